From an optimization exercise on the open Yosys and OpenROAD flow, aimed at small area; shortcuts taken in it are not production practice. Where RTL was checked, it was by simulation tests only, not by an equivalence proof against the original. Runs are listed by start time; runs that overlapped did not see each other's results, and the first one shown may already differ from the original design. The series may have gaps, and a smaller design here may also do less where the tests do not look. No functional check of the RTL was part of runs 2, 5, 9 and 10. Power figures rest on the tool's default switching activity, not on a simulated workload. The clock port is modelled as an ideal driver; clocking choices that lean on that would not hold on a real chip.

[design/flow/constraint.sdc]
create_clock -name core_clock -period 8.0 [get_ports {clk}]
set_input_delay 1.6000 -clock core_clock [delete_from_list [all_inputs] [get_ports {clk}]]
set_output_delay 1.6000 -clock core_clock [all_outputs]
set_load 0.01 [all_outputs]
[design/flow/run.sh]
#!/bin/bash
# synth_recipe.tcl (not shown) runs the flow's synth.tcl, then flattens the netlist and writes it again
# the make line also repeats each setting of config.mk as NAME=value (left out here)
make -C /OpenROAD-flow-scripts/flow DESIGN_CONFIG=/design/flow/config.mk WORK_HOME=/design/flow/orfs CLKGATE_MAP_FILE= SYNTH_SCRIPT=/design/flow/synth_recipe.tcl finish
[design/flow/config.mk]
export PLATFORM = sky130hd
export DESIGN_NAME = mem_responder
export DESIGN_NICKNAME = mem_responder
export VERILOG_FILES = /design/flow/design.v
export SDC_FILE = /design/flow/constraint.sdc
export NUM_CORES = 8
export LEC_CHECK = 0
export CAP_MARGIN = 20
export CELL_PAD_IN_SITES_DETAIL_PLACEMENT = 1
export CELL_PAD_IN_SITES_GLOBAL_PLACEMENT = 2
export CORE_MARGIN = 2
export CORE_UTILIZATION = 18
export PLACE_DENSITY = 0.25
export SLEW_MARGIN = 20
[design/flow/design.v]
module mem_responder #(
  parameter int unsigned AW      = 8,
  parameter int unsigned DEPTH   = 256,
  parameter int unsigned LATENCY = 1
) (
  input  logic          clk,
  input  logic          rst,
  input  logic          if_req,
  input  logic [AW-1:0] if_addr,
  output logic          if_gnt,
  output logic          if_rvalid,
  output logic [31:0]   if_rdata,
  input  logic          d_req,
  input  logic          d_we,
  input  logic [1:0]    d_size,
  input  logic          d_signed,
  input  logic [AW-1:0] d_addr,
  input  logic [31:0]   d_wdata,
  output logic          d_gnt,
  output logic          d_rvalid,
  output logic [31:0]   d_rdata,
  output logic          d_err,
  output logic          busy
);
  typedef enum logic [1:0] {StIdle, StWait, StResp} state_e;
  localparam logic [3:0] LatM1 = (LATENCY == 0) ? 4'd0 : 4'(LATENCY - 1);
  state_e        state;
  logic [3:0]    wait_cnt;
  logic [7:0]    mem [DEPTH];
  logic          fetch_q;
  logic [AW-1:0] addr_q;
  logic          we_q;
  logic [1:0]    size_q;
  logic          signed_q;
  logic [31:0]   wdata_q;
  logic          cur_fetch;
  logic [AW-1:0] cur_addr;
  logic          cur_we;
  logic [1:0]    cur_size;
  logic          cur_signed;
  logic          cur_mis;
  logic [31:0]   rd_word;
  logic [31:0]   load_data;
  logic [31:0]   d_resp;
  int unsigned   nbytes;
  logic          unused_if_addr_lsb;
  assign unused_if_addr_lsb = if_addr[0];
  function automatic logic [AW-1:0] byte_idx(input logic [AW-1:0] a, input logic [31:0] i);
    logic [31:0] s;
    s = ({{(32-AW){1'b0}}, a} + i) % DEPTH;
    byte_idx = s[AW-1:0];
  endfunction
  assign d_gnt  = d_req & (state == StIdle);
  assign if_gnt = if_req & ~d_req & (state == StIdle);
  assign busy   = (state != StIdle);
  always_comb begin
    if (state == StIdle) begin
      cur_fetch  = ~d_req;
      cur_addr   = d_req ? d_addr : {if_addr[AW-1:1], 1'b0};
      cur_we     = d_req & d_we;
      cur_size   = d_size;
      cur_signed = d_signed;
    end else begin
      cur_fetch  = fetch_q;
      cur_addr   = addr_q;
      cur_we     = we_q;
      cur_size   = size_q;
      cur_signed = signed_q;
    end
  end
  assign cur_mis = ~cur_fetch & (((cur_size == 2'b01) & cur_addr[0]) |
                                 (cur_size[1] & (cur_addr[1:0] != 2'b00)));
  always_comb begin
    rd_word = '0;
    for (int i = 0; i < 4; i++) begin
      rd_word[8*i +: 8] = mem[byte_idx(cur_addr, i)];
    end
  end
  always_comb begin
    case (cur_size)
      2'b00:   load_data = {{24{cur_signed & rd_word[7]}}, rd_word[7:0]};
      2'b01:   load_data = {{16{cur_signed & rd_word[15]}}, rd_word[15:0]};
      default: load_data = rd_word;
    endcase
    d_resp = (cur_we | cur_mis) ? 32'd0 : load_data;
  end
  always_comb begin
    case (size_q)
      2'b00:   nbytes = 1;
      2'b01:   nbytes = 2;
      default: nbytes = 4;
    endcase
  end
  always_ff @(posedge clk) begin
    if (state == StResp && we_q && !fetch_q && !cur_mis) begin
      for (int i = 0; i < 4; i++) begin
        if (i < nbytes) mem[byte_idx(addr_q, i)] <= wdata_q[8*i +: 8];
      end
    end
  end
  always_ff @(posedge clk or negedge rst) begin
    if (!rst) begin
      state     <= StIdle;
      wait_cnt  <= 4'd0;
      fetch_q   <= 1'b0;
      addr_q    <= '0;
      we_q      <= 1'b0;
      size_q    <= 2'b00;
      signed_q  <= 1'b0;
      wdata_q   <= 32'd0;
      if_rvalid <= 1'b0;
      if_rdata  <= 32'd0;
      d_rvalid  <= 1'b0;
      d_rdata   <= 32'd0;
      d_err     <= 1'b0;
    end else begin
      if_rvalid <= 1'b0;
      if_rdata  <= 32'd0;
      d_rvalid  <= 1'b0;
      d_rdata   <= 32'd0;
      d_err     <= 1'b0;
      unique case (state)
        StIdle: begin
          if (d_gnt || if_gnt) begin
            fetch_q  <= cur_fetch;
            addr_q   <= cur_addr;
            we_q     <= cur_we;
            size_q   <= d_size;
            signed_q <= d_signed;
            wdata_q  <= d_wdata;
            wait_cnt <= 4'd0;
            if (LATENCY == 0) begin
              state     <= StResp;
              if_rvalid <= cur_fetch;
              if_rdata  <= cur_fetch ? rd_word : 32'd0;
              d_rvalid  <= ~cur_fetch;
              d_rdata   <= cur_fetch ? 32'd0 : d_resp;
              d_err     <= cur_mis;
            end else begin
              state <= StWait;
            end
          end
        end
        StWait: begin
          if (wait_cnt == LatM1) begin
            state     <= StResp;
            if_rvalid <= cur_fetch;
            if_rdata  <= cur_fetch ? rd_word : 32'd0;
            d_rvalid  <= ~cur_fetch;
            d_rdata   <= cur_fetch ? 32'd0 : d_resp;
            d_err     <= cur_mis;
          end else begin
            wait_cnt <= wait_cnt + 4'd1;
          end
        end
        StResp: begin
          state <= StIdle;
        end
        default: state <= StIdle;
      endcase
    end
  end
endmodule
==> summary.txt, run 1 <==
Num rows: 400
Post-synthesis average cell area: 7.69 um^2
Final worst setup slack: 195 ps
GR Util All Layers: 0.359
Most frequent CP cell: buf_4
Max IR drop VDD: 666 uV
Pwr per Cell Area: 646 nW/um^2
Clock Sinks: 2166
Die Width: 1090 um
Seq cells post-synth: 2166
Post-CTS setup buffers: 0
Remaining DRCs: 0
Worst path max stage delay: 740 ps
Ys Warns: 1
Static Leak: 0.0972 uW
Synth Flop Type: edfxtp_1
1st-iter DRT viols: 31300
WP data required: 9020 ps
Number of global-route vias before repair: 235000
Core area: 1190000 um^2
Clock slew at reported path FFs: 50 ps
Synth top cells by count: nand2_1 (7609), nand3_1 (2951), nor2_1 (2697), a21o_1 (2051), edfxtp_1 (2048)
Fmax: 128 MHz
DRT antenna net count: 0
DR pass1 iterations: 6
Layout cell share with drive strength beyond 1: 0.131
Count of final max-slew check failures: 0
Ys async rst share: 0.0545
Footprint of the multi-input gates: 138000 um^2
Detailed Route WL: 2240000 um
HP Class: input port to asynchronous set/reset pin
Yosys cell types: 110
# fillers: 139000
Initial antenna violation count: 372
Fin nets: 27100
CTS H-tree depth: 5
Register area: 64600 um^2
Startpoint Class: input port
Tcrit/Tclk final: 0.976
Synth-to-layout area growth: 18.5%
Largest net degree at the start of global routing: 146
IO Count: 126
Die Y: 1090 um
Root Buffer: clkbuf_16
Synth top area share: 0.287
TNS Setup: 0 ps
Mapped Area: 214000 um^2
Die area: 1200000 um^2
CP Max Fanout: 41
Slowest cell on the critical path: nand3_1
Total number of vias: 249000
Crit end category: register
Ranking of synthesized cells by area: edfxtp_1 (29%), nand2_1 (13%), a21o_1 (7.2%)
Dpl ws: -530 ps
Most common cell in the netlist: nand2_1
First-pass GRT wire length: 2810000 um
CTS tree: built
Post-synthesis cell count: 27800
Final HPWL DP: 1590000 um
RSZ-0062 raised after global routing: no
TritonCTS Buffers: 360
GP Congestion: 0.930
Hold_buf cts: 0
Via density: 5.76
I/O Buffers: 124
Wire length per cell: 51.7 um
Post-synth top area cell: edfxtp_1
Critical Path AT: 8820 ps
Register area share after synthesis: 0.301
Maxcap violations: 0
Clock skew: 129 ps
Initial core utilization: 0.180
CTS resizes: 0
Worst Setup Path Type: input port to register
Worst-Skew Late Latency: 1210 ps
Final core occ: 0.214
Run status: timing/DRC/antenna clean
Tmin final: 7810 ps
Clock Path Buffers: 5
Tightest Pin Transition: 1330 ps
Crit-path cells: clkdlybuf4s50_1 -> mux2_4 -> a21oi_4 -> inv_8 -> ha_4 -> and2_1 -> a221oi_2 -> xnor2_2 -> nor2_4 -> buf_12 -> nand3_1 -> and3_1 -> a221oi_1 -> nand3_1 -> buf_4 -> a32oi_1 -> buf_4 -> a221oi_1 -> buf_4 -> o21ba_1
Mapped Nets: 27900
Number of flops mapped to enable cells by yosys: 2048
GRT Residual Overflow: 0
Final setup violation count: 0
Final-report hold violation count: 0
Relative slew slack: 0.114
worst paths after layout:
check                           start      endpoint  slack (ps)  cells after the start
hold / removal                    rst    wdata_q[7]         480                      1
max in group asynchronous         rst   d_rdata[25]        6010                      2
min in group core_clock      signed_q      signed_q         530                      2
setup reg to reg             state[0]  if_rdata[30]         360                     18
setup / recovery           if_addr[2]   d_rdata[30]         190                     20
hold reg to reg              signed_q      signed_q         530                      2
critical path, delay by kind of cell:
family | cells | cell delay [ps]
and+or+nand+nor | 5 | 2000
buffers and inverters | 6 | 1970
AOI/OAI and AO/OA | 6 | 1830
muxes | 1 | 400
xor gates and xnor gates | 1 | 360
adders and majority gates | 1 | 200
cell type report:
type,count,share of cell area
Multi-Input combinational cell,22500,0.544
Inverter,55,0.000938
Clock inverter,187,0.00652
Antenna cell,277,0.00274
Sequential cell,2166,0.255
Tap cell,15700,0.0774
Clock buffer,460,0.0379
Timing Repair Buffer,1976,0.0753
cells by family after synthesis:
kind of cell             synth area share
XOR/XNOR                          0.00195
adder cells (fa/ha/maj)          0.000526
multiplexers                        0.137
flip-flops                          0.301
buffers and inverters              0.0650
AO/OA/AOI/OAI                       0.218
AND/OR/NAND/NOR                     0.276
sequential cells by signal, indices dropped and copies added, names as in the netlist, 2 cells and up:
signal	cells
mem	2048
d_rdata	32
if_rdata	32
wdata_q	32
addr_q	8
wait_cnt	4
size_q	2
state	2
report_power, final:
group	leakage [uW]	internal [uW]	switching, uW	total [uW]
Combinational	0.0716	32500	99000	132000
Clock	0.00550	9210	7220	16400
Sequential	0.0201	14200	1720	15900
Total	0.0972	55900	108000	164000
metrics by stage:
step                      power [uW]  instances  instance area (um^2)  hold slack (ps)
after floorplan                65200      27800                214000              469
after global placement        143000      42300                241000              497
after detailed placement      144000      42300                241000              504
after CTS                     161000      43000                253000              463
after global routing          164000      43100                253000              494
final                         164000      43300                253000              485
layer usage:
metal  share of wire  wire length (um)  GRT usage
met5         0.00025               551          0
met4           0.051            115000      0.165
met3           0.064            143000     0.0681
met2            0.43            971000      0.547
met1            0.45           1010000      0.489
cell usage in the layout (no fill, tap or decap), drive strengths merged, types with 29 or more instances in the layout:
master	Yosys	routed
nand2	7624	7624
nand3	2951	2951
nor2	2832	2832
a21o	2051	2051
edfxtp	2048	2048
buf	1092	1853
mux2i	1453	1453
a311oi	1250	1250
a211oi	1148	1148
mux4	647	647
clkbuf	2022	461
o21ai	413	413
a21oi	370	370
and3	328	328
a31oi	325	325
diode	0	277
o211ai	221	221
clkinv	1	141
clkdlybuf4s50	0	122
dfrtp	118	118
o221ai	107	107
nand4	95	95
inv	54	68
nor3	54	54
a32oi	51	51
nand3b	47	47
o22ai	37	37
xnor2	32	32
and2	29	29
==> run 2, diff against run 1 <==
==> design/flow/design.v (replaced) <==
module mem_responder #(
  parameter int unsigned AW      = 8,
  parameter int unsigned DEPTH   = 256,
  parameter int unsigned LATENCY = 1
) (
  input  logic          clk,
  input  logic          rst,
  input  logic          if_req,
  input  logic [AW-1:0] if_addr,
  output logic          if_gnt,
  output logic          if_rvalid,
  output logic [31:0]   if_rdata,
  input  logic          d_req,
  input  logic          d_we,
  input  logic [1:0]    d_size,
  input  logic          d_signed,
  input  logic [AW-1:0] d_addr,
  input  logic [31:0]   d_wdata,
  output logic          d_gnt,
  output logic          d_rvalid,
  output logic [31:0]   d_rdata,
  output logic          d_err,
  output logic          busy
);
  localparam int NW = 22;   
  localparam int NR = 32;   
  function automatic int wport_pos(input int i);
    wport_pos = (i < 21) ? 3 * i : 62;
  endfunction
  function automatic bit is_wport(input int j);
    is_wport = 1'b0;
    for (int i = 0; i < NW; i++) if (j == wport_pos(i)) is_wport = 1'b1;
  endfunction
  function automatic bit inv_stage(input int j);
    int k;
    k = 0;
    for (int i = 0; i < NW; i++) if (j >= wport_pos(i)) k = i;
    inv_stage = (k % 2) == 0;
  endfunction
  logic s1, s2;    
  logic idle;
  assign idle   = ~(s1 | s2);
  assign busy   = s1 | s2;
  assign d_gnt  = d_req & idle;
  assign if_gnt = if_req & ~d_req & idle;
  always_ff @(posedge clk or negedge rst) begin
    if (!rst) begin
      s1 <= 1'b0;
      s2 <= 1'b0;
    end else begin
      s1 <= d_gnt | if_gnt;
      s2 <= s1;
    end
  end
  logic [5:0] ph;
  always_ff @(posedge clk) ph <= ph + 6'd1;
  logic        in_mis, in_st;
  logic [7:0]  in_addr;
  logic [3:0]  in_be;
  logic [31:0] in_wd;
  assign in_addr = d_req ? d_addr : {if_addr[7:1], 1'b0};
  assign in_mis = ((d_size == 2'b01) & d_addr[0]) | (d_size[1] & (d_addr[1:0] != 2'b00));
  assign in_st = d_req & d_we & ~in_mis;
  always_comb begin
    case (d_size)
      2'b00:   in_be = 4'b0001 << d_addr[1:0];
      2'b01:   in_be = d_addr[1] ? 4'b1100 : 4'b0011;
      default: in_be = 4'b1111;
    endcase
    case (d_size)
      2'b00:   in_wd = {4{d_wdata[7:0]}};
      2'b01:   in_wd = {2{d_wdata[15:0]}};
      default: in_wd = d_wdata;
    endcase
  end
  logic       fetch_q, st_q, zero_q;
  logic [3:0] be_q;
  logic [7:0] addr_q;
  logic [1:0] size_q;
  logic       signed_q;
  always_ff @(posedge clk) begin
    if (idle) begin
      fetch_q  <= ~d_req;
      st_q     <= in_st;
      zero_q   <= d_we | in_mis;
      be_q     <= in_be;
      addr_q   <= in_addr;
      size_q   <= d_size;
      signed_q <= d_signed;
    end
  end
  logic        wr;
  logic [3:0]  wbe;
  logic [5:0]  wpos;
  logic [31:0] wd;
  logic [31:0] xq;    
  assign wr   = idle ? (in_st & rst) : st_q;
  assign wbe  = idle ? in_be : be_q;
  assign wpos = (idle ? d_addr[7:2] : addr_q[7:2]) + ph + 6'd1;
  assign wd   = idle ? in_wd : xq;
  logic [15:0] ring_e [64];
  logic [15:0] ring_o [64];
  logic [15:0] nxt_e [64];
  logic [15:0] nxt_o [64];
  for (genvar j = 0; j < 64; j++) begin : g_stage
    if (is_wport(j)) begin : g_port
      logic hit;
      logic [3:0] sel;
      assign hit = wr & (wpos == 6'(j));
      assign sel = {4{hit}} & wbe;
      for (genvar b = 0; b < 2; b++) begin : g_byte
        for (genvar k = 0; k < 8; k++) begin : g_bit
          mem_responder_oai22 u_e (
            .a1(ring_e[(j + 63) % 64][8*b+k]),
            .a2(sel[b]),
            .b1(wd[8*b+k] ^ ~inv_stage(j)),
            .b2(~sel[b]),
            .y (nxt_e[j][8*b+k])
          );
          mem_responder_oai22 u_o (
            .a1(ring_o[(j + 63) % 64][8*b+k]),
            .a2(sel[2+b]),
            .b1(wd[16+8*b+k] ^ ~inv_stage(j)),
            .b2(~sel[2+b]),
            .y (nxt_o[j][8*b+k])
          );
        end
      end
    end else begin : g_pass
      assign nxt_e[j] = ring_e[(j + 63) % 64];
      assign nxt_o[j] = ring_o[(j + 63) % 64];
    end
  end
  always_ff @(posedge clk) begin
    for (int j = 0; j < 64; j++) begin
      ring_e[j] <= nxt_e[j];
      ring_o[j] <= nxt_o[j];
    end
  end
  logic [7:0]  ra;
  logic [5:0]  rpos_e, rpos_o;
  logic [NR-1:0] rsel_e, rsel_o;
  logic [15:0] net_e, net_o;
  assign ra     = idle ? in_addr : addr_q;
  assign rpos_e = ra[7:2] + {5'd0, ra[1]} + ph;
  assign rpos_o = ra[7:2] + ph;
  always_comb begin
    for (int i = 0; i < NR; i++) begin
      rsel_e[i] = (rpos_e[5:1] == 5'(i)) ^ inv_stage(2 * i);
      rsel_o[i] = (rpos_o[5:1] == 5'(i)) ^ inv_stage(2 * i);
    end
  end
  for (genvar k = 0; k < 16; k++) begin : g_rbit
    logic [NR-1:0] fe, fo;
    for (genvar i = 0; i < NR; i++) begin : g_in
      assign fe[i] = ring_e[2*i][k];
      assign fo[i] = ring_o[2*i][k];
    end
    mem_responder_rnet u_e (.s(rsel_e), .f(fe), .y(net_e[k]));
    mem_responder_rnet u_o (.s(rsel_o), .f(fo), .y(net_o[k]));
  end
  logic        h0, cap_lo, cap_hi;
  logic [15:0] rd_lo, rd_hi;
  logic [31:0] rd;
  logic [7:0]  rbyte;
  logic        rsign, ldb, ldh;
  assign h0     = ra[1];
  assign rd_lo  = h0 ? net_o : net_e;
  assign rd_hi  = h0 ? net_e : net_o;
  assign cap_lo = h0 ? ~rpos_o[0] : ~rpos_e[0];
  assign cap_hi = h0 ? ~rpos_e[0] : ~rpos_o[0];
  logic       l_fetch, l_signed;
  logic [1:0] l_size;
  logic       l_a0;
  assign l_fetch  = idle ? ~d_req : fetch_q;
  assign l_size   = idle ? d_size : size_q;
  assign l_signed = idle ? d_signed : signed_q;
  assign l_a0     = ra[0];
  assign ldb      = ~l_fetch & (l_size == 2'b00);
  assign ldh      = ~l_fetch & (l_size == 2'b01);
  assign rbyte    = l_a0 ? rd_lo[15:8] : rd_lo[7:0];
  assign rsign    = l_signed & (ldb ? rbyte[7] : rd_lo[15]);
  assign rd[7:0]   = ldb ? rbyte : rd_lo[7:0];
  assign rd[15:8]  = ldb ? {8{rsign}} : rd_lo[15:8];
  assign rd[31:16] = (ldb | ldh) ? {16{rsign}} : rd_hi;
  logic cap_up;
  assign cap_up = (ldb | ldh) ? cap_lo : cap_hi;
  always_ff @(posedge clk) begin
    if (idle && in_st) begin
      xq <= in_wd;
    end else if (idle || (s1 && !st_q)) begin
      if (cap_lo) xq[15:0] <= rd[15:0];
      if (cap_up) xq[31:16] <= rd[31:16];
    end
  end
  assign if_rvalid = s2 & fetch_q;
  assign d_rvalid  = s2 & ~fetch_q;
  assign if_rdata  = xq;
  assign d_rdata   = zero_q ? 32'd0 : xq;
  assign d_err     = ~st_q & zero_q;
endmodule
module mem_responder_rnet (
  input  logic [31:0] s,
  input  logic [31:0] f,
  output logic        y
);
  logic h0;
  mem_responder_oai22 u_h0 (.a1(s[0]), .a2(f[0]), .b1(s[1]), .b2(f[1]), .y(h0));
  logic h1;
  mem_responder_oai22 u_h1 (.a1(s[3]), .a2(f[3]), .b1(s[4]), .b2(f[4]), .y(h1));
  logic h2;
  mem_responder_oai22 u_h2 (.a1(s[6]), .a2(f[6]), .b1(s[7]), .b2(f[7]), .y(h2));
  logic h3;
  mem_responder_oai22 u_h3 (.a1(s[9]), .a2(f[9]), .b1(s[10]), .b2(f[10]), .y(h3));
  logic h4;
  mem_responder_oai22 u_h4 (.a1(s[12]), .a2(f[12]), .b1(s[13]), .b2(f[13]), .y(h4));
  logic h5;
  mem_responder_oai22 u_h5 (.a1(s[15]), .a2(f[15]), .b1(s[16]), .b2(f[16]), .y(h5));
  logic h6;
  mem_responder_oai22 u_h6 (.a1(s[18]), .a2(f[18]), .b1(s[19]), .b2(f[19]), .y(h6));
  logic h7;
  mem_responder_oai22 u_h7 (.a1(s[21]), .a2(f[21]), .b1(s[22]), .b2(f[22]), .y(h7));
  logic h8;
  mem_responder_oai22 u_h8 (.a1(s[24]), .a2(f[24]), .b1(s[25]), .b2(f[25]), .y(h8));
  logic h9;
  mem_responder_oai22 u_h9 (.a1(s[27]), .a2(f[27]), .b1(s[28]), .b2(f[28]), .y(h9));
  logic h10;
  mem_responder_nor2 u_h10 (.a(s[30]), .b(f[30]), .y(h10));
  logic l0;
  mem_responder_aoi222 u_l0 (.a1(s[2]), .a2(f[2]), .b1(s[5]), .b2(f[5]), .c1(s[8]), .c2(f[8]), .y(l0));
  logic l1;
  mem_responder_aoi222 u_l1 (.a1(s[11]), .a2(f[11]), .b1(s[14]), .b2(f[14]), .c1(s[17]), .c2(f[17]), .y(l1));
  logic l2;
  mem_responder_aoi222 u_l2 (.a1(s[20]), .a2(f[20]), .b1(s[23]), .b2(f[23]), .c1(s[26]), .c2(f[26]), .y(l2));
  logic l3;
  mem_responder_aoi22 u_l3 (.a1(s[29]), .a2(f[29]), .b1(s[31]), .b2(f[31]), .y(l3));
  logic g0;
  assign g0 = ~(h0 | h1 | h2 | h3);
  logic g1;
  assign g1 = ~(h4 | h5 | h6 | h7);
  logic g2;
  assign g2 = ~(h8 | h9 | h10);
  assign y = ~(l0 & l1 & l2 & l3 & g0 & g1 & g2);
endmodule
module mem_responder_oai22 (
  input  logic a1,
  input  logic a2,
  input  logic b1,
  input  logic b2,
  output logic y
);
  assign y = ~((a1 | a2) & (b1 | b2));
endmodule
module mem_responder_aoi222 (
  input  logic a1,
  input  logic a2,
  input  logic b1,
  input  logic b2,
  input  logic c1,
  input  logic c2,
  output logic y
);
  assign y = ~((a1 & a2) | (b1 & b2) | (c1 & c2));
endmodule
module mem_responder_aoi22 (
  input  logic a1,
  input  logic a2,
  input  logic b1,
  input  logic b2,
  output logic y
);
  assign y = ~((a1 & a2) | (b1 & b2));
endmodule
module mem_responder_nor2 (
  input  logic a,
  input  logic b,
  output logic y
);
  assign y = ~(a | b);
endmodule
module mem_responder_nand2 (
  input  logic a,
  input  logic b,
  output logic y
);
  assign y = ~(a & b);
endmodule
==> design/flow/config.mk (replaced) <==
export PLATFORM = sky130hd
export DESIGN_NAME = mem_responder
export DESIGN_NICKNAME = mem_responder
export VERILOG_FILES = /design/flow/design.v
export SDC_FILE = /design/flow/constraint.sdc
export NUM_CORES = 8
export LEC_CHECK = 0
export CAP_MARGIN = 20
export CELL_PAD_IN_SITES_DETAIL_PLACEMENT = 0
export CELL_PAD_IN_SITES_GLOBAL_PLACEMENT = 0
export CORE_MARGIN = 2
export CORE_UTILIZATION = 60
export GPL_TIMING_DRIVEN = 0
export PLACE_DENSITY = 0.7
export SLEW_MARGIN = 20
export SYNTH_HIERARCHICAL = 1
export SYNTH_MINIMUM_KEEP_SIZE = 0
==> run 2 against run 1 <==
  * Now fails the layout checks on setup timing
  * Global-route usage is 4.6 points higher
  * Power is 76% lower
  * Register-to-register slack worse by 150 ps
  * Clock power is 44% lower
  * Clock-buffer cell count is 182 lower
  * Synthesized cell count is 85% lower
  * Sequential cell count is 60 lower
  * Sequential share of layout area is 37 points higher
  * Worst hold slack worse by 170 ps
  * Critical endpoint is now xq[28]
  * Largest cell class is now flip-flops and latches
  * Largest power group is now sequential cells
==> summary.txt, run 2 <==
Mapped Area: 57300 um^2
Clock Sinks: 2106
Crit end category: register
Ranking of synthesized cells by area: dfxtp_1 (72%), o22ai_1 (11%), edfxtp_1 (1.8%)
Worst Setup Path Type: input port to register
Static Leak: 0.0261 uW
Post-synth top area cell: dfxtp_1
GRT Residual Overflow: 0
Fmax: 125 MHz
Yosys cell types: 67
Core area: 94900 um^2
Simple-gate area share of the yosys netlist: 0.0682
Final HPWL DP: 138000 um
Total number of vias: 41800
Mapped Nets: 4363
CP Max Fanout: 16
Via density: 6.83
Final instance area: 68000 um^2
Number of global-route vias before repair: 40800
Pwr per Cell Area: 588 nW/um^2
Clock skew: 28.5 ps
TritonCTS Buffers: 186
Commonest cells after routing, fill and taps aside: dfxtp_1 (2070), o22ai_1 (1024), clkbuf_16 (192)
DR pass1 iterations: 10
Layout cell share with drive strength beyond 1: 0.147
TNS Setup: -6.39 ps
Final-report hold violation count: 0
I/O Buffers: 122
R2R cell count: 21
Post-synthesis mux area share: 0.0158
Count of final max-slew check failures: 0
Xor/xnor share of the synthesized area: 0.00469
Final worst setup slack: -6.39 ps
Post-synthesis cell count: 4291
Detailed Route WL: 203000 um
CTS H-tree depth: 4
Largest regs: ring_e x1024, ring_o x1024, xq x32
Reg2reg end: xq[9]
Die Width: 313 um
Worst-Skew Late Latency: 800 ps
Synth Flop Type: dfxtp_1
GP Congestion: 1.06
Post-synthesis average cell area: 13.4 um^2
Commonest non-fill, non-tap cell in the layout: dfxtp_1
Root Buffer: clkbuf_16
Fin nets: 4776
1st-iter DRT viols: 5711
Run status: failed layout checks
# fillers: 6459
Max IR drop VDD: 318 uV
Ys async rst share: 0.000950
Num rows: 113
Largest family of logic cells by synthesized area: compound AO/OA/AOI/OAI gates
Hold_buf cts: 0
Number of flops mapped to enable cells by yosys: 34
Clock Path Buffers: 3
Remaining DRCs: 0
Wire length per cell: 33.2 um
Adder-cell share of the synthesized area: 0.00402
Register area share after synthesis: 0.742
Maxcap violations: 0
DP Cell Count: 5771
Die Y: 313 um
Dpl ws: -1640 ps
Synth-to-layout area growth: 18.7%
Final std cells w/o fill: 6128
HP Class: register to register
Violated checks: setup timing
Initial antenna violation count: 5
Tcrit/Tclk final: 1.00
R2R Setup Slk: 210 ps
Initial core utilization: 0.604
Die area: 98000 um^2
WP data required: 8610 ps
Ys Warns: 15
Most common cell in the netlist: dfxtp_1
Relative slew slack: 0.150
Clock slew at reported path FFs: 70 ps
Post-synthesis compound-gate area fraction: 0.156
Critical Path AT: 8610 ps
Final setup violation count: 1
Seq cells post-synth: 2106
Synth top cells by count: dfxtp_1 (2070), o22ai_1 (1024), nand4_1 (97), a222oi_1 (96), mux2i_1 (78)
Worst R2R Start: s1
Tmin final: 8010 ps
Largest net degree at the start of global routing: 17
Synth top area share: 0.723
First-pass GRT wire length: 284000 um
Startpoint Class: input port
IO Count: 126
CP endpoint: xq[28]
Critical path startpoint: d_addr[1]
CTS tree: built
Tightest Pin Transition: 1270 ps
GR Util All Layers: 0.405
DRT antenna net count: 0
Area after DPL: 61400 um^2
==> run 2: cell types whose count changed after synthesis, moves of 646 or more <==
cell,delta
a211oi_1,-1145
a21o_1,-2026
mux2i_1,-1374
mux4_2,-646
a311oi_1,-1250
edfxtp_1,-2014
nand2_1,-7564
buf_2,-676
clkbuf_1,-1967
nor2_1,-2621
o22ai_1,+987
dfxtp_1,+2070
nand3_1,-2885
==> run 2: how the worst min path moves through the flow <==
stage                               from              to  slack (ps)  depth (start not counted)
after global placement     ring_o[55][2]   ring_o[56][2]         310                          0
after floorplan             ring_e[9][0]   ring_e[10][0]         310                          0
after CTS                  ring_o[7][14]   ring_o[8][14]         310                          0
final                      ring_o[49][7]   ring_o[50][7]         320                          0
after detailed placement  ring_e[33][15]  ring_e[34][15]         310                          0
after global routing      ring_e[27][10]  ring_e[28][10]         320                          0
==> run 2: what timing repair did <==
| item | in CTS | in global routing |
|---|---|---|
| endpoints found under the hold margin | 0 | 0 |
| pin swaps | 6 | 6 |
| cloned | 0 | 0 |
| setup buffers | 4 | 5 |
| endpoints found under the setup margin | 32 | 32 |
| gates resized for setup | 32 | 18 |
==> run 2: layer usage <==
layer | vias up | part of all wire | GRT usage
met3 | 730 | 0.13 | 0.159
met1 | 20600 | 0.38 | 0.512
met2 | 3026 | 0.43 | 0.604
met4 | 6 | 0.057 | 0.202
li1 | 17500 | - | -
met5 | - | 0.00040 | 0.00725
==> run 2: critical path, cell delays in order <==
cell and delay [ps]:
clkdlybuf4s50_1 690, mux2_2 450, o21ai_1 320, buf_4 360
clkbuf_4 340, inv_1 150, fa_1 510, inv_1 100
fa_1 260, nor2b_1 70, o21ai_0 220, a21boi_1 240
nor3_2 730, nand3_2 750, o22ai_1 380, nor3_1 150
nand4_1 110, buf_4 170, o211ai_1 170, o311ai_2 160
o2111ai_4 300, buf_6 260, o221ai_1 70
==> run 2: final cells by class <==
class | instances | area, um^2 | area share
inverters | 52 | 198 | 0.00291
well taps | 1265 | 1580 | 0.0233
multi-input cells | 2050 | 15100 | 0.222
clock inverters | 66 | 843 | 0.0124
plain buffers | 83 | 367 | 0.00539
repair buffers | 225 | 1920 | 0.0282
flip-flops and latches | 2106 | 42500 | 0.625
clock buffers | 278 | 5510 | 0.0810
diodes | 3 | 7.51 | 0.000110
==> run 2: stage by stage <==
stage                     hold WS (ps)   util  total power [uW]
after detailed placement           312  0.647             29400
after global routing               321  0.717             40900
final                              315  0.717             40000
after floorplan                    310      -             23000
after CTS                          309  0.715             38900
after global placement             310  0.634             28800
==> run 2: Yosys stat by module (local to each module, per instance) <==
module	flip-flops and latches	copies in the design	cells	cell area, um^2
mem_responder_rnet	0	32	5	48.8
mem_responder_aoi222	0	96	1	10.0
mem_responder_aoi22	0	32	1	12.5
mem_responder_oai22	0	1024	1	6.26
mem_responder_nor2	0	32	1	3.75
mem_responder	2106	1	2947	47900
==> run 2: power by group <==
group	switching (uW)	internal, uW
clock	3910	5270
sequential	1890	14900
combinational	9700	4380
==> run 2: cell families (layout without fill, tap and decap cells) <==
family	Yosys count	after routing
buffers and inverters	135	704
muxes	89	89
and+or+nand+nor	598	598
DFF	2106	2106
xor gates and xnor gates	26	26
other	0	3
adders and majority gates	16	16
AOI/OAI and AO/OA	1321	1321
==> run 3, diff against run 2 <==
--- a/design/flow/design.v
+++ b/design/flow/design.v
@@ -39,18 +39,23 @@
   endfunction
   logic s1, s2;    
-  logic idle;
-  assign idle   = ~(s1 | s2);
-  assign busy   = s1 | s2;
-  assign d_gnt  = d_req & idle;
-  assign if_gnt = if_req & ~d_req & idle;
+  logic idle_q;    
+  logic s3;        
+  logic gnt;
+  assign busy   = ~idle_q;
+  assign d_gnt  = d_req & idle_q;
+  assign if_gnt = if_req & ~d_req & idle_q;
+  assign gnt    = (d_req | if_req) & idle_q;
   always_ff @(posedge clk or negedge rst) begin
     if (!rst) begin
-      s1 <= 1'b0;
-      s2 <= 1'b0;
+      s1     <= 1'b0;
+      s2     <= 1'b0;
+      idle_q <= 1'b1;
     end else begin
-      s1 <= d_gnt | if_gnt;
-      s2 <= s1;
+      s1     <= gnt;
+      s2     <= s1;
+      idle_q <= ~(gnt | s1);
     end
   end
+  always_ff @(posedge clk) s3 <= s2;
   logic [5:0] ph;
   always_ff @(posedge clk) ph <= ph + 6'd1;
@@ -59,4 +64,5 @@
   logic [3:0]  in_be;
   logic [31:0] in_wd;
+  logic [5:0]  in_pe, in_po;
   assign in_addr = d_req ? d_addr : {if_addr[7:1], 1'b0};
   assign in_mis = ((d_size == 2'b01) & d_addr[0]) | (d_size[1] & (d_addr[1:0] != 2'b00));
@@ -74,4 +80,6 @@
     endcase
   end
+  assign in_pe = in_addr[7:2] + {5'd0, in_addr[1]} + ph + 6'd1;
+  assign in_po = in_addr[7:2] + ph + 6'd1;
   logic       fetch_q, st_q, zero_q;
   logic [3:0] be_q;
@@ -79,6 +87,8 @@
   logic [1:0] size_q;
   logic       signed_q;
+  logic [4:0] ri_e, ri_o;    
+  logic       r1_e, r1_o;    
   always_ff @(posedge clk) begin
-    if (idle) begin
+    if (idle_q) begin
       fetch_q  <= ~d_req;
       st_q     <= in_st;
@@ -88,15 +98,15 @@
       size_q   <= d_size;
       signed_q <= d_signed;
+      ri_e     <= 5'((7'(in_pe) + 7'd1) >> 1);
+      ri_o     <= 5'((7'(in_po) + 7'd1) >> 1);
+      r1_e     <= ~in_pe[0];
+      r1_o     <= ~in_po[0];
     end
   end
   logic        wr;
-  logic [3:0]  wbe;
   logic [5:0]  wpos;
-  logic [31:0] wd;
   logic [31:0] xq;    
-  assign wr   = idle ? (in_st & rst) : st_q;
-  assign wbe  = idle ? in_be : be_q;
-  assign wpos = (idle ? d_addr[7:2] : addr_q[7:2]) + ph + 6'd1;
-  assign wd   = idle ? in_wd : xq;
+  assign wr   = st_q & (s1 | s2 | s3);
+  assign wpos = addr_q[7:2] + ph + 6'd1;
   logic [15:0] ring_e [64];
   logic [15:0] ring_o [64];
@@ -108,5 +118,5 @@
       logic [3:0] sel;
       assign hit = wr & (wpos == 6'(j));
-      assign sel = {4{hit}} & wbe;
+      assign sel = {4{hit}} & be_q;
       for (genvar b = 0; b < 2; b++) begin : g_byte
         for (genvar k = 0; k < 8; k++) begin : g_bit
@@ -114,5 +124,5 @@
             .a1(ring_e[(j + 63) % 64][8*b+k]),
             .a2(sel[b]),
-            .b1(wd[8*b+k] ^ ~inv_stage(j)),
+            .b1(xq[8*b+k] ^ ~inv_stage(j)),
             .b2(~sel[b]),
             .y (nxt_e[j][8*b+k])
@@ -121,5 +131,5 @@
             .a1(ring_o[(j + 63) % 64][8*b+k]),
             .a2(sel[2+b]),
-            .b1(wd[16+8*b+k] ^ ~inv_stage(j)),
+            .b1(xq[16+8*b+k] ^ ~inv_stage(j)),
             .b2(~sel[2+b]),
             .y (nxt_o[j][8*b+k])
@@ -138,15 +148,10 @@
     end
   end
-  logic [7:0]  ra;
-  logic [5:0]  rpos_e, rpos_o;
   logic [NR-1:0] rsel_e, rsel_o;
-  logic [15:0] net_e, net_o;
-  assign ra     = idle ? in_addr : addr_q;
-  assign rpos_e = ra[7:2] + {5'd0, ra[1]} + ph;
-  assign rpos_o = ra[7:2] + ph;
+  logic [15:0]   net_e, net_o;
   always_comb begin
     for (int i = 0; i < NR; i++) begin
-      rsel_e[i] = (rpos_e[5:1] == 5'(i)) ^ inv_stage(2 * i);
-      rsel_o[i] = (rpos_o[5:1] == 5'(i)) ^ inv_stage(2 * i);
+      rsel_e[i] = (ri_e == 5'(i)) ^ inv_stage(2 * i);
+      rsel_o[i] = (ri_o == 5'(i)) ^ inv_stage(2 * i);
     end
   end
@@ -160,43 +165,36 @@
     mem_responder_rnet u_o (.s(rsel_o), .f(fo), .y(net_o[k]));
   end
-  logic        h0, cap_lo, cap_hi;
-  logic [15:0] rd_lo, rd_hi;
-  logic [31:0] rd;
-  logic [7:0]  rbyte;
-  logic        rsign, ldb, ldh;
-  assign h0     = ra[1];
-  assign rd_lo  = h0 ? net_o : net_e;
-  assign rd_hi  = h0 ? net_e : net_o;
-  assign cap_lo = h0 ? ~rpos_o[0] : ~rpos_e[0];
-  assign cap_hi = h0 ? ~rpos_e[0] : ~rpos_o[0];
-  logic       l_fetch, l_signed;
-  logic [1:0] l_size;
-  logic       l_a0;
-  assign l_fetch  = idle ? ~d_req : fetch_q;
-  assign l_size   = idle ? d_size : size_q;
-  assign l_signed = idle ? d_signed : signed_q;
-  assign l_a0     = ra[0];
-  assign ldb      = ~l_fetch & (l_size == 2'b00);
-  assign ldh      = ~l_fetch & (l_size == 2'b01);
-  assign rbyte    = l_a0 ? rd_lo[15:8] : rd_lo[7:0];
-  assign rsign    = l_signed & (ldb ? rbyte[7] : rd_lo[15]);
-  assign rd[7:0]   = ldb ? rbyte : rd_lo[7:0];
-  assign rd[15:8]  = ldb ? {8{rsign}} : rd_lo[15:8];
-  assign rd[31:16] = (ldb | ldh) ? {16{rsign}} : rd_hi;
-  logic cap_up;
-  assign cap_up = (ldb | ldh) ? cap_lo : cap_hi;
   always_ff @(posedge clk) begin
-    if (idle && in_st) begin
-      xq <= in_wd;
-    end else if (idle || (s1 && !st_q)) begin
-      if (cap_lo) xq[15:0] <= rd[15:0];
-      if (cap_up) xq[31:16] <= rd[31:16];
+    if (idle_q) begin
+      if (in_st) xq <= in_wd;
+    end else if (s1 && !st_q) begin
+      if (r1_e) xq[15:0] <= net_e;
+      if (r1_o) xq[31:16] <= net_o;
     end
   end
+  logic [15:0] val_e, val_o;
+  logic [31:0] rword;
+  logic [7:0]  rbyte;
+  logic        rsign;
+  assign val_e = r1_e ? xq[15:0] : net_e;
+  assign val_o = r1_o ? xq[31:16] : net_o;
+  assign rword = addr_q[1] ? {val_e, val_o} : {val_o, val_e};
+  assign rbyte = addr_q[0] ? rword[15:8] : rword[7:0];
+  assign rsign = signed_q & ((size_q == 2'b00) ? rbyte[7] : rword[15]);
   assign if_rvalid = s2 & fetch_q;
   assign d_rvalid  = s2 & ~fetch_q;
-  assign if_rdata  = xq;
-  assign d_rdata   = zero_q ? 32'd0 : xq;
+  assign if_rdata  = rword;
   assign d_err     = ~st_q & zero_q;
+  always_comb begin
+    if (zero_q)
+      d_rdata = 32'd0;
+    else begin
+      case (size_q)
+        2'b00:   d_rdata = {{24{rsign}}, rbyte};
+        2'b01:   d_rdata = {{16{rsign}}, rword[15:0]};
+        default: d_rdata = rword;
+      endcase
+    end
+  end
 endmodule
 module mem_responder_rnet (
@@ -234,12 +232,18 @@
   mem_responder_aoi222 u_l2 (.a1(s[20]), .a2(f[20]), .b1(s[23]), .b2(f[23]), .c1(s[26]), .c2(f[26]), .y(l2));
   logic l3;
-  mem_responder_aoi22 u_l3 (.a1(s[29]), .a2(f[29]), .b1(s[31]), .b2(f[31]), .y(l3));
-  logic g0;
-  assign g0 = ~(h0 | h1 | h2 | h3);
-  logic g1;
-  assign g1 = ~(h4 | h5 | h6 | h7);
-  logic g2;
-  assign g2 = ~(h8 | h9 | h10);
-  assign y = ~(l0 & l1 & l2 & l3 & g0 & g1 & g2);
+  mem_responder_nand2 u_l3 (.a(s[29]), .b(f[29]), .y(l3));
+  logic l4;
+  mem_responder_nand2 u_l4 (.a(s[31]), .b(f[31]), .y(l4));
+  logic o0;
+  mem_responder_or4 u_o0 (.a(h0), .b(h1), .c(h2), .d(h3), .y(o0));
+  logic o1;
+  mem_responder_or4 u_o1 (.a(h4), .b(h5), .c(h6), .d(h7), .y(o1));
+  logic o2;
+  mem_responder_or3 u_o2 (.a(h8), .b(h9), .c(h10), .y(o2));
+  logic lx;
+  mem_responder_and2 u_lx (.a(l3), .b(l4), .y(lx));
+  logic o3;
+  mem_responder_nand4 u_o3 (.a(l0), .b(l1), .c(l2), .d(lx), .y(o3));
+  mem_responder_or4 u_y (.a(o0), .b(o1), .c(o2), .d(o3), .y(y));
 endmodule
 module mem_responder_oai22 (
@@ -263,12 +267,36 @@
   assign y = ~((a1 & a2) | (b1 & b2) | (c1 & c2));
 endmodule
-module mem_responder_aoi22 (
-  input  logic a1,
-  input  logic a2,
-  input  logic b1,
-  input  logic b2,
+module mem_responder_or4 (
+  input  logic a,
+  input  logic b,
+  input  logic c,
+  input  logic d,
+  output logic y
+);
+  assign y = a | b | c | d;
+endmodule
+module mem_responder_or3 (
+  input  logic a,
+  input  logic b,
+  input  logic c,
+  output logic y
+);
+  assign y = a | b | c;
+endmodule
+module mem_responder_nand4 (
+  input  logic a,
+  input  logic b,
+  input  logic c,
+  input  logic d,
+  output logic y
+);
+  assign y = ~(a & b & c & d);
+endmodule
+module mem_responder_and2 (
+  input  logic a,
+  input  logic b,
   output logic y
 );
-  assign y = ~((a1 & a2) | (b1 & b2));
+  assign y = a & b;
 endmodule
 module mem_responder_nor2 (
--- a/design/flow/config.mk
+++ b/design/flow/config.mk
@@ -11,4 +11,6 @@
 export CORE_MARGIN = 2
 export CORE_UTILIZATION = 60
+export CTS_CLUSTER_DIAMETER = 80
+export CTS_CLUSTER_SIZE = 30
 export GPL_TIMING_DRIVEN = 0
 export PLACE_DENSITY = 0.7
==> run 3 against run 2 <==
  * Still fails the layout checks on setup timing
  * Maximum frequency hardly changed
  * Critical path type is now register to output port
  * Global-route usage is 0.82 points lower
  * Sequential share of layout area is 5.8 points higher
  * Sequential cell count is 14 higher
  * Clock-buffer cell count is 179 lower
  * Critical path depth is 12 lower
  * Power is 41% lower
  * First-iteration DRC count is 14% higher
  * Final area is 7.3% lower
  * Wire length is 1.2% lower
  * Highest routed layer unchanged
  * Clock skew is 4.3 ps higher
==> summary.txt, run 3 <==
Number of global-route vias before repair: 38500
Startpoint Class: register
GP Congestion: 1.03
Final-report hold violation count: 0
CTS tree: built
Yosys cell types: 57
Number of flops mapped to enable cells by yosys: 62
Mapped Area: 57500 um^2
Count of final max-slew check failures: 0
Tightest Pin Transition: 1300 ps
Layout cell share with drive strength beyond 1: 0.0540
Synth top cells by count: dfxtp_1 (2055), o22ai_1 (1024), nand2_1 (174), nand4_1 (108), or4_1 (105)
Relative slew slack: 0.123
CP Max Fanout: 16
Static Leak: 0.0242 uW
Fin nets: 4665
GR Util All Layers: 0.396
Pwr per Cell Area: 372 nW/um^2
Clock Sinks: 2120
Ranking of synthesized cells by area: dfxtp_1 (72%), o22ai_1 (11%), edfxtp_1 (3.2%)
Wire length per cell: 34.1 um
Ys Warns: 15
Crit end category: output port
DRT antenna net count: 0
Final setup violation count: 1
Max IR drop VDD: 279 uV
I/O Buffers: 124
Tcrit/Tclk final: 1.00
Worst Setup Path Type: register to output port
Most common cell in the netlist: dfxtp_1
Post-synthesis average cell area: 13.2 um^2
Register area share after synthesis: 0.750
Die area: 98300 um^2
Synth top area share: 0.716
Clock slew at reported path FFs: 120 ps
Num rows: 113
Ys async rst share: 0.00142
Commonest cells after routing, fill and taps aside: dfxtp_1 (2055), o22ai_1 (1024), nand2_1 (149)
Maxcap violations: 0
WP data required: 6400 ps
Final std cells w/o fill: 5882
Largest regs: ring_e x1024, ring_o x1024, xq x32
Critical Path AT: 6410 ps
DR pass1 iterations: 9
Via density: 6.96
Initial antenna violation count: 5
Seq cells post-synth: 2120
Initial core utilization: 0.605
IO Count: 126
Commonest non-fill, non-tap cell in the layout: dfxtp_1
Worst-Skew Late Latency: 730 ps
HP Class: register to register
Post-synthesis cell count: 4351
Core area: 95000 um^2
Dpl ws: 512 ps
Total number of vias: 40900
Die Width: 313 um
Run status: failed layout checks
Synth-to-layout area growth: 9.73%
# fillers: 7264
Detailed Route WL: 201000 um
RSZ-0062 raised after global routing: no
Die Y: 313 um
Root Buffer: clkbuf_16
Hold_buf cts: 0
Post-synth top area cell: dfxtp_1
Mapped Nets: 4430
1st-iter DRT viols: 6486
Largest net degree at the start of global routing: 32
Final worst setup slack: -9.54 ps
Final HPWL DP: 134000 um
DP Cell Count: 5764
First-pass GRT wire length: 275000 um
Remaining DRCs: 0
CTS H-tree depth: 3
Violated checks: setup timing
Synth Flop Type: dfxtp_1
Tmin final: 8010 ps
Clock Path Buffers: 3
GRT Residual Overflow: 0
Fmax: 125 MHz
TritonCTS Buffers: 81
TNS Setup: -9.54 ps
Clock skew: 32.8 ps
-- run 3: logic make-up after synthesis --
group,after synthesis,share of synthesized area
simple gates,709,0.0726
flops,2120,0.750
fa+ha+maj,23,0.00566
xor+xnor,22,0.00348
mux,112,0.0203
buf+inv,153,0.0106
compound gates,1212,0.138
-- run 3: layout make-up --
cell class	count	area (um^2)	share of cell area
multi-input cells	2078	14000	0.222
plain buffers	98	400	0.00635
repair buffers	152	1490	0.0236
clock buffers	99	2180	0.0346
inverters	55	206	0.00327
well taps	1265	1580	0.0251
diodes	9	22.5	0.000357
clock inverters	6	67.6	0.00107
flip-flops and latches	2120	43100	0.683
-- run 3: final timing paths --
kind / startpoint / endpoint / slack, ps / cells after the start
max: ri_e[0] / d_rdata[4] / -10 / 11
min: ring_e[13][14] / ring_e[14][14] / 320 / 0
max reg2reg: ph[0] / ring_o[6][12] / 3260 / 9
min reg2reg: ring_e[13][14] / ring_e[14][14] / 320 / 0
max in group asynchronous: rst / idle_q / 6720 / 1
min in group asynchronous: rst / s1 / 1060 / 1
-- run 3: worst max-delay path: stages (launching register included) --
cell             delay, ps
edfxtp_1               360
clkbuf_1               460
nor2b_1                710
and2_1                 990
a222oi_1               460
nand4_1                160
or4_1                  190
mux2i_1                220
mux2i_2                950
nand2_1                140
a21oi_1                420
clkdlybuf4s50_1        630
-- run 3: routing by layer --
metal | vias to the layer above | track usage | part of all wire
met2 | 3102 | 0.581 | 0.42
met4 | 6 | 0.227 | 0.071
met1 | 19900 | 0.514 | 0.37
met5 | - | 0.00774 | 0.0011
met3 | 841 | 0.133 | 0.14
li1 | 17000 | - | -
-- run 3: timing repair --
item	CTS	global route
endpoints found under the setup margin	10	10
gates resized for setup	18	0
gates cloned	0	0
setup buffers	0	1
pin swaps	0	2
-- run 3: report_power, final --
| part | total [uW] | switching (uW) | internal, uW |
|---|---|---|---|
| Clock | 5090 | 3120 | 1960 |
| Sequential | 13600 | 1110 | 12500 |
| Combinational | 4760 | 3220 | 1540 |
-- run 3: modules after synthesis (local to each module, per instance), excerpt --
module                flops+latches  area [um^2]  times used
mem_responder                  2120        48400           1
mem_responder_and2                0         6.26          32
mem_responder_aoi222              0         10.0          96
mem_responder_nand2               0         3.75          64
mem_responder_nand4               0         6.26          32
mem_responder_nor2                0         3.75          32
mem_responder_oai22               0         6.26        1024
mem_responder_or3                 0         6.26          32
mem_responder_or4                 0         7.51          96
-- run 3: metrics by stage --
step	total power, uW	utilization	hold WS, ps	cell area (um^2)
after floorplan	15500	-	310	57500
after global placement	18000	0.635	310	60300
after global routing	24000	0.663	324	63000
final	23500	0.664	318	63100
after detailed placement	18200	0.639	312	60700
after CTS	23100	0.663	320	63000
==> run 4, diff against run 3 <==
--- a/design/flow/config.mk
+++ b/design/flow/config.mk
@@ -11,7 +11,6 @@
 export CORE_MARGIN = 2
 export CORE_UTILIZATION = 60
-export CTS_CLUSTER_DIAMETER = 80
+export CTS_CLUSTER_DIAMETER = 60
 export CTS_CLUSTER_SIZE = 30
-export GPL_TIMING_DRIVEN = 0
 export PLACE_DENSITY = 0.7
 export SLEW_MARGIN = 20
==> run 4 against run 3 <==
  * Now clean on timing, DRC and antenna
  * Critical path depth shrank 1
  * Worst hold slack lost 2.7 ps
  * Register-to-register slack improved by 450 ps
  * Sequential power about the same
  * Synthesized cell count unchanged
  * Non-clock buffer count decreased by 17
  * Synthesized area unchanged
  * Sequential share of layout area is 2.0 points lower
  * Utilization grew 2.0 points
  * Clock skew rose by 11 ps
  * Critical endpoint is now d_rdata[30]
  * Largest power group unchanged
==> summary.txt, run 4 <==
I/O Buffers: 124
Tmin final: 7890 ps
Die Y: 313 um
Die area: 98300 um^2
Total number of vias: 39900
Die Width: 313 um
Via density: 6.69
CP Max Fanout: 16
Relative slew slack: 0.108
Layout cell share with drive strength beyond 1: 0.0792
Initial antenna violation count: 7
Run status: timing/DRC/antenna clean
Register area share after synthesis: 0.750
Commonest non-fill, non-tap cell in the layout: dfxtp_1
Max IR drop VDD: 260 uV
Post-synth top area cell: dfxtp_1
CTS H-tree depth: 3
Mapped Area: 57500 um^2
Synth top area share: 0.716
Commonest cells after routing, fill and taps aside: dfxtp_1 (2055), o22ai_1 (1024), nand2_1 (173)
RSZ-0062 raised after global routing: no
Synth Flop Type: dfxtp_1
Remaining DRCs: 0
# fillers: 6857
Most common cell in the netlist: dfxtp_1
Yosys cell types: 57
Crit end category: output port
GR Util All Layers: 0.370
Synth-to-layout area growth: 13.0%
Most frequent CP cell: or4_1
Ys Warns: 15
CTS resizes: 0
Detailed Route WL: 186000 um
Tcrit/Tclk final: 0.986
TritonCTS Buffers: 111
CTS tree: built
Fmax: 127 MHz
Critical Path AT: 6290 ps
WP data required: 6400 ps
Root Buffer: clkbuf_16
Mapped Nets: 4430
DRT antenna net count: 0
Crit-path cells: and3b_1 -> nand2_1 -> o22ai_1 -> or4_1 -> or4_1 -> mux2_2 -> mux4_2 -> nand3b_1 -> a21oi_1 -> clkdlybuf4s50_1
Number of global-route vias before repair: 37600
Initial core utilization: 0.605
First-pass GRT wire length: 262000 um
1st-iter DRT viols: 5873
Core area: 95000 um^2
Static Leak: 0.0252 uW
Final HPWL DP: 129000 um
Clock Sinks: 2120
IO Count: 126
Pwr per Cell Area: 387 nW/um^2
Dpl ws: 1110 ps
Clock Path Buffers: 3
Maxcap violations: 0
Wire length per cell: 31.2 um
Final-report hold violation count: 0
Slowest cell on the critical path: nand3b_1
Ranking of synthesized cells by area: dfxtp_1 (72%), o22ai_1 (11%), edfxtp_1 (3.2%)
Total power: 25100 uW
Ys async rst share: 0.00142
Post-synthesis average cell area: 13.2 um^2
TNS Setup: 0 ps
Num rows: 113
Synth top cells by count: dfxtp_1 (2055), o22ai_1 (1024), nand2_1 (174), nand4_1 (108), or4_1 (105)
Fin nets: 4678
GRT Residual Overflow: 0
Number of flops mapped to enable cells by yosys: 62
Largest regs: ring_e x1024, ring_o x1024, xq x32
Worst path max stage delay: 710 ps
Hold_buf cts: 0
Clock slew at reported path FFs: 110 ps
Clock skew: 44.2 ps
Post-synthesis cell count: 4351
Post-CTS setup buffers: 0
Startpoint Class: register
Footprint of the multi-input gates: 13900 um^2
Seq cells post-synth: 2120
Count of final max-slew check failures: 0
Tightest Pin Transition: 1300 ps
DR pass1 iterations: 7
GP Congestion: 0.985
Register area: 43100 um^2
Largest net degree at the start of global routing: 72
Worst Setup Path Type: register to output port
HP Class: register to register
Final worst setup slack: 112 ps
Worst-Skew Late Latency: 760 ps
Final setup violation count: 0
==> run 4: cell counts after synthesis <==
No cell type changed its count.
==> run 4: routing by layer <==
metal  track usage  up-vias  part of all wire
li1              -    17200                 -
met1         0.542    19500              0.41
met2         0.523     2738              0.41
met3        0.0882      463              0.13
met4         0.163        6             0.051
met5             0        -           0.00032
==> run 4: area by class of cell <==
cell class | instances | share of cell area
Timing Repair Buffer | 233 | 0.0317
Antenna cell | 3 | 0.000116
Clock buffer | 123 | 0.0443
Sequential cell | 2120 | 0.664
Multi-Input combinational cell | 2078 | 0.214
Tap cell | 1265 | 0.0244
Inverter | 55 | 0.00318
Clock inverter | 87 | 0.0187
==> run 4: per-module statistics from Yosys, one instance, submodules excluded, excerpt <==
| module | flip-flops and latches | copies in the design | cells inside | area (um^2) |
|---|---|---|---|---|
| mem_responder | 2120 | 1 | 2943 | 48400 |
| mem_responder_or4 | 0 | 96 | 1 | 7.51 |
| mem_responder_and2 | 0 | 32 | 1 | 6.26 |
| mem_responder_aoi222 | 0 | 96 | 1 | 10.0 |
| mem_responder_oai22 | 0 | 1024 | 1 | 6.26 |
| mem_responder_or3 | 0 | 32 | 1 | 6.26 |
| mem_responder_nand4 | 0 | 32 | 1 | 6.26 |
| mem_responder_nand2 | 0 | 64 | 1 | 3.75 |
| mem_responder_nor2 | 0 | 32 | 1 | 3.75 |
==> run 4: critical path: cells and delay by family (launching register included) <==
kind	cells	cell delay (ps)
simple gates	5	2890
mux	2	900
buf+inv	1	600
compound gates	2	570
flops	1	550
==> run 4: final timing paths <==
check	start	to	slack (ps)	cells past startpoint
min in group asynchronous	rst	s2	1030	1
worst min-delay path	ring_e[13][2]	ring_e[14][2]	320	0
worst max register to register	ph[0]	ring_e[21][1]	3710	8
max in group asynchronous	rst	idle_q	6750	1
worst min register to register	ring_e[13][2]	ring_e[14][2]	320	0
worst max-delay path	ri_o[3]	d_rdata[30]	110	10
==> run 4: through the flow <==
step	area, um^2	instances	hold WS, ps	util
after global routing	64900	5961	318	0.683
after global placement	60800	5749	310	0.640
after detailed placement	60800	5750	312	0.640
final	64900	5964	315	0.683
after CTS	64900	5960	317	0.683
after floorplan	57500	4351	310	-
==> run 4: cell families (layout without fill, tap and decap cells) <==
logic type,count (synthesis),after routing,share of synthesized area
other cells,0,3,0
compound gates,1212,1212,0.138
fa+ha+maj,23,23,0.00566
mux,112,112,0.0203
simple gates,709,709,0.0726
buf+inv,153,498,0.0106
flops,2120,2120,0.750
xor+xnor,22,22,0.00348
==> run 4: report_power, final <==
group	internal [uW]	switching [uW]	total, uW
clock network	2940	3930	6860
logic	1540	3160	4700
registers	12500	1030	13600
total	17000	8110	25100
==> run 5, diff against run 4 <==
==> design/flow/design.v (replaced) <==
module mem_responder #(
  parameter int unsigned AW      = 8,
  parameter int unsigned DEPTH   = 256,
  parameter int unsigned LATENCY = 1
) (
  input  logic          clk,
  input  logic          rst,
  input  logic          if_req,
  input  logic [AW-1:0] if_addr,
  output logic          if_gnt,
  output logic          if_rvalid,
  output logic [31:0]   if_rdata,
  input  logic          d_req,
  input  logic          d_we,
  input  logic [1:0]    d_size,
  input  logic          d_signed,
  input  logic [AW-1:0] d_addr,
  input  logic [31:0]   d_wdata,
  output logic          d_gnt,
  output logic          d_rvalid,
  output logic [31:0]   d_rdata,
  output logic          d_err,
  output logic          busy
);
  localparam int NW = 22;   
  localparam int NR = 32;   
  function automatic int wport_pos(input int i);
    case (i)
      0:       wport_pos = 0;
      1:       wport_pos = 2;
      2:       wport_pos = 5;
      3:       wport_pos = 7;
      default: wport_pos = 10 + 3 * (i - 4);
    endcase
  endfunction
  function automatic bit is_wport(input int j);
    is_wport = 1'b0;
    for (int i = 0; i < NW; i++) if (j == wport_pos(i)) is_wport = 1'b1;
  endfunction
  function automatic bit inv_stage(input int j);
    int k;
    k = 0;
    for (int i = 0; i < NW; i++) if (j >= wport_pos(i)) k = i;
    inv_stage = (k % 2) == 0;
  endfunction
  logic s1, s2;    
  logic idle_q;    
  logic s3;        
  logic gnt;
  assign busy   = ~idle_q;
  assign d_gnt  = d_req & idle_q;
  assign if_gnt = if_req & ~d_req & idle_q;
  assign gnt    = (d_req | if_req) & idle_q;
  always_ff @(posedge clk or negedge rst) begin
    if (!rst) begin
      s1     <= 1'b0;
      s2     <= 1'b0;
      idle_q <= 1'b1;
    end else begin
      s1     <= gnt;
      s2     <= s1;
      idle_q <= ~(gnt | s1);
    end
  end
  always_ff @(posedge clk) s3 <= s2;
  logic [5:0] ph;
  always_ff @(posedge clk) ph <= ph + 6'd1;
  logic        in_mis, in_st;
  logic [7:0]  in_addr;
  logic [31:0] in_wd;
  logic [5:0]  in_pe, in_po;
  assign in_addr = d_req ? d_addr : {if_addr[7:1], 1'b0};
  assign in_mis = ((d_size == 2'b01) & d_addr[0]) | (d_size[1] & (d_addr[1:0] != 2'b00));
  assign in_st = d_req & d_we & ~in_mis;
  always_comb begin
    case (d_size)
      2'b00:   in_wd = {4{d_wdata[7:0]}};
      2'b01:   in_wd = {2{d_wdata[15:0]}};
      default: in_wd = d_wdata;
    endcase
  end
  assign in_pe = in_addr[7:2] + {5'd0, in_addr[1]} + ph + 6'd1;
  assign in_po = in_addr[7:2] + ph + 6'd1;
  logic       fetch_q, st_q, zero_q;
  logic [7:0] addr_q;
  logic [1:0] size_q;
  logic       signed_q;
  logic [4:0] ri_e, ri_o;    
  logic       r1_e, r1_o;    
  always_ff @(posedge clk) begin
    if (idle_q) begin
      fetch_q  <= ~d_req;
      st_q     <= in_st;
      zero_q   <= d_we | in_mis;
      addr_q   <= in_addr;
      size_q   <= d_size;
      signed_q <= d_signed;
      ri_e     <= 5'((7'(in_pe) + 7'd1) >> 1);
      ri_o     <= 5'((7'(in_po) + 7'd1) >> 1);
      r1_e     <= ~in_pe[0];
      r1_o     <= ~in_po[0];
    end
  end
  logic h0;    
  assign h0 = addr_q[1];
  logic        wr;
  logic [3:0]  be;
  logic [5:0]  wpos;
  logic [31:0] xq;    
  assign wr   = st_q & (s1 | s2 | s3);
  assign wpos = addr_q[7:2] + ph + 6'd1;
  always_comb begin
    case (size_q)
      2'b00:   be = 4'b0001 << addr_q[1:0];
      2'b01:   be = addr_q[1] ? 4'b1100 : 4'b0011;
      default: be = 4'b1111;
    endcase
  end
  logic [15:0] ring_e [64];
  logic [15:0] ring_o [64];
  logic [15:0] nxt_e [64];
  logic [15:0] nxt_o [64];
  for (genvar j = 0; j < 64; j++) begin : g_stage
    if (is_wport(j)) begin : g_port
      logic hit;
      logic [3:0] sel;
      assign hit = wr & (wpos == 6'(j));
      assign sel = {4{hit}} & be;
      for (genvar b = 0; b < 2; b++) begin : g_byte
        for (genvar k = 0; k < 8; k++) begin : g_bit
          mem_responder_oai22 u_e (
            .a1(ring_e[(j + 63) % 64][8*b+k]),
            .a2(sel[b]),
            .b1(xq[8*b+k] ^ ~inv_stage(j)),
            .b2(~sel[b]),
            .y (nxt_e[j][8*b+k])
          );
          mem_responder_oai22 u_o (
            .a1(ring_o[(j + 63) % 64][8*b+k]),
            .a2(sel[2+b]),
            .b1(xq[16+8*b+k] ^ ~inv_stage(j)),
            .b2(~sel[2+b]),
            .y (nxt_o[j][8*b+k])
          );
        end
      end
    end else begin : g_pass
      assign nxt_e[j] = ring_e[(j + 63) % 64];
      assign nxt_o[j] = ring_o[(j + 63) % 64];
    end
  end
  always_ff @(posedge clk) begin
    for (int j = 0; j < 64; j++) begin
      ring_e[j] <= nxt_e[j];
      ring_o[j] <= nxt_o[j];
    end
  end
  logic          en_e, en_o;
  logic [3:0]    pa_e, pa_o;
  logic [7:0]    pb_e, pb_o;
  logic [NR-1:0] rsel_e, rsel_o;
  logic [15:0]   net_e, net_o;
  always_ff @(posedge clk) begin
    en_e <= ~(s1 & r1_e);
    en_o <= ~(s1 & r1_o);
  end
  always_comb begin
    for (int i = 0; i < 4; i++) begin
      pa_e[i] = (ri_e[1:0] == 2'(i));
      pa_o[i] = (ri_o[1:0] == 2'(i));
    end
    for (int i = 0; i < 8; i++) begin
      pb_e[i] = (ri_e[4:2] == 3'(i)) & en_e;
      pb_o[i] = (ri_o[4:2] == 3'(i)) & en_o;
    end
    for (int i = 0; i < NR; i++) begin
      rsel_e[i] = (pa_e[i % 4] & pb_e[i / 4]) ^ inv_stage(2 * i);
      rsel_o[i] = (pa_o[i % 4] & pb_o[i / 4]) ^ inv_stage(2 * i);
    end
  end
  for (genvar k = 0; k < 16; k++) begin : g_rbit
    logic [NR-1:0] fe, fo;
    for (genvar i = 0; i < NR; i++) begin : g_in
      assign fe[i] = ring_e[2*i][k];
      assign fo[i] = ring_o[2*i][k];
    end
    mem_responder_rnet u_e (.s(rsel_e), .f(fe), .y(net_e[k]));
    mem_responder_rnet u_o (.s(rsel_o), .f(fo), .y(net_o[k]));
  end
  logic c_lo_e, c_lo_o, c_hi_e, c_hi_o;
  assign c_lo_e = ~h0 & r1_e;
  assign c_lo_o = h0 & r1_o;
  assign c_hi_e = h0 & r1_e;
  assign c_hi_o = ~h0 & r1_o;
  always_ff @(posedge clk) begin
    if (idle_q)
      xq <= in_wd;
    else if (!st_q) begin
      xq[15:0]  <= ({16{c_lo_e}} & net_e) | ({16{c_lo_o}} & net_o);
      xq[31:16] <= ({16{c_hi_e}} & net_e) | ({16{c_hi_o}} & net_o);
    end
  end
  logic [31:0] rword;
  logic        byte_q, word_q, a0, sb;
  assign rword[15:0]  = ({16{~h0}} & net_e) | ({16{h0}} & net_o) | xq[15:0];
  assign rword[31:16] = ({16{h0}} & net_e) | ({16{~h0}} & net_o) | xq[31:16];
  assign byte_q = (size_q == 2'b00);
  assign word_q = size_q[1];
  assign a0     = addr_q[0];
  assign sb     = (byte_q & ~a0) ? rword[7] : rword[15];
  assign if_rvalid = s2 & fetch_q;
  assign d_rvalid  = s2 & ~fetch_q;
  assign if_rdata  = rword;
  assign d_err     = ~st_q & zero_q;
  assign d_rdata[7:0]   = {8{~zero_q}} & ((byte_q & a0) ? rword[15:8] : rword[7:0]);
  assign d_rdata[15:8]  = {8{~zero_q}} & (byte_q ? {8{signed_q & sb}} : rword[15:8]);
  assign d_rdata[31:16] = {16{~zero_q}} & (word_q ? rword[31:16] : {16{signed_q & sb}});
endmodule
module mem_responder_rnet (
  input  logic [31:0] s,
  input  logic [31:0] f,
  output logic        y
);
  logic h0;
  mem_responder_oai22 u_h0 (.a1(s[0]), .a2(f[0]), .b1(s[3]), .b2(f[3]), .y(h0));
  logic h1;
  mem_responder_oai22 u_h1 (.a1(s[5]), .a2(f[5]), .b1(s[6]), .b2(f[6]), .y(h1));
  logic h2;
  mem_responder_oai22 u_h2 (.a1(s[8]), .a2(f[8]), .b1(s[9]), .b2(f[9]), .y(h2));
  logic h3;
  mem_responder_oai22 u_h3 (.a1(s[11]), .a2(f[11]), .b1(s[12]), .b2(f[12]), .y(h3));
  logic h4;
  mem_responder_oai22 u_h4 (.a1(s[14]), .a2(f[14]), .b1(s[15]), .b2(f[15]), .y(h4));
  logic h5;
  mem_responder_oai22 u_h5 (.a1(s[17]), .a2(f[17]), .b1(s[18]), .b2(f[18]), .y(h5));
  logic h6;
  mem_responder_oai22 u_h6 (.a1(s[20]), .a2(f[20]), .b1(s[21]), .b2(f[21]), .y(h6));
  logic h7;
  mem_responder_oai22 u_h7 (.a1(s[23]), .a2(f[23]), .b1(s[24]), .b2(f[24]), .y(h7));
  logic h8;
  mem_responder_oai22 u_h8 (.a1(s[26]), .a2(f[26]), .b1(s[27]), .b2(f[27]), .y(h8));
  logic h9;
  mem_responder_oai22 u_h9 (.a1(s[29]), .a2(f[29]), .b1(s[30]), .b2(f[30]), .y(h9));
  logic z0;
  mem_responder_nor2 u_z0 (.a(h0), .b(h1), .y(z0));
  logic z1;
  mem_responder_nor2 u_z1 (.a(h2), .b(h3), .y(z1));
  logic z2;
  mem_responder_nor2 u_z2 (.a(h4), .b(h5), .y(z2));
  logic z3;
  mem_responder_nor2 u_z3 (.a(h6), .b(h7), .y(z3));
  logic z4;
  mem_responder_nor2 u_z4 (.a(h8), .b(h9), .y(z4));
  logic z5;
  mem_responder_aoi222 u_z5 (.a1(s[1]), .a2(f[1]), .b1(s[2]), .b2(f[2]), .c1(s[4]), .c2(f[4]), .y(z5));
  logic z6;
  mem_responder_aoi222 u_z6 (.a1(s[7]), .a2(f[7]), .b1(s[10]), .b2(f[10]), .c1(s[13]), .c2(f[13]), .y(z6));
  logic z7;
  mem_responder_aoi222 u_z7 (.a1(s[16]), .a2(f[16]), .b1(s[19]), .b2(f[19]), .c1(s[22]), .c2(f[22]), .y(z7));
  logic z8;
  mem_responder_aoi222 u_z8 (.a1(s[25]), .a2(f[25]), .b1(s[28]), .b2(f[28]), .c1(s[31]), .c2(f[31]), .y(z8));
  logic p0;
  logic p1;
  mem_responder_nand4 u_p0 (.a(z0), .b(z1), .c(z2), .d(z3), .y(p0));
  mem_responder_nand4 u_p1 (.a(z4), .b(z5), .c(z6), .d(z7), .y(p1));
  mem_responder_or3b u_y (.a(p0), .b(p1), .c_n(z8), .y(y));
endmodule
module mem_responder_oai22 (
  input  logic a1,
  input  logic a2,
  input  logic b1,
  input  logic b2,
  output logic y
);
  assign y = ~((a1 | a2) & (b1 | b2));
endmodule
module mem_responder_aoi222 (
  input  logic a1,
  input  logic a2,
  input  logic b1,
  input  logic b2,
  input  logic c1,
  input  logic c2,
  output logic y
);
  assign y = ~((a1 & a2) | (b1 & b2) | (c1 & c2));
endmodule
module mem_responder_nor2 (
  input  logic a,
  input  logic b,
  output logic y
);
  assign y = ~(a | b);
endmodule
module mem_responder_nand4 (
  input  logic a,
  input  logic b,
  input  logic c,
  input  logic d,
  output logic y
);
  assign y = ~(a & b & c & d);
endmodule
module mem_responder_or3b (
  input  logic a,
  input  logic b,
  input  logic c_n,
  output logic y
);
  assign y = a | b | ~c_n;
endmodule
==> design/flow/flow/run.sh (new file) <==
#!/bin/bash
# Layout flow: the standard flow (standard.sh, unchanged synthesis), with two changes to
# how the layout is built:
#   - ports are buffered with sky130_fd_sc_hd__buf_2 instead of the cell buffer_ports picks
#     by default (a delay cell);
#   - clock tree synthesis runs with the standard arguments plus -dont_use_dummy_load.
# Each tool's full output stays in the ORFS logs under orfs/logs; this script's own output
# goes to flow_run.log.
set -euo pipefail
export BUFFER_PORTS_ARGS="-buffer_cell sky130_fd_sc_hd__buf_2"
export CTS_ARGS="-sink_clustering_enable -repair_clock_nets -sink_clustering_size 30 -sink_clustering_max_diameter 60 -dont_use_dummy_load"
bash standard.sh > flow_run.log 2>&1
==> design/flow/standard.sh (new file) <==
#!/bin/bash
# synth_recipe.tcl (not shown) runs the flow's synth.tcl, then flattens the netlist and writes it again
# the make line also repeats each setting of config.mk as NAME=value (left out here)
make -C /OpenROAD-flow-scripts/flow DESIGN_CONFIG=/design/flow/config.mk WORK_HOME=/design/flow/orfs CLKGATE_MAP_FILE= SYNTH_SCRIPT=/design/flow/synth_recipe.tcl "${@:-finish}"
--- a/design/flow/config.mk
+++ b/design/flow/config.mk
@@ -13,4 +13,5 @@
 export CTS_CLUSTER_DIAMETER = 60
 export CTS_CLUSTER_SIZE = 30
+export GPL_TIMING_DRIVEN = 0
 export PLACE_DENSITY = 0.7
 export SLEW_MARGIN = 20
removed: design/flow/run.sh
==> run 5 against run 4 <==
  * Critical path depth increased by 4
  * Clock power shrank 18%
  * Sequential share of layout area increased by 1.4 points
  * Worst hold slack worse by 39 ps
  * Cell count increased by 0.40%
  * Die area is 0.50% lower
  * Via count grew 1.3%
  * Critical endpoint is now d_rdata[24]
==> summary.txt, run 5 <==
Commonest non-fill, non-tap cell in the layout: dfxtp_1
Max IR drop VDD: 222 uV
Synth top area share: 0.720
Maxcap violations: 0
Pwr per Cell Area: 397 nW/um^2
Wire length per cell: 30.7 um
Largest net degree at the start of global routing: 31
Static Leak: 0.0242 uW
Simple-gate area share of the yosys netlist: 0.0641
Number of flops mapped to enable cells by yosys: 58
Ys Warns: 15
Fin nets: 4803
HP Class: register to register
Initial core utilization: 0.604
Clock Sinks: 2118
Slowest cell on the critical path: nand2_1
Mapped Area: 57200 um^2
Die Width: 313 um
Yosys cell types: 60
Post-synthesis cell count: 4395
Die Y: 313 um
Critical Path AT: 5860 ps
Clock slew at reported path FFs: 110 ps
GR Util All Layers: 0.365
Worst Setup Path Type: register to output port
Post-synth top area cell: dfxtp_1
Mapped Nets: 4474
Final core occ: 0.670
Hold_buf cts: 0
Post-synthesis mux area share: 0.00799
Run status: timing/DRC/antenna clean
CTS tree: built
1st-iter DRT viols: 5463
CTS resizes: 0
Post-synthesis average cell area: 13.0 um^2
IO Count: 126
Layout cell share with drive strength beyond 1: 0.109
Total number of vias: 40400
Ranking of synthesized cells by area: dfxtp_1 (72%), o22ai_1 (11%), edfxtp_1 (3.0%)
Worst path max stage delay: 810 ps
Synth top cells by count: dfxtp_1 (2057), o22ai_1 (1024), nor2_1 (208), nand4_1 (145), a222oi_1 (128)
Worst-Skew Late Latency: 740 ps
CP Max Fanout: 16
Synth-to-layout area growth: 11.0%
Largest family of logic cells by synthesized area: compound AO/OA/AOI/OAI gates
RSZ-0062 raised after global routing: no
TNS Setup: 0 ps
First-pass GRT wire length: 261000 um
Startpoint Class: register
Crit end category: output port
Tightest Pin Transition: 1290 ps
CP bufs+invs: 3
Hold_ws: 277 ps
Count of final max-slew check failures: 0
Tmin final: 7460 ps
Die area: 97800 um^2
Final setup violation count: 0
DRT antenna net count: 0
Crit-path cells: nor2b_1 -> nand2_1 -> o22ai_1 -> nor2_1 -> nand4_1 -> or3b_1 -> nor2b_1 -> a211oi_2 -> buf_4 -> a211oi_1 -> o21bai_1 -> buf_2 -> a31oi_1 -> buf_2
Relative slew slack: 0.132
Via density: 6.75
Ys async rst share: 0.00142
Clock Path Buffers: 3
Final HPWL DP: 133000 um
I/O Buffers: 124
Seq cells post-synth: 2118
Delay-heaviest family, CP: simple AND/OR/NAND/NOR gates
Tcrit/Tclk final: 0.932
WP data required: 6400 ps
GRT Residual Overflow: 0
Post-CTS setup buffers: 0
Num rows: 113
Fmax: 134 MHz
TritonCTS Buffers: 112
Synth Flop Type: dfxtp_1
Remaining DRCs: 0
Core area: 94700 um^2
Root Buffer: clkbuf_16
Detailed Route WL: 184000 um
GP Congestion: 1.07
Largest regs: ring_e x1024, ring_o x1024, xq x32
DR pass1 iterations: 9
Most common cell in the netlist: dfxtp_1
Register area share after synthesis: 0.752
Initial antenna violation count: 2
Number of global-route vias before repair: 39100
Final-report hold violation count: 0
Clock skew: 68.1 ps
Post-synthesis compound-gate area fraction: 0.155
Adder-cell share of the synthesized area: 0.00556
Xor/xnor share of the synthesized area: 0.00484
CTS H-tree depth: 3
Commonest cells after routing, fill and taps aside: dfxtp_1 (2057), o22ai_1 (1024), buf_2 (219)
-- run 5: final cells by class --
cell class,count,area [um^2]
diodes,1,2.50
plain buffers,86,369
clock buffers,112,2800
fillers,7090,31300
inverters,64,240
multi-input cells,2127,14300
flip-flops and latches,2118,43000
well taps,1265,1580
repair buffers,215,1180
-- run 5: power breakdown --
group / leakage (uW) / switching [uW] / total (uW) / internal (uW)
Clock: 0.00138 / 3130 / 5610 / 2480
Sequential: 0.0177 / 1520 / 14500 / 13000
Combinational: 0.00513 / 3620 / 5110 / 1500
-- run 5: kinds of logic (layout without fill, tap and decap cells) --
family                   after synthesis  in the layout
multiplexers                          45             45
flip-flops                          2118           2118
AND/OR/NAND/NOR                      701            701
adder cells (fa/ha/maj)               23             23
AO/OA/AOI/OAI                       1329           1329
XOR/XNOR                              29             29
other                                  0              1
buffers and inverters                150            477
-- run 5: routing by layer --
layer	vias to the layer above	GRT usage	share of wire
met4	0	0.155	0.048
met2	2514	0.520	0.41
met5	-	0	0
met3	464	0.0814	0.12
met1	20000	0.537	0.42
li1	17500	-	-
-- run 5: path summary, 6_finish.rpt --
| check | endpoint | cells after the start | slack (ps) | from |
|---|---|---|---|---|
| max | d_rdata[24] | 14 | 540 | ri_e[0] |
| min in group asynchronous | s1 | 1 | 690 | rst |
| max in group asynchronous | idle_q | 1 | 7120 | rst |
| min | ring_o[56][7] | 0 | 280 | ring_o[55][7] |
| max reg2reg | ring_o[34][14] | 9 | 3450 | addr_q[3] |
| min reg2reg | ring_o[56][7] | 0 | 280 | ring_o[55][7] |
-- run 5: stage by stage --
stage	instances	instance area [um^2]	total power [uW]	setup slack [ps]
finish	5988	63500	25200	541
global route	5987	63500	26000	480
CTS	5987	63400	25000	746
detailed placement	5875	60600	19500	1490
global placement	5784	59400	19200	459
floorplan	4395	57200	16600	3090
-- run 5: Yosys stat by module, one instance, submodules excluded, a selection --
| module | copies in the design | flops+latches | cells |
|---|---|---|---|
| mem_responder_nand4 | 64 | 0 | 1 |
| mem_responder_or3b | 32 | 0 | 1 |
| mem_responder_oai22 | 1024 | 0 | 1 |
| mem_responder_nor2 | 160 | 0 | 1 |
| mem_responder | 1 | 2118 | 2987 |
| mem_responder_aoi222 | 128 | 0 | 1 |
==> run 6, diff against run 5 <==
--- a/design/flow/design.v
+++ b/design/flow/design.v
@@ -105,6 +105,7 @@
   assign h0 = addr_q[1];
   logic        wr;
-  logic [3:0]  be;
+  logic [3:0]  be, ben;
   logic [5:0]  wpos;
+  logic [7:0]  wa, wb;    
   logic [31:0] xq;    
   assign wr   = st_q & (s1 | s2 | s3);
@@ -116,4 +117,9 @@
       default: be = 4'b1111;
     endcase
+    ben = ~be;
+    for (int i = 0; i < 8; i++) begin
+      wa[i] = (wpos[2:0] == 3'(i));
+      wb[i] = (wpos[5:3] == 3'(i)) & wr;
+    end
   end
   logic [15:0] ring_e [64];
@@ -123,8 +129,12 @@
   for (genvar j = 0; j < 64; j++) begin : g_stage
     if (is_wport(j)) begin : g_port
-      logic hit;
-      logic [3:0] sel;
-      assign hit = wr & (wpos == 6'(j));
-      assign sel = {4{hit}} & be;
+      logic hit, hitn;
+      logic [3:0] sel, seln;
+      assign hit  = wa[j % 8] & wb[j / 8];
+      assign hitn = ~hit;
+      for (genvar b = 0; b < 4; b++) begin : g_sel
+        mem_responder_nor2  u_s  (.a(hitn), .b(ben[b]), .y(sel[b]));
+        mem_responder_nand2 u_sn (.a(hit), .b(be[b]), .y(seln[b]));
+      end
       for (genvar b = 0; b < 2; b++) begin : g_byte
         for (genvar k = 0; k < 8; k++) begin : g_bit
@@ -133,5 +143,5 @@
             .a2(sel[b]),
             .b1(xq[8*b+k] ^ ~inv_stage(j)),
-            .b2(~sel[b]),
+            .b2(seln[b]),
             .y (nxt_e[j][8*b+k])
           );
@@ -140,5 +150,5 @@
             .a2(sel[2+b]),
             .b1(xq[16+8*b+k] ^ ~inv_stage(j)),
-            .b2(~sel[2+b]),
+            .b2(seln[2+b]),
             .y (nxt_o[j][8*b+k])
           );
@@ -293,4 +303,11 @@
   assign y = ~(a | b);
 endmodule
+module mem_responder_nand2 (
+  input  logic a,
+  input  logic b,
+  output logic y
+);
+  assign y = ~(a & b);
+endmodule
 module mem_responder_nand4 (
   input  logic a,
==> run 6 against run 5 <==
  * Maximum frequency decreased by 2.3%
  * Worst hold slack about the same
  * Critical path type unchanged
  * Register-to-register slack got worse by 50 ps
  * Via count decreased by 3.4%
  * Largest power group unchanged
  * First-iteration DRC count decreased by 2.7%
  * Utilization decreased by 0.81 points
  * Global-route usage increased by 1.5 points
  * Combinational power decreased by 8.2%
  * Sequential cell count unchanged
  * Critical path depth decreased by 2
==> summary.txt, run 6 <==
Run status: timing/DRC/antenna clean
Number of flops mapped to enable cells by yosys: 58
CTS resizes: 0
Synth top area share: 0.728
Number of global-route vias before repair: 37200
Fin nets: 4688
Final instance area: 61800 um^2
Die Width: 311 um
DRT antenna net count: 0
HP Class: register to register
Detailed Route WL: 189000 um
Fmax: 131 MHz
Final setup violation count: 0
Largest regs: ring_e x1024, ring_o x1024, xq x32
Largest family of logic cells by synthesized area: compound AO/OA/AOI/OAI gates
Yosys cell types: 59
Clock slew at reported path FFs: 100 ps
Tmin final: 7630 ps
First-pass GRT wire length: 264000 um
Count of final max-slew check failures: 0
GR Util All Layers: 0.380
Seq cells post-synth: 2118
Commonest cells after routing, fill and taps aside: dfxtp_1 (2057), o22ai_1 (1024), nor2_1 (298)
Hold endpoint: ring_e[6][4]
Tightest Pin Transition: 1210 ps
Post-synthesis compound-gate area fraction: 0.155
Met2 WL: 80600 um
Max IR drop VDD: 266 uV
IO Count: 126
Startpoint Class: register
Worst path max stage delay: 870 ps
Crit end category: output port
Synth Flop Type: dfxtp_1
Die area: 96700 um^2
Wire length per cell: 32.2 um
1st-iter DRT viols: 5318
Initial antenna violation count: 6
Num rows: 112
Most common cell in the netlist: dfxtp_1
Synth-to-layout area growth: 9.25%
Most frequent CP cell: buf_2
Final-report hold violation count: 0
I/O Buffers: 124
Largest net degree at the start of global routing: 31
DR top layer: met5
Remaining DRCs: 0
Register area: 43000 um^2
Critical Path AT: 6030 ps
Static Leak: 0.0239 uW
Hold_sp: ring_e[5][4]
Maxcap violations: 0
CP Max Fanout: 16
Relative slew slack: 0.185
Reg2reg end: ring_o[19][12]
Post-CTS setup buffers: 0
Post-synthesis mux area share: 0.00828
TritonCTS Buffers: 105
Post-synth top area cell: dfxtp_1
Ys async rst share: 0.00142
Via density: 6.66
Clock Sinks: 2118
Pwr per Cell Area: 399 nW/um^2
Initial core utilization: 0.606
Critical path startpoint: ri_o[0]
Mapped Nets: 4431
Xor/xnor share of the synthesized area: 0.00358
Post-synthesis average cell area: 13.0 um^2
Final HPWL DP: 130000 um
Simple-gate area share of the yosys netlist: 0.0600
GRT Residual Overflow: 0
Post-synthesis cell count: 4352
WP data required: 6400 ps
Commonest non-fill, non-tap cell in the layout: dfxtp_1
Worst Setup Path Type: register to output port
Clock skew: 73.2 ps
TNS Setup: 0 ps
R2R cell count: 10
Area after DPL: 59100 um^2
Clock Path Buffers: 3
Root Buffer: clkbuf_16
Register area share after synthesis: 0.760
R2R Setup Slk: 3400 ps
Layout cell share with drive strength beyond 1: 0.0669
Core area: 93300 um^2
RSZ-0062 raised after global routing: no
Adder-cell share of the synthesized area: 0.00562
Dpl ws: 1360 ps
Footprint of the multi-input gates: 13300 um^2
Slowest cell on the critical path: a222oi_1
Synth top cells by count: dfxtp_1 (2057), o22ai_1 (1024), nor2_1 (308), nand2_1 (191), a222oi_1 (128)
Mapped Area: 56500 um^2
Met3 wire length: 23000 um
Worst R2R Start: ph[0]
Hold_buf cts: 0
Final worst setup slack: 367 ps
# fillers: 7249
Worst-Skew Late Latency: 750 ps
Ranking of synthesized cells by area: dfxtp_1 (73%), o22ai_1 (11%), edfxtp_1 (3.1%)
Total number of vias: 39100
Die Y: 311 um
M1 WL: 73300 um
Ys Warns: 15
GP Congestion: 0.999
Hold_ws: 277 ps
DR pass1 iterations: 7
CTS tree: built
Crit-path cells: nor2b_1 -> and2_1 -> a222oi_1 -> nand4_1 -> or3b_1 -> mux2_2 -> or4_1 -> o311a_1 -> o21bai_2 -> buf_2 -> a31oi_1 -> buf_2
Total power: 24700 uW
CTS H-tree depth: 3
Hold depth: 0
Tcrit/Tclk final: 0.954
[run 6: changes by cell type in the layout (fill, tap and decap cells not counted), sizes merged, moves of 6 or more]
cell / previous run / this run
xnor2: 16 / 8
clkbuf: 157 / 134
a21oi: 52 / 41
a21o: 8 / 0
and3: 3 / 19
nand4: 145 / 69
buf: 256 / 160
nand3: 7 / 20
nor2: 210 / 308
or4: 13 / 3
nand2: 114 / 191
nor4: 92 / 4
diode: 1 / 7
o21ai: 26 / 14
[run 6: worst max path at each step]
stage | end | slack (ps)
finish | d_rdata[26] | 370
global route | d_rdata[26] | 350
CTS | d_rdata[27] | 570
detailed placement | d_rdata[27] | 1360
global placement | d_rdata[26] | 840
floorplan | d_rdata[22] | 3200
[run 6: cells by family after synthesis]
| family | Yosys count |
|---|---|
| AOI/OAI and AO/OA | 1303 |
| xor gates and xnor gates | 20 |
| adders and majority gates | 23 |
| buffers and inverters | 108 |
| DFF | 2118 |
| muxes | 46 |
| and+or+nand+nor | 734 |
[run 6: modules after synthesis (local to each module, per instance), a selection]
module	flops+latches	times used
mem_responder	2118	1
mem_responder_aoi222	0	128
mem_responder_nand2	0	88
mem_responder_nand4	0	64
mem_responder_nor2	0	248
mem_responder_oai22	0	1024
mem_responder_or3b	0	32
[run 6: layout make-up]
cell class | instances | share of cell area
tap | 1254 | 0.0254
antenna | 7 | 0.000284
inverter | 69 | 0.00419
multi-input combinational | 2126 | 0.215
clock buffer | 105 | 0.0425
sequential | 2118 | 0.696
timing repair buffer | 150 | 0.0144
buffer | 39 | 0.00261
[run 6: through the flow]
| stage | util | instances |
|---|---|---|
| after CTS | 0.662 | 5861 |
| after global placement | 0.629 | 5730 |
| after floorplan | - | 4352 |
| after global routing | 0.662 | 5861 |
| final | 0.662 | 5868 |
| after detailed placement | 0.633 | 5756 |
[run 6: report_power, final]
group / internal [uW] / switching, uW
logic: 1390 / 3300
registers: 12900 / 1650
clock network: 2330 / 3130
[run 6: per-layer routing]
layer,track usage,vias up
met5,0,-
met4,0.201,4
met3,0.118,497
met2,0.560,2464
met1,0.503,19300
li1,-,16900
[run 6: worst max-delay path: cells and delay by family, from the launching register on]
kind	cells	cell delay (ps)
AOI/OAI and AO/OA	4	1810
buffers and inverters	2	540
DFF	1	580
muxes	1	400
and+or+nand+nor	5	1960
==> run 7, diff against run 6 <==
--- a/design/flow/config.mk
+++ b/design/flow/config.mk
@@ -10,9 +10,9 @@
 export CELL_PAD_IN_SITES_GLOBAL_PLACEMENT = 0
 export CORE_MARGIN = 2
-export CORE_UTILIZATION = 60
+export CORE_UTILIZATION = 75
 export CTS_CLUSTER_DIAMETER = 60
 export CTS_CLUSTER_SIZE = 30
 export GPL_TIMING_DRIVEN = 0
-export PLACE_DENSITY = 0.7
+export PLACE_DENSITY = 0.85
 export SLEW_MARGIN = 20
 export SYNTH_HIERARCHICAL = 1
==> run 7 against run 6 <==
  * Sequential power about the same
  * Non-clock buffer count down 4
  * Sequential cell count stayed put
  * Via count grew 5.4%
  * Worst hold slack worse by 16 ps
  * Worst setup slack better by 110 ps
  * Still clean
  * Synthesized area unchanged
  * Wire length grew 0.20%
==> summary.txt, run 7 <==
Wire length per cell: 33.9 um
Initial antenna violation count: 18
Clock slew at reported path FFs: 100 ps
Synth Flop Type: dfxtp_1
Final HPWL DP: 127000 um
Run status: timing/DRC/antenna clean
Post-synth top area cell: dfxtp_1
Yosys cell types: 59
Register area: 43000 um^2
Largest regs: ring_e x1024, ring_o x1024, xq x32
Synth top cells by count: dfxtp_1 (2057), o22ai_1 (1024), nor2_1 (308), nand2_1 (191), a222oi_1 (128)
Startpoint Class: register
Ys Warns: 15
Simple-gate area share of the yosys netlist: 0.0600
Post-synthesis average cell area: 13.0 um^2
Ranking of synthesized cells by area: dfxtp_1 (73%), o22ai_1 (11%), edfxtp_1 (3.1%)
Post-CTS setup buffers: 0
CTS tree: built
Via density: 7.38
Footprint of the multi-input gates: 13200 um^2
Pwr per Cell Area: 397 nW/um^2
Critical Path AT: 5930 ps
Sw frac: 0.327
Post-synthesis mux area share: 0.00828
Largest family of logic cells by synthesized area: compound AO/OA/AOI/OAI gates
Hold_buf cts: 0
Total power: 24300 uW
HP Class: register to register
Number of flops mapped to enable cells by yosys: 58
# fillers: 4125
Post-synthesis cell count: 4352
Tmin final: 7530 ps
Static Leak: 0.0237 uW
Commonest cells after routing, fill and taps aside: dfxtp_1 (2057), o22ai_1 (1024), nor2_1 (298)
I/O Buffers: 124
Largest net degree at the start of global routing: 33
1st-iter DRT viols: 7151
Critical path startpoint: ri_e[0]
Number of global-route vias before repair: 39200
RSZ-0062 raised after global routing: no
Die Width: 279 um
Crit end category: output port
Worst R2R Start: ph[0]
Detailed Route WL: 189000 um
Most common cell in the netlist: dfxtp_1
Global Route met3 Usage: 0.169
Fmax: 133 MHz
Final-report hold violation count: 0
GR Util All Layers: 0.477
Tcrit/Tclk final: 0.941
Int Power: 16300 uW
Synth top area share: 0.728
Met1 global-route usage: 0.600
Final setup violation count: 0
Worst Setup Path Type: register to output port
Relative slew slack: 0.119
Adder-cell share of the synthesized area: 0.00562
Initial core utilization: 0.758
Worst-Skew Late Latency: 720 ps
Clock Sinks: 2118
Comb power frac: 0.188
Count of final max-slew check failures: 0
GR Util met2: 0.684
IO Count: 126
Total number of vias: 41200
WP data required: 6400 ps
DR pass1 iterations: 10
Fin nets: 4672
CTS H-tree depth: 3
Max IR drop VDD: 330 uV
Maxcap violations: 0
Mapped Area: 56500 um^2
Hold_sp: ring_o[35][6]
GRT busiest layer: met2
Root Buffer: clkbuf_16
Commonest non-fill, non-tap cell in the layout: dfxtp_1
DP Cell Count: 5467
Sequential share of power: 0.600
Seq cells post-synth: 2118
Final std cells w/o fill: 5575
First-pass GRT wire length: 265000 um
GP Congestion: 1.03
Clock Power Share: 0.212
Layout cell share with drive strength beyond 1: 0.0629
Switch Pwr: 7940 uW
Tightest Pin Transition: 1320 ps
TNS Setup: 0 ps
CTS resizes: 0
Ys async rst share: 0.00142
Die Y: 279 um
Die area: 77600 um^2
Post-synthesis compound-gate area fraction: 0.155
TritonCTS Buffers: 93
Remaining DRCs: 0
Synth-to-layout area growth: 8.00%
CP Max Fanout: 16
Core area: 74600 um^2
Num rows: 100
Clock Path Buffers: 3
Clock skew: 78.6 ps
Register area share after synthesis: 0.760
Xor/xnor share of the synthesized area: 0.00358
DRT antenna net count: 0
GRT Residual Overflow: 0
Mapped Nets: 4431
==> run 7: cell counts after synthesis <==
No cell type changed its count.
==> run 7: final cells by class <==
type                       count  share of cell area
antenna                       15            0.000615
buffer                        39             0.00264
clock buffer                  93              0.0381
inverter                      69             0.00424
multi-input combinational   2126               0.217
sequential                  2118               0.704
tap                          969              0.0199
timing repair buffer         146              0.0137
==> run 7: logic make-up (layout without fill, tap and decap cells) <==
family | count (synthesis) | in the layout
flops | 2118 | 2118
compound gates | 1303 | 1303
simple gates | 734 | 734
buf+inv | 108 | 347
mux | 46 | 46
fa+ha+maj | 23 | 23
xor+xnor | 20 | 20
other cells | 0 | 15
==> run 7: metal layers <==
layer	vias to the layer above	part of all wire
met4	10	0.092
met1	19800	0.35
met3	926	0.15
met5	-	0.00036
li1	16800	-
met2	3551	0.41
==> run 7: worst max-delay path, stage by stage, from the launching register on <==
cell and delay [ps]:
edfxtp_1 560, nor2b_1 300, and2_1 490, a222oi_1 910, nand4_1 170, or3b_1 530
mux2_2 390, or4_1 420, o311a_1 150, o21bai_2 700, buf_2 350, a31oi_1 70
buf_2 180
==> run 7: power by group through the flow <==
stage / Sequential (uW) / Clock (uW) / Combinational [uW]
final: 14600 / 5140 / 4550
after global routing: 14600 / 5460 / 4590
after CTS: 14400 / 5090 / 4250
after detailed placement: 14600 / 0 / 4190
after global placement: 14500 / 0 / 4050
after floorplan: 13800 / 0 / 2380
==> run 7: path summary, 6_finish.rpt <==
check | endpoint | cells after the start | slack (ps)
max in group asynchronous | idle_q | 1 | 7080
worst max register to register | ring_e[22][6] | 10 | 3140
worst max-delay path | d_rdata[26] | 12 | 470
min in group asynchronous | s1 | 1 | 690
worst min register to register | ring_o[36][6] | 0 | 260
worst min-delay path | ring_o[36][6] | 0 | 260
==> run 7: per-stage QoR <==
stage	cell area, um^2	util	setup WS, ps	hold WS [ps]
2_1_floorplan	56500	-	3200	310
6_report	61100	0.819	472	261
4_1_cts	61000	0.818	811	260
3_5_place_dp	58700	0.787	1520	312
5_1_grt	61000	0.818	490	267
3_3_place_gp	58400	0.783	1000	310
==> run 7: modules after synthesis, one instance, submodules excluded, excerpt <==
module	times used	flip-flops and latches
mem_responder_aoi222	128	0
mem_responder_nand2	88	0
mem_responder_oai22	1024	0
mem_responder_nand4	64	0
mem_responder	1	2118
mem_responder_nor2	248	0
mem_responder_or3b	32	0
==> run 8, diff against run 7 <==
--- a/design/flow/config.mk
+++ b/design/flow/config.mk
@@ -10,9 +10,9 @@
 export CELL_PAD_IN_SITES_GLOBAL_PLACEMENT = 0
 export CORE_MARGIN = 2
-export CORE_UTILIZATION = 75
+export CORE_UTILIZATION = 85
 export CTS_CLUSTER_DIAMETER = 60
 export CTS_CLUSTER_SIZE = 30
 export GPL_TIMING_DRIVEN = 0
-export PLACE_DENSITY = 0.85
+export PLACE_DENSITY = 0.92
 export SLEW_MARGIN = 20
 export SYNTH_HIERARCHICAL = 1
==> run 8 against run 7 <==
  * The flow now stops in global routing
  * Synthesized area unchanged
  * Synthesized cell count did not move
==> summary.txt, run 8 <==
GR Util All Layers: 0.780
IO Count: 126
Post-synthesis average cell area: 13.0 um^2
CTS H-tree depth: 3
Synth Flop Type: dfxtp_1
Run status: aborted with a tool error
Fail Step: global routing
Largest net degree at the start of global routing: 33
Synth top area share: 0.728
Most common cell in the netlist: dfxtp_1
Post-GRT worst EP: d_rdata[14]
Run Error: [ERROR GRT-0232] Routing congestion too high. Check the congestion heatmap in the GUI.
Worst endpoint type: primary output
Final HPWL DP: 136000 um
Post-synthesis mux area share: 0.00828
Initial antenna violation count: 33
Mapped Nets: 4431
Hold_buf cts: 0
Die Y: 262 um
CTS resizes: 0
Ranking of synthesized cells by area: dfxtp_1 (73%), o22ai_1 (11%), edfxtp_1 (3.1%)
Root Buffer: clkbuf_16
GRT Residual Overflow: 22
Seq cells post-synth: 2118
Die Width: 262 um
Xor/xnor share of the synthesized area: 0.00358
Yosys cell types: 59
Number of flops mapped to enable cells by yosys: 58
Adder-cell share of the synthesized area: 0.00562
Largest family of logic cells by synthesized area: compound AO/OA/AOI/OAI gates
Ys Warns: 15
Post-synth top area cell: dfxtp_1
Num rows: 94
Synth top cells by count: dfxtp_1 (2057), o22ai_1 (1024), nor2_1 (308), nand2_1 (191), a222oi_1 (128)
TritonCTS Buffers: 84
Clock Sinks: 2118
Ys async rst share: 0.00142
Clock Path Buffers: 3
Simple-gate area share of the yosys netlist: 0.0600
Register area share after synthesis: 0.760
Post-CTS setup buffers: 0
Mapped Area: 56500 um^2
Post-synthesis cell count: 4352
Post-synthesis compound-gate area fraction: 0.155
Initial core utilization: 0.859
I/O Buffers: 124
GP Congestion: 1.03
-- run 8: worst max-delay path by stage --
stage                             end  depth (start not counted)  slack, ps  startpoint
after floorplan           d_rdata[22]                         12       3200     ri_e[3]
after global placement    d_rdata[24]                         12        950     ri_o[3]
after CTS                 d_rdata[30]                         13        510     ri_e[1]
after detailed placement  d_rdata[29]                         13       1420     ri_e[0]
-- run 8: logic make-up after synthesis --
logic type | after synthesis
DFF | 2118
buffers and inverters | 108
xor gates and xnor gates | 20
and+or+nand+nor | 734
muxes | 46
adders and majority gates | 23
AOI/OAI and AO/OA | 1303
-- run 8: metal layers --
layer  overflow  track usage
met3          1        0.651
met5          0        0.433
met4         11        0.739
met1          0        0.793
met2         10        0.919
-- run 8: metrics by stage --
step	utilization	instances	area [um^2]	worst slack [ps]	hold slack (ps)
floorplan	-	4352	56500	3200	310
global placement	0.884	5340	58200	949	309
detailed placement	0.889	5362	58600	1420	312
CTS	0.921	5446	60700	515	273
-- run 8: Yosys stat by module (local to each module, per instance), a selection --
module / area, um^2 / copies in the design / cells inside / flip-flops and latches
mem_responder_aoi222: 10.0 / 128 / 1 / 0
mem_responder_nand2: 3.75 / 88 / 1 / 0
mem_responder_nand4: 6.26 / 64 / 1 / 0
mem_responder_oai22: 6.26 / 1024 / 1 / 0
mem_responder_or3b: 8.76 / 32 / 1 / 0
mem_responder_nor2: 3.75 / 248 / 1 / 0
mem_responder: 46900 / 1 / 2768 / 2118
-- run 8: power by group through the flow --
stage	registers [uW]	clock network (uW)	logic (uW)
after detailed placement	14700	0	4330
after floorplan	13800	0	2380
after CTS	14600	4860	4530
after global placement	14500	0	4070
==> run 9, diff against run 8 <==
--- a/design/flow/design.v
+++ b/design/flow/design.v
@@ -26,11 +26,5 @@
   localparam int NR = 32;   
   function automatic int wport_pos(input int i);
-    case (i)
-      0:       wport_pos = 0;
-      1:       wport_pos = 2;
-      2:       wport_pos = 5;
-      3:       wport_pos = 7;
-      default: wport_pos = 10 + 3 * (i - 4);
-    endcase
+    wport_pos = 3 * i - ((i > 15) ? 1 : 0);
   endfunction
   function automatic bit is_wport(input int j);
@@ -96,8 +90,8 @@
       size_q   <= d_size;
       signed_q <= d_signed;
-      ri_e     <= 5'((7'(in_pe) + 7'd1) >> 1);
-      ri_o     <= 5'((7'(in_po) + 7'd1) >> 1);
-      r1_e     <= ~in_pe[0];
-      r1_o     <= ~in_po[0];
+      ri_e     <= in_pe[5:1];
+      ri_o     <= in_po[5:1];
+      r1_e     <= in_pe[0];
+      r1_o     <= in_po[0];
     end
   end
@@ -185,6 +179,6 @@
     end
     for (int i = 0; i < NR; i++) begin
-      rsel_e[i] = (pa_e[i % 4] & pb_e[i / 4]) ^ inv_stage(2 * i);
-      rsel_o[i] = (pa_o[i % 4] & pb_o[i / 4]) ^ inv_stage(2 * i);
+      rsel_e[i] = (pa_e[i % 4] & pb_e[i / 4]) ^ inv_stage(2 * i + 1);
+      rsel_o[i] = (pa_o[i % 4] & pb_o[i / 4]) ^ inv_stage(2 * i + 1);
     end
   end
@@ -192,38 +186,60 @@
     logic [NR-1:0] fe, fo;
     for (genvar i = 0; i < NR; i++) begin : g_in
-      assign fe[i] = ring_e[2*i][k];
-      assign fo[i] = ring_o[2*i][k];
+      assign fe[i] = ring_e[2*i+1][k];
+      assign fo[i] = ring_o[2*i+1][k];
     end
     mem_responder_rnet u_e (.s(rsel_e), .f(fe), .y(net_e[k]));
     mem_responder_rnet u_o (.s(rsel_o), .f(fo), .y(net_o[k]));
   end
-  logic c_lo_e, c_lo_o, c_hi_e, c_hi_o;
-  assign c_lo_e = ~h0 & r1_e;
-  assign c_lo_o = h0 & r1_o;
-  assign c_hi_e = h0 & r1_e;
-  assign c_hi_o = ~h0 & r1_o;
-  always_ff @(posedge clk) begin
-    if (idle_q)
-      xq <= in_wd;
-    else if (!st_q) begin
-      xq[15:0]  <= ({16{c_lo_e}} & net_e) | ({16{c_lo_o}} & net_o);
-      xq[31:16] <= ({16{c_hi_e}} & net_e) | ({16{c_hi_o}} & net_o);
-    end
+  logic        k_in, k_hold, k_lo_e, k_lo_o, k_hi_e, k_hi_o;
+  logic [31:0] xq_d;
+  assign k_in   = idle_q;
+  assign k_hold = ~idle_q & st_q;
+  assign k_lo_e = ~idle_q & ~st_q & ~h0 & r1_e;
+  assign k_lo_o = ~idle_q & ~st_q & h0 & r1_o;
+  assign k_hi_e = ~idle_q & ~st_q & h0 & r1_e;
+  assign k_hi_o = ~idle_q & ~st_q & ~h0 & r1_o;
+  for (genvar k = 0; k < 16; k++) begin : g_xq
+    mem_responder_ao2222 u_lo (
+      .a1(k_in), .a2(in_wd[k]), .b1(k_hold), .b2(xq[k]),
+      .c1(k_lo_e), .c2(net_e[k]), .d1(k_lo_o), .d2(net_o[k]), .y(xq_d[k])
+    );
+    mem_responder_ao2222 u_hi (
+      .a1(k_in), .a2(in_wd[16+k]), .b1(k_hold), .b2(xq[16+k]),
+      .c1(k_hi_e), .c2(net_e[k]), .d1(k_hi_o), .d2(net_o[k]), .y(xq_d[16+k])
+    );
   end
+  always_ff @(posedge clk) xq <= xq_d;
   logic [31:0] rword;
-  logic        byte_q, word_q, a0, sb;
-  assign rword[15:0]  = ({16{~h0}} & net_e) | ({16{h0}} & net_o) | xq[15:0];
-  assign rword[31:16] = ({16{h0}} & net_e) | ({16{~h0}} & net_o) | xq[31:16];
+  logic        byte_q, word_q, a0, sb, sbx, sbb;
+  logic        c_lo, c_lob, c_mid, c_up;
+  for (genvar k = 0; k < 16; k++) begin : g_rw
+    mem_responder_ao221 u_lo (.a1(~h0), .a2(net_e[k]), .b1(h0), .b2(net_o[k]), .c(xq[k]),
+                              .y(rword[k]));
+    mem_responder_ao221 u_hi (.a1(h0), .a2(net_e[k]), .b1(~h0), .b2(net_o[k]), .c(xq[16+k]),
+                              .y(rword[16+k]));
+  end
   assign byte_q = (size_q == 2'b00);
   assign word_q = size_q[1];
   assign a0     = addr_q[0];
   assign sb     = (byte_q & ~a0) ? rword[7] : rword[15];
+  assign sbb    = ~zero_q & byte_q & signed_q & sb;     
+  assign sbx    = ~zero_q & ~word_q & signed_q & sb;    
+  assign c_lo   = ~zero_q & ~(byte_q & a0);             
+  assign c_lob  = ~zero_q & byte_q & a0;                
+  assign c_mid  = ~zero_q & ~byte_q;                    
+  assign c_up   = ~zero_q & word_q;                     
   assign if_rvalid = s2 & fetch_q;
   assign d_rvalid  = s2 & ~fetch_q;
   assign if_rdata  = rword;
   assign d_err     = ~st_q & zero_q;
-  assign d_rdata[7:0]   = {8{~zero_q}} & ((byte_q & a0) ? rword[15:8] : rword[7:0]);
-  assign d_rdata[15:8]  = {8{~zero_q}} & (byte_q ? {8{signed_q & sb}} : rword[15:8]);
-  assign d_rdata[31:16] = {16{~zero_q}} & (word_q ? rword[31:16] : {16{signed_q & sb}});
+  for (genvar k = 0; k < 8; k++) begin : g_d0
+    mem_responder_ao22 u_d (.a1(c_lo), .a2(rword[k]), .b1(c_lob), .b2(rword[8+k]),
+                            .y(d_rdata[k]));
+    mem_responder_ao21 u_m (.a1(c_mid), .a2(rword[8+k]), .b(sbb), .y(d_rdata[8+k]));
+  end
+  for (genvar k = 16; k < 32; k++) begin : g_d2
+    mem_responder_ao21 u_u (.a1(c_up), .a2(rword[k]), .b(sbx), .y(d_rdata[k]));
+  end
 endmodule
 module mem_responder_rnet (
@@ -232,47 +248,41 @@
   output logic        y
 );
+  logic z0;
+  mem_responder_aoi222 u_z0 (.a1(s[1]), .a2(f[1]), .b1(s[2]), .b2(f[2]), .c1(s[4]), .c2(f[4]), .y(z0));
+  logic z1;
+  mem_responder_aoi222 u_z1 (.a1(s[5]), .a2(f[5]), .b1(s[7]), .b2(f[7]), .c1(s[8]), .c2(f[8]), .y(z1));
+  logic z2;
+  mem_responder_aoi222 u_z2 (.a1(s[10]), .a2(f[10]), .b1(s[11]), .b2(f[11]), .c1(s[13]), .c2(f[13]), .y(z2));
+  logic z3;
+  mem_responder_aoi222 u_z3 (.a1(s[14]), .a2(f[14]), .b1(s[16]), .b2(f[16]), .c1(s[17]), .c2(f[17]), .y(z3));
+  logic z4;
+  mem_responder_aoi222 u_z4 (.a1(s[19]), .a2(f[19]), .b1(s[20]), .b2(f[20]), .c1(s[22]), .c2(f[22]), .y(z4));
+  logic z5;
+  mem_responder_aoi222 u_z5 (.a1(s[25]), .a2(f[25]), .b1(s[28]), .b2(f[28]), .c1(s[31]), .c2(f[31]), .y(z5));
   logic h0;
   mem_responder_oai22 u_h0 (.a1(s[0]), .a2(f[0]), .b1(s[3]), .b2(f[3]), .y(h0));
   logic h1;
-  mem_responder_oai22 u_h1 (.a1(s[5]), .a2(f[5]), .b1(s[6]), .b2(f[6]), .y(h1));
+  mem_responder_oai22 u_h1 (.a1(s[6]), .a2(f[6]), .b1(s[9]), .b2(f[9]), .y(h1));
   logic h2;
-  mem_responder_oai22 u_h2 (.a1(s[8]), .a2(f[8]), .b1(s[9]), .b2(f[9]), .y(h2));
+  mem_responder_oai22 u_h2 (.a1(s[12]), .a2(f[12]), .b1(s[15]), .b2(f[15]), .y(h2));
   logic h3;
-  mem_responder_oai22 u_h3 (.a1(s[11]), .a2(f[11]), .b1(s[12]), .b2(f[12]), .y(h3));
+  mem_responder_oai22 u_h3 (.a1(s[18]), .a2(f[18]), .b1(s[21]), .b2(f[21]), .y(h3));
   logic h4;
-  mem_responder_oai22 u_h4 (.a1(s[14]), .a2(f[14]), .b1(s[15]), .b2(f[15]), .y(h4));
+  mem_responder_oai22 u_h4 (.a1(s[23]), .a2(f[23]), .b1(s[24]), .b2(f[24]), .y(h4));
   logic h5;
-  mem_responder_oai22 u_h5 (.a1(s[17]), .a2(f[17]), .b1(s[18]), .b2(f[18]), .y(h5));
+  mem_responder_oai22 u_h5 (.a1(s[26]), .a2(f[26]), .b1(s[27]), .b2(f[27]), .y(h5));
   logic h6;
-  mem_responder_oai22 u_h6 (.a1(s[20]), .a2(f[20]), .b1(s[21]), .b2(f[21]), .y(h6));
-  logic h7;
-  mem_responder_oai22 u_h7 (.a1(s[23]), .a2(f[23]), .b1(s[24]), .b2(f[24]), .y(h7));
-  logic h8;
-  mem_responder_oai22 u_h8 (.a1(s[26]), .a2(f[26]), .b1(s[27]), .b2(f[27]), .y(h8));
-  logic h9;
-  mem_responder_oai22 u_h9 (.a1(s[29]), .a2(f[29]), .b1(s[30]), .b2(f[30]), .y(h9));
-  logic z0;
-  mem_responder_nor2 u_z0 (.a(h0), .b(h1), .y(z0));
-  logic z1;
-  mem_responder_nor2 u_z1 (.a(h2), .b(h3), .y(z1));
-  logic z2;
-  mem_responder_nor2 u_z2 (.a(h4), .b(h5), .y(z2));
-  logic z3;
-  mem_responder_nor2 u_z3 (.a(h6), .b(h7), .y(z3));
-  logic z4;
-  mem_responder_nor2 u_z4 (.a(h8), .b(h9), .y(z4));
-  logic z5;
-  mem_responder_aoi222 u_z5 (.a1(s[1]), .a2(f[1]), .b1(s[2]), .b2(f[2]), .c1(s[4]), .c2(f[4]), .y(z5));
+  mem_responder_oai22 u_h6 (.a1(s[29]), .a2(f[29]), .b1(s[30]), .b2(f[30]), .y(h6));
   logic z6;
-  mem_responder_aoi222 u_z6 (.a1(s[7]), .a2(f[7]), .b1(s[10]), .b2(f[10]), .c1(s[13]), .c2(f[13]), .y(z6));
+  mem_responder_nor2 u_z6 (.a(h0), .b(h1), .y(z6));
   logic z7;
-  mem_responder_aoi222 u_z7 (.a1(s[16]), .a2(f[16]), .b1(s[19]), .b2(f[19]), .c1(s[22]), .c2(f[22]), .y(z7));
+  mem_responder_nor2 u_z7 (.a(h2), .b(h3), .y(z7));
   logic z8;
-  mem_responder_aoi222 u_z8 (.a1(s[25]), .a2(f[25]), .b1(s[28]), .b2(f[28]), .c1(s[31]), .c2(f[31]), .y(z8));
+  mem_responder_nor2 u_z8 (.a(h4), .b(h5), .y(z8));
   logic p0;
   logic p1;
   mem_responder_nand4 u_p0 (.a(z0), .b(z1), .c(z2), .d(z3), .y(p0));
   mem_responder_nand4 u_p1 (.a(z4), .b(z5), .c(z6), .d(z7), .y(p1));
-  mem_responder_or3b u_y (.a(p0), .b(p1), .c_n(z8), .y(y));
+  mem_responder_or4b u_y (.a(p0), .b(p1), .c(h6), .d_n(z8), .y(y));
 endmodule
 module mem_responder_oai22 (
@@ -319,10 +329,54 @@
   assign y = ~(a & b & c & d);
 endmodule
-module mem_responder_or3b (
+module mem_responder_or4b (
   input  logic a,
   input  logic b,
-  input  logic c_n,
+  input  logic c,
+  input  logic d_n,
+  output logic y
+);
+  assign y = a | b | c | ~d_n;
+endmodule
+module mem_responder_ao2222 (
+  input  logic a1,
+  input  logic a2,
+  input  logic b1,
+  input  logic b2,
+  input  logic c1,
+  input  logic c2,
+  input  logic d1,
+  input  logic d2,
+  output logic y
+);
+  logic abc_n, d_n;
+  mem_responder_aoi222 u_abc (.a1(a1), .a2(a2), .b1(b1), .b2(b2), .c1(c1), .c2(c2), .y(abc_n));
+  mem_responder_nand2 u_d (.a(d1), .b(d2), .y(d_n));
+  mem_responder_nand2 u_y (.a(abc_n), .b(d_n), .y(y));
+endmodule
+module mem_responder_ao221 (
+  input  logic a1,
+  input  logic a2,
+  input  logic b1,
+  input  logic b2,
+  input  logic c,
+  output logic y
+);
+  assign y = (a1 & a2) | (b1 & b2) | c;
+endmodule
+module mem_responder_ao22 (
+  input  logic a1,
+  input  logic a2,
+  input  logic b1,
+  input  logic b2,
+  output logic y
+);
+  assign y = (a1 & a2) | (b1 & b2);
+endmodule
+module mem_responder_ao21 (
+  input  logic a1,
+  input  logic a2,
+  input  logic b,
   output logic y
 );
-  assign y = a | b | ~c_n;
+  assign y = (a1 & a2) | b;
 endmodule
==> design/flow/flow/run.sh (replaced) <==
#!/bin/bash
# Layout flow: the standard flow (standard.sh, unchanged synthesis), with two changes to
# how the layout is built:
#   - ports are buffered with sky130_fd_sc_hd__buf_1 instead of the cell buffer_ports picks
#     by default (a delay cell);
#   - clock tree synthesis runs with the standard arguments plus -dont_use_dummy_load.
# Each tool's full output stays in the ORFS logs under orfs/logs; this script's own output
# goes to flow_run.log.
set -euo pipefail
export BUFFER_PORTS_ARGS="-buffer_cell sky130_fd_sc_hd__buf_1"
export CTS_ARGS="-sink_clustering_enable -repair_clock_nets -sink_clustering_size 30 -sink_clustering_max_diameter 60 -dont_use_dummy_load"
bash standard.sh > flow_run.log 2>&1
--- a/design/flow/config.mk
+++ b/design/flow/config.mk
@@ -10,9 +10,9 @@
 export CELL_PAD_IN_SITES_GLOBAL_PLACEMENT = 0
 export CORE_MARGIN = 2
-export CORE_UTILIZATION = 85
+export CORE_UTILIZATION = 75
 export CTS_CLUSTER_DIAMETER = 60
 export CTS_CLUSTER_SIZE = 30
 export GPL_TIMING_DRIVEN = 0
-export PLACE_DENSITY = 0.92
+export PLACE_DENSITY = 0.85
 export SLEW_MARGIN = 20
 export SYNTH_HIERARCHICAL = 1
==> run 9 against run 8 <==
  * The run now finishes clean
  * Synthesized cell count decreased by 3.7%
  * Synthesized area decreased by 1.3%
==> summary.txt, run 9 <==
Clock Sinks: 2118
DRT antenna net count: 0
Fin nets: 4520
WP data required: 6400 ps
Final std cells w/o fill: 5414
Root Buffer: clkbuf_16
Worst path max stage delay: 800 ps
Maxcap violations: 0
Pwr per Cell Area: 402 nW/um^2
IO Count: 126
First-pass GRT wire length: 259000 um
Register area share after synthesis: 0.764
RSZ-0062 raised after global routing: no
Post-synth top area cell: dfxtp_1
Synth Flop Type: dfxtp_1
CP Max Fanout: 16
Commonest cells after routing, fill and taps aside: dfxtp_1 (2089), o22ai_1 (928), a222oi_1 (224)
Max IR drop VDD: 424 uV
Fmax: 128 MHz
Clock skew: 48.4 ps
Seq cells post-synth: 2118
Final-report hold violation count: 0
Core area: 74100 um^2
I/O Buffers: 124
Startpoint Class: register
Most common cell in the netlist: dfxtp_1
Clock slew at reported path FFs: 110 ps
Die area: 76600 um^2
Remaining DRCs: 0
Static Leak: 0.0232 uW
Initial core utilization: 0.754
Clock Path Buffers: 3
Mapped Nets: 4270
Crit-path cells: clkbuf_1 -> nand2_1 -> nor2b_1 -> nand3_1 -> o22ai_1 -> nor2_1 -> nand4_1 -> or4b_1 -> a221o_1 -> mux2i_1 -> nor4b_2 -> nor2b_2 -> a21o_1 -> buf_1
Synth-to-layout area growth: 8.05%
Count of final max-slew check failures: 0
GR Util All Layers: 0.468
TNS Setup: 0 ps
Tightest Pin Transition: 1220 ps
GRT Residual Overflow: 0
Ranking of synthesized cells by area: dfxtp_1 (75%), o22ai_1 (10%), a222oi_1 (4.0%)
CTS H-tree depth: 3
Final core occ: 0.814
Final HPWL DP: 125000 um
CP bufs+invs: 2
Number of global-route vias before repair: 38300
Relative slew slack: 0.184
Detailed Route WL: 185000 um
Yosys cell types: 46
Num rows: 100
Die Y: 277 um
Total number of vias: 40500
Number of flops mapped to enable cells by yosys: 26
Ys Warns: 15
DR pass1 iterations: 13
Delay-heaviest family, CP: simple AND/OR/NAND/NOR gates
1st-iter DRT viols: 8300
DP Cell Count: 5319
Initial antenna violation count: 12
Worst-Skew Late Latency: 690 ps
Largest net degree at the start of global routing: 64
TritonCTS Buffers: 88
Tcrit/Tclk final: 0.978
Register area: 42700 um^2
Footprint of the multi-input gates: 13100 um^2
Slowest cell on the critical path: nand3_1
Crit end category: output port
Layout cell share with drive strength beyond 1: 0.0486
Wire length per cell: 34.1 um
Critical Path AT: 6230 ps
Run status: timing/DRC/antenna clean
Via density: 7.47
Ys async rst share: 0.00142
HP Class: register to register
Synth top area share: 0.749
Worst Setup Path Type: register to output port
Hold_buf cts: 0
# fillers: 4104
Post-synthesis average cell area: 13.3 um^2
Commonest non-fill, non-tap cell in the layout: dfxtp_1
Tmin final: 7830 ps
Total power: 24200 uW
Final setup violation count: 0
GP Congestion: 1.02
Die Width: 277 um
Post-synthesis cell count: 4192
CTS tree: built
Synth top cells by count: dfxtp_1 (2089), o22ai_1 (928), nor2_1 (253), a222oi_1 (224), nand2_1 (208)
Mapped Area: 55800 um^2
Largest regs: ring_e x1024, ring_o x1024, xq x32
[run 9: cells by family (layout without fill, tap and decap cells)]
logic type / count (synthesis) / in the layout / share of synthesized area
compound gates: 1245 / 1245 / 0.158
mux: 36 / 36 / 0.00690
fa+ha+maj: 22 / 22 / 0.00574
simple gates: 676 / 676 / 0.0562
buf+inv: 70 / 318 / 0.00486
other cells: 0 / 5 / 0
xor+xnor: 25 / 25 / 0.00392
flops: 2118 / 2118 / 0.764
[run 9: modules after synthesis (local to each module, per instance), excerpt]
| module | flip-flops and latches | times used |
|---|---|---|
| mem_responder_oai22 | 0 | 928 |
| mem_responder | 2118 | 1 |
| mem_responder_ao221 | 0 | 32 |
| mem_responder_nor2 | 0 | 184 |
| mem_responder_or4b | 0 | 32 |
| mem_responder_ao21 | 0 | 24 |
| mem_responder_nand4 | 0 | 64 |
| mem_responder_ao22 | 0 | 8 |
| mem_responder_aoi222 | 0 | 224 |
| mem_responder_nand2 | 0 | 152 |
[run 9: repair_timing]
action,in CTS,in global routing
setup buffers,0,0
resized for setup,0,1
setup endpoints to repair,0,3
[run 9: per-layer routing]
metal | part of all wire | track usage
met1 | 0.34 | 0.594
met2 | 0.41 | 0.675
met3 | 0.15 | 0.155
met4 | 0.092 | 0.335
met5 | 0.0018 | 0.0188
[run 9: final cells by class]
cell class,count,area share
Sequential cell,2118,0.708
Multi-Input combinational cell,2004,0.217
Clock buffer,88,0.0365
Tap cell,969,0.0201
Timing Repair Buffer,160,0.0138
Inverter,54,0.00336
Buffer,16,0.00116
Antenna cell,5,0.000207
[run 9: power breakdown]
group / total [uW] / internal (uW) / switching (uW)
Sequential: 14500 / 12800 / 1700
Clock: 5010 / 1980 / 3030
Combinational: 4690 / 1410 / 3280
[run 9: worst register-to-register path, stage by stage (launching register included)]
cell and delay (ps):
edfxtp_1 740, inv_2 720, nand2_1 110, nand2_1 920
inv_1 840, nor2_1 860, o22ai_1 200
[run 9: final timing paths]
kind / from / to / slack, ps / depth (start not counted)
hold / removal: ring_e[36][10] / ring_e[37][10] / 300 / 0
min in group asynchronous: rst / s2 / 720 / 1
max in group asynchronous: rst / idle_q / 7060 / 1
hold reg to reg: ring_e[36][10] / ring_e[37][10] / 300 / 0
setup / recovery: ri_o[2] / d_rdata[9] / 170 / 14
setup reg to reg: addr_q[1] / ring_e[18][6] / 3450 / 6
[run 9: metrics by stage]
step                      instance area [um^2]  setup WS [ps]  hold slack (ps)
final                                    60300            175              297
after detailed placement                 58100            953              312
after global placement                   57500          -2320              310
after floorplan                          55800           1930              310
after CTS                                60300            150              293
after global routing                     60300            173              295
==> run 10, diff against run 9 <==
--- a/design/flow/config.mk
+++ b/design/flow/config.mk
@@ -15,4 +15,5 @@
 export GPL_TIMING_DRIVEN = 0
 export PLACE_DENSITY = 0.85
+export SETUP_SLACK_MARGIN = 0.2
 export SLEW_MARGIN = 20
 export SYNTH_HIERARCHICAL = 1
==> run 10 against run 9 <==
  * Final area barely moved
  * Worst setup slack improved by 34 ps
  * Critical path depth decreased by 1
  * Largest power group unchanged
  * Still clean
  * Non-clock buffer count up 6
  * Critical endpoint unchanged
  * Combinational power about the same
  * First-iteration DRC count shrank 4.1%
==> summary.txt, run 10 <==
Run status: timing/DRC/antenna clean
WP data required: 6400 ps
Die area: 76600 um^2
Worst R2R Start: addr_q[1]
Commonest cells after routing, fill and taps aside: dfxtp_1 (2089), o22ai_1 (928), a222oi_1 (224)
Final instance area: 60400 um^2
Worst Setup Path Type: register to output port
Tmin final: 7790 ps
Pwr per Cell Area: 401 nW/um^2
Final core occ: 0.815
Final HPWL DP: 125000 um
Clock slew at reported path FFs: 110 ps
Most common cell in the netlist: dfxtp_1
Ranking of synthesized cells by area: dfxtp_1 (75%), o22ai_1 (10%), a222oi_1 (4.0%)
Commonest non-fill, non-tap cell in the layout: dfxtp_1
Mapped Nets: 4270
Max IR drop VDD: 422 uV
Mapped Area: 55800 um^2
GRT Residual Overflow: 0
Hold_sp: ring_e[34][15]
Seq cells post-synth: 2118
Critical Path Stages: 13
Static Leak: 0.0232 uW
Die Y: 277 um
Number of global-route vias before repair: 38400
Maxcap violations: 0
DRT antenna net count: 0
Worst-Skew Late Latency: 690 ps
RSZ-0062 raised after global routing: no
Startpoint Class: register
Ys async rst share: 0.00142
DR pass1 iterations: 15
Area after DPL: 58100 um^2
Clock Sinks: 2118
Wire length per cell: 34.2 um
Post-synthesis cell count: 4192
Worst path max stage delay: 800 ps
Yosys cell types: 46
Remaining DRCs: 0
CP endpoint: d_rdata[9]
Reg2reg end: ring_e[18][0]
Clock Path Buffers: 3
Initial antenna violation count: 13
Num rows: 100
1st-iter DRT viols: 7961
Layout cell share with drive strength beyond 1: 0.0502
Core area: 74100 um^2
Synth Flop Type: dfxtp_1
TritonCTS Buffers: 88
Critical Path AT: 6190 ps
Final-report hold violation count: 0
CP Max Fanout: 16
CTS tree: built
R2R Setup Slk: 3430 ps
Ys Warns: 15
CTS H-tree depth: 3
GR Util All Layers: 0.468
Crit-path cells: clkbuf_1 -> nor2b_1 -> nand3_1 -> o22ai_1 -> nor2_1 -> nand4_1 -> or4b_1 -> a221o_1 -> mux2i_1 -> nor4b_2 -> nor2b_2 -> a21o_1 -> buf_1
CP bufs+invs: 2
Initial core utilization: 0.754
Largest regs: ring_e x1024, ring_o x1024, xq x32
HP Class: register to register
I/O Buffers: 124
Number of flops mapped to enable cells by yosys: 26
Tightest Pin Transition: 1240 ps
Clock skew: 53.5 ps
Relative slew slack: 0.173
Via density: 7.47
Register area share after synthesis: 0.764
Tcrit/Tclk final: 0.974
Fmax: 128 MHz
Critical path startpoint: ri_o[0]
Slowest cell on the critical path: nand3_1
Root Buffer: clkbuf_16
Post-synthesis average cell area: 13.3 um^2
Post-synth top area cell: dfxtp_1
GP Congestion: 1.02
R2R cell count: 6
Delay-heaviest family, CP: simple AND/OR/NAND/NOR gates
Largest net degree at the start of global routing: 64
Total number of vias: 40500
Fin nets: 4526
Crit end category: output port
Detailed Route WL: 185000 um
Count of final max-slew check failures: 0
Hold_ws: 295 ps
Synth-to-layout area growth: 8.12%
TNS Setup: 0 ps
Final setup violation count: 0
Synth top cells by count: dfxtp_1 (2089), o22ai_1 (928), nor2_1 (253), a222oi_1 (224), nand2_1 (208)
IO Count: 126
Die Width: 277 um
Synth top area share: 0.749
Hold_buf cts: 0
First-pass GRT wire length: 260000 um
[run 10: cell counts after synthesis]
Identical to the previous run, type by type.
[run 10: repair_timing]
item                                    4_1_cts  5_1_grt
setup buffers                                 3        5
endpoints found under the setup margin        3        8
resized for setup                             0        2
endpoints found under the hold margin         0        0
pin swaps                                     1        1
[run 10: stage by stage]
stage	instances	power, uW	setup WS, ps
after floorplan	4192	16200	1930
after global placement	5285	18600	-2320
after detailed placement	5319	18900	953
after CTS	5410	23700	213
after global routing	5416	24600	280
final	5417	24200	209
[run 10: worst register-to-register path: cells and delay by family (launching register included)]
kind / cells / cell delay, ps
compound gates: 1 / 190
buf+inv: 2 / 1580
flops: 1 / 740
simple gates: 3 / 1890
[run 10: cell type report]
| type | count | area, um^2 |
|---|---|---|
| Multi-Input combinational cell | 2004 | 13100 |
| Inverter | 54 | 203 |
| Tap cell | 969 | 1210 |
| Fill cell | 4094 | 13700 |
| Clock buffer | 88 | 2200 |
| Antenna cell | 2 | 5.00 |
| Buffer | 16 | 70.1 |
| Timing Repair Buffer | 166 | 870 |
| Sequential cell | 2118 | 42700 |
[run 10: cells by family (layout without fill, tap and decap cells)]
logic type      after synthesis  after routing  synth area share
flops                      2118           2118             0.764
compound gates             1245           1245             0.158
simple gates                676            676            0.0562
buf+inv                      70            324           0.00486
mux                          36             36           0.00690
xor+xnor                     25             25           0.00392
fa+ha+maj                    22             22           0.00574
other cells                   0              2                 0
[run 10: report_power, final]
part           switching, uW  internal (uW)  total (uW)
clock                   3020           1980        5000
combinational           3280           1410        4690
sequential              1700          12800       14500
total                   8000          16200       24200
[run 10: how the worst min path moves through the flow]
stage                     slack [ps]             end  cells past startpoint
final                            300  ring_e[35][15]                      0
after global routing             290    ring_o[5][8]                      0
after CTS                        290    ring_o[5][8]                      0
after detailed placement         310   ring_e[37][9]                      0
after global placement           310  ring_e[43][15]                      0
after floorplan                  310   ring_e[11][0]                      0
[run 10: modules after synthesis (local to each module, per instance), excerpt]
module | cells | copies in the design | flops+latches | cell area (um^2)
mem_responder_aoi222 | 1 | 224 | 0 | 10.0
mem_responder_ao221 | 1 | 32 | 0 | 10.0
mem_responder_ao22 | 1 | 8 | 0 | 8.76
mem_responder | 2544 | 1 | 2118 | 45200
mem_responder_nand2 | 1 | 152 | 0 | 3.75
mem_responder_nand4 | 1 | 64 | 0 | 6.26
mem_responder_ao21 | 1 | 24 | 0 | 7.51
mem_responder_or4b | 1 | 32 | 0 | 10.0
mem_responder_oai22 | 1 | 928 | 0 | 6.26
[run 10: routing by layer]
layer	routed length [um]	track usage	vias up
met5	260	0.0119	-
met4	16700	0.346	14
met3	27500	0.155	885
met2	77200	0.672	3669
met1	63700	0.594	19400
li1	-	-	16500
==> run 11, diff against run 10 <==
--- a/design/flow/design.v
+++ b/design/flow/design.v
@@ -178,7 +178,12 @@
       pb_o[i] = (ri_o[4:2] == 3'(i)) & en_o;
     end
-    for (int i = 0; i < NR; i++) begin
-      rsel_e[i] = (pa_e[i % 4] & pb_e[i / 4]) ^ inv_stage(2 * i + 1);
-      rsel_o[i] = (pa_o[i % 4] & pb_o[i / 4]) ^ inv_stage(2 * i + 1);
+  end
+  for (genvar i = 0; i < NR; i++) begin : g_rsel
+    if (inv_stage(2 * i + 1)) begin : g_n
+      mem_responder_nand2 u_e (.a(pa_e[i % 4]), .b(pb_e[i / 4]), .y(rsel_e[i]));
+      mem_responder_nand2 u_o (.a(pa_o[i % 4]), .b(pb_o[i / 4]), .y(rsel_o[i]));
+    end else begin : g_p
+      mem_responder_and2 u_e (.a(pa_e[i % 4]), .b(pb_e[i / 4]), .y(rsel_e[i]));
+      mem_responder_and2 u_o (.a(pa_o[i % 4]), .b(pb_o[i / 4]), .y(rsel_o[i]));
     end
   end
@@ -213,5 +218,5 @@
   logic [31:0] rword;
   logic        byte_q, word_q, a0, sb, sbx, sbb;
-  logic        c_lo, c_lob, c_mid, c_up;
+  logic        c_lo, c_lob, c_mid, c_up, k_sel7, k_sx, k_sb;
   for (genvar k = 0; k < 16; k++) begin : g_rw
     mem_responder_ao221 u_lo (.a1(~h0), .a2(net_e[k]), .b1(h0), .b2(net_o[k]), .c(xq[k]),
@@ -223,7 +228,10 @@
   assign word_q = size_q[1];
   assign a0     = addr_q[0];
-  assign sb     = (byte_q & ~a0) ? rword[7] : rword[15];
-  assign sbb    = ~zero_q & byte_q & signed_q & sb;     
-  assign sbx    = ~zero_q & ~word_q & signed_q & sb;    
+  assign k_sel7 = byte_q & ~a0;                        
+  assign k_sb   = ~zero_q & byte_q & signed_q;          
+  assign k_sx   = ~zero_q & ~word_q & signed_q;         
+  assign sb     = k_sel7 ? rword[7] : rword[15];
+  mem_responder_and2 u_sbb (.a(sb), .b(k_sb), .y(sbb));
+  mem_responder_and2 u_sbx (.a(sb), .b(k_sx), .y(sbx));
   assign c_lo   = ~zero_q & ~(byte_q & a0);             
   assign c_lob  = ~zero_q & byte_q & a0;                
@@ -320,4 +328,11 @@
   assign y = ~(a & b);
 endmodule
+module mem_responder_and2 (
+  input  logic a,
+  input  logic b,
+  output logic y
+);
+  assign y = a & b;
+endmodule
 module mem_responder_nand4 (
   input  logic a,
--- a/design/flow/config.mk
+++ b/design/flow/config.mk
@@ -15,5 +15,4 @@
 export GPL_TIMING_DRIVEN = 0
 export PLACE_DENSITY = 0.85
-export SETUP_SLACK_MARGIN = 0.2
 export SLEW_MARGIN = 20
 export SYNTH_HIERARCHICAL = 1
==> run 11 against run 10 <==
  * Still clean
  * Die area about the same
  * Non-clock buffer count fell by 35
  * Register-to-register slack improved by 40 ps
  * Sequential cell count is the same
  * Synthesized cell count fell by 0.50%
  * Sequential share of layout area is 0.36 points higher
  * Sequential power about the same
  * Via count decreased by 0.58%
  * Global-route usage is 0.45 points lower
  * Power decreased by 0.66%
  * Largest cell class unchanged
  * Highest routed layer unchanged
==> summary.txt, run 11 <==
IO Count: 126
Commonest cells after routing, fill and taps aside: dfxtp_1 (2089), o22ai_1 (928), a222oi_1 (224)
Slowest cell on the critical path: a222oi_1
Synth top cells by count: dfxtp_1 (2089), o22ai_1 (928), nor2_1 (228), a222oi_1 (224), nand2_1 (213)
Hold_buf cts: 0
Critical path startpoint: ri_o[1]
CTS tree: built
Via density: 7.48
Crit-path cells: nor2b_1 -> and2_1 -> a222oi_1 -> nand4_1 -> or4b_1 -> a221o_1 -> mux2_2 -> and2_2 -> a21o_1 -> buf_1
Clock Path Buffers: 3
Total number of vias: 40200
Reg2reg end: ring_e[15][10]
Fin nets: 4479
Clock Power Share: 0.211
Ys Warns: 15
Fmax: 142 MHz
Layout cell share with drive strength beyond 1: 0.0373
GR Util All Layers: 0.464
DRT antenna net count: 0
Die area: 76600 um^2
Static Leak: 0.0232 uW
GP Congestion: 0.989
WP data required: 6400 ps
Ys async rst share: 0.00142
Initial antenna violation count: 12
Max IR drop VDD: 298 uV
Ranking of synthesized cells by area: dfxtp_1 (75%), o22ai_1 (10%), a222oi_1 (4.0%)
Initial core utilization: 0.753
Sw frac: 0.322
Worst-Skew Late Latency: 720 ps
Critical Path AT: 5440 ps
Die Width: 277 um
Dpl ws: 1610 ps
Register area share after synthesis: 0.765
First-pass GRT wire length: 256000 um
Synth Flop Type: dfxtp_1
Yosys cell types: 46
Relative slew slack: 0.210
R2R Setup Slk: 3470 ps
Post-synthesis cell count: 4171
I/O Buffers: 124
Footprint of the multi-input gates: 13000 um^2
Wire length per cell: 34.2 um
Final HPWL DP: 123000 um
Post-synthesis average cell area: 13.4 um^2
Hold_sp: ring_o[50][2]
Synth top area share: 0.749
Crit end category: output port
Delay-heaviest family, CP: simple AND/OR/NAND/NOR gates
Int Power: 16300 uW
Switch Pwr: 7760 uW
Most common cell in the netlist: dfxtp_1
Worst Setup Path Type: register to output port
Hold endpoint: ring_o[51][2]
GRT Residual Overflow: 0
Detailed Route WL: 184000 um
1st-iter DRT viols: 7729
Die Y: 277 um
Num rows: 100
Final setup violation count: 0
Final worst setup slack: 961 ps
Startpoint Class: register
CTS resizes: 0
Tightest Pin Transition: 1180 ps
Core area: 74100 um^2
Post-CTS setup buffers: 0
TritonCTS Buffers: 91
Number of global-route vias before repair: 38000
Tcrit/Tclk final: 0.880
# fillers: 4203
Register area: 42700 um^2
Remaining DRCs: 0
Comb power frac: 0.184
Worst R2R Start: ph[3]
Largest net degree at the start of global routing: 63
Commonest non-fill, non-tap cell in the layout: dfxtp_1
TNS Setup: 0 ps
CP bufs+invs: 1
Hold depth: 0
CP Max Fanout: 16
Pwr per Cell Area: 401 nW/um^2
HP Class: register to register
Mapped Nets: 4249
Count of final max-slew check failures: 0
CTS H-tree depth: 3
R2R cell count: 9
Clock Sinks: 2118
Clock skew: 89.2 ps
Clock slew at reported path FFs: 110 ps
Number of flops mapped to enable cells by yosys: 26
Final-report hold violation count: 0
Run status: timing/DRC/antenna clean
Post-synth top area cell: dfxtp_1
DR pass1 iterations: 12
Mapped Area: 55800 um^2
Maxcap violations: 0
Sequential share of power: 0.605
Tmin final: 7040 ps
Largest regs: ring_e x1024, ring_o x1024, xq x32
RSZ-0062 raised after global routing: no
Synth-to-layout area growth: 7.61%
Seq cells post-synth: 2118
Worst path max stage delay: 740 ps
Root Buffer: clkbuf_16
run 11: power groups by stage:
stage                     logic, uW  clock network, uW  registers (uW)
after global routing           4460               5380           14700
after global placement         3950                  0           14500
after detailed placement       4100                  0           14600
after floorplan                2390                  0           13900
after CTS                      4150               5030           14400
final                          4440               5070           14600
run 11: final cells by class:
cell class              instances  share of cell area
diodes                          8            0.000333
plain buffers                  10            0.000771
clock buffers                  91              0.0379
inverters                      53             0.00331
multi-input cells            1990               0.216
flip-flops and latches       2118               0.711
well taps                     969              0.0202
repair buffers                137              0.0103
run 11: worst max path at each step:
stage / end / slack (ps) / cells past startpoint
after floorplan: d_rdata[16] / 3270 / 9
after CTS: d_rdata[21] / 880 / 10
after detailed placement: d_rdata[21] / 1610 / 10
after global placement: d_rdata[16] / 1690 / 10
after global routing: d_rdata[17] / 940 / 12
final: d_rdata[21] / 960 / 10
run 11: kinds of logic after synthesis:
logic type / Yosys count / synth area share
AOI/OAI and AO/OA: 1247 / 0.158
DFF: 2118 / 0.765
xor gates and xnor gates: 26 / 0.00408
and+or+nand+nor: 659 / 0.0557
buffers and inverters: 63 / 0.00439
muxes: 36 / 0.00693
adders and majority gates: 22 / 0.00574
run 11: routing by layer:
metal / wire length [um] / GRT usage / vias to the layer above
met2: 78300 / 0.691 / 3562
met5: 323 / 0.0206 / -
met3: 26200 / 0.152 / 902
li1: - / - / 16300
met1: 62700 / 0.572 / 19400
met4: 16300 / 0.325 / 16
run 11: Yosys stat by module, one instance, submodules excluded, a selection:
| module | flip-flops and latches | cells | copies in the design | cell area (um^2) |
|---|---|---|---|---|
| mem_responder_ao21 | 0 | 1 | 24 | 7.51 |
| mem_responder_and2 | 0 | 1 | 38 | 6.26 |
| mem_responder_oai22 | 0 | 1 | 928 | 6.26 |
| mem_responder_aoi222 | 0 | 1 | 224 | 10.0 |
| mem_responder_nand2 | 0 | 1 | 180 | 3.75 |
| mem_responder_or4b | 0 | 1 | 32 | 10.0 |
| mem_responder_ao22 | 0 | 1 | 8 | 8.76 |
| mem_responder_nor2 | 0 | 1 | 184 | 3.75 |
| mem_responder_nand4 | 0 | 1 | 64 | 6.26 |
| mem_responder | 2118 | 2457 | 1 | 44900 |
| mem_responder_ao221 | 0 | 1 | 32 | 10.0 |
run 11: per-stage QoR:
| stage | utilization | power, uW | instance area, um^2 | hold WS, ps | cells |
|---|---|---|---|---|---|
| 6_report | 0.811 | 24100 | 60100 | 283 | 5376 |
| 4_1_cts | 0.810 | 23600 | 60000 | 279 | 5368 |
| 3_5_place_dp | 0.780 | 18700 | 57700 | 312 | 5277 |
| 5_1_grt | 0.811 | 24500 | 60000 | 280 | 5370 |
| 2_1_floorplan | - | 16300 | 55800 | 310 | 4171 |
| 3_3_place_gp | 0.776 | 18400 | 57500 | 310 | 5264 |
==> run 12, diff against run 11 <==
--- a/design/flow/flow/run.sh
+++ b/design/flow/flow/run.sh
@@ -9,4 +9,4 @@
 set -euo pipefail
 export BUFFER_PORTS_ARGS="-buffer_cell sky130_fd_sc_hd__buf_1"
-export CTS_ARGS="-sink_clustering_enable -repair_clock_nets -sink_clustering_size 30 -sink_clustering_max_diameter 60 -dont_use_dummy_load"
+export CTS_ARGS="-sink_clustering_enable -repair_clock_nets -sink_clustering_size 34 -sink_clustering_max_diameter 50 -dont_use_dummy_load"
 bash standard.sh > flow_run.log 2>&1
--- a/design/flow/config.mk
+++ b/design/flow/config.mk
@@ -11,6 +11,6 @@
 export CORE_MARGIN = 2
 export CORE_UTILIZATION = 75
-export CTS_CLUSTER_DIAMETER = 60
-export CTS_CLUSTER_SIZE = 30
+export CTS_CLUSTER_DIAMETER = 50
+export CTS_CLUSTER_SIZE = 34
 export GPL_TIMING_DRIVEN = 0
 export PLACE_DENSITY = 0.85
==> run 12 against run 11 <==
  * Critical path type unchanged
  * Maximum frequency down 3.0%
  * Worst hold slack gained 1.8 ps
  * Die area stayed put
  * Utilization rose by 1.4 points
  * Still clean
  * Highest routed layer unchanged
  * Wire length increased by 2.8%
  * Largest power group unchanged
  * Combinational power increased by 0.9%
  * Power increased by 5.0%
  * Synthesized cell count stayed put
  * Global-route usage rose by 1.7 points
==> summary.txt, run 12 <==
Run status: timing/DRC/antenna clean
IO Count: 126
GRT busiest layer: met2
HP Class: register to register
Tmin final: 7260 ps
Number of flops mapped to enable cells by yosys: 26
Reg2reg end: ring_o[15][4]
Worst Setup Path Type: register to output port
Yosys cell types: 46
Initial core utilization: 0.753
R2R cell count: 9
Sw frac: 0.319
Int Power: 17200 uW
CTS H-tree depth: 4
Num rows: 100
Synth top cells by count: dfxtp_1 (2089), o22ai_1 (928), nor2_1 (228), a222oi_1 (224), nand2_1 (213)
Synth top area share: 0.749
Post-synthesis cell count: 4171
Count of final max-slew check failures: 0
R2R Setup Slk: 3450 ps
Worst R2R Start: ph[3]
Sequential share of power: 0.577
Fmax: 138 MHz
Critical path startpoint: ri_e[1]
GRT Residual Overflow: 0
Via density: 7.54
Most common cell in the netlist: dfxtp_1
Root Buffer: clkbuf_16
Ys async rst share: 0.00142
Ranking of synthesized cells by area: dfxtp_1 (75%), o22ai_1 (10%), a222oi_1 (4.0%)
Global Route met3 Usage: 0.173
Startpoint Class: register
Wire length per cell: 34.9 um
Pwr per Cell Area: 414 nW/um^2
Post-CTS setup buffers: 0
Fin nets: 4523
Ys Warns: 15
Hold_ws: 284 ps
Commonest cells after routing, fill and taps aside: dfxtp_1 (2089), o22ai_1 (928), a222oi_1 (224)
Largest regs: ring_e x1024, ring_o x1024, xq x32
Die area: 76600 um^2
GP Congestion: 0.989
Post-synthesis average cell area: 13.4 um^2
Post-synth top area cell: dfxtp_1
Mapped Area: 55800 um^2
Die Width: 277 um
Seq cells post-synth: 2118
Synth-to-layout area growth: 9.51%
CP Max Fanout: 16
Hold_sp: ring_o[30][13]
Register area share after synthesis: 0.765
Static Leak: 0.0237 uW
DR pass1 iterations: 13
Largest net degree at the start of global routing: 63
I/O Buffers: 124
CTS resizes: 0
RSZ-0062 raised after global routing: no
Crit end category: output port
Initial antenna violation count: 10
1st-iter DRT viols: 7657
Relative slew slack: 0.0909
TritonCTS Buffers: 133
GR Util All Layers: 0.481
Final setup violation count: 0
CTS tree: built
Clock Power Share: 0.245
WP data required: 6400 ps
Hold endpoint: ring_o[31][13]
Tightest Pin Transition: 1360 ps
Critical Path AT: 5660 ps
Die Y: 277 um
GR Util met2: 0.702
DRT antenna net count: 0
Mapped Nets: 4249
Clock skew: 77.9 ps
Tcrit/Tclk final: 0.907
Met1 global-route usage: 0.579
Total number of vias: 40800
Clock slew at reported path FFs: 90 ps
Maxcap violations: 0
# fillers: 3995
Clock Sinks: 2118
Worst-Skew Late Latency: 760 ps
Switch Pwr: 8050 uW
Number of global-route vias before repair: 39300
Final-report hold violation count: 0
First-pass GRT wire length: 264000 um
Synth Flop Type: dfxtp_1
Hold depth: 0
Commonest non-fill, non-tap cell in the layout: dfxtp_1
Core area: 74100 um^2
Comb power frac: 0.177
Remaining DRCs: 0
Final HPWL DP: 123000 um
TNS Setup: 0 ps
Detailed Route WL: 189000 um
Hold_buf cts: 0
Layout cell share with drive strength beyond 1: 0.0468
Clock Path Buffers: 3
Final core occ: 0.825
Max IR drop VDD: 278 uV
-- run 12: critical path, stage by stage, from the launching register on --
cell	delay, ps
edfxtp_1	450
nor2b_1	260
and2_1	550
a222oi_1	900
nand4_1	300
or4b_1	700
a221o_1	560
mux2_2	350
and2_2	430
a21o_1	260
buf_1	120
-- run 12: power by group through the flow --
stage / clock network (uW) / logic, uW / registers [uW]
floorplan: 0 / 2390 / 13900
finish: 6200 / 4480 / 14600
CTS: 6140 / 4170 / 14500
detailed placement: 0 / 4100 / 14600
global placement: 0 / 3950 / 14500
global route: 6520 / 4490 / 14700
-- run 12: kinds of logic after synthesis --
family | after synthesis | share of synthesized area
flip-flops | 2118 | 0.765
AO/OA/AOI/OAI | 1247 | 0.158
AND/OR/NAND/NOR | 659 | 0.0557
buffers and inverters | 63 | 0.00439
multiplexers | 36 | 0.00693
XOR/XNOR | 26 | 0.00408
adder cells (fa/ha/maj) | 22 | 0.00574
-- run 12: worst max-delay path by stage --
stage	to	slack (ps)
floorplan	d_rdata[16]	3270
global placement	d_rdata[16]	1690
detailed placement	d_rdata[21]	1610
CTS	d_rdata[21]	810
global route	d_rdata[17]	780
finish	d_rdata[21]	740
-- run 12: layout make-up --
class,count,area (um^2),area share
well taps,969,1210,0.0198
diodes,6,15.0,0.000246
repair buffers,139,631,0.0103
multi-input cells,1990,13000,0.213
clock buffers,133,3330,0.0545
inverters,53,199,0.00326
plain buffers,10,46.3,0.000758
flip-flops and latches,2118,42700,0.698
-- run 12: per-layer routing --
layer,vias to the layer above,part of all wire
li1,16400,-
met1,19500,0.33
met2,3843,0.42
met3,1037,0.15
met4,8,0.097
met5,-,0.00054
-- run 12: Yosys stat by module, one instance, submodules excluded, a selection --
module / cell area, um^2 / flip-flops and latches / cells inside
mem_responder_ao21: 7.51 / 0 / 1
mem_responder_nand2: 3.75 / 0 / 1
mem_responder_nor2: 3.75 / 0 / 1
mem_responder_ao22: 8.76 / 0 / 1
mem_responder: 44900 / 2118 / 2457
mem_responder_aoi222: 10.0 / 0 / 1
mem_responder_oai22: 6.26 / 0 / 1
mem_responder_and2: 6.26 / 0 / 1
mem_responder_or4b: 10.0 / 0 / 1
mem_responder_nand4: 6.26 / 0 / 1
mem_responder_ao221: 10.0 / 0 / 1
-- run 12: through the flow --
stage | power [uW] | setup slack, ps | instances | cell area (um^2)
3_3_place_gp | 18400 | 1690 | 5264 | 57500
3_5_place_dp | 18700 | 1610 | 5277 | 57700
5_1_grt | 25700 | 784 | 5412 | 61100
4_1_cts | 24800 | 813 | 5410 | 61100
2_1_floorplan | 16300 | 3270 | 4171 | 55800
6_report | 25300 | 743 | 5418 | 61100
==> run 13, diff against run 12 <==
--- a/design/flow/flow/run.sh
+++ b/design/flow/flow/run.sh
@@ -9,4 +9,4 @@
 set -euo pipefail
 export BUFFER_PORTS_ARGS="-buffer_cell sky130_fd_sc_hd__buf_1"
-export CTS_ARGS="-sink_clustering_enable -repair_clock_nets -sink_clustering_size 34 -sink_clustering_max_diameter 50 -dont_use_dummy_load"
+export CTS_ARGS="-sink_clustering_enable -repair_clock_nets -sink_clustering_size 30 -sink_clustering_max_diameter 75 -dont_use_dummy_load"
 bash standard.sh > flow_run.log 2>&1
--- a/design/flow/config.mk
+++ b/design/flow/config.mk
@@ -11,6 +11,6 @@
 export CORE_MARGIN = 2
 export CORE_UTILIZATION = 75
-export CTS_CLUSTER_DIAMETER = 50
-export CTS_CLUSTER_SIZE = 34
+export CTS_CLUSTER_DIAMETER = 75
+export CTS_CLUSTER_SIZE = 30
 export GPL_TIMING_DRIVEN = 0
 export PLACE_DENSITY = 0.85
==> run 13 against run 12 <==
  * Non-clock buffer count is 2 lower
  * Clock-buffer cell count shrank 53
  * Synthesized area stayed put
  * Highest routed layer unchanged
  * Still clean
  * Die area stayed put
  * Global-route usage shrank 1.7 points
  * Synthesized cell count is the same
  * Via count fell by 2.1%
  * Sequential power is essentially flat
==> summary.txt, run 13 <==
Area after DPL: 57700 um^2
Most common cell in the netlist: dfxtp_1
Final instance area: 59800 um^2
GRT Residual Overflow: 0
Adder-cell share of the synthesized area: 0.00574
R2R cell count: 9
TNS Setup: 0 ps
Root Buffer: clkbuf_16
Number of flops mapped to enable cells by yosys: 26
Largest net degree at the start of global routing: 63
Final setup violation count: 0
CP Max Fanout: 16
Tcrit/Tclk final: 0.908
1st-iter DRT viols: 7358
Post-synthesis compound-gate area fraction: 0.158
First-pass GRT wire length: 256000 um
# fillers: 4244
I/O Buffers: 124
CP endpoint: d_rdata[25]
Clock Sinks: 2118
CP bufs+invs: 1
Number of global-route vias before repair: 37700
GP Congestion: 0.989
CTS resizes: 0
Die area: 76600 um^2
Static Leak: 0.0230 uW
Critical Path Stages: 10
Total power: 23800 uW
Worst R2R Start: ph[3]
Ranking of synthesized cells by area: dfxtp_1 (75%), o22ai_1 (10%), a222oi_1 (4.0%)
Tmin final: 7260 ps
Mapped Nets: 4249
Yosys cell types: 46
HP Class: register to register
Largest regs: ring_e x1024, ring_o x1024, xq x32
Detailed Route WL: 183000 um
Clock Path Buffers: 3
Core area: 74100 um^2
Wire length per cell: 34.1 um
Initial core utilization: 0.753
Final worst setup slack: 737 ps
Max IR drop VDD: 273 uV
Final HPWL DP: 123000 um
Remaining DRCs: 0
Hold_buf cts: 0
Die Y: 277 um
RSZ-0062 raised after global routing: no
Largest family of logic cells by synthesized area: compound AO/OA/AOI/OAI gates
Count of final max-slew check failures: 0
CTS H-tree depth: 3
Final core occ: 0.807
Critical Path AT: 5660 ps
IO Count: 126
TritonCTS Buffers: 80
R2R Setup Slk: 3470 ps
Post-CTS setup buffers: 0
Clock skew: 53.5 ps
Commonest cells after routing, fill and taps aside: dfxtp_1 (2089), o22ai_1 (928), a222oi_1 (224)
Fmax: 138 MHz
Initial antenna violation count: 11
Maxcap violations: 0
Xor/xnor share of the synthesized area: 0.00408
Synth top cells by count: dfxtp_1 (2089), o22ai_1 (928), nor2_1 (228), a222oi_1 (224), nand2_1 (213)
GR Util All Layers: 0.463
Crit-path cells: nor2b_1 -> and2_1 -> a222oi_1 -> nand4_1 -> or4b_1 -> a221o_1 -> mux2_2 -> and2_2 -> a21o_1 -> buf_1
CTS tree: built
Slowest cell on the critical path: a222oi_1
Dpl ws: 1610 ps
WP data required: 6400 ps
Startpoint Class: register
Post-synth top area cell: dfxtp_1
Die Width: 277 um
Worst-Skew Late Latency: 700 ps
Delay-heaviest family, CP: simple AND/OR/NAND/NOR gates
Critical path startpoint: ri_e[1]
Final-report hold violation count: 0
Crit end category: output port
Worst Setup Path Type: register to output port
Reg2reg end: ring_e[15][12]
Post-synthesis cell count: 4171
DR pass1 iterations: 13
DRT antenna net count: 0
Post-synthesis average cell area: 13.4 um^2
Register area share after synthesis: 0.765
Via density: 7.45
Num rows: 100
Simple-gate area share of the yosys netlist: 0.0557
Layout cell share with drive strength beyond 1: 0.0349
Synth Flop Type: dfxtp_1
Run status: timing/DRC/antenna clean
Ys Warns: 15
Pwr per Cell Area: 398 nW/um^2
Seq cells post-synth: 2118
Total number of vias: 40000
Commonest non-fill, non-tap cell in the layout: dfxtp_1
Post-synthesis mux area share: 0.00693
Mapped Area: 55800 um^2
Tightest Pin Transition: 1290 ps
Synth-to-layout area growth: 7.13%
Relative slew slack: 0.135
Ys async rst share: 0.00142
Worst path max stage delay: 940 ps
Clock slew at reported path FFs: 110 ps
Synth top area share: 0.749
Fin nets: 4468
[run 13: worst min-delay path by stage]
stage / slack [ps] / cells past startpoint / start / endpoint
2_1_floorplan: 310 / 0 / ring_e[10][0] / ring_e[11][0]
3_3_place_gp: 310 / 0 / ring_e[16][3] / ring_e[17][3]
3_5_place_dp: 310 / 0 / ring_o[22][4] / ring_o[23][4]
4_1_cts: 290 / 0 / ring_o[60][5] / ring_o[61][5]
5_1_grt: 300 / 0 / ring_o[60][5] / ring_o[61][5]
6_report: 310 / 0 / ring_o[60][5] / ring_o[61][5]
[run 13: cells by family (layout without fill, tap and decap cells)]
family,Yosys count,after routing
simple gates,659,659
flops,2118,2118
buf+inv,63,280
xor+xnor,26,26
mux,36,36
fa+ha+maj,22,22
other cells,0,9
compound gates,1247,1247
[run 13: area by class of cell]
class	count	area, um^2	share of cell area
flip-flops and latches	2118	42700	0.714
well taps	969	1210	0.0203
inverters	53	199	0.00333
repair buffers	137	621	0.0104
diodes	9	22.5	0.000377
clock buffers	80	2000	0.0335
multi-input cells	1990	13000	0.217
plain buffers	10	46.3	0.000774
[run 13: metrics by stage]
stage,cells,hold slack (ps)
global placement,5264,310
floorplan,4171,310
CTS,5357,291
global route,5357,297
finish,5366,309
detailed placement,5277,312
[run 13: Yosys stat by module, one instance, submodules excluded, excerpt]
module,flip-flops and latches,times used,area (um^2),cells
mem_responder_nor2,0,184,3.75,1
mem_responder_ao221,0,32,10.0,1
mem_responder_nand4,0,64,6.26,1
mem_responder_ao21,0,24,7.51,1
mem_responder_nand2,0,180,3.75,1
mem_responder_or4b,0,32,10.0,1
mem_responder_aoi222,0,224,10.0,1
mem_responder_ao22,0,8,8.76,1
mem_responder,2118,1,44900,2457
mem_responder_and2,0,38,6.26,1
mem_responder_oai22,0,928,6.26,1
[run 13: worst register-to-register path: cells and delay by family (launching register included)]
kind,cells,cell delay (ps)
AOI/OAI and AO/OA,3,840
adders and majority gates,1,300
buffers and inverters,1,150
DFF,1,510
muxes,1,610
and+or+nand+nor,3,1990
[run 13: power by group]
part           leakage, uW  switching (uW)  internal, uW
Clock             0.000986            2980          1810
Sequential          0.0177            1680         12900
Combinational      0.00434            3040          1390
Total               0.0230            7700         16100
[run 13: routing by layer]
| metal | vias up | GRT usage | wire length (um) |
|---|---|---|---|
| li1 | 16300 | - | - |
| met1 | 19400 | 0.578 | 63800 |
| met2 | 3439 | 0.693 | 78500 |
| met3 | 858 | 0.143 | 24700 |
| met4 | 8 | 0.323 | 16000 |
| met5 | - | 0.00438 | 58 |
==> run 14, diff against run 13 <==
--- a/design/flow/flow/run.sh
+++ b/design/flow/flow/run.sh
@@ -9,4 +9,4 @@
 set -euo pipefail
 export BUFFER_PORTS_ARGS="-buffer_cell sky130_fd_sc_hd__buf_1"
-export CTS_ARGS="-sink_clustering_enable -repair_clock_nets -sink_clustering_size 30 -sink_clustering_max_diameter 75 -dont_use_dummy_load"
+export CTS_ARGS="-sink_clustering_enable -repair_clock_nets -sink_clustering_size 30 -sink_clustering_max_diameter 60 -dont_use_dummy_load -buf_list sky130_fd_sc_hd__buf_12"
 bash standard.sh > flow_run.log 2>&1
--- a/design/flow/config.mk
+++ b/design/flow/config.mk
@@ -11,5 +11,5 @@
 export CORE_MARGIN = 2
 export CORE_UTILIZATION = 75
-export CTS_CLUSTER_DIAMETER = 75
+export CTS_CLUSTER_DIAMETER = 60
 export CTS_CLUSTER_SIZE = 30
 export GPL_TIMING_DRIVEN = 0
==> run 14 against run 13 <==
  * Synthesized cell count did not move
  * Non-clock buffer count is the same
  * Worst setup slack better by 220 ps
  * Cell count grew 0.22%
  * Utilization down 0.24 points
  * Die area stayed put
  * Maximum frequency grew 3.1%
  * Critical endpoint is now d_rdata[19]
==> summary.txt, run 14 <==
Wire length per cell: 33.9 um
Clock Sinks: 2118
Final setup violation count: 0
Post-synthesis average cell area: 13.4 um^2
Seq cells post-synth: 2118
1st-iter DRT viols: 7188
# fillers: 4288
Die Width: 277 um
Worst R2R Start: ph[3]
DR pass1 iterations: 12
Largest regs: ring_e x1024, ring_o x1024, xq x32
Relative slew slack: 0.0955
DRT antenna net count: 0
Yosys cell types: 46
R2R Setup Slk: 3420 ps
Dpl ws: 1610 ps
Crit-path cells: nor2b_1 -> and2_1 -> a222oi_1 -> nand4_1 -> or4b_1 -> a221o_1 -> mux2_2 -> and2_2 -> a21o_1 -> buf_1
Static Leak: 0.0229 uW
Clock slew at reported path FFs: 110 ps
GP Congestion: 0.989
GR Util met2: 0.684
Die area: 76600 um^2
GRT busiest layer: met2
Final HPWL DP: 123000 um
Most common cell in the netlist: dfxtp_1
Critical Path AT: 5440 ps
Layout cell share with drive strength beyond 1: 0.0373
First-pass GRT wire length: 254000 um
Number of global-route vias before repair: 38100
Startpoint Class: register
Run status: timing/DRC/antenna clean
Fmax: 142 MHz
TritonCTS Buffers: 91
I/O Buffers: 124
Pwr per Cell Area: 400 nW/um^2
Detailed Route WL: 182000 um
Post-CTS setup buffers: 0
Ys Warns: 15
Register area share after synthesis: 0.765
Initial core utilization: 0.753
Worst Setup Path Type: register to output port
Core area: 74100 um^2
Mapped Nets: 4249
Number of flops mapped to enable cells by yosys: 26
Worst path max stage delay: 760 ps
Reg2reg end: ring_e[15][15]
TNS Setup: 0 ps
Hold_sp: ring_o[50][2]
Footprint of the multi-input gates: 13000 um^2
Register area: 42700 um^2
IO Count: 126
Clock Path Buffers: 3
Tcrit/Tclk final: 0.881
Ys async rst share: 0.00142
Tmin final: 7040 ps
Remaining DRCs: 0
CP Max Fanout: 16
R2R cell count: 9
Critical path startpoint: ri_o[1]
Hold_buf cts: 0
RSZ-0062 raised after global routing: no
Via density: 7.43
Total number of vias: 39900
Final worst setup slack: 955 ps
HP Class: register to register
CP endpoint: d_rdata[19]
Root Buffer: buf_12
Largest net degree at the start of global routing: 63
CTS tree: built
Met1 global-route usage: 0.566
Crit end category: output port
Ranking of synthesized cells by area: dfxtp_1 (75%), o22ai_1 (10%), a222oi_1 (4.0%)
WP data required: 6400 ps
Commonest cells after routing, fill and taps aside: dfxtp_1 (2089), o22ai_1 (928), a222oi_1 (224)
Commonest non-fill, non-tap cell in the layout: dfxtp_1
GR Util All Layers: 0.461
CTS resizes: 0
Post-synthesis cell count: 4171
Clock skew: 105 ps
Synth top area share: 0.749
Post-synth top area cell: dfxtp_1
Die Y: 277 um
Maxcap violations: 0
Synth-to-layout area growth: 6.81%
Synth Flop Type: dfxtp_1
Count of final max-slew check failures: 0
Mapped Area: 55800 um^2
GRT Residual Overflow: 0
Final core occ: 0.805
Slowest cell on the critical path: a222oi_1
Final-report hold violation count: 0
CTS H-tree depth: 3
Global Route met3 Usage: 0.147
Fin nets: 4479
Num rows: 100
Initial antenna violation count: 13
Max IR drop VDD: 313 uV
Tightest Pin Transition: 1350 ps
Synth top cells by count: dfxtp_1 (2089), o22ai_1 (928), nor2_1 (228), a222oi_1 (224), nand2_1 (213)
Worst-Skew Late Latency: 670 ps
==> run 14: cell type report <==
type,count,share of cell area
sequential,2118,0.716
multi-input combinational,1990,0.218
clock buffer,91,0.0306
tap,969,0.0203
timing repair buffer,137,0.0104
inverter,53,0.00334
buffer,10,0.000777
antenna,10,0.000420
==> run 14: worst max-delay path: cells and delay by family, from the launching register on <==
| family | cells | cell delay, ps |
|---|---|---|
| and+or+nand+nor | 5 | 2270 |
| muxes | 1 | 350 |
| DFF | 1 | 510 |
| AOI/OAI and AO/OA | 3 | 1570 |
| buffers and inverters | 1 | 130 |
==> run 14: per-stage QoR <==
stage / hold WS (ps) / total power, uW / cell area (um^2) / instances
floorplan: 310 / 16300 / 55800 / 4171
global placement: 310 / 18400 / 57500 / 5264
detailed placement: 312 / 18700 / 57700 / 5277
CTS: 263 / 23400 / 59600 / 5368
global route: 275 / 24300 / 59600 / 5370
finish: 270 / 23800 / 59600 / 5378
==> run 14: where the power goes <==
| part | switching [uW] | internal, uW |
|---|---|---|
| Combinational | 3030 | 1390 |
| Sequential | 1670 | 12900 |
| Clock | 3070 | 1770 |
==> run 14: logic make-up (layout without fill, tap and decap cells) <==
kind of cell | Yosys count | count (layout) | synth area share
compound gates | 1247 | 1247 | 0.158
xor+xnor | 26 | 26 | 0.00408
fa+ha+maj | 22 | 22 | 0.00574
buf+inv | 63 | 291 | 0.00439
flops | 2118 | 2118 | 0.765
mux | 36 | 36 | 0.00693
other cells | 0 | 10 | 0
simple gates | 659 | 659 | 0.0557
==> run 14: worst min path at each step <==
stage | end | slack, ps | cells after the start
global placement | ring_e[17][3] | 310 | 0
detailed placement | ring_o[23][4] | 310 | 0
global route | ring_o[51][2] | 270 | 0
floorplan | ring_e[11][0] | 310 | 0
CTS | ring_o[51][2] | 260 | 0
finish | ring_o[51][2] | 270 | 0
==> run 14: modules after synthesis, one instance, submodules excluded, excerpt <==
module                times used  area, um^2  cells  flops+latches
mem_responder_nor2           184        3.75      1              0
mem_responder_and2            38        6.26      1              0
mem_responder_ao21            24        7.51      1              0
mem_responder_or4b            32        10.0      1              0
mem_responder_ao22             8        8.76      1              0
mem_responder                  1       44900   2457           2118
mem_responder_nand2          180        3.75      1              0
mem_responder_nand4           64        6.26      1              0
mem_responder_ao221           32        10.0      1              0
mem_responder_oai22          928        6.26      1              0
mem_responder_aoi222         224        10.0      1              0
==> run 14: layer usage <==
metal  vias up  wire (um)
met5         -        192
met4        12      16700
met3       870      25400
met2      3414      77600
met1     19300      62300
li1      16400          -
==> run 15, diff against run 14 <==
--- a/design/flow/flow/run.sh
+++ b/design/flow/flow/run.sh
@@ -9,4 +9,4 @@
 set -euo pipefail
 export BUFFER_PORTS_ARGS="-buffer_cell sky130_fd_sc_hd__buf_1"
-export CTS_ARGS="-sink_clustering_enable -repair_clock_nets -sink_clustering_size 30 -sink_clustering_max_diameter 60 -dont_use_dummy_load -buf_list sky130_fd_sc_hd__buf_12"
+export CTS_ARGS="-sink_clustering_enable -repair_clock_nets -sink_clustering_size 30 -sink_clustering_max_diameter 75 -dont_use_dummy_load -buf_list sky130_fd_sc_hd__buf_12"
 bash standard.sh > flow_run.log 2>&1
--- a/design/flow/config.mk
+++ b/design/flow/config.mk
@@ -11,5 +11,5 @@
 export CORE_MARGIN = 2
 export CORE_UTILIZATION = 75
-export CTS_CLUSTER_DIAMETER = 60
+export CTS_CLUSTER_DIAMETER = 75
 export CTS_CLUSTER_SIZE = 30
 export GPL_TIMING_DRIVEN = 0
==> run 15 against run 14 <==
  * Cell count shrank 0.37%
  * Non-clock buffer count unchanged
  * Sequential power is essentially flat
  * Worst hold slack improved by 27 ps
  * Maximum frequency is 2.1% lower
  * Sequential share of layout area grew 0.29 points
  * Critical path depth stayed put
  * Clock power fell by 5.2%
  * Critical endpoint is now d_rdata[21]
  * Largest power group unchanged
==> summary.txt, run 15 <==
Final-report hold violation count: 0
Ys Warns: 15
CP endpoint: d_rdata[21]
Register area share after synthesis: 0.765
I/O Buffers: 124
Remaining DRCs: 0
Max IR drop VDD: 285 uV
Tmin final: 7200 ps
Clock Sinks: 2118
Mapped Nets: 4249
Hold_buf cts: 0
GRT Residual Overflow: 0
Critical path startpoint: ri_e[1]
Worst path max stage delay: 880 ps
Via density: 7.44
Pwr per Cell Area: 397 nW/um^2
Post-synthesis average cell area: 13.4 um^2
Clock Path Buffers: 3
Adder-cell share of the synthesized area: 0.00574
GR Util All Layers: 0.460
CTS H-tree depth: 3
CTS resizes: 0
Critical Path Stages: 10
Post-CTS setup buffers: 0
Most common cell in the netlist: dfxtp_1
Wire length per cell: 33.9 um
Tightest Pin Transition: 1340 ps
Layout cell share with drive strength beyond 1: 0.0349
Startpoint Class: register
Final instance area: 59400 um^2
Commonest cells after routing, fill and taps aside: dfxtp_1 (2089), o22ai_1 (928), a222oi_1 (224)
Synth top area share: 0.749
DR pass1 iterations: 13
First-pass GRT wire length: 253000 um
Synth-to-layout area growth: 6.37%
Worst-Skew Late Latency: 660 ps
Largest regs: ring_e x1024, ring_o x1024, xq x32
Num rows: 100
Critical Path AT: 5600 ps
Slowest cell on the critical path: a222oi_1
Commonest non-fill, non-tap cell in the layout: dfxtp_1
Post-synthesis mux area share: 0.00693
Worst R2R Start: ph[3]
1st-iter DRT viols: 7485
Area after DPL: 57700 um^2
Fin nets: 4468
Die Width: 277 um
Synth Flop Type: dfxtp_1
Initial antenna violation count: 7
Count of final max-slew check failures: 0
Number of global-route vias before repair: 37600
Simple-gate area share of the yosys netlist: 0.0557
Seq cells post-synth: 2118
Post-synth top area cell: dfxtp_1
IO Count: 126
Static Leak: 0.0228 uW
Final HPWL DP: 123000 um
Yosys cell types: 46
Fmax: 139 MHz
TritonCTS Buffers: 80
Clock skew: 69.1 ps
Largest family of logic cells by synthesized area: compound AO/OA/AOI/OAI gates
Maxcap violations: 0
DRT antenna net count: 0
CP Max Fanout: 16
HP Class: register to register
WP data required: 6400 ps
Delay-heaviest family, CP: simple AND/OR/NAND/NOR gates
R2R cell count: 9
Crit-path cells: nor2b_1 -> and2_1 -> a222oi_1 -> nand4_1 -> or4b_1 -> a221o_1 -> mux2_2 -> and2_2 -> a21o_1 -> buf_1
TNS Setup: 0 ps
CTS tree: built
Largest net degree at the start of global routing: 63
Hold_ws: 297 ps
Reg2reg end: ring_o[15][4]
Die Y: 277 um
RSZ-0062 raised after global routing: no
Post-synthesis cell count: 4171
Crit end category: output port
R2R Setup Slk: 3460 ps
Number of flops mapped to enable cells by yosys: 26
Clock slew at reported path FFs: 110 ps
Final setup violation count: 0
Ys async rst share: 0.00142
Run status: timing/DRC/antenna clean
CP bufs+invs: 1
Worst Setup Path Type: register to output port
Tcrit/Tclk final: 0.900
Post-synthesis compound-gate area fraction: 0.158
Core area: 74100 um^2
Die area: 76600 um^2
Synth top cells by count: dfxtp_1 (2089), o22ai_1 (928), nor2_1 (228), a222oi_1 (224), nand2_1 (213)
GP Congestion: 0.989
Ranking of synthesized cells by area: dfxtp_1 (75%), o22ai_1 (10%), a222oi_1 (4.0%)
Detailed Route WL: 182000 um
Root Buffer: buf_12
Initial core utilization: 0.753
Relative slew slack: 0.105
Mapped Area: 55800 um^2
Total number of vias: 39900
Xor/xnor share of the synthesized area: 0.00408
==> run 15: routing by layer <==
layer  up-vias  routed length, um  GRT usage
met4        12              16200      0.326
met1     19300              62700      0.571
met3       859              25200      0.148
met2      3395              77500      0.682
met5         -                127    0.00438
li1      16300                  -          -
==> run 15: cells by family (layout without fill, tap and decap cells) <==
| logic type | after synthesis | in the layout |
|---|---|---|
| AOI/OAI and AO/OA | 1247 | 1247 |
| xor gates and xnor gates | 26 | 26 |
| adders and majority gates | 22 | 22 |
| buffers and inverters | 63 | 280 |
| DFF | 2118 | 2118 |
| muxes | 36 | 36 |
| other | 0 | 1 |
| and+or+nand+nor | 659 | 659 |
==> run 15: worst register-to-register path: stages, from the launching register on <==
cell and delay [ps]:
dfxtp_1 520, ha_1 300, buf_6 150, a21oi_4 190
nor2b_2 80, a311oi_4 410, mux2i_1 600, nand3_1 900
nor2_1 1040, o22ai_1 260
==> run 15: stage by stage <==
stage	instances	setup WS (ps)	total power (uW)	util
after detailed placement	5277	1610	18700	0.780
after global placement	5264	1690	18400	0.776
after floorplan	4171	3270	16300	-
final	5358	801	23500	0.801
after global routing	5357	964	24000	0.801
after CTS	5357	917	23100	0.801
==> run 15: layout make-up <==
class,count,area (um^2)
antenna,1,2.50
buffer,10,46.3
clock buffer,80,1600
fill,4351,14700
inverter,53,199
multi-input combinational,1990,13000
sequential,2118,42700
tap,969,1210
timing repair buffer,137,621
==> run 15: per-module statistics from Yosys (local to each module, per instance), excerpt <==
module	cells inside	area [um^2]
mem_responder_and2	1	6.26
mem_responder_ao21	1	7.51
mem_responder_ao22	1	8.76
mem_responder_ao221	1	10.0
mem_responder_aoi222	1	10.0
mem_responder_nand2	1	3.75
mem_responder_nand4	1	6.26
mem_responder_nor2	1	3.75
mem_responder_oai22	1	6.26
mem_responder_or4b	1	10.0
==> run 15: worst min-delay path by stage <==
stage / end / startpoint / slack, ps / cells after the start
floorplan: ring_e[11][0] / ring_e[10][0] / 310 / 0
global placement: ring_e[17][3] / ring_e[16][3] / 310 / 0
detailed placement: ring_o[23][4] / ring_o[22][4] / 310 / 0
CTS: ring_o[51][2] / ring_o[50][2] / 290 / 0
global route: ring_o[43][7] / ring_o[42][7] / 300 / 0
finish: ring_o[43][7] / ring_o[42][7] / 300 / 0
==> run 15: where the power goes <==
group / internal [uW] / switching (uW) / leakage, uW / total, uW
Clock: 1570 / 3020 / 0.000752 / 4590
Combinational: 1390 / 3020 / 0.00434 / 4420
Sequential: 12900 / 1660 / 0.0177 / 14500
==> run 16, diff against run 15 <==
--- a/design/flow/flow/run.sh
+++ b/design/flow/flow/run.sh
@@ -4,5 +4,6 @@
 #   - ports are buffered with sky130_fd_sc_hd__buf_1 instead of the cell buffer_ports picks
 #     by default (a delay cell);
-#   - clock tree synthesis runs with the standard arguments plus -dont_use_dummy_load.
+#   - clock tree synthesis builds the tree from sky130_fd_sc_hd__buf_12, clusters of up to 30
+#     sinks within 75 um, and inserts no dummy loads.
 # Each tool's full output stays in the ORFS logs under orfs/logs; this script's own output
 # goes to flow_run.log.
==> run 16 against run 15 <==
  * Still clean on timing, DRC and antenna
  * Sequential share of layout area unchanged
  * Synthesized area unchanged
  * Die area unchanged
  * Maximum frequency unchanged
  * Clock power about the same
  * Register-to-register slack about the same
  * Synthesized cell count unchanged
  * Global-route usage unchanged
==> summary.txt, run 16 <==
Post-synthesis average cell area: 13.4 um^2
Footprint of the multi-input gates: 13000 um^2
Post-synth top area cell: dfxtp_1
Number of flops mapped to enable cells by yosys: 26
Startpoint Class: register
Comb power frac: 0.188
Tightest Pin Transition: 1340 ps
Ys async rst share: 0.00142
Fin nets: 4468
Tcrit/Tclk final: 0.900
Count of final max-slew check failures: 0
Final-report hold violation count: 0
Synth top cells by count: dfxtp_1 (2089), o22ai_1 (928), nor2_1 (228), a222oi_1 (224), nand2_1 (213)
Slowest cell on the critical path: a222oi_1
Clock skew: 69.1 ps
Number of global-route vias before repair: 37600
Largest net degree at the start of global routing: 63
TritonCTS Buffers: 80
WP data required: 6400 ps
Num rows: 100
Maxcap violations: 0
Die Y: 277 um
Worst R2R Start: ph[3]
Int Power: 15800 uW
Die area: 76600 um^2
CTS H-tree depth: 3
Synth-to-layout area growth: 6.37%
Area after DPL: 57700 um^2
GP Congestion: 0.989
Crit-path cells: nor2b_1 -> and2_1 -> a222oi_1 -> nand4_1 -> or4b_1 -> a221o_1 -> mux2_2 -> and2_2 -> a21o_1 -> buf_1
Detailed Route WL: 182000 um
TNS Setup: 0 ps
# fillers: 4351
Mapped Nets: 4249
Sequential share of power: 0.617
Sw frac: 0.328
Max IR drop VDD: 285 uV
Final instance area: 59400 um^2
HP Class: register to register
Fmax: 139 MHz
Total number of vias: 39900
Remaining DRCs: 0
Core area: 74100 um^2
Static Leak: 0.0228 uW
Commonest non-fill, non-tap cell in the layout: dfxtp_1
Tmin final: 7200 ps
DR pass1 iterations: 13
Hold endpoint: ring_o[43][7]
Via density: 7.44
Clock Sinks: 2118
GRT Residual Overflow: 0
Register area: 42700 um^2
First-pass GRT wire length: 253000 um
DP Cell Count: 5277
Seq cells post-synth: 2118
Worst Setup Path Type: register to output port
Clock Path Buffers: 3
CTS resizes: 0
CP Max Fanout: 16
Root Buffer: buf_12
Run status: timing/DRC/antenna clean
Worst-Skew Late Latency: 660 ps
Final std cells w/o fill: 5358
Pwr per Cell Area: 397 nW/um^2
Hold_sp: ring_o[42][7]
Yosys cell types: 46
Clock Power Share: 0.195
R2R cell count: 9
Switch Pwr: 7710 uW
Critical Path AT: 5600 ps
IO Count: 126
Critical path startpoint: ri_e[1]
Layout cell share with drive strength beyond 1: 0.0349
Hold_buf cts: 0
Post-CTS setup buffers: 0
Commonest cells after routing, fill and taps aside: dfxtp_1 (2089), o22ai_1 (928), a222oi_1 (224)
Relative slew slack: 0.105
I/O Buffers: 124
Most common cell in the netlist: dfxtp_1
Final HPWL DP: 123000 um
Mapped Area: 55800 um^2
Crit end category: output port
Final setup violation count: 0
CP bufs+invs: 1
Synth Flop Type: dfxtp_1
Synth top area share: 0.749
Wire length per cell: 33.9 um
Hold depth: 0
R2R Setup Slk: 3460 ps
CTS tree: built
Clock slew at reported path FFs: 110 ps
Post-synthesis cell count: 4171
Die Width: 277 um
Initial antenna violation count: 7
GR Util All Layers: 0.460
Ranking of synthesized cells by area: dfxtp_1 (75%), o22ai_1 (10%), a222oi_1 (4.0%)
Register area share after synthesis: 0.765
DRT antenna net count: 0
RSZ-0062 raised after global routing: no
Reg2reg end: ring_o[15][4]
Worst path max stage delay: 880 ps
1st-iter DRT viols: 7485
Ys Warns: 15
Initial core utilization: 0.753
Largest regs: ring_e x1024, ring_o x1024, xq x32
Delay-heaviest family, CP: simple AND/OR/NAND/NOR gates
## run 16: how the worst max path moves through the flow
stage	end	slack, ps	cells past startpoint
global route	d_rdata[17]	960	10
detailed placement	d_rdata[21]	1610	10
floorplan	d_rdata[16]	3270	9
global placement	d_rdata[16]	1690	10
finish	d_rdata[21]	800	10
CTS	d_rdata[21]	920	10
## run 16: cell families (layout without fill, tap and decap cells)
kind of cell,after synthesis,after routing,synth area share
xor gates and xnor gates,26,26,0.00408
and+or+nand+nor,659,659,0.0557
DFF,2118,2118,0.765
buffers and inverters,63,280,0.00439
AOI/OAI and AO/OA,1247,1247,0.158
muxes,36,36,0.00693
other,0,1,0
adders and majority gates,22,22,0.00574
## run 16: power groups by stage
stage          sequential [uW]  clock, uW  combinational [uW]
2_1_floorplan            13900          0                2390
3_3_place_gp             14500          0                3950
3_5_place_dp             14600          0                4100
4_1_cts                  14400       4550                4140
5_1_grt                  14600       4890                4450
6_report                 14500       4590                4420
## run 16: final cells by class
type,instances,share of cell area
plain buffers,10,0.000780
well taps,969,0.0204
diodes,1,0.0000422
multi-input cells,1990,0.219
repair buffers,137,0.0105
inverters,53,0.00335
clock buffers,80,0.0270
flip-flops and latches,2118,0.719
## run 16: routing by layer
layer / part of all wire / global-route usage / up-vias
met5: 0.00070 / 0.00438 / -
met4: 0.089 / 0.326 / 12
met3: 0.14 / 0.148 / 859
met2: 0.43 / 0.682 / 3395
met1: 0.35 / 0.571 / 19300
li1: - / - / 16300
## run 16: modules after synthesis, one instance, submodules excluded, excerpt
| module | times used | area [um^2] | cells inside | flip-flops and latches |
|---|---|---|---|---|
| mem_responder_nor2 | 184 | 3.75 | 1 | 0 |
| mem_responder_and2 | 38 | 6.26 | 1 | 0 |
| mem_responder_ao22 | 8 | 8.76 | 1 | 0 |
| mem_responder_or4b | 32 | 10.0 | 1 | 0 |
| mem_responder_aoi222 | 224 | 10.0 | 1 | 0 |
| mem_responder | 1 | 44900 | 2457 | 2118 |
| mem_responder_nand2 | 180 | 3.75 | 1 | 0 |
| mem_responder_ao21 | 24 | 7.51 | 1 | 0 |
| mem_responder_nand4 | 64 | 6.26 | 1 | 0 |
| mem_responder_ao221 | 32 | 10.0 | 1 | 0 |
| mem_responder_oai22 | 928 | 6.26 | 1 | 0 |
## run 16: metrics by stage
stage | power (uW) | worst slack, ps | utilization | hold WS, ps
after global routing | 24000 | 964 | 0.801 | 302
final | 23500 | 801 | 0.801 | 297
after CTS | 23100 | 917 | 0.801 | 292
after global placement | 18400 | 1690 | 0.776 | 310
after floorplan | 16300 | 3270 | - | 310
after detailed placement | 18700 | 1610 | 0.780 | 312
==> run 17, diff against run 16 <==
--- a/design/flow/design.v
+++ b/design/flow/design.v
@@ -42,5 +42,6 @@
   logic s3;        
   logic gnt;
-  assign busy   = ~idle_q;
+  assign idle_q = ~(s1 | s2);
+  assign busy   = s1 | s2;
   assign d_gnt  = d_req & idle_q;
   assign if_gnt = if_req & ~d_req & idle_q;
@@ -48,11 +49,9 @@
   always_ff @(posedge clk or negedge rst) begin
     if (!rst) begin
-      s1     <= 1'b0;
-      s2     <= 1'b0;
-      idle_q <= 1'b1;
+      s1 <= 1'b0;
+      s2 <= 1'b0;
     end else begin
-      s1     <= gnt;
-      s2     <= s1;
-      idle_q <= ~(gnt | s1);
+      s1 <= gnt;
+      s2 <= s1;
     end
   end
@@ -62,16 +61,8 @@
   logic        in_mis, in_st;
   logic [7:0]  in_addr;
-  logic [31:0] in_wd;
   logic [5:0]  in_pe, in_po;
   assign in_addr = d_req ? d_addr : {if_addr[7:1], 1'b0};
   assign in_mis = ((d_size == 2'b01) & d_addr[0]) | (d_size[1] & (d_addr[1:0] != 2'b00));
   assign in_st = d_req & d_we & ~in_mis;
-  always_comb begin
-    case (d_size)
-      2'b00:   in_wd = {4{d_wdata[7:0]}};
-      2'b01:   in_wd = {2{d_wdata[15:0]}};
-      default: in_wd = d_wdata;
-    endcase
-  end
   assign in_pe = in_addr[7:2] + {5'd0, in_addr[1]} + ph + 6'd1;
   assign in_po = in_addr[7:2] + ph + 6'd1;
@@ -125,6 +116,6 @@
       logic hit, hitn;
       logic [3:0] sel, seln;
-      assign hit  = wa[j % 8] & wb[j / 8];
-      assign hitn = ~hit;
+      mem_responder_nand2 u_hn (.a(wa[j % 8]), .b(wb[j / 8]), .y(hitn));
+      mem_responder_inv   u_h  (.a(hitn), .y(hit));
       for (genvar b = 0; b < 4; b++) begin : g_sel
         mem_responder_nor2  u_s  (.a(hitn), .b(ben[b]), .y(sel[b]));
@@ -165,8 +156,6 @@
   logic [NR-1:0] rsel_e, rsel_o;
   logic [15:0]   net_e, net_o;
-  always_ff @(posedge clk) begin
-    en_e <= ~(s1 & r1_e);
-    en_o <= ~(s1 & r1_o);
-  end
+  assign en_e = ~(s2 & r1_e);
+  assign en_o = ~(s2 & r1_o);
   always_comb begin
     for (int i = 0; i < 4; i++) begin
@@ -198,6 +187,11 @@
   end
   logic        k_in, k_hold, k_lo_e, k_lo_o, k_hi_e, k_hi_o;
+  logic        k_w, k_b, k_h, k_nb;
   logic [31:0] xq_d;
   assign k_in   = idle_q;
+  assign k_b    = idle_q & (d_size == 2'b00);    
+  assign k_h    = idle_q & (d_size == 2'b01);    
+  assign k_w    = idle_q & d_size[1];            
+  assign k_nb   = idle_q & (d_size != 2'b00);    
   assign k_hold = ~idle_q & st_q;
   assign k_lo_e = ~idle_q & ~st_q & ~h0 & r1_e;
@@ -205,12 +199,23 @@
   assign k_hi_e = ~idle_q & ~st_q & h0 & r1_e;
   assign k_hi_o = ~idle_q & ~st_q & ~h0 & r1_o;
-  for (genvar k = 0; k < 16; k++) begin : g_xq
-    mem_responder_ao2222 u_lo (
-      .a1(k_in), .a2(in_wd[k]), .b1(k_hold), .b2(xq[k]),
+  for (genvar k = 0; k < 8; k++) begin : g_xq
+    mem_responder_ao2222 u_l0 (
+      .a1(k_in), .a2(d_wdata[k]), .b1(k_hold), .b2(xq[k]),
       .c1(k_lo_e), .c2(net_e[k]), .d1(k_lo_o), .d2(net_o[k]), .y(xq_d[k])
     );
-    mem_responder_ao2222 u_hi (
-      .a1(k_in), .a2(in_wd[16+k]), .b1(k_hold), .b2(xq[16+k]),
-      .c1(k_hi_e), .c2(net_e[k]), .d1(k_hi_o), .d2(net_o[k]), .y(xq_d[16+k])
+    mem_responder_ao22222 u_l1 (
+      .a1(k_nb), .a2(d_wdata[8+k]), .b1(k_hold), .b2(xq[8+k]),
+      .c1(k_lo_e), .c2(net_e[8+k]), .d1(k_lo_o), .d2(net_o[8+k]),
+      .e1(k_b), .e2(d_wdata[k]), .y(xq_d[8+k])
+    );
+    mem_responder_ao222222 u_l2 (
+      .a1(k_w), .a2(d_wdata[16+k]), .b1(k_hold), .b2(xq[16+k]),
+      .c1(k_hi_e), .c2(net_e[k]), .d1(k_hi_o), .d2(net_o[k]),
+      .e1(k_b), .e2(d_wdata[k]), .f1(k_h), .f2(d_wdata[k]), .y(xq_d[16+k])
+    );
+    mem_responder_ao222222 u_l3 (
+      .a1(k_w), .a2(d_wdata[24+k]), .b1(k_hold), .b2(xq[24+k]),
+      .c1(k_hi_e), .c2(net_e[8+k]), .d1(k_hi_o), .d2(net_o[8+k]),
+      .e1(k_b), .e2(d_wdata[k]), .f1(k_h), .f2(d_wdata[8+k]), .y(xq_d[24+k])
     );
   end
@@ -369,4 +374,57 @@
   mem_responder_nand2 u_y (.a(abc_n), .b(d_n), .y(y));
 endmodule
+module mem_responder_ao22222 (
+  input  logic a1,
+  input  logic a2,
+  input  logic b1,
+  input  logic b2,
+  input  logic c1,
+  input  logic c2,
+  input  logic d1,
+  input  logic d2,
+  input  logic e1,
+  input  logic e2,
+  output logic y
+);
+  logic abc_n, d_n, e_n;
+  mem_responder_aoi222 u_abc (.a1(a1), .a2(a2), .b1(b1), .b2(b2), .c1(c1), .c2(c2), .y(abc_n));
+  mem_responder_nand2 u_d (.a(d1), .b(d2), .y(d_n));
+  mem_responder_nand2 u_e (.a(e1), .b(e2), .y(e_n));
+  mem_responder_nand3 u_y (.a(abc_n), .b(d_n), .c(e_n), .y(y));
+endmodule
+module mem_responder_ao222222 (
+  input  logic a1,
+  input  logic a2,
+  input  logic b1,
+  input  logic b2,
+  input  logic c1,
+  input  logic c2,
+  input  logic d1,
+  input  logic d2,
+  input  logic e1,
+  input  logic e2,
+  input  logic f1,
+  input  logic f2,
+  output logic y
+);
+  logic abc_n, def_n;
+  mem_responder_aoi222 u_abc (.a1(a1), .a2(a2), .b1(b1), .b2(b2), .c1(c1), .c2(c2), .y(abc_n));
+  mem_responder_aoi222 u_def (.a1(d1), .a2(d2), .b1(e1), .b2(e2), .c1(f1), .c2(f2), .y(def_n));
+  mem_responder_nand2 u_y (.a(abc_n), .b(def_n), .y(y));
+endmodule
+module mem_responder_inv (
+  input  logic a,
+  output logic y
+);
+  assign y = ~a;
+endmodule
+module mem_responder_nand3 (
+  input  logic a,
+  input  logic b,
+  input  logic c,
+  output logic y
+);
+  assign y = ~(a & b & c);
+endmodule
 module mem_responder_ao221 (
   input  logic a1,
==> run 17 against run 16 <==
  * Critical path type unchanged
  * Power is 5.4% higher
  * Largest cell class unchanged
  * Wire length is 0.68% higher
  * First-iteration DRC count is 13% higher
  * Worst setup slack worse by 190 ps
  * Non-clock buffer count is 14 lower
  * Maximum frequency is 2.5% lower
  * Global-route usage is 0.92 points higher
==> summary.txt, run 17 <==
Run status: timing/DRC/antenna clean
Register area share after synthesis: 0.770
Most common cell in the netlist: dfxtp_1
CTS tree: built
Most frequent CP cell: nand2_1
Pwr per Cell Area: 423 nW/um^2
Final instance area: 58700 um^2
Layout cell share with drive strength beyond 1: 0.0256
DR pass1 iterations: 13
Synth-to-layout area growth: 6.19%
Static Leak: 0.0228 uW
Wire length per cell: 34.6 um
CTS resizes: 0
Clock Sinks: 2115
Final core occ: 0.805
Ys Warns: 15
Root Buffer: buf_12
Tightest Pin Transition: 1210 ps
Area after DPL: 57100 um^2
Startpoint Class: register
TritonCTS Buffers: 80
CTS H-tree depth: 3
Xor/xnor share of the synthesized area: 0.00364
Tcrit/Tclk final: 0.923
Crit end category: output port
Worst path max stage delay: 830 ps
Commonest cells after routing, fill and taps aside: dfxtp_1 (2087), o22ai_1 (929), a222oi_1 (240)
Die Y: 276 um
Worst Setup Path Type: register to output port
GRT Residual Overflow: 0
GP Congestion: 1.01
Remaining DRCs: 0
Number of global-route vias before repair: 37000
Largest net degree at the start of global routing: 39
Final-report hold violation count: 0
Initial core utilization: 0.758
Hold_buf cts: 0
Seq cells post-synth: 2115
Yosys cell types: 37
Post-synthesis cell count: 4118
Clock Path Buffers: 3
Adder-cell share of the synthesized area: 0.00543
GR Util All Layers: 0.469
I/O Buffers: 124
Via density: 7.47
Largest family of logic cells by synthesized area: compound AO/OA/AOI/OAI gates
Number of flops mapped to enable cells by yosys: 26
Mapped Nets: 4195
Post-synthesis average cell area: 13.4 um^2
HP Class: register to register
RSZ-0062 raised after global routing: no
Mapped Area: 55300 um^2
Max IR drop VDD: 411 uV
Maxcap violations: 0
# fillers: 4170
Post-CTS setup buffers: 0
Commonest non-fill, non-tap cell in the layout: dfxtp_1
Critical Path AT: 5790 ps
Synth top cells by count: dfxtp_1 (2087), o22ai_1 (929), a222oi_1 (240), nor2_1 (221), nand2_1 (201)
Synth Flop Type: dfxtp_1
Post-synth top area cell: dfxtp_1
Die Width: 276 um
Clock skew: 57.4 ps
TNS Setup: 0 ps
Total number of vias: 39500
Fmax: 135 MHz
Num rows: 99
Tmin final: 7390 ps
Worst-Skew Late Latency: 650 ps
Crit-path cells: nand2_1 -> nand2_1 -> nor3_1 -> and2_1 -> a222oi_1 -> nand4_1 -> or4b_1 -> a221o_1 -> mux2_2 -> and2_2 -> a21o_1 -> buf_1
Final HPWL DP: 120000 um
Clock slew at reported path FFs: 110 ps
First-pass GRT wire length: 252000 um
Die area: 75900 um^2
Final setup violation count: 0
Fin nets: 4407
Count of final max-slew check failures: 0
DRT antenna net count: 0
1st-iter DRT viols: 8447
Largest regs: ring_e x1024, ring_o x1024, xq x32
Ranking of synthesized cells by area: dfxtp_1 (76%), o22ai_1 (11%), a222oi_1 (4.3%)
Detailed Route WL: 183000 um
Post-synthesis mux area share: 0.00156
WP data required: 6400 ps
IO Count: 126
Ys async rst share: 0.000946
Synth top area share: 0.755
Slowest cell on the critical path: a222oi_1
Core area: 73000 um^2
Simple-gate area share of the yosys netlist: 0.0531
Relative slew slack: 0.196
Initial antenna violation count: 17
CP Max Fanout: 16
Post-synthesis compound-gate area fraction: 0.161
==> run 17: changes by cell type in the layout (fill, tap and decap cells not counted), sizes merged, moves of 5 or more <==
cell,before,now
inv,53,75
a222oi,224,240
mux2,21,5
mux2i,15,3
nand2,213,201
buf,219,210
o21ai,11,4
nor2,228,222
clkbuf,8,3
nor3,21,16
or3,6,1
==> run 17: path summary, 6_finish.rpt <==
kind | start | end | slack [ps] | depth (start not counted)
max | s2 | d_rdata[20] | 610 | 12
max reg2reg | ph[0] | ring_o[21][3] | 3070 | 12
min in group asynchronous | rst | s1 | 750 | 1
max in group asynchronous | rst | s2 | 7110 | 1
min reg2reg | ring_o[28][3] | ring_o[29][3] | 290 | 0
min | ring_o[28][3] | ring_o[29][3] | 290 | 0
==> run 17: final cells by class <==
cell class                      count  area, um^2  share of cell area
Tap cell                          959        1200              0.0204
Sequential cell                  2115       42600               0.725
Multi-Input combinational cell   1925       12500               0.212
Clock buffer                       80        1600              0.0273
Timing Repair Buffer              130         571             0.00971
Antenna cell                        5        12.5            0.000213
Buffer                              3        11.3            0.000192
Inverter                           75         282             0.00479
==> run 17: kinds of logic after synthesis <==
kind of cell / count (synthesis)
simple gates: 623
buf+inv: 78
compound gates: 1250
flops: 2115
fa+ha+maj: 21
mux: 8
xor+xnor: 23
==> run 17: per-module statistics from Yosys (local to each module, per instance), excerpt <==
module	flip-flops and latches	cells	times used
mem_responder_ao22	0	1	8
mem_responder_or4b	0	1	32
mem_responder_ao221	0	1	32
mem_responder_aoi222	0	1	240
mem_responder_ao21	0	1	24
mem_responder	2115	2352	1
mem_responder_nand3	0	1	8
mem_responder_nor2	0	1	184
mem_responder_nand2	0	1	186
mem_responder_inv	0	1	22
==> run 17: per-layer routing <==
| metal | global-route usage | routed length (um) |
|---|---|---|
| met1 | 0.589 | 62800 |
| met2 | 0.671 | 75500 |
| met3 | 0.167 | 27800 |
| met4 | 0.339 | 16700 |
| met5 | 0.0194 | 190 |
==> run 17: critical path: cells and delay by family (launching register included) <==
family,cells,cell delay (ps)
AOI/OAI and AO/OA,3,1640
muxes,1,350
and+or+nand+nor,7,2550
buffers and inverters,1,130
DFF,1,490
==> run 17: stage by stage <==
stage | instances | setup slack, ps | total power (uW) | hold slack [ps]
2_1_floorplan | 4118 | 3270 | 17100 | 310
3_3_place_gp | 5201 | 1400 | 19600 | 310
3_5_place_dp | 5207 | 1640 | 19900 | 312
4_1_cts | 5287 | 974 | 24300 | 298
5_1_grt | 5287 | 709 | 25300 | 297
6_report | 5292 | 615 | 24800 | 289
==> run 17: power breakdown <==
part           internal, uW  switching, uW
sequential            13300           1800
combinational          1610           3540
clock                  1570           3040
total                 16400           8380
==> run 18, diff against run 17 <==
--- a/design/flow/config.mk
+++ b/design/flow/config.mk
@@ -14,5 +14,5 @@
 export CTS_CLUSTER_SIZE = 30
 export GPL_TIMING_DRIVEN = 0
-export PLACE_DENSITY = 0.85
+export PLACE_DENSITY = 0.8
 export SLEW_MARGIN = 20
 export SYNTH_HIERARCHICAL = 1
==> run 18 against run 17 <==
  * Critical path depth unchanged
  * Final area about the same
  * Sequential share of layout area about the same
  * Combinational power decreased by 2%
  * Global-route usage decreased by 1.5 points
  * Clock-buffer cell count unchanged
  * Synthesized area unchanged
  * Worst hold slack improved by 2.8 ps
  * Wire length decreased by 3.6%
  * Worst setup slack improved by 36 ps
  * Clock skew about the same
==> summary.txt, run 18 <==
Hold_buf cts: 0
1st-iter DRT viols: 7033
HP Class: register to register
Synth top cells by count: dfxtp_1 (2087), o22ai_1 (929), a222oi_1 (240), nor2_1 (221), nand2_1 (201)
Post-synthesis average cell area: 13.4 um^2
Root Buffer: buf_12
Comb power frac: 0.205
Clock Sinks: 2115
Mapped Area: 55300 um^2
Synth Flop Type: dfxtp_1
DR pass1 iterations: 14
Critical Path AT: 5750 ps
Yosys cell types: 37
Final setup violation count: 0
Sw frac: 0.332
Post-CTS setup buffers: 0
Ranking of synthesized cells by area: dfxtp_1 (76%), o22ai_1 (11%), a222oi_1 (4.3%)
Int Power: 16400 uW
Total number of vias: 38800
Die Width: 276 um
Core area: 73000 um^2
Hold_ws: 292 ps
First-pass GRT wire length: 245000 um
Tmin final: 7350 ps
Worst R2R Start: ph[0]
Worst-Skew Late Latency: 640 ps
Post-synth top area cell: dfxtp_1
Die Y: 276 um
WP data required: 6400 ps
Count of final max-slew check failures: 0
Remaining DRCs: 0
Post-synthesis cell count: 4118
Detailed Route WL: 176000 um
Register area share after synthesis: 0.770
Commonest non-fill, non-tap cell in the layout: dfxtp_1
Ys async rst share: 0.000946
Mapped Nets: 4195
Critical path startpoint: s2
Layout cell share with drive strength beyond 1: 0.0256
Sequential share of power: 0.609
GP Congestion: 0.986
Die area: 75900 um^2
Max IR drop VDD: 334 uV
Largest regs: ring_e x1024, ring_o x1024, xq x32
Hold_sp: ring_o[12][2]
DRT antenna net count: 0
Initial antenna violation count: 18
Most common cell in the netlist: dfxtp_1
Final instance area: 58700 um^2
Run status: timing/DRC/antenna clean
Num rows: 99
Startpoint Class: register
Switch Pwr: 8160 uW
Seq cells post-synth: 2115
Static Leak: 0.0228 uW
Final HPWL DP: 120000 um
Wire length per cell: 33.3 um
Via density: 7.34
Clock Path Buffers: 3
Commonest cells after routing, fill and taps aside: dfxtp_1 (2087), o22ai_1 (929), a222oi_1 (240)
Number of global-route vias before repair: 36500
Initial core utilization: 0.758
Tcrit/Tclk final: 0.919
Clock Power Share: 0.186
Worst Setup Path Type: register to output port
IO Count: 126
Area after DPL: 57100 um^2
Pwr per Cell Area: 419 nW/um^2
CTS resizes: 0
GR Util All Layers: 0.454
Fin nets: 4407
# fillers: 4291
Tightest Pin Transition: 1180 ps
Clock skew: 57.5 ps
Maxcap violations: 0
R2R Setup Slk: 3170 ps
Synth-to-layout area growth: 6.17%
Relative slew slack: 0.209
Ys Warns: 15
Number of flops mapped to enable cells by yosys: 26
TritonCTS Buffers: 80
CP Max Fanout: 16
RSZ-0062 raised after global routing: no
TNS Setup: 0 ps
Synth top area share: 0.755
CTS tree: built
Fmax: 136 MHz
GRT Residual Overflow: 0
Clock slew at reported path FFs: 110 ps
Final-report hold violation count: 0
Largest net degree at the start of global routing: 39
Crit end category: output port
CTS H-tree depth: 3
I/O Buffers: 124
run 18: cell counts after synthesis:
Identical to the previous run, type by type.
run 18: worst max-delay path: stages (launching register included):
cell      delay, ps
dfrtp_1         470
nand2_1         130
nand2b_1        230
nor2_1          130
and2_1          500
a222oi_1        840
nand4_1         340
or4b_1          690
a221o_1         540
mux2_2          340
and2_2          480
a21o_1          280
buf_1           130
run 18: power groups by stage:
stage                     Clock [uW]  Combinational (uW)  Sequential, uW
after global routing            4880                5140           15100
after CTS                       4540                4730           14900
final                           4570                5040           15000
after detailed placement           0                4700           15100
after global placement             0                4550           14900
after floorplan                    0                2760           14300
run 18: logic make-up after synthesis:
kind of cell | Yosys count | synth area share
buf+inv | 78 | 0.00529
simple gates | 623 | 0.0531
mux | 8 | 0.00156
flops | 2115 | 0.770
compound gates | 1250 | 0.161
fa+ha+maj | 21 | 0.00543
xor+xnor | 23 | 0.00364
run 18: layout make-up:
| class | instances | area, um^2 | share of cell area |
|---|---|---|---|
| flip-flops and latches | 2115 | 42600 | 0.725 |
| multi-input cells | 1925 | 12500 | 0.212 |
| clock buffers | 80 | 1600 | 0.0273 |
| well taps | 959 | 1200 | 0.0204 |
| repair buffers | 130 | 558 | 0.00950 |
| inverters | 75 | 282 | 0.00479 |
| diodes | 6 | 15.0 | 0.000256 |
| plain buffers | 3 | 11.3 | 0.000192 |
run 18: path summary, 6_finish.rpt:
| check | endpoint | cells past startpoint |
|---|---|---|
| setup reg to reg | ring_o[30][8] | 12 |
| min in group asynchronous | s2 | 1 |
| hold / removal | ring_o[13][2] | 0 |
| max in group asynchronous | s1 | 1 |
| setup / recovery | d_rdata[16] | 12 |
| hold reg to reg | ring_o[13][2] | 0 |
run 18: modules after synthesis, one instance, submodules excluded, a selection:
module | flip-flops and latches | area [um^2] | copies in the design
mem_responder_nand4 | 0 | 6.26 | 64
mem_responder_or4b | 0 | 10.0 | 32
mem_responder_ao22 | 0 | 8.76 | 8
mem_responder_oai22 | 0 | 6.26 | 928
mem_responder_nand3 | 0 | 5.00 | 8
mem_responder_nor2 | 0 | 3.75 | 184
mem_responder_nand2 | 0 | 3.75 | 186
mem_responder_and2 | 0 | 6.26 | 38
mem_responder_aoi222 | 0 | 10.0 | 240
run 18: metal layers:
metal  GRT usage  part of all wire
met2       0.674              0.43
met4       0.296             0.079
met1       0.567              0.35
met3       0.159              0.14
met5    0.000627           0.00083
run 18: through the flow:
| stage | total power (uW) | util | setup WS (ps) | std cells |
|---|---|---|---|---|
| CTS | 24100 | 0.805 | 905 | 5287 |
| finish | 24600 | 0.805 | 651 | 5293 |
| detailed placement | 19800 | 0.783 | 1580 | 5207 |
| global placement | 19500 | 0.781 | 1370 | 5201 |
| floorplan | 17100 | - | 3270 | 4118 |
| global route | 25200 | 0.805 | 642 | 5287 |

[afterwards: timing with drivers on the ports]
The results above use ideal ports. As a check the final layouts listed here were re-extracted and re-timed, cells and wires unchanged. Step 1: set_driving_cell puts a clkbuf_16 on clk and a buf_2 on each other input, an assumption about the parent block. Step 2 times the ports against the registers' clock, not the clock port: input delays grow and output delays shrink by t, the midpoint of the rising clock arrivals with the driver on. Three values: no drivers, after step 1, after step 2; two values: the first two.
| run | t (ns) | slack for setup (ns) | hold WS [ns] | worst data-port slew with drivers (ns) | cell pins on the clock port's net |
|---|---|---|---|---|---|
| run 1 | 1.312 | 0.195 / 0.327 / -0.984 | 0.485 / 0.372 / 0.530 | 0.08 | 1 |
| run 2 | 0.869 | -0.006 / 0.051 / -0.818 | 0.315 / 0.315 / 0.315 | 0.17 | 1 |
| run 3 | 0.786 | -0.010 / -0.088 / 0.698 | 0.318 / 0.318 / 0.318 | 0.05 | 1 |
| run 4 | 0.812 | 0.112 / 0.037 / 0.849 | 0.315 / 0.315 / 0.315 | 0.09 | 1 |
| run 5 | 0.773 | 0.541 / 0.471 / 1.244 | 0.277 / 0.277 / 0.277 | 0.04 | 1 |
| run 6 | 0.781 | 0.367 / 0.295 / 1.076 | 0.277 / 0.277 / 0.277 | 0.04 | 1 |
| run 7 | 0.755 | 0.472 / 0.397 / 1.152 | 0.261 / 0.261 / 0.261 | 0.17 | 1 |
| run 9 | 0.742 | 0.175 / 0.101 / 0.844 | 0.297 / 0.297 / 0.297 | 0.16 | 1 |
| run 10 | 0.741 | 0.209 / 0.135 / 0.876 | 0.295 / 0.295 / 0.295 | 0.15 | 1 |
| run 11 | 0.748 | 0.961 / 0.889 / 1.637 | 0.283 / 0.283 / 0.283 | 0.16 | 1 |
| run 12 | 0.804 | 0.743 / 0.667 / 1.472 | 0.284 / 0.284 / 0.284 | 0.17 | 1 |
| run 13 | 0.746 | 0.737 / 0.663 / 1.409 | 0.309 / 0.309 / 0.309 | 0.16 | 1 |
| run 14 | 0.688 | 0.955 / 0.883 / 1.571 | 0.270 / 0.270 / 0.270 | 0.16 | 1 |
| run 15 | 0.703 | 0.801 / 0.727 / 1.430 | 0.297 / 0.297 / 0.297 | 0.15 | 1 |
| run 16 | 0.703 | 0.801 / 0.727 / 1.430 | 0.297 / 0.297 / 0.297 | 0.15 | 1 |
| run 17 | 0.698 | 0.615 / 0.540 / 1.238 | 0.289 / 0.289 / 0.289 | 0.17 | 1 |
| run 18 | 0.686 | 0.651 / 0.579 / 1.266 | 0.292 / 0.292 / 0.292 | 0.18 | 1 |
Met with ideal ports but missed after step 2: setup timing in run 1. For run 1, which loses most, drivers alone change the setup slack by +0.132 ns; drivers and shift together by -1.179 ns.
